Background: an optimization exercise with open tools, aiming at a short achievable clock period and few clock cycles per item. Do not read the settings as production practice.
RTL that was checked went through simulation tests only; none was proved equivalent to the original.
The runs stand in the order in which they began. Some may have run side by side, so a run need not build on the results above it, and the first need not be the original design.
The series may have gaps, and a smaller design here may also do less where the tests do not look.
Function not checked in runs 2 to 4 and 6: the RTL went through the layout flow alone.
Power and IR drop assume default switching activity.

==> design/flow/design.v <==
`default_nettype none
package cpu_pkg;
    typedef enum logic [2:0] {
        IDLE,
        FETCH,
        DECODE,
        EXECUTE,
        MEM_LOAD,
        MEM_STORE,
        WRITE_BACK
    } cpu_state_e;
    typedef enum logic [2:0] {
        OP_ADDSUB = 3'b000,    
        OP_SLTMUL = 3'b001,    
        OP_LOAD   = 3'b010,
        OP_STORE  = 3'b011,
        OP_BEQ    = 3'b100,
        OP_JUMP   = 3'b101
    } opcode_e;
    typedef struct packed {
        opcode_e                   op;
        logic [4-1:0] rs;
        logic [4-1:0] rt;
        logic [4-1:0] rd;
        logic                      func;
    } inst_t;
    typedef struct packed {
        logic signed [16-1:0] rs_data;
        logic signed [16-1:0] rt_data;
    } operands_t;
    typedef struct packed {
        logic                   arvalid;
        logic [32-1:0] araddr;
        logic                   rready;
    } axi_rd_m_t;
    typedef struct packed {
        logic                   arready;
        logic                   rvalid;
        logic [16-1:0] rdata;
    } axi_rd_s_t;
    typedef struct packed {
        logic                   awvalid;
        logic [32-1:0] awaddr;
        logic                   wvalid;
        logic [16-1:0] wdata;
        logic                   bready;
    } axi_wr_m_t;
    typedef struct packed {
        logic awready;
        logic wready;
        logic bvalid;
    } axi_wr_s_t;
endpackage
`default_nettype wire
`timescale 1ns/1ps
`default_nettype none
module cpu_control
(
    input  logic  clk,
    input  logic  rst_n,
    input  cpu_pkg::inst_t inst,
    input  logic  inst_valid,
    input  logic  load_valid,
    input  logic  store_done,
    output logic  fetch_start,
    output logic  decode_en,
    output logic  exec_en,
    output logic  wb_en,
    output logic  load_start,
    output logic  store_start,
    output logic  io_stall
);
    cpu_pkg::cpu_state_e state;
    cpu_pkg::cpu_state_e next_state;
    always_ff @(posedge clk or negedge rst_n) begin
        if (!rst_n) begin
            state <= cpu_pkg::IDLE;
        end else begin
            state <= next_state;
        end
    end
    always_comb begin
        next_state = state;
        case (state)
            cpu_pkg::IDLE:       next_state = cpu_pkg::FETCH;
            cpu_pkg::FETCH:      if (inst_valid) next_state = cpu_pkg::DECODE;
            cpu_pkg::DECODE:     next_state = cpu_pkg::EXECUTE;
            cpu_pkg::EXECUTE: begin
                case (inst.op)
                    cpu_pkg::OP_ADDSUB, cpu_pkg::OP_SLTMUL: next_state = cpu_pkg::WRITE_BACK;
                    cpu_pkg::OP_LOAD:              next_state = cpu_pkg::MEM_LOAD;
                    cpu_pkg::OP_STORE:             next_state = cpu_pkg::MEM_STORE;
                    default:              next_state = cpu_pkg::FETCH;   
                endcase
            end
            cpu_pkg::MEM_LOAD:   if (load_valid) next_state = cpu_pkg::FETCH;
            cpu_pkg::MEM_STORE:  if (store_done) next_state = cpu_pkg::FETCH;
            cpu_pkg::WRITE_BACK: next_state = cpu_pkg::FETCH;
            default:    next_state = cpu_pkg::IDLE;
        endcase
    end
    assign decode_en = (state == cpu_pkg::DECODE);
    assign exec_en   = (state == cpu_pkg::EXECUTE);
    assign wb_en     = (state == cpu_pkg::WRITE_BACK);
    always_ff @(posedge clk or negedge rst_n) begin
        if (!rst_n) begin
            fetch_start <= 1'b0;
            load_start  <= 1'b0;
            store_start <= 1'b0;
            io_stall    <= 1'b1;
        end else begin
            fetch_start <= (next_state == cpu_pkg::FETCH) && (state != cpu_pkg::FETCH);
            load_start  <= (next_state == cpu_pkg::MEM_LOAD) && (state != cpu_pkg::MEM_LOAD);
            store_start <= (next_state == cpu_pkg::MEM_STORE) && (state != cpu_pkg::MEM_STORE);
            io_stall    <= !((next_state == cpu_pkg::FETCH) && (state != cpu_pkg::FETCH) && (state != cpu_pkg::IDLE));
        end
    end
endmodule
`default_nettype wire
`timescale 1ns/1ps
`default_nettype none
module fetch_unit
(
    input  logic      clk,
    input  logic      rst_n,
    input  logic      fetch_start,
    input  logic      exec_en,
    input  logic      branch_taken,
    output cpu_pkg::axi_rd_m_t imem_m,
    input  cpu_pkg::axi_rd_s_t imem_s,
    output cpu_pkg::inst_t     inst,
    output logic      inst_valid
);
    logic [12-1:0]   pc;
    logic [12-1:0]   br_offset;
    logic [32-1:0] ar_addr;
    logic                   ar_valid;
    logic                   r_ready;
    assign br_offset = {{(12-6){inst.rd[3]}}, inst.rd, inst.func, 1'b0};
    always_ff @(posedge clk or negedge rst_n) begin
        if (!rst_n) begin
            pc <= '0;
        end else if (exec_en) begin
            if (inst.op == cpu_pkg::OP_JUMP) begin
                pc <= inst[12-1:0];    
            end else if (inst.op == cpu_pkg::OP_BEQ && branch_taken) begin
                pc <= pc + 12'd2 + br_offset;
            end else begin
                pc <= pc + 12'd2;
            end
        end
    end
    always_ff @(posedge clk or negedge rst_n) begin
        if (!rst_n) begin
            ar_valid   <= 1'b0;
            r_ready    <= 1'b0;
            inst_valid <= 1'b0;
        end else begin
            inst_valid <= 1'b0;
            if (fetch_start) begin
                ar_valid <= 1'b1;
            end else if (ar_valid && imem_s.arready) begin
                ar_valid <= 1'b0;
                r_ready  <= 1'b1;
            end else if (r_ready && imem_s.rvalid) begin
                r_ready    <= 1'b0;
                inst_valid <= 1'b1;
            end
        end
    end
    always_ff @(posedge clk) begin
        if (fetch_start) begin
            ar_addr <= 32'h1000 + {{(32-12){1'b0}}, pc};
        end
        if (r_ready && imem_s.rvalid) begin
            inst <= imem_s.rdata;
        end
    end
    assign imem_m = {ar_valid, ar_addr, r_ready};
endmodule
`default_nettype wire
`timescale 1ns/1ps
`default_nettype none
module reg_file
(
    input  logic                   clk,
    input  logic                   rst_n,
    input  cpu_pkg::inst_t                  inst,
    input  logic                   decode_en,
    input  logic                   wb_en,
    input  logic                   load_valid,
    input  logic [16-1:0] alu_result,
    input  logic [16-1:0] load_data,
    output cpu_pkg::operands_t              operands
);
    localparam int NUM_REGS = 1 << 4;
    logic signed [16-1:0] regs [NUM_REGS];
    always_ff @(posedge clk or negedge rst_n) begin
        if (!rst_n) begin
            for (int i = 0; i < NUM_REGS; i++) begin
                regs[i] <= '0;
            end
        end else if (wb_en) begin
            regs[inst.rd] <= alu_result;       
        end else if (load_valid) begin
            regs[inst.rt] <= load_data;        
        end
    end
    always_ff @(posedge clk) begin
        if (decode_en) begin
            operands.rs_data <= regs[inst.rs];
            operands.rt_data <= regs[inst.rt];
        end
    end
endmodule
`default_nettype wire
`timescale 1ns/1ps
`default_nettype none
module execute_unit
(
    input  logic                   clk,
    input  logic                   rst_n,
    input  logic                   exec_en,
    input  cpu_pkg::inst_t                  inst,
    input  cpu_pkg::operands_t              operands,
    output logic [16-1:0] alu_result,
    output logic [12-1:0]   data_addr,
    output logic                   branch_taken
);
    logic signed [2*16-1:0] product;
    logic [16-1:0]          alu_next;
    logic [16-1:0]          imm_ext;
    logic [16-1:0]          addr_sum;
    logic                            less_than;
    assign product   = operands.rs_data * operands.rt_data;
    assign less_than = $signed(operands.rs_data) < $signed(operands.rt_data);    
    always_comb begin
        if (inst.op == cpu_pkg::OP_SLTMUL) begin
            if (inst.func) begin
                alu_next = product[16-1:0];     
            end else begin
                alu_next = {{(16-1){1'b0}}, less_than};
            end
        end else if (inst.func) begin
            alu_next = operands.rs_data - operands.rt_data;
        end else begin
            alu_next = operands.rs_data + operands.rt_data;
        end
    end
    assign imm_ext  = {{(16-5){inst.rd[3]}}, inst.rd, inst.func};
    assign addr_sum = operands.rs_data + imm_ext;
    always_ff @(posedge clk or negedge rst_n) begin
        if (!rst_n) begin
            alu_result <= '0;
            data_addr  <= '0;
        end else if (exec_en) begin
            alu_result <= alu_next;
            data_addr  <= {addr_sum[12-2:0], 1'b0};
        end
    end
    assign branch_taken = (operands.rs_data == operands.rt_data);
endmodule
`default_nettype wire
`timescale 1ns/1ps
`default_nettype none
module mem_unit
(
    input  logic                   clk,
    input  logic                   rst_n,
    input  logic                   load_start,
    input  logic                   store_start,
    input  logic [12-1:0]   data_addr,
    input  cpu_pkg::operands_t              operands,
    output cpu_pkg::axi_rd_m_t              dmem_rd_m,
    input  cpu_pkg::axi_rd_s_t              dmem_rd_s,
    output cpu_pkg::axi_wr_m_t              dmem_wr_m,
    input  cpu_pkg::axi_wr_s_t              dmem_wr_s,
    output logic [16-1:0] load_data,
    output logic                   load_valid,
    output logic                   store_done
);
    typedef enum logic [1:0] {LD_IDLE, LD_ADDR, LD_DATA} load_state_e;
    typedef enum logic [1:0] {ST_IDLE, ST_AW, ST_W, ST_B} store_state_e;
    load_state_e            ld_state;
    store_state_e           st_state;
    logic [32-1:0] mem_addr;      
    logic [16-1:0] st_data;
    always_ff @(posedge clk or negedge rst_n) begin
        if (!rst_n) begin
            ld_state   <= LD_IDLE;
            load_valid <= 1'b0;
        end else begin
            load_valid <= 1'b0;
            case (ld_state)
                LD_IDLE: if (load_start) ld_state <= LD_ADDR;
                LD_ADDR: if (dmem_rd_s.arready) ld_state <= LD_DATA;
                LD_DATA: begin
                    if (dmem_rd_s.rvalid) begin
                        ld_state   <= LD_IDLE;
                        load_valid <= 1'b1;
                    end
                end
                default: ld_state <= LD_IDLE;
            endcase
        end
    end
    always_ff @(posedge clk or negedge rst_n) begin
        if (!rst_n) begin
            st_state   <= ST_IDLE;
            store_done <= 1'b0;
        end else begin
            store_done <= 1'b0;
            case (st_state)
                ST_IDLE: if (store_start) st_state <= ST_AW;
                ST_AW:   if (dmem_wr_s.awready) st_state <= ST_W;
                ST_W:    if (dmem_wr_s.wready) st_state <= ST_B;
                ST_B: begin
                    if (dmem_wr_s.bvalid) begin
                        st_state   <= ST_IDLE;
                        store_done <= 1'b1;
                    end
                end
                default: st_state <= ST_IDLE;
            endcase
        end
    end
    always_ff @(posedge clk) begin
        if (load_start || store_start) begin
            mem_addr <= 32'h1000 + {{(32-12){1'b0}}, data_addr};
        end
        if (store_start) st_data <= operands.rt_data;
        if (ld_state == LD_DATA && dmem_rd_s.rvalid) load_data <= dmem_rd_s.rdata;
    end
    assign dmem_rd_m = {(ld_state == LD_ADDR), mem_addr, (ld_state == LD_DATA)};
    assign dmem_wr_m = {(st_state == ST_AW), mem_addr, (st_state == ST_W), st_data, (st_state == ST_B)};
endmodule
`default_nettype wire
`timescale 1ns/1ps
`default_nettype none
module cpu_top
(
    input  logic                   clk,
    input  logic                   rst_n,
    output logic                   io_stall,
    output logic                   imem_arvalid,
    output logic [32-1:0] imem_araddr,
    output logic                   imem_rready,
    input  logic                   imem_arready,
    input  logic                   imem_rvalid,
    input  logic [16-1:0] imem_rdata,
    output logic                   dmem_arvalid,
    output logic [32-1:0] dmem_araddr,
    output logic                   dmem_rready,
    input  logic                   dmem_arready,
    input  logic                   dmem_rvalid,
    input  logic [16-1:0] dmem_rdata,
    output logic                   dmem_awvalid,
    output logic [32-1:0] dmem_awaddr,
    output logic                   dmem_wvalid,
    output logic [16-1:0] dmem_wdata,
    output logic                   dmem_bready,
    input  logic                   dmem_awready,
    input  logic                   dmem_wready,
    input  logic                   dmem_bvalid
);
    cpu_pkg::axi_rd_m_t imem_m;
    cpu_pkg::axi_rd_s_t imem_s;
    cpu_pkg::axi_rd_m_t dmem_rd_m;
    cpu_pkg::axi_rd_s_t dmem_rd_s;
    cpu_pkg::axi_wr_m_t dmem_wr_m;
    cpu_pkg::axi_wr_s_t dmem_wr_s;
    assign imem_arvalid = imem_m.arvalid;
    assign imem_araddr  = imem_m.araddr;
    assign imem_rready  = imem_m.rready;
    assign imem_s       = {imem_arready, imem_rvalid, imem_rdata};
    assign dmem_arvalid = dmem_rd_m.arvalid;
    assign dmem_araddr  = dmem_rd_m.araddr;
    assign dmem_rready  = dmem_rd_m.rready;
    assign dmem_rd_s    = {dmem_arready, dmem_rvalid, dmem_rdata};
    assign dmem_awvalid = dmem_wr_m.awvalid;
    assign dmem_awaddr  = dmem_wr_m.awaddr;
    assign dmem_wvalid  = dmem_wr_m.wvalid;
    assign dmem_wdata   = dmem_wr_m.wdata;
    assign dmem_bready  = dmem_wr_m.bready;
    assign dmem_wr_s    = {dmem_awready, dmem_wready, dmem_bvalid};
    logic fetch_start;
    logic decode_en;
    logic exec_en;
    logic wb_en;
    logic load_start;
    logic store_start;
    logic inst_valid;
    logic load_valid;
    logic store_done;
    cpu_pkg::inst_t                  inst;
    cpu_pkg::operands_t              operands;
    logic [16-1:0] alu_result;
    logic [16-1:0] load_data;
    logic [12-1:0]   data_addr;
    logic                   branch_taken;
    cpu_control u_control (
        .clk(clk), .rst_n(rst_n), .inst(inst),
        .inst_valid(inst_valid), .load_valid(load_valid), .store_done(store_done),
        .fetch_start(fetch_start), .decode_en(decode_en), .exec_en(exec_en),
        .wb_en(wb_en), .load_start(load_start), .store_start(store_start),
        .io_stall(io_stall)
    );
    fetch_unit u_fetch (
        .clk(clk), .rst_n(rst_n), .fetch_start(fetch_start), .exec_en(exec_en),
        .branch_taken(branch_taken), .imem_m(imem_m), .imem_s(imem_s),
        .inst(inst), .inst_valid(inst_valid)
    );
    reg_file u_reg_file (
        .clk(clk), .rst_n(rst_n), .inst(inst), .decode_en(decode_en),
        .wb_en(wb_en), .load_valid(load_valid), .alu_result(alu_result),
        .load_data(load_data), .operands(operands)
    );
    execute_unit u_execute (
        .clk(clk), .rst_n(rst_n), .exec_en(exec_en), .inst(inst),
        .operands(operands), .alu_result(alu_result), .data_addr(data_addr),
        .branch_taken(branch_taken)
    );
    mem_unit u_mem (
        .clk(clk), .rst_n(rst_n), .load_start(load_start), .store_start(store_start),
        .data_addr(data_addr), .operands(operands),
        .dmem_rd_m(dmem_rd_m), .dmem_rd_s(dmem_rd_s),
        .dmem_wr_m(dmem_wr_m), .dmem_wr_s(dmem_wr_s),
        .load_data(load_data), .load_valid(load_valid), .store_done(store_done)
    );
endmodule
`default_nettype wire
==> design/flow/run.sh <==
#!/bin/bash
# synth_recipe.tcl (not shown) runs the flow's synth.tcl, then flattens the netlist and writes it again
# the make line also repeats each setting of config.mk as NAME=value (left out here)
make -C /OpenROAD-flow-scripts/flow DESIGN_CONFIG=/design/flow/config.mk WORK_HOME=/design/flow/orfs CLKGATE_MAP_FILE= SYNTH_SCRIPT=/design/flow/synth_recipe.tcl finish
==> design/flow/config.mk <==
export PLATFORM = sky130hd
export DESIGN_NAME = cpu_top
export DESIGN_NICKNAME = cpu_top
export VERILOG_FILES = /design/flow/design.v
export SDC_FILE = /design/flow/constraint.sdc
export NUM_CORES = 4
export LEC_CHECK = 0
export CAP_MARGIN = 20
export CORE_MARGIN = 2
export CORE_UTILIZATION = 40
export SLEW_MARGIN = 20
==> design/flow/constraint.sdc <==
create_clock -name core_clock -period 7.0 [get_ports {clk}]
set_input_delay 1.4000 -clock core_clock [delete_from_list [all_inputs] [get_ports {clk}]]
set_output_delay 1.4000 -clock core_clock [all_outputs]
set_load 0.01 [all_outputs]
==> flow_metrics.env, run 1 <==
export IMPL_outcome="complete, no violations"
export IMPL_relSlewSlack_pct=14.8
export IMPL_seq_area_sq_mm=0.0109
export IMPL_synth_edf_count=103
export IMPL_hold_path_depth=0
export IMPL_grtUsageTotal_pct=26.9
export IMPL_detail_route_antenna_nets=0
export IMPL_tritoncts="done"
export IMPL_wl_per_cell_um=24.7
export IMPL_clkTransAtPathRegs_ps=70
export IMPL_cts_buffer_depth=3
export IMPL_r2r_end="u_execute.alu_result[14]"
export IMPL_rr_worst_depth=20
export IMPL_worstSetupPathType="flop to flop"
export IMPL_dieArea_sq_mm=0.0648
export IMPL_synth_area_sq_mm=0.0251
export IMPL_reg2reg_from="u_reg_file.operands[21]"
export IMPL_die_h_um=255
export IMPL_rrSetupSlack_ps=1030
export IMPL_viasPerCell=5.91
export IMPL_hp_class="flop to flop"
export IMPL_grt_max_degree=146
export IMPL_ys_flop_type="dfrtp_1"
export IMPL_synthTopCellsByArea="dfrtp_1, edfxtp_1, a21oi_1"
export IMPL_drive_gt1_share_pct=8.07
export IMPL_drt_initial_drc_count=2326
export IMPL_synth_cells=2632
export IMPL_cts_hold_buffers=0
export IMPL_leakage_uw=0.0124
export IMPL_fin_crit_sh_pct=85.3
export IMPL_clk_latency_ps=610
export IMPL_dp_hpwl_mm=56.0
export IMPL_diodes=0
export IMPL_setup_tns_ps=0
export IMPL_cp_end_kind="flop"
export IMPL_p_total_uw=11700
export IMPL_final_common_cell="a21oi_1"
export IMPL_multi_input_area_sq_mm=0.0130
export IMPL_place_ws_ps=1130
export IMPL_core_area_sq_mm=0.0619
export IMPL_power_density_mw_per_mm2=409
export IMPL_grt_pass1_vias=20600
export IMPL_io_pin_count=161
export IMPL_synth_top_cell_area_share_pct=30.9
export IMPL_yosysUniqueCellTypes=75
export IMPL_fin_nets=2922
export IMPL_worst_ep_required_time_ps=7420
export IMPL_ir_drop_mv=0.253
export IMPL_initial_core_util_pct=40.6
export IMPL_path_max_fanout=14
export IMPL_routed_wl_mm=87.7
export IMPL_whs_endpoint="u_mem.mem_addr[10]"
export IMPL_worstPathArrival_ps=6400
export IMPL_hold_violations=0
export IMPL_portBuffers=98
export IMPL_finalMaxSlewViolations=0
export IMPL_layout_common_cells="a21oi_1, nor2_1, dfrtp_1"
export IMPL_fin_skew_ps=55.2
export IMPL_die_x_um=255
export IMPL_clock_sinks=414
export IMPL_cts_repair_resized=0
export IMPL_first_pass_iters=8
export IMPL_synth_async_reset_ratio_pct=75.1
export IMPL_synth_seq_cells=414
export IMPL_synth_top_area_cell="dfrtp_1"
export IMPL_worstMarginPinSlew_ps=1270
export IMPL_cts_buffers=46
export IMPL_setup_violations_final=0
export IMPL_critPathLaunchType="flop"
export IMPL_hp_start="u_execute.data_addr[10]"
export IMPL_fillerInstances=5884
export IMPL_cap_violations=0
export IMPL_core_rowCount=91
export IMPL_fmax_mhz=167
export IMPL_cts_setup_buffers=0
export IMPL_via_count=21000
export IMPL_finalWorstSetupSlack_ps=1030
export IMPL_grt_ovfl_total=0
export IMPL_cts_root_buf="clkbuf_16"
export IMPL_syn_to_final_growth_pct=13.8
export IMPL_drc_errors=0
export IMPL_min_period_ps=5970
export IMPL_rsz0062_at_grt="no"
export IMPL_yosysSeqAreaShare_pct=43.3
export IMPL_place_congestion=0.965
export IMPL_avgSynthCellArea_sq_um=9.55
export IMPL_grt_pass1_wl_mm=130
export IMPL_antenna_found_initial=3
export IMPL_ys_warn_count=6
export IMPL_htree_levels=2
## layout make-up
cell class                 instances  area share (%)
inverter                         180            2.36
clock inverter                    21           0.709
tap                              837            3.66
clock buffer                      63            4.47
sequential                       414            38.1
timing repair buffer             168            5.38
multi-input combinational       1869            45.4
## how the worst max path moves through the flow
stage | startpoint | end | depth (start not counted)
final | u_reg_file.operands[21] | u_execute.alu_result[14] | 20
after global routing | u_reg_file.operands[1] | u_execute.alu_result[14] | 18
after CTS | u_reg_file.operands[1] | u_execute.alu_result[14] | 18
after detailed placement | u_reg_file.operands[1] | u_execute.alu_result[14] | 18
after global placement | u_reg_file.operands[21] | u_execute.alu_result[14] | 20
after floorplan | u_reg_file.operands[1] | u_execute.alu_result[15] | 19
## Yosys cell counts (all sizes together), types with 9 or more instances
library cell and n:
a22o 26, o21ai 64, nor2 350, nand4 44
fa 82, dfrtp 310, a22oi 176, mux2i 24
ha 120, inv 179, o211ai 12, a21oi 334
o22a 35, nand2b 22, o31ai 10, o32ai 9
clkbuf 138, a211oi 10, nand2 146, a221oi 34
xor2 23, xnor2 50, nand3 55, buf 91
and2 44, edfxtp 103, nor3 32
## flip-flops by register name, summed over array words and instances (netlist names), 2 cells and up
register and count:
u_reg_file.regs 256, u_reg_file.operands 32, u_execute.alu_result 16, u_fetch.inst 16, u_mem.load_data 16, u_mem.st_data 16, u_fetch.ar_addr 12, u_fetch.pc 12
u_execute.data_addr 11, u_mem.mem_addr 11, u_control.state 3, u_mem.ld_state 2, u_mem.st_state 2
## report_power, final
part | internal [uW] | switching, uW
Combinational | 2080 | 2720
Sequential | 3530 | 945
Clock | 1360 | 1040
Total | 6980 | 4710
## worst max-delay path, cell delays in order (launching register included)
cell and delay (ps):
edfxtp_1 770, ha_1 360, xnor2_1 100, ha_1 190, a31oi_1 200, fa_1 480, fa_1 490, fa_1 550
inv_1 50, fa_1 470, inv_1 50, fa_1 480, inv_1 40, ha_1 370, nand3_1 110, a211oi_1 260
nor3_1 120, nor3_1 270, xnor2_1 110, a32oi_1 210, o21ai_1 80
## through the flow
| stage | hold WS [ps] | util (%) | cell area, sq um | instances |
|---|---|---|---|---|
| floorplan | 421 | - | 25300 | 2692 |
| global placement | 432 | 43.7 | 27100 | 3465 |
| detailed placement | 431 | 43.7 | 27100 | 3465 |
| CTS | 429 | 46.1 | 28500 | 3549 |
| global route | 441 | 46.1 | 28600 | 3552 |
| finish | 433 | 46.1 | 28600 | 3552 |
## layer usage
layer	global-route usage, %	vias to the layer above	part of all wire (%)
met4	13.6	0	5.6
li1	-	9254	-
met2	42.2	1175	45
met5	0	-	0
met3	6.96	352	9.7
met1	34.4	10200	40
## cell families (layout without fill, tap and decap cells)
group                      Yosys count  after routing  share of synthesized area [%]
AOI/OAI and AO/OA                  771            771                           20.1
xor gates and xnor gates            74             74                           2.63
adders and majority gates          202            202                           12.5
buffers and inverters              409            432                           7.31
DFF                                414            414                           43.3
muxes                               25             25                           1.00
other                                2             62                         0.0299
and+or+nand+nor                    735            735                           13.1
Testbench counts, summed over its fixed seeds: cycles 195,998, instructions 24,000.
==> run 2: changes to the inputs <==
==> design/flow/design.v (replaced) <==
`default_nettype none
package cpu_pkg;
    typedef enum logic [2:0] {
        IDLE,
        FETCH,
        DECODE,
        EXECUTE,
        MEM_LOAD,
        MEM_STORE,
        WRITE_BACK
    } cpu_state_e;
    typedef enum logic [2:0] {
        OP_ADDSUB = 3'b000,    
        OP_SLTMUL = 3'b001,    
        OP_LOAD   = 3'b010,
        OP_STORE  = 3'b011,
        OP_BEQ    = 3'b100,
        OP_JUMP   = 3'b101
    } opcode_e;
    typedef struct packed {
        opcode_e                   op;
        logic [4-1:0] rs;
        logic [4-1:0] rt;
        logic [4-1:0] rd;
        logic                      func;
    } inst_t;
    typedef struct packed {
        logic signed [16-1:0] rs_data;
        logic signed [16-1:0] rt_data;
    } operands_t;
    typedef struct packed {
        logic                   arvalid;
        logic [32-1:0] araddr;
        logic                   rready;
    } axi_rd_m_t;
    typedef struct packed {
        logic                   arready;
        logic                   rvalid;
        logic [16-1:0] rdata;
    } axi_rd_s_t;
    typedef struct packed {
        logic                   awvalid;
        logic [32-1:0] awaddr;
        logic                   wvalid;
        logic [16-1:0] wdata;
        logic                   bready;
    } axi_wr_m_t;
    typedef struct packed {
        logic awready;
        logic wready;
        logic bvalid;
    } axi_wr_s_t;
endpackage
`default_nettype wire
`timescale 1ns/1ps
`default_nettype none
module cpu_control
(
    input  logic clk,
    input  logic rst_n,
    input  logic done_alu,        
    input  logic done_mem,        
    input  logic complete,        
    input  logic a_v,             
    input  logic p_v,             
    output logic hold,            
    output logic io_stall
);
    logic [7:0] c0;
    logic [5:0] c1, c2;
    logic [7:0] c0_n;
    logic [5:0] c1_n, c2_n;
    logic [1:0] nout;
    always_comb begin
        c0_n = c0;
        c1_n = c1;
        c2_n = c2;
        nout = {1'b0, a_v} + {1'b0, p_v};
        if (complete) begin
            c0_n = c0 + {2'b0, c1};
            c1_n = c2;
            c2_n = '0;
            nout = nout - 2'd1;
        end
        if (done_mem) begin
            if (nout == 2'd0) c1_n = 6'd1;
            else              c2_n = 6'd1;
        end
        if (done_alu) begin
            if (nout == 2'd0)      c0_n = c0_n + 8'd1;
            else if (nout == 2'd1) c1_n = c1_n + 6'd1;
            else                   c2_n = c2_n + 6'd1;
        end
        if (c0 != 8'd0) c0_n = c0_n - 8'd1;
    end
    always_ff @(posedge clk or negedge rst_n) begin
        if (!rst_n) begin
            c0       <= '0;
            c1       <= '0;
            c2       <= '0;
            hold     <= 1'b0;
            io_stall <= 1'b1;
        end else begin
            c0       <= c0_n;
            c1       <= c1_n;
            c2       <= c2_n;
            hold     <= (c0_n > 8'd180) || (c1_n > 6'd48) || (c2_n > 6'd48);
            io_stall <= (c0 == 8'd0);
        end
    end
endmodule
`default_nettype wire
`timescale 1ns/1ps
`default_nettype none
module fetch_unit
#(
    parameter int IW   = 5,      
    parameter int DIST = 12      
)
(
    input  logic        clk,
    input  logic        rst_n,
    output logic        imem_arvalid,
    output logic [31:0] imem_araddr,
    output logic        imem_rready,
    input  logic        imem_arready,
    input  logic        imem_rvalid,
    input  logic [15:0] imem_rdata,
    input  logic        d_stall,        
    input  logic        redirect,       
    input  logic [11:0] redirect_pc,
    output logic        d_v,
    output logic [15:0] d_inst,
    output logic [11:0] d_pc,
    output logic        d_pt            
);
    localparam int NE = 1 << IW;
    localparam int TW = 11 - IW;
    logic [NE-1:0]  c_val;
    logic [TW-1:0]  c_tag  [NE];
    logic [15:0]    c_inst [NE];
    logic [NE-1:0]  c_pt;
    logic [NE-1:0]  c_isj;
    logic [10:0]    c_tgt  [NE];        
    logic [11:0]    fpc;
    logic           resp_v;
    logic [10:0]    resp_a;
    logic [15:0]    resp_d;
    logic           ar_v;
    logic [10:0]    ar_a;
    logic [10:0]    spc;
    logic [10:0]    f_a [4];
    logic [1:0]     f_rp, f_wp;
    logic [2:0]     f_cnt;
    logic [2:0]  r_op;
    logic        r_isj, r_pt;
    logic [10:0] r_tgt;
    assign r_op  = resp_d[15:13];
    assign r_isj = (r_op == 3'b101);
    assign r_pt  = r_isj || ((r_op == 3'b100) && (resp_d[4] || (resp_d[12:9] == resp_d[8:5])));
    assign r_tgt = r_isj ? resp_d[11:1]
                         : (resp_a + 11'd1 + {{6{resp_d[4]}}, resp_d[4:0]});
    logic [10:0]   fw;
    logic [IW-1:0] fidx;
    logic [TW-1:0] ftag;
    assign fw   = fpc[11:1];
    assign fidx = fw[IW-1:0];
    assign ftag = fw[10:IW];
    logic        c_hit, r_hit, hit;
    logic [15:0] l_inst;
    logic        l_pt, l_isj;
    logic [10:0] l_tgt;
    logic [11:0] l_next;
    assign c_hit = c_val[fidx] && (c_tag[fidx] == ftag);
    assign r_hit = resp_v && (resp_a == fw);
    assign hit   = c_hit || r_hit;
    always_comb begin
        if (r_hit) begin
            l_inst = resp_d;
            l_pt   = r_pt;
            l_isj  = r_isj;
            l_tgt  = r_tgt;
        end else begin
            l_inst = c_inst[fidx];
            l_pt   = c_pt[fidx];
            l_isj  = c_isj[fidx];
            l_tgt  = c_tgt[fidx];
        end
        if (l_pt) l_next = {l_tgt, l_isj ? l_inst[0] : fpc[0]};
        else      l_next = fpc + 12'd2;
    end
    always_ff @(posedge clk or negedge rst_n) begin
        if (!rst_n) begin
            fpc <= '0;
            d_v <= 1'b0;
        end else if (redirect) begin
            fpc <= redirect_pc;
            d_v <= 1'b0;
        end else if (!d_stall) begin
            d_v <= hit;
            if (hit) fpc <= l_next;
        end
    end
    always_ff @(posedge clk) begin
        if (!d_stall) begin
            d_inst <= l_inst;
            d_pc   <= fpc;
            d_pt   <= l_pt;
        end
    end
    logic [IW-1:0] ridx;
    assign ridx = resp_a[IW-1:0];
    always_ff @(posedge clk or negedge rst_n) begin
        if (!rst_n) begin
            c_val <= '0;
        end else if (resp_v) begin
            c_val[ridx] <= 1'b1;
        end
    end
    always_ff @(posedge clk) begin
        if (resp_v) begin
            c_tag[ridx]  <= resp_a[10:IW];
            c_inst[ridx] <= resp_d;
            c_pt[ridx]   <= r_pt;
            c_isj[ridx]  <= r_isj;
            c_tgt[ridx]  <= r_tgt;
        end
    end
    logic       ar_hs, r_hs;
    logic       infl, restart, ahead_ok, room, slot_free, issue;
    logic [10:0] s_dist;
    logic [3:0] f_live;
    assign ar_hs = ar_v && imem_arready;
    assign r_hs  = imem_rvalid && (f_cnt != 3'd0);
    always_comb begin
        for (int i = 0; i < 4; i++) begin
            f_live[i] = (2'(i - f_rp) < f_cnt[1:0]) || f_cnt[2];
        end
        infl = ar_v && (ar_a == fw);
        for (int i = 0; i < 4; i++) begin
            if (f_live[i] && (f_a[i] == fw)) infl = 1'b1;
        end
    end
    assign s_dist      = spc - fw;
    assign restart   = !hit && !infl && (spc != fw);
    assign ahead_ok  = (s_dist < 11'(DIST));
    assign room      = ({1'b0, f_cnt} + {3'b0, ar_v}) <= 4'd3;
    assign slot_free = !ar_v || ar_hs;
    assign issue     = slot_free && room && (restart || ahead_ok);
    always_ff @(posedge clk or negedge rst_n) begin
        if (!rst_n) begin
            ar_v   <= 1'b0;
            spc    <= '0;
            f_rp   <= '0;
            f_wp   <= '0;
            f_cnt  <= '0;
            resp_v <= 1'b0;
        end else begin
            if (issue) begin
                ar_v <= 1'b1;
                spc  <= (restart ? fw : spc) + 11'd1;
            end else begin
                if (ar_hs) ar_v <= 1'b0;
                if (restart) spc <= fw;
            end
            if (ar_hs) f_wp <= f_wp + 2'd1;
            if (r_hs)  f_rp <= f_rp + 2'd1;
            f_cnt  <= f_cnt + {2'b0, ar_hs} - {2'b0, r_hs};
            resp_v <= r_hs;
        end
    end
    always_ff @(posedge clk) begin
        if (issue) ar_a <= restart ? fw : spc;
        if (ar_hs) f_a[f_wp] <= ar_a;
        if (r_hs) begin
            resp_a <= f_a[f_rp];
            resp_d <= imem_rdata;
        end
    end
    assign imem_arvalid = ar_v;
    assign imem_araddr  = {20'h00001, ar_a, 1'b0};
    assign imem_rready  = 1'b1;
endmodule
`default_nettype wire
`timescale 1ns/1ps
`default_nettype none
module reg_file
(
    input  logic        clk,
    input  logic        rst_n,
    input  logic        we_e,
    input  logic [3:0]  wa_e,
    input  logic [15:0] wd_e,
    input  logic        we_m,
    input  logic [3:0]  wa_m,
    input  logic [15:0] wd_m,
    input  logic        we_l,
    input  logic [3:0]  wa_l,
    input  logic [15:0] wd_l,
    output logic [255:0] regs
);
    always_ff @(posedge clk or negedge rst_n) begin
        if (!rst_n) begin
            regs <= '0;
        end else begin
            for (int i = 0; i < 16; i++) begin
                if (we_e && wa_e == 4'(i))      regs[16*i +: 16] <= wd_e;
                else if (we_m && wa_m == 4'(i)) regs[16*i +: 16] <= wd_m;
                else if (we_l && wa_l == 4'(i)) regs[16*i +: 16] <= wd_l;
            end
        end
    end
endmodule
`default_nettype wire
`timescale 1ns/1ps
`default_nettype none
module execute_unit
(
    input  logic [15:0] a,
    input  logic [15:0] b,
    input  logic        sub,
    input  logic        slt,
    input  logic [10:0] imm,
    output logic [15:0] result,
    output logic        eq,
    output logic [10:0] addr,
    output logic [15:0] pp_lo,
    output logic [7:0]  pp_hi
);
    logic [15:0] sum;
    logic        less;
    assign sum    = sub ? (a - b) : (a + b);
    assign less   = $signed(a) < $signed(b);
    assign result = slt ? {15'b0, less} : sum;
    assign eq     = (a == b);
    assign addr   = a[10:0] + imm;
    assign pp_lo  = a * {8'b0, b[7:0]};
    assign pp_hi  = a[7:0] * b[15:8];
endmodule
`default_nettype wire
`timescale 1ns/1ps
`default_nettype none
module mem_unit
(
    input  logic        clk,
    input  logic        rst_n,
    input  logic        req,            
    input  logic        req_st,
    input  logic [10:0] req_addr,       
    input  logic [15:0] req_data,
    input  logic [3:0]  req_rd,
    output logic        accept,
    output logic        complete,       
    output logic        a_v,            
    output logic        p_v,            
    output logic        ld_v,
    output logic [3:0]  ld_rd,
    output logic [15:0] ld_data,
    output logic        dmem_arvalid,
    output logic [31:0] dmem_araddr,
    output logic        dmem_rready,
    input  logic        dmem_arready,
    input  logic        dmem_rvalid,
    input  logic [15:0] dmem_rdata,
    output logic        dmem_awvalid,
    output logic [31:0] dmem_awaddr,
    output logic        dmem_wvalid,
    output logic [15:0] dmem_wdata,
    output logic        dmem_bready,
    input  logic        dmem_awready,
    input  logic        dmem_wready,
    input  logic        dmem_bvalid
);
    logic        a_st;
    logic [3:0]  a_rd;
    logic        ar_v, aw_v, w_v;
    logic [10:0] a_addr;
    logic [15:0] a_data;
    logic        p_st;
    logic [3:0]  p_rd;
    logic [10:0] p_addr;
    logic [15:0] p_data;
    logic complete_ld, complete_st, afree;
    assign accept      = !p_v;
    assign complete_ld = a_v && !a_st && !ar_v && dmem_rvalid;
    assign complete_st = a_v && a_st && !aw_v && !w_v && dmem_bvalid;
    assign complete    = complete_ld || complete_st;
    assign afree       = !a_v || complete;
    logic        n_load;       
    logic        n_st;
    logic [3:0]  n_rd;
    logic [10:0] n_addr;
    logic [15:0] n_data;
    assign n_load = afree && (p_v || req);
    assign n_st   = p_v ? p_st   : req_st;
    assign n_rd   = p_v ? p_rd   : req_rd;
    assign n_addr = p_v ? p_addr : req_addr;
    assign n_data = p_v ? p_data : req_data;
    always_ff @(posedge clk or negedge rst_n) begin
        if (!rst_n) begin
            a_v  <= 1'b0;
            a_st <= 1'b0;
            ar_v <= 1'b0;
            aw_v <= 1'b0;
            w_v  <= 1'b0;
            p_v  <= 1'b0;
            ld_v <= 1'b0;
        end else begin
            if (n_load) begin
                a_v  <= 1'b1;
                a_st <= n_st;
                ar_v <= !n_st;
                aw_v <= n_st;
                w_v  <= n_st;
            end else begin
                if (complete) a_v <= 1'b0;
                if (dmem_arready) ar_v <= 1'b0;
                if (dmem_awready) aw_v <= 1'b0;
                if (dmem_wready)  w_v  <= 1'b0;
            end
            if (afree && p_v) p_v <= 1'b0;
            else if (req && accept && !afree) p_v <= 1'b1;
            ld_v <= complete_ld;
        end
    end
    always_ff @(posedge clk) begin
        if (n_load) begin
            a_rd   <= n_rd;
            a_addr <= n_addr;
            a_data <= n_data;
        end
        if (req && accept && !afree) begin
            p_st   <= req_st;
            p_rd   <= req_rd;
            p_addr <= req_addr;
            p_data <= req_data;
        end
        if (complete_ld) begin
            ld_rd   <= a_rd;
            ld_data <= dmem_rdata;
        end
    end
    assign dmem_arvalid = ar_v;
    assign dmem_araddr  = {20'h00001, a_addr, 1'b0};
    assign dmem_rready  = 1'b1;
    assign dmem_awvalid = aw_v;
    assign dmem_awaddr  = {20'h00001, a_addr, 1'b0};
    assign dmem_wvalid  = w_v;
    assign dmem_wdata   = a_data;
    assign dmem_bready  = 1'b1;
endmodule
`default_nettype wire
`timescale 1ns/1ps
`default_nettype none
module cpu_top
(
    input  logic                   clk,
    input  logic                   rst_n,
    output logic                   io_stall,
    output logic                   imem_arvalid,
    output logic [32-1:0] imem_araddr,
    output logic                   imem_rready,
    input  logic                   imem_arready,
    input  logic                   imem_rvalid,
    input  logic [16-1:0] imem_rdata,
    output logic                   dmem_arvalid,
    output logic [32-1:0] dmem_araddr,
    output logic                   dmem_rready,
    input  logic                   dmem_arready,
    input  logic                   dmem_rvalid,
    input  logic [16-1:0] dmem_rdata,
    output logic                   dmem_awvalid,
    output logic [32-1:0] dmem_awaddr,
    output logic                   dmem_wvalid,
    output logic [16-1:0] dmem_wdata,
    output logic                   dmem_bready,
    input  logic                   dmem_awready,
    input  logic                   dmem_wready,
    input  logic                   dmem_bvalid
);
    logic        d_v, d_pt, d_stall;
    logic [15:0] d_inst;
    logic [11:0] d_pc;
    logic        redirect;
    logic [11:0] redirect_pc;
    logic [255:0] regs;
    logic        e_v;
    logic        e_walu, e_sub, e_slt, e_mul, e_ld, e_st, e_beq, e_pt;
    logic [3:0]  e_rd;
    logic [15:0] e_a, e_b;
    logic [10:0] e_imm;
    logic [11:0] e_fall, e_tgt;
    logic        m_v;
    logic [3:0]  m_rd;
    logic [15:0] m_lo;
    logic [7:0]  m_hi;
    logic [15:0] mul_res;
    logic        mu_accept, mu_complete, mu_a_v, mu_p_v;
    logic        ld_v;
    logic [3:0]  ld_rd;
    logic [15:0] ld_data;
    logic [15:0] sb;            
    logic        hold;
    fetch_unit u_fetch (
        .clk(clk), .rst_n(rst_n),
        .imem_arvalid(imem_arvalid), .imem_araddr(imem_araddr), .imem_rready(imem_rready),
        .imem_arready(imem_arready), .imem_rvalid(imem_rvalid), .imem_rdata(imem_rdata),
        .d_stall(d_stall), .redirect(redirect), .redirect_pc(redirect_pc),
        .d_v(d_v), .d_inst(d_inst), .d_pc(d_pc), .d_pt(d_pt)
    );
    logic [2:0]  op;
    logic [3:0]  rs, rt, rd, dst;
    logic        func;
    logic        uses_rs, uses_rt, writes;
    logic        i_ld, i_st, i_mem;
    logic [15:0] pend;
    logic        hazard, stall_e, e_fire;
    assign op   = d_inst[15:13];
    assign rs   = d_inst[12:9];
    assign rt   = d_inst[8:5];
    assign rd   = d_inst[4:1];
    assign func = d_inst[0];
    assign i_ld    = (op == 3'b010);
    assign i_st    = (op == 3'b011);
    assign i_mem   = i_ld || i_st;
    assign uses_rs = !op[2] || (op == 3'b100);
    assign uses_rt = (op == 3'b000) || (op == 3'b001) || (op == 3'b011) || (op == 3'b100);
    assign writes  = (op == 3'b000) || (op == 3'b001) || i_ld;
    assign dst     = i_ld ? rt : rd;
    always_comb begin
        pend = sb;
        if (ld_v) pend[ld_rd] = 1'b0;
        if (e_v && e_ld) pend[e_rd] = 1'b1;
    end
    logic mulhaz_rs, mulhaz_rt;
    assign mulhaz_rs = e_v && e_mul && (e_rd == rs);
    assign mulhaz_rt = e_v && e_mul && (e_rd == rt);
    assign hazard = (uses_rs && (pend[rs] || mulhaz_rs)) ||
                    (uses_rt && (pend[rt] || mulhaz_rt)) ||
                    (writes && pend[dst]);
    assign stall_e = e_v && (hold || ((e_ld || e_st) && !mu_accept));
    assign e_fire  = e_v && !stall_e;
    assign d_stall = d_v && (hazard || stall_e);
    logic [15:0] alu_res;
    logic [15:0] opa, opb;
    always_comb begin
        if (e_v && e_walu && e_rd == rs)  opa = alu_res;
        else if (m_v && m_rd == rs)       opa = mul_res;
        else if (ld_v && ld_rd == rs)     opa = ld_data;
        else                              opa = regs[16*rs +: 16];
        if (e_v && e_walu && e_rd == rt)  opb = alu_res;
        else if (m_v && m_rd == rt)       opb = mul_res;
        else if (ld_v && ld_rd == rt)     opb = ld_data;
        else                              opb = regs[16*rt +: 16];
    end
    logic [15:0] imm16;
    assign imm16 = {{11{d_inst[4]}}, d_inst[4:0]};
    always_ff @(posedge clk or negedge rst_n) begin
        if (!rst_n) begin
            e_v <= 1'b0;
        end else if (!stall_e) begin
            e_v <= d_v && !hazard && !redirect;
        end
    end
    always_ff @(posedge clk) begin
        if (!stall_e) begin
            e_walu <= (op == 3'b000) || ((op == 3'b001) && !func);
            e_sub  <= (op == 3'b000) && func;
            e_slt  <= (op == 3'b001) && !func;
            e_mul  <= (op == 3'b001) && func;
            e_ld   <= i_ld;
            e_st   <= i_st;
            e_beq  <= (op == 3'b100);
            e_pt   <= d_pt;
            e_rd   <= dst;
            e_a    <= opa;
            e_b    <= opb;
            e_imm  <= imm16[10:0];
            e_fall <= d_pc + 12'd2;
            e_tgt  <= d_pc + 12'd2 + {imm16[10:0], 1'b0};
        end
    end
    logic        eq;
    logic [10:0] daddr;
    logic [15:0] pp_lo;
    logic [7:0]  pp_hi;
    execute_unit u_execute (
        .a(e_a), .b(e_b), .sub(e_sub), .slt(e_slt), .imm(e_imm),
        .result(alu_res), .eq(eq), .addr(daddr), .pp_lo(pp_lo), .pp_hi(pp_hi)
    );
    assign redirect    = e_fire && e_beq && (eq != e_pt);
    assign redirect_pc = eq ? e_tgt : e_fall;
    always_ff @(posedge clk or negedge rst_n) begin
        if (!rst_n) begin
            m_v <= 1'b0;
        end else begin
            m_v <= e_fire && e_mul;
        end
    end
    always_ff @(posedge clk) begin
        if (e_fire && e_mul) begin
            m_rd <= e_rd;
            m_lo <= pp_lo;
            m_hi <= pp_hi;
        end
    end
    assign mul_res = {m_lo[15:8] + m_hi, m_lo[7:0]};
    reg_file u_reg_file (
        .clk(clk), .rst_n(rst_n),
        .we_e(e_fire && e_walu), .wa_e(e_rd), .wd_e(alu_res),
        .we_m(m_v), .wa_m(m_rd), .wd_m(mul_res),
        .we_l(ld_v), .wa_l(ld_rd), .wd_l(ld_data),
        .regs(regs)
    );
    always_ff @(posedge clk or negedge rst_n) begin
        if (!rst_n) begin
            sb <= '0;
        end else begin
            for (int i = 0; i < 16; i++) begin
                if (e_fire && e_ld && e_rd == 4'(i)) sb[i] <= 1'b1;
                else if (ld_v && ld_rd == 4'(i))     sb[i] <= 1'b0;
            end
        end
    end
    mem_unit u_mem (
        .clk(clk), .rst_n(rst_n),
        .req(e_v && !hold && (e_ld || e_st)), .req_st(e_st), .req_addr(daddr),
        .req_data(e_b), .req_rd(e_rd),
        .accept(mu_accept), .complete(mu_complete), .a_v(mu_a_v), .p_v(mu_p_v),
        .ld_v(ld_v), .ld_rd(ld_rd), .ld_data(ld_data),
        .dmem_arvalid(dmem_arvalid), .dmem_araddr(dmem_araddr), .dmem_rready(dmem_rready),
        .dmem_arready(dmem_arready), .dmem_rvalid(dmem_rvalid), .dmem_rdata(dmem_rdata),
        .dmem_awvalid(dmem_awvalid), .dmem_awaddr(dmem_awaddr), .dmem_wvalid(dmem_wvalid),
        .dmem_wdata(dmem_wdata), .dmem_bready(dmem_bready),
        .dmem_awready(dmem_awready), .dmem_wready(dmem_wready), .dmem_bvalid(dmem_bvalid)
    );
    cpu_control u_control (
        .clk(clk), .rst_n(rst_n),
        .done_alu(e_fire && !(e_ld || e_st)), .done_mem(e_fire && (e_ld || e_st)),
        .complete(mu_complete), .a_v(mu_a_v), .p_v(mu_p_v),
        .hold(hold), .io_stall(io_stall)
    );
endmodule
`default_nettype wire
==> run 2 against run 1 <==
Final cell count grew to 2.6 times the previous value. Synthesized cell count grew 130%. Clock skew increased by 36 ps. Area after synthesis grew to 3.5 times the previous value. Count of clock-buffer cells in the layout rose by 183. Non-clock buffer count increased by 104. Still clean. Largest cell class is now sequential cells. Combinational power rose by 130%. Core utilization shrank 1.1 points. Critical path depth shrank 4. Register-to-register slack improved by 520 ps. Clock power grew to 4.1 times the previous value.
==> flow_metrics.env, run 2 <==
export IMPL_crit_family="multiplexers"
export IMPL_wl_met3_mm=22.1
export IMPL_cts_setup_buffers=0
export IMPL_power_density_mw_per_mm2=363
export IMPL_largest_register="u_fetch.c_inst"
export IMPL_synth_cells=6131
export IMPL_worstSetupPathType="flop to flop"
export IMPL_diodes=0
export IMPL_detail_route_antenna_nets=0
export IMPL_ir_drop_mv=0.287
export IMPL_rsz0062_at_grt="no"
export IMPL_clk_latency_ps=870
export IMPL_io_pin_count=161
export IMPL_fmax_mhz=183
export IMPL_portBuffers=94
export IMPL_drive_gt1_share_pct=17.5
export IMPL_setup_tns_ps=0
export IMPL_synth_common_cells="edfxtp_1, nand2_1, mux4_2, o21ai_0, dfrtp_1"
export IMPL_path_buf_inv=2
export IMPL_avgSynthCellArea_sq_um=14.2
export IMPL_cts_root_buf="clkbuf_16"
export IMPL_synth_top_cell_area_share_pct=47.5
export IMPL_hp_class="input port to asynchronous set/reset pin"
export IMPL_grtUsageTotal_pct=23.4
export IMPL_setup_violations_final=0
export IMPL_critPathLaunchType="flop"
export IMPL_drt_met1_wl_mm=107
export IMPL_synth_edf_count=1380
export IMPL_grt_max_degree=124
export IMPL_initial_core_util_pct=40.2
export IMPL_fin_nets=6403
export IMPL_die_x_um=471
export IMPL_fillerInstances=19100
export IMPL_synth_area_sq_mm=0.0873
export IMPL_cp_end_kind="flop"
export IMPL_route_met2_wl_mm=125
export IMPL_place_congestion=0.886
export IMPL_dp_hpwl_mm=156
export IMPL_ys_warn_count=5
export IMPL_relSlewSlack_pct=24.6
export IMPL_reg2reg_from="u_fetch.fpc[1]"
export IMPL_reg_top3="u_fetch.c_inst x512, u_fetch.c_tgt x352, u_reg_file.regs x256"
export IMPL_placed_area_sq_mm=0.0914
export IMPL_synth_async_reset_ratio_pct=21.0
export IMPL_cts_buffers=188
export IMPL_yosysUniqueCellTypes=95
export IMPL_cts_repair_resized=0
export IMPL_syn_to_final_growth_pct=11.9
export IMPL_dieArea_sq_mm=0.222
export IMPL_synthMostInstantiatedCell="edfxtp_1"
export IMPL_via_count=55400
export IMPL_grt_ovfl_total=0
export IMPL_clock_sinks=1747
export IMPL_antenna_found_initial=3
export IMPL_clkTransAtPathRegs_ps=60
export IMPL_grt_pass1_wl_mm=384
export IMPL_yosysSeqAreaShare_pct=58.0
export IMPL_outcome="complete, no violations"
export IMPL_layout_common_cells="edfxtp_1, nand2_1, mux4_2"
export IMPL_slowest_stage="dfrtp_4"
export IMPL_cts_buffer_depth=3
export IMPL_fin_cells=9141
export IMPL_fin_area_sq_mm=0.0977
export IMPL_htree_levels=4
export IMPL_final_common_cell="edfxtp_1"
export IMPL_finalMaxSlewViolations=0
export IMPL_path_max_fanout=31
export IMPL_drt_initial_drc_count=6824
export IMPL_wl_per_cell_um=28.9
export IMPL_synth_seq_cells=1747
export IMPL_largest_reg_flops=512
export IMPL_die_h_um=471
export IMPL_leakage_uw=0.0357
export IMPL_cts_hold_buffers=0
export IMPL_ys_flop_type="edfxtp_1"
export IMPL_worstSetupStartpoint="u_fetch.fpc[1]"
export IMPL_drc_errors=0
export IMPL_core_area_sq_mm=0.217
export IMPL_dp_cells=8787
export IMPL_worstPathArrival_ps=6180
export IMPL_crit_chain="buf_4 -> mux4_2 -> mux4_2 -> mux2i_1 -> nor3_2 -> a21oi_4 -> o311ai_4 -> buf_4 -> o21ai_1 -> ha_1 -> nand2b_1 -> or3_1 -> or3_1 -> mux2i_2 -> o21ai_1 -> xnor2_1"
export IMPL_tritoncts="done"
export IMPL_hold_violations=0
export IMPL_min_period_ps=5460
export IMPL_first_pass_iters=6
export IMPL_fin_skew_ps=91.4
export IMPL_grt_pass1_vias=55100
export IMPL_fin_crit_sh_pct=78.0
export IMPL_slowest_delay_ps=800
export IMPL_viasPerCell=6.06
export IMPL_worstMarginPinSlew_ps=1130
export IMPL_worst_ep_required_time_ps=7720
export IMPL_routed_wl_mm=264
export IMPL_synthTopCellsByArea="edfxtp_1, mux4_2, dfrtp_1"
export IMPL_core_rowCount=171
export IMPL_top_layer_used="met5"
export IMPL_synth_top_area_cell="edfxtp_1"
export IMPL_cap_violations=0
run 2: cell types whose count changed in the layout (fill, tap and decap cells not counted), moves of 95 or more:
cell / before / now
edfxtp_1: 103 / 1380
mux4_2: 0 / 506
nand2_1: 146 / 570
o21ai_0: 53 / 390
mux2i_1: 14 / 315
o211ai_1: 12 / 307
a21oi_1: 334 / 95
nor2_1: 332 / 151
a22oi_1: 176 / 9
clkbuf_16: 47 / 188
buf_4: 66 / 168
xnor2_1: 50 / 145
run 2: routing by layer:
| metal | global-route usage [%] | vias up |
|---|---|---|
| li1 | - | 23400 |
| met1 | 32.0 | 28700 |
| met2 | 37.4 | 2621 |
| met3 | 4.37 | 565 |
| met4 | 8.51 | 4 |
| met5 | 0 | - |
run 2: stage by stage:
stage	util (%)	hold slack (ps)	power, uW	worst slack, ps
floorplan	-	400	21900	1140
global placement	42.1	405	25500	1350
detailed placement	42.1	405	25700	1260
CTS	45.0	426	35600	1590
global route	45.0	389	37000	1220
finish	45.0	407	35500	1540
run 2: cell families after synthesis:
logic type | synth area share (%)
flip-flops | 58.0
AND/OR/NAND/NOR | 6.27
AO/OA/AOI/OAI | 8.29
multiplexers | 17.2
buffers and inverters | 3.72
XOR/XNOR | 2.43
adder cells (fa/ha/maj) | 4.08
other | 0.00860
run 2: worst register-to-register path, delay by kind of cell, from the launching register on:
kind	cells	cell delay, ps
buf+inv	2	680
compound gates	4	870
xor+xnor	1	140
simple gates	4	910
mux	4	1640
fa+ha+maj	1	280
flops	1	800
run 2: path summary, 6_finish.rpt:
path	endpoint	slack, ps	depth (start not counted)
worst max-delay path	u_fetch.spc[10]	1540	16
worst min-delay path	u_reg_file.regs[13]	410	1
worst max register to register	u_fetch.spc[10]	1540	16
worst min register to register	u_mem.ld_rd[2]	420	0
max in group asynchronous	u_reg_file.regs[197]	4940	3
min in group core_clock	u_mem.ld_rd[2]	420	0
run 2: layout make-up:
type	count	area [sq um]	share of cell area [%]
inverter	198	748	0.766
multi-input combinational	3718	34100	34.9
sequential	1747	50600	51.8
clock inverter	106	1120	1.15
clock buffer	246	5060	5.18
tap	2854	3570	3.66
timing repair buffer	272	2420	2.48
run 2: report_power, final:
part	total [uW]	switching, uW	internal (uW)
sequential	14500	1110	13400
combinational	11100	6690	4370
clock	9950	4350	5590
total	35500	12200	23300
==> run 3: changes to the inputs <==
--- a/design/flow/design.v
+++ b/design/flow/design.v
@@ -104,7 +104,7 @@
             c0       <= c0_n;
             c1       <= c1_n;
             c2       <= c2_n;
-            hold     <= (c0_n > 8'd180) || (c1_n > 6'd48) || (c2_n > 6'd48);
+            hold     <= (c0 > 8'd170) || (c1 > 6'd44) || (c2 > 6'd44);
             io_stall <= (c0 == 8'd0);
         end
     end
@@ -241,7 +241,10 @@
             if (f_live[i] && (f_a[i] == fw)) infl = 1'b1;
         end
     end
-    assign s_dist      = spc - fw;
+    logic [10:0] fw_p1, spc_p1;
+    assign fw_p1     = fw + 11'd1;
+    assign spc_p1    = spc + 11'd1;
+    assign s_dist    = spc - fw;
     assign restart   = !hit && !infl && (spc != fw);
     assign ahead_ok  = (s_dist < 11'(DIST));
     assign room      = ({1'b0, f_cnt} + {3'b0, ar_v}) <= 4'd3;
@@ -258,7 +261,7 @@
         end else begin
             if (issue) begin
                 ar_v <= 1'b1;
-                spc  <= (restart ? fw : spc) + 11'd1;
+                spc  <= restart ? fw_p1 : spc_p1;
             end else begin
                 if (ar_hs) ar_v <= 1'b0;
                 if (restart) spc <= fw;
@@ -320,12 +323,10 @@
     input  logic [15:0] b,
     input  logic        sub,
     input  logic        slt,
-    input  logic [10:0] imm,
     output logic [15:0] result,
     output logic        eq,
-    output logic [10:0] addr,
-    output logic [15:0] pp_lo,
-    output logic [7:0]  pp_hi
+    output logic [15:0] mul_s,
+    output logic [15:0] mul_c
 );
     logic [15:0] sum;
     logic        less;
@@ -333,9 +334,49 @@
     assign less   = $signed(a) < $signed(b);
     assign result = slt ? {15'b0, less} : sum;
     assign eq     = (a == b);
-    assign addr   = a[10:0] + imm;
-    assign pp_lo  = a * {8'b0, b[7:0]};
-    assign pp_hi  = a[7:0] * b[15:8];
+    logic [15:0] pp [16];
+    always_comb begin
+        for (int i = 0; i < 16; i++) pp[i] = (a << i) & {16{b[i]}};
+    end
+    logic [15:0] l1 [11];
+    logic [15:0] l2 [8];
+    logic [15:0] l3 [6];
+    logic [15:0] l4 [4];
+    logic [15:0] l5 [3];
+    function automatic logic [15:0] csa_s(input logic [15:0] x, input logic [15:0] y, input logic [15:0] z);
+        csa_s = x ^ y ^ z;
+    endfunction
+    function automatic logic [15:0] csa_c(input logic [15:0] x, input logic [15:0] y, input logic [15:0] z);
+        csa_c = ((x & y) | (x & z) | (y & z)) << 1;
+    endfunction
+    always_comb begin
+        for (int k = 0; k < 5; k++) begin
+            l1[2*k]   = csa_s(pp[3*k], pp[3*k+1], pp[3*k+2]);
+            l1[2*k+1] = csa_c(pp[3*k], pp[3*k+1], pp[3*k+2]);
+        end
+        l1[10] = pp[15];
+        for (int k = 0; k < 3; k++) begin
+            l2[2*k]   = csa_s(l1[3*k], l1[3*k+1], l1[3*k+2]);
+            l2[2*k+1] = csa_c(l1[3*k], l1[3*k+1], l1[3*k+2]);
+        end
+        l2[6] = l1[9];
+        l2[7] = l1[10];
+        for (int k = 0; k < 2; k++) begin
+            l3[2*k]   = csa_s(l2[3*k], l2[3*k+1], l2[3*k+2]);
+            l3[2*k+1] = csa_c(l2[3*k], l2[3*k+1], l2[3*k+2]);
+        end
+        l3[4] = l2[6];
+        l3[5] = l2[7];
+        for (int k = 0; k < 2; k++) begin
+            l4[2*k]   = csa_s(l3[3*k], l3[3*k+1], l3[3*k+2]);
+            l4[2*k+1] = csa_c(l3[3*k], l3[3*k+1], l3[3*k+2]);
+        end
+        l5[0] = csa_s(l4[0], l4[1], l4[2]);
+        l5[1] = csa_c(l4[0], l4[1], l4[2]);
+        l5[2] = l4[3];
+        mul_s = csa_s(l5[0], l5[1], l5[2]);
+        mul_c = csa_c(l5[0], l5[1], l5[2]);
+    end
 endmodule
 `default_nettype wire
 `timescale 1ns/1ps
@@ -346,14 +387,18 @@
     input  logic        rst_n,
     input  logic        req,            
     input  logic        req_st,
-    input  logic [10:0] req_addr,       
+    input  logic [10:0] req_base,       
+    input  logic [10:0] req_imm,
     input  logic [15:0] req_data,
     input  logic [3:0]  req_rd,
+    input  logic        kill,           
+    input  logic [3:0]  kill_rd,        
     output logic        accept,
     output logic        complete,       
     output logic        a_v,            
     output logic        p_v,            
     output logic        ld_v,
+    output logic        ld_kill,
     output logic [3:0]  ld_rd,
     output logic [15:0] ld_data,
     output logic        dmem_arvalid,
@@ -372,13 +417,15 @@
     input  logic        dmem_bvalid
 );
     logic        a_st;
+    logic        a_kill;
     logic [3:0]  a_rd;
     logic        ar_v, aw_v, w_v;
-    logic [10:0] a_addr;
+    logic [10:0] a_base, a_imm, a_addr;
     logic [15:0] a_data;
     logic        p_st;
+    logic        p_kill;
     logic [3:0]  p_rd;
-    logic [10:0] p_addr;
+    logic [10:0] p_base, p_imm;
     logic [15:0] p_data;
     logic complete_ld, complete_st, afree;
     assign accept      = !p_v;
@@ -386,15 +433,21 @@
     assign complete_st = a_v && a_st && !aw_v && !w_v && dmem_bvalid;
     assign complete    = complete_ld || complete_st;
     assign afree       = !a_v || complete;
+    logic        a_kill_n, p_kill_n;
+    assign a_kill_n = a_kill || (kill && (a_rd == kill_rd));
+    assign p_kill_n = p_kill || (kill && (p_rd == kill_rd));
     logic        n_load;       
+    logic        n_kill;
     logic        n_st;
     logic [3:0]  n_rd;
-    logic [10:0] n_addr;
+    logic [10:0] n_base, n_imm;
     logic [15:0] n_data;
     assign n_load = afree && (p_v || req);
     assign n_st   = p_v ? p_st   : req_st;
+    assign n_kill = p_v ? p_kill_n : 1'b0;
     assign n_rd   = p_v ? p_rd   : req_rd;
-    assign n_addr = p_v ? p_addr : req_addr;
+    assign n_base = p_v ? p_base : req_base;
+    assign n_imm  = p_v ? p_imm  : req_imm;
     assign n_data = p_v ? p_data : req_data;
     always_ff @(posedge clk or negedge rst_n) begin
         if (!rst_n) begin
@@ -405,7 +458,15 @@
             w_v  <= 1'b0;
             p_v  <= 1'b0;
             ld_v <= 1'b0;
+            a_kill  <= 1'b0;
+            p_kill  <= 1'b0;
+            ld_kill <= 1'b0;
         end else begin
+            if (n_load) a_kill <= n_kill;
+            else        a_kill <= a_kill_n;
+            if (req && accept && !afree) p_kill <= 1'b0;
+            else                         p_kill <= p_kill_n;
+            ld_kill <= a_kill_n;
             if (n_load) begin
                 a_v  <= 1'b1;
                 a_st <= n_st;
@@ -426,13 +487,15 @@
     always_ff @(posedge clk) begin
         if (n_load) begin
             a_rd   <= n_rd;
-            a_addr <= n_addr;
+            a_base <= n_base;
+            a_imm  <= n_imm;
             a_data <= n_data;
         end
         if (req && accept && !afree) begin
             p_st   <= req_st;
             p_rd   <= req_rd;
-            p_addr <= req_addr;
+            p_base <= req_base;
+            p_imm  <= req_imm;
             p_data <= req_data;
         end
         if (complete_ld) begin
@@ -440,6 +503,7 @@
             ld_data <= dmem_rdata;
         end
     end
+    assign a_addr = a_base + a_imm;
     assign dmem_arvalid = ar_v;
     assign dmem_araddr  = {20'h00001, a_addr, 1'b0};
     assign dmem_rready  = 1'b1;
@@ -485,18 +549,16 @@
     logic [11:0] redirect_pc;
     logic [255:0] regs;
     logic        e_v;
-    logic        e_walu, e_sub, e_slt, e_mul, e_ld, e_st, e_beq, e_pt;
+    logic        e_walu, e_sub, e_slt, e_mul, e_beq, e_pt;
     logic [3:0]  e_rd;
     logic [15:0] e_a, e_b;
-    logic [10:0] e_imm;
     logic [11:0] e_fall, e_tgt;
     logic        m_v;
     logic [3:0]  m_rd;
-    logic [15:0] m_lo;
-    logic [7:0]  m_hi;
+    logic [15:0] m_s, m_c;
     logic [15:0] mul_res;
     logic        mu_accept, mu_complete, mu_a_v, mu_p_v;
-    logic        ld_v;
+    logic        ld_v, ld_kill, ld_ok;
     logic [3:0]  ld_rd;
     logic [15:0] ld_data;
     logic [15:0] sb;            
@@ -514,7 +576,7 @@
     logic        uses_rs, uses_rt, writes;
     logic        i_ld, i_st, i_mem;
     logic [15:0] pend;
-    logic        hazard, stall_e, e_fire;
+    logic        hazard, d_ok, d_fire;
     assign op   = d_inst[15:13];
     assign rs   = d_inst[12:9];
     assign rt   = d_inst[8:5];
@@ -527,30 +589,29 @@
     assign uses_rt = (op == 3'b000) || (op == 3'b001) || (op == 3'b011) || (op == 3'b100);
     assign writes  = (op == 3'b000) || (op == 3'b001) || i_ld;
     assign dst     = i_ld ? rt : rd;
+    assign ld_ok = ld_v && !ld_kill;
     always_comb begin
         pend = sb;
-        if (ld_v) pend[ld_rd] = 1'b0;
-        if (e_v && e_ld) pend[e_rd] = 1'b1;
+        if (ld_ok) pend[ld_rd] = 1'b0;
     end
     logic mulhaz_rs, mulhaz_rt;
     assign mulhaz_rs = e_v && e_mul && (e_rd == rs);
     assign mulhaz_rt = e_v && e_mul && (e_rd == rt);
     assign hazard = (uses_rs && (pend[rs] || mulhaz_rs)) ||
-                    (uses_rt && (pend[rt] || mulhaz_rt)) ||
-                    (writes && pend[dst]);
-    assign stall_e = e_v && (hold || ((e_ld || e_st) && !mu_accept));
-    assign e_fire  = e_v && !stall_e;
-    assign d_stall = d_v && (hazard || stall_e);
+                    (uses_rt && (pend[rt] || mulhaz_rt));
+    assign d_ok    = !hazard && !hold && !(i_mem && !mu_accept);
+    assign d_fire  = d_v && d_ok && !redirect;
+    assign d_stall = d_v && !d_ok;
     logic [15:0] alu_res;
     logic [15:0] opa, opb;
     always_comb begin
         if (e_v && e_walu && e_rd == rs)  opa = alu_res;
         else if (m_v && m_rd == rs)       opa = mul_res;
-        else if (ld_v && ld_rd == rs)     opa = ld_data;
+        else if (ld_ok && ld_rd == rs)     opa = ld_data;
         else                              opa = regs[16*rs +: 16];
         if (e_v && e_walu && e_rd == rt)  opb = alu_res;
         else if (m_v && m_rd == rt)       opb = mul_res;
-        else if (ld_v && ld_rd == rt)     opb = ld_data;
+        else if (ld_ok && ld_rd == rt)     opb = ld_data;
         else                              opb = regs[16*rt +: 16];
     end
     logic [15:0] imm16;
@@ -558,58 +619,53 @@
     always_ff @(posedge clk or negedge rst_n) begin
         if (!rst_n) begin
             e_v <= 1'b0;
-        end else if (!stall_e) begin
-            e_v <= d_v && !hazard && !redirect;
+        end else begin
+            e_v <= d_fire && !i_mem;
         end
     end
     always_ff @(posedge clk) begin
-        if (!stall_e) begin
+        begin
             e_walu <= (op == 3'b000) || ((op == 3'b001) && !func);
             e_sub  <= (op == 3'b000) && func;
             e_slt  <= (op == 3'b001) && !func;
             e_mul  <= (op == 3'b001) && func;
-            e_ld   <= i_ld;
-            e_st   <= i_st;
             e_beq  <= (op == 3'b100);
             e_pt   <= d_pt;
             e_rd   <= dst;
             e_a    <= opa;
             e_b    <= opb;
-            e_imm  <= imm16[10:0];
             e_fall <= d_pc + 12'd2;
             e_tgt  <= d_pc + 12'd2 + {imm16[10:0], 1'b0};
         end
     end
     logic        eq;
-    logic [10:0] daddr;
-    logic [15:0] pp_lo;
-    logic [7:0]  pp_hi;
+    logic [15:0] mul_s, mul_c;
     execute_unit u_execute (
-        .a(e_a), .b(e_b), .sub(e_sub), .slt(e_slt), .imm(e_imm),
-        .result(alu_res), .eq(eq), .addr(daddr), .pp_lo(pp_lo), .pp_hi(pp_hi)
+        .a(e_a), .b(e_b), .sub(e_sub), .slt(e_slt),
+        .result(alu_res), .eq(eq), .mul_s(mul_s), .mul_c(mul_c)
     );
-    assign redirect    = e_fire && e_beq && (eq != e_pt);
+    assign redirect    = e_v && e_beq && (eq != e_pt);
     assign redirect_pc = eq ? e_tgt : e_fall;
     always_ff @(posedge clk or negedge rst_n) begin
         if (!rst_n) begin
             m_v <= 1'b0;
         end else begin
-            m_v <= e_fire && e_mul;
+            m_v <= e_v && e_mul;
         end
     end
     always_ff @(posedge clk) begin
-        if (e_fire && e_mul) begin
+        if (e_v && e_mul) begin
             m_rd <= e_rd;
-            m_lo <= pp_lo;
-            m_hi <= pp_hi;
+            m_s  <= mul_s;
+            m_c  <= mul_c;
         end
     end
-    assign mul_res = {m_lo[15:8] + m_hi, m_lo[7:0]};
+    assign mul_res = m_s + m_c;
     reg_file u_reg_file (
         .clk(clk), .rst_n(rst_n),
-        .we_e(e_fire && e_walu), .wa_e(e_rd), .wd_e(alu_res),
+        .we_e(e_v && e_walu), .wa_e(e_rd), .wd_e(alu_res),
         .we_m(m_v), .wa_m(m_rd), .wd_m(mul_res),
-        .we_l(ld_v), .wa_l(ld_rd), .wd_l(ld_data),
+        .we_l(ld_ok), .wa_l(ld_rd), .wd_l(ld_data),
         .regs(regs)
     );
     always_ff @(posedge clk or negedge rst_n) begin
@@ -617,17 +673,18 @@
             sb <= '0;
         end else begin
             for (int i = 0; i < 16; i++) begin
-                if (e_fire && e_ld && e_rd == 4'(i)) sb[i] <= 1'b1;
-                else if (ld_v && ld_rd == 4'(i))     sb[i] <= 1'b0;
+                if (d_fire && writes && dst == 4'(i)) sb[i] <= i_ld;
+                else if (ld_ok && ld_rd == 4'(i))     sb[i] <= 1'b0;
             end
         end
     end
     mem_unit u_mem (
         .clk(clk), .rst_n(rst_n),
-        .req(e_v && !hold && (e_ld || e_st)), .req_st(e_st), .req_addr(daddr),
-        .req_data(e_b), .req_rd(e_rd),
+        .req(d_fire && i_mem), .req_st(i_st), .req_base(opa[10:0]), .req_imm(imm16[10:0]),
+        .req_data(opb), .req_rd(rt),
+        .kill(d_fire && writes), .kill_rd(dst),
         .accept(mu_accept), .complete(mu_complete), .a_v(mu_a_v), .p_v(mu_p_v),
-        .ld_v(ld_v), .ld_rd(ld_rd), .ld_data(ld_data),
+        .ld_v(ld_v), .ld_kill(ld_kill), .ld_rd(ld_rd), .ld_data(ld_data),
         .dmem_arvalid(dmem_arvalid), .dmem_araddr(dmem_araddr), .dmem_rready(dmem_rready),
         .dmem_arready(dmem_arready), .dmem_rvalid(dmem_rvalid), .dmem_rdata(dmem_rdata),
         .dmem_awvalid(dmem_awvalid), .dmem_awaddr(dmem_awaddr), .dmem_wvalid(dmem_wvalid),
@@ -636,7 +693,7 @@
     );
     cpu_control u_control (
         .clk(clk), .rst_n(rst_n),
-        .done_alu(e_fire && !(e_ld || e_st)), .done_mem(e_fire && (e_ld || e_st)),
+        .done_alu(d_fire && !i_mem), .done_mem(d_fire && i_mem),
         .complete(mu_complete), .a_v(mu_a_v), .p_v(mu_p_v),
         .hold(hold), .io_stall(io_stall)
     );
--- a/design/flow/config.mk
+++ b/design/flow/config.mk
@@ -8,4 +8,5 @@
 export CAP_MARGIN = 20
 export CORE_MARGIN = 2
 export CORE_UTILIZATION = 40
+export SETUP_SLACK_MARGIN = 3.5
 export SLEW_MARGIN = 20
==> run 3 against run 2 <==
Wire length up 7.1%. Clock skew down 15 ps. Core utilization up 3.5 points.
==> flow_metrics.env, run 3 <==
export IMPL_outcome="complete, no violations"
export IMPL_grtUsageMet2_pct=39.5
export IMPL_relSlewSlack_pct=16.9
export IMPL_htree_levels=4
export IMPL_place_ws_ps=1710
export IMPL_fin_crit_sh_pct=64.8
export IMPL_drc_errors=0
export IMPL_worstMarginPinSlew_ps=1240
export IMPL_core_area_sq_mm=0.215
export IMPL_grt_max_degree=139
export IMPL_synth_seq_cells=1754
export IMPL_grt_pass1_vias=57000
export IMPL_multi_input_area_sq_mm=0.0369
export IMPL_initial_core_util_pct=40.3
export IMPL_ys_flop_type="edfxtp_1"
export IMPL_fmax_mhz=220
export IMPL_synth_async_reset_ratio_pct=21.1
export IMPL_r2r_end="m_s[15]"
export IMPL_cp_end_kind="primary output"
export IMPL_yosysSeqAreaShare_pct=58.1
export IMPL_worstPathArrival_ps=3140
export IMPL_yosysUniqueCellTypes=85
export IMPL_reg_top3="u_fetch.c_inst x512, u_fetch.c_tgt x352, u_reg_file.regs x256"
export IMPL_slowest_delay_ps=420
export IMPL_path_max_fanout=2
export IMPL_cap_violations=0
export IMPL_ys_warn_count=12
export IMPL_synth_common_cells="edfxtp_1, nand2_1, mux4_2, o21ai_0, dfrtp_1"
export IMPL_syn_to_final_growth_pct=20.4
export IMPL_ir_drop_mv=0.314
export IMPL_first_pass_iters=6
export IMPL_synth_top_cell_area_share_pct=45.9
export IMPL_clock_sinks=1754
export IMPL_reg2reg_from="e_b[14]"
export IMPL_drt_initial_drc_count=6919
export IMPL_whs_endpoint="e_pt"
export IMPL_die_h_um=469
export IMPL_slowest_stage="edfxtp_1"
export IMPL_grtUsageTotal_pct=25.1
export IMPL_largest_reg_flops=512
export IMPL_synth_edf_count=1320
export IMPL_hold_path_depth=0
export IMPL_gr_usage_met3_pct=4.63
export IMPL_synth_cells=6092
export IMPL_layout_common_cells="edfxtp_1, mux4_2, nand2_1"
export IMPL_clk_latency_ps=870
export IMPL_fin_nets=6707
export IMPL_critPathLaunchType="flop"
export IMPL_avgSynthCellArea_sq_um=14.2
export IMPL_min_period_ps=4540
export IMPL_portBuffers=94
export IMPL_final_common_cell="edfxtp_1"
export IMPL_cts_hold_buffers=0
export IMPL_detail_route_antenna_nets=0
export IMPL_synth_area_sq_mm=0.0864
export IMPL_die_x_um=469
export IMPL_seq_area_sq_mm=0.0503
export IMPL_cts_buffer_depth=3
export IMPL_crit_chain="ha_4 -> inv_2 -> fa_2 -> inv_2 -> a21oi_2 -> o21bai_2 -> a21oi_2 -> o21bai_4 -> a21oi_2 -> nor2_1 -> o21ai_1 -> nand2b_1 -> a21oi_2 -> xnor2_2 -> buf_2"
export IMPL_fin_skew_ps=76.3
export IMPL_rsz0062_at_grt="yes"
export IMPL_cts_buffers=185
export IMPL_wl_per_cell_um=29.9
export IMPL_use_met1_pct=33.6
export IMPL_grt_ovfl_total=0
export IMPL_hp_start="u_fetch.d_pt"
export IMPL_clkTransAtPathRegs_ps=60
export IMPL_finalMaxSlewViolations=0
export IMPL_routed_wl_mm=282
export IMPL_tritoncts="done"
export IMPL_io_pin_count=161
export IMPL_fin_util_pct=48.5
export IMPL_p_total_uw=39900
export IMPL_dieArea_sq_mm=0.220
export IMPL_rr_worst_depth=16
export IMPL_largest_register="u_fetch.c_inst"
export IMPL_leakage_uw=0.0374
export IMPL_via_count=57900
export IMPL_synthTopCellsByArea="edfxtp_1, mux4_2, dfrtp_1"
export IMPL_place_congestion=0.906
export IMPL_viasPerCell=6.14
export IMPL_rrSetupSlack_ps=2710
export IMPL_synthMostInstantiatedCell="edfxtp_1"
export IMPL_synth_top_area_cell="edfxtp_1"
export IMPL_whs_ps=368
export IMPL_worst_ep_required_time_ps=5600
export IMPL_dp_hpwl_mm=159
export IMPL_antenna_found_initial=5
export IMPL_cts_root_buf="clkbuf_16"
export IMPL_drive_gt1_share_pct=30.4
export IMPL_setup_tns_ps=0
export IMPL_hold_violations=0
export IMPL_fillerInstances=18000
export IMPL_path_common_cell="a21oi_2"
export IMPL_busiest_layer="met2"
export IMPL_worstSetupPathType="flop to primary output"
export IMPL_core_rowCount=170
export IMPL_power_density_mw_per_mm2=383
export IMPL_hp_class="flop to flop"
export IMPL_grt_pass1_wl_mm=401
export IMPL_setup_violations_final=0
export IMPL_finalWorstSetupSlack_ps=2460
run 3: per-layer routing:
metal	share of wire, %	wire, um
met1	39	110000
met2	46	131000
met4	5.7	16000
met3	9.0	25400
met5	0.0046	13
run 3: through the flow:
step           instance area [sq um]  instances
6_report                      104000       9434
5_1_grt                       104000       9433
4_1_cts                       102000       9322
3_5_place_dp                   91000       8737
3_3_place_gp                   91000       8735
2_1_floorplan                  87300       6156
run 3: worst max-delay path by stage:
stage	start	endpoint	slack, ps
2_1_floorplan	dmem_rvalid	u_control.c0[7]	2570
3_3_place_gp	u_mem.ld_rd[1]	u_mem.a_data[14]	1760
3_5_place_dp	u_mem.ld_rd[1]	u_mem.a_data[15]	1710
4_1_cts	u_mem.a_base[0]	dmem_awaddr[11]	2430
5_1_grt	u_mem.a_base[0]	dmem_awaddr[11]	2290
6_report	u_mem.a_base[0]	dmem_awaddr[11]	2460
run 3: critical path, delay by kind of cell (launching register included):
family,cells,cell delay (ps)
AND/OR/NAND/NOR,2,150
buffers and inverters,3,240
XOR/XNOR,1,130
AO/OA/AOI/OAI,7,980
flip-flops,1,420
adder cells (fa/ha/maj),2,380
run 3: final cells by class:
class                   count  share of cell area (%)
diodes                      4                 0.00962
clock buffers             239                    4.81
clock inverters           108                    1.00
inverters                 187                   0.722
multi-input cells        3712                    35.4
flip-flops and latches   1754                    48.3
well taps                2838                    3.41
repair buffers            591                    6.29
repair inverters            1                 0.00601
run 3: power by group:
group	leakage [uW]	total (uW)	internal, uW	switching (uW)
Sequential	0.0176	14500	13400	1070
Clock	0.00293	9830	5470	4360
Combinational	0.0169	15500	6660	8890
Total	0.0374	39900	25600	14300
run 3: what timing repair did:
action | CTS | global route
setup buffers | 210 | 88
endpoints found under the hold margin | 0 | 0
pin swaps | 138 | 174
endpoints found under the setup margin | 676 | 479
gates cloned | 28 | 19
gates resized for setup | 658 | 353
run 3: kinds of logic (layout without fill, tap and decap cells):
group / Yosys count / count (layout) / share of synthesized area [%]
xor+xnor: 261 / 261 / 2.65
compound gates: 1122 / 1124 / 8.25
flops: 1754 / 1754 / 58.1
buf+inv: 703 / 1126 / 3.44
fa+ha+maj: 234 / 234 / 4.18
simple gates: 1219 / 1230 / 6.51
other cells: 2 / 70 / 0.00869
mux: 797 / 797 / 16.9
==> run 4: changes to the inputs <==
--- a/design/flow/design.v
+++ b/design/flow/design.v
@@ -387,8 +387,7 @@
     input  logic        rst_n,
     input  logic        req,            
     input  logic        req_st,
-    input  logic [10:0] req_base,       
-    input  logic [10:0] req_imm,
+    input  logic [10:0] req_addr,       
     input  logic [15:0] req_data,
     input  logic [3:0]  req_rd,
     input  logic        kill,           
@@ -401,6 +400,8 @@
     output logic        ld_kill,
     output logic [3:0]  ld_rd,
     output logic [15:0] ld_data,
+    output logic        lw_v,
+    output logic [3:0]  lw_rd,
     output logic        dmem_arvalid,
     output logic [31:0] dmem_araddr,
     output logic        dmem_rready,
@@ -420,15 +421,17 @@
     logic        a_kill;
     logic [3:0]  a_rd;
     logic        ar_v, aw_v, w_v;
-    logic [10:0] a_base, a_imm, a_addr;
+    logic [10:0] a_addr;
     logic [15:0] a_data;
     logic        p_st;
     logic        p_kill;
     logic [3:0]  p_rd;
-    logic [10:0] p_base, p_imm;
+    logic [10:0] p_addr;
     logic [15:0] p_data;
     logic complete_ld, complete_st, afree;
     assign accept      = !p_v;
+    assign lw_v        = a_v && !a_st && !ar_v && !a_kill;
+    assign lw_rd       = a_rd;
     assign complete_ld = a_v && !a_st && !ar_v && dmem_rvalid;
     assign complete_st = a_v && a_st && !aw_v && !w_v && dmem_bvalid;
     assign complete    = complete_ld || complete_st;
@@ -440,14 +443,13 @@
     logic        n_kill;
     logic        n_st;
     logic [3:0]  n_rd;
-    logic [10:0] n_base, n_imm;
+    logic [10:0] n_addr;
     logic [15:0] n_data;
     assign n_load = afree && (p_v || req);
     assign n_st   = p_v ? p_st   : req_st;
     assign n_kill = p_v ? p_kill_n : 1'b0;
     assign n_rd   = p_v ? p_rd   : req_rd;
-    assign n_base = p_v ? p_base : req_base;
-    assign n_imm  = p_v ? p_imm  : req_imm;
+    assign n_addr = p_v ? p_addr : req_addr;
     assign n_data = p_v ? p_data : req_data;
     always_ff @(posedge clk or negedge rst_n) begin
         if (!rst_n) begin
@@ -487,15 +489,13 @@
     always_ff @(posedge clk) begin
         if (n_load) begin
             a_rd   <= n_rd;
-            a_base <= n_base;
-            a_imm  <= n_imm;
+            a_addr <= n_addr;
             a_data <= n_data;
         end
         if (req && accept && !afree) begin
             p_st   <= req_st;
             p_rd   <= req_rd;
-            p_base <= req_base;
-            p_imm  <= req_imm;
+            p_addr <= req_addr;
             p_data <= req_data;
         end
         if (complete_ld) begin
@@ -503,7 +503,6 @@
             ld_data <= dmem_rdata;
         end
     end
-    assign a_addr = a_base + a_imm;
     assign dmem_arvalid = ar_v;
     assign dmem_araddr  = {20'h00001, a_addr, 1'b0};
     assign dmem_rready  = 1'b1;
@@ -562,6 +561,9 @@
     logic [3:0]  ld_rd;
     logic [15:0] ld_data;
     logic [15:0] sb;            
+    logic        lw_v;          
+    logic [3:0]  lw_rd;
+    logic        fw_rs, fw_rt;  
     logic        hold;
     fetch_unit u_fetch (
         .clk(clk), .rst_n(rst_n),
@@ -597,25 +599,46 @@
     logic mulhaz_rs, mulhaz_rt;
     assign mulhaz_rs = e_v && e_mul && (e_rd == rs);
     assign mulhaz_rt = e_v && e_mul && (e_rd == rt);
-    assign hazard = (uses_rs && (pend[rs] || mulhaz_rs)) ||
-                    (uses_rt && (pend[rt] || mulhaz_rt));
+    assign fw_rs  = lw_v && (lw_rd == rs) && dmem_rvalid;
+    assign fw_rt  = lw_v && (lw_rd == rt) && dmem_rvalid;
+    logic slthaz;
+    assign slthaz = i_mem && e_v && e_slt && (e_rd == rs);
+    assign hazard = slthaz ||
+                    (uses_rs && ((pend[rs] && !fw_rs) || mulhaz_rs)) ||
+                    (uses_rt && ((pend[rt] && !fw_rt) || mulhaz_rt));
     assign d_ok    = !hazard && !hold && !(i_mem && !mu_accept);
     assign d_fire  = d_v && d_ok && !redirect;
     assign d_stall = d_v && !d_ok;
     logic [15:0] alu_res;
     logic [15:0] opa, opb;
     always_comb begin
-        if (e_v && e_walu && e_rd == rs)  opa = alu_res;
+        if (fw_rs)                        opa = dmem_rdata;
+        else if (e_v && e_walu && e_rd == rs)  opa = alu_res;
         else if (m_v && m_rd == rs)       opa = mul_res;
         else if (ld_ok && ld_rd == rs)     opa = ld_data;
         else                              opa = regs[16*rs +: 16];
-        if (e_v && e_walu && e_rd == rt)  opb = alu_res;
+        if (fw_rt)                        opb = dmem_rdata;
+        else if (e_v && e_walu && e_rd == rt)  opb = alu_res;
         else if (m_v && m_rd == rt)       opb = mul_res;
         else if (ld_ok && ld_rd == rt)     opb = ld_data;
         else                              opb = regs[16*rt +: 16];
     end
     logic [15:0] imm16;
     assign imm16 = {{11{d_inst[4]}}, d_inst[4:0]};
+    logic [10:0] imm11, addr_in, addr_rf, addr_e, addr_m, daddr;
+    logic [15:0] base_rf;
+    assign imm11   = imm16[10:0];
+    assign base_rf = (ld_ok && ld_rd == rs) ? ld_data : regs[16*rs +: 16];
+    assign addr_in = dmem_rdata[10:0] + imm11;
+    assign addr_rf = base_rf[10:0] + imm11;
+    assign addr_e  = e_a[10:0] + (e_b[10:0] ^ {11{e_sub}}) + imm11 + {10'b0, e_sub};
+    assign addr_m  = m_s[10:0] + m_c[10:0] + imm11;
+    always_comb begin
+        if (fw_rs)                            daddr = addr_in;
+        else if (e_v && e_walu && e_rd == rs) daddr = addr_e;
+        else if (m_v && m_rd == rs)           daddr = addr_m;
+        else                                  daddr = addr_rf;
+    end
     always_ff @(posedge clk or negedge rst_n) begin
         if (!rst_n) begin
             e_v <= 1'b0;
@@ -680,11 +703,11 @@
     end
     mem_unit u_mem (
         .clk(clk), .rst_n(rst_n),
-        .req(d_fire && i_mem), .req_st(i_st), .req_base(opa[10:0]), .req_imm(imm16[10:0]),
+        .req(d_fire && i_mem), .req_st(i_st), .req_addr(daddr),
         .req_data(opb), .req_rd(rt),
         .kill(d_fire && writes), .kill_rd(dst),
         .accept(mu_accept), .complete(mu_complete), .a_v(mu_a_v), .p_v(mu_p_v),
-        .ld_v(ld_v), .ld_kill(ld_kill), .ld_rd(ld_rd), .ld_data(ld_data),
+        .ld_v(ld_v), .ld_kill(ld_kill), .ld_rd(ld_rd), .ld_data(ld_data), .lw_v(lw_v), .lw_rd(lw_rd),
         .dmem_arvalid(dmem_arvalid), .dmem_araddr(dmem_araddr), .dmem_rready(dmem_rready),
         .dmem_arready(dmem_arready), .dmem_rvalid(dmem_rvalid), .dmem_rdata(dmem_rdata),
         .dmem_awvalid(dmem_awvalid), .dmem_awaddr(dmem_awaddr), .dmem_wvalid(dmem_wvalid),
--- a/design/flow/config.mk
+++ b/design/flow/config.mk
@@ -8,5 +8,5 @@
 export CAP_MARGIN = 20
 export CORE_MARGIN = 2
 export CORE_UTILIZATION = 40
-export SETUP_SLACK_MARGIN = 3.5
+export SETUP_SLACK_MARGIN = 4.0
 export SLEW_MARGIN = 20
==> run 4 against run 3 <==
Sequential power is essentially flat. Worst setup slack improved by 120 ps. Clock power decreased by 2%. Maximum frequency increased by 2.7%. Area after synthesis rose by 2.8%. Largest power group unchanged.
==> flow_metrics.env, run 4 <==
export IMPL_outcome="complete, no violations"
export IMPL_cap_violations=0
export IMPL_via_count=63400
export IMPL_htree_levels=4
export IMPL_worstMarginPinSlew_ps=1230
export IMPL_fillerInstances=18400
export IMPL_io_pin_count=161
export IMPL_finalMaxSlewViolations=0
export IMPL_hold_violations=0
export IMPL_synth_cells=6631
export IMPL_setup_violations_final=0
export IMPL_grt_max_degree=139
export IMPL_reg2reg_from="u_fetch.d_inst[9]"
export IMPL_synthMostInstantiatedCell="edfxtp_1"
export IMPL_cts_root_buf="clkbuf_16"
export IMPL_synth_async_reset_ratio_pct=21.2
export IMPL_place_congestion=0.930
export IMPL_rr_worst_depth=19
export IMPL_fin_crit_sh_pct=63.1
export IMPL_synth_edf_count=1310
export IMPL_core_rowCount=172
export IMPL_first_pass_iters=8
export IMPL_placed_area_sq_mm=0.0938
export IMPL_slowest_delay_ps=530
export IMPL_setup_tns_ps=0
export IMPL_largest_reg_flops=512
export IMPL_synth_top_cell_area_share_pct=44.3
export IMPL_slowest_stage="mux4_2"
export IMPL_ys_flop_type="edfxtp_1"
export IMPL_portBuffers=94
export IMPL_tritoncts="done"
export IMPL_r2r_end="u_mem.a_addr[6]"
export IMPL_multi_input_area_sq_mm=0.0409
export IMPL_grt_ovfl_total=0
export IMPL_path_max_fanout=6
export IMPL_fmax_mhz=226
export IMPL_layout_common_cells="edfxtp_1, nand2_1, mux4_2"
export IMPL_synthTopCellsByArea="edfxtp_1, mux4_2, dfrtp_1"
export IMPL_die_x_um=475
export IMPL_fin_nets=7473
export IMPL_largest_register="u_fetch.c_inst"
export IMPL_grt_pass1_wl_mm=439
export IMPL_cts_hold_buffers=0
export IMPL_core_area_sq_mm=0.220
export IMPL_yosysSeqAreaShare_pct=56.2
export IMPL_wl_per_cell_um=30.4
export IMPL_synth_top_area_cell="edfxtp_1"
export IMPL_reg_top3="u_fetch.c_inst x512, u_fetch.c_tgt x352, u_reg_file.regs x256"
export IMPL_dp_hpwl_mm=167
export IMPL_syn_to_final_growth_pct=24.8
export IMPL_fin_util_pct=50.3
export IMPL_clk_latency_ps=850
export IMPL_critPathLaunchType="flop"
export IMPL_path_buf_inv=5
export IMPL_worstSetupPathType="flop to flop"
export IMPL_ir_drop_mv=0.524
export IMPL_synth_area_sq_mm=0.0888
export IMPL_crit_chain="buf_12 -> buf_16 -> buf_12 -> mux4_2 -> mux4_2 -> mux2_4 -> ha_4 -> inv_2 -> fa_2 -> nor2b_2 -> o21ai_1 -> nand2b_1 -> a21oi_2 -> o21bai_2 -> buf_4 -> xor2_1 -> o211ai_1 -> a31oi_1 -> mux2_2"
export IMPL_die_h_um=475
export IMPL_cts_buffers=181
export IMPL_drive_gt1_share_pct=33.9
export IMPL_avgSynthCellArea_sq_um=13.4
export IMPL_clkTransAtPathRegs_ps=70
export IMPL_synth_seq_cells=1744
export IMPL_path_depth=19
export IMPL_relSlewSlack_pct=18.1
export IMPL_drt_initial_drc_count=8362
export IMPL_min_period_ps=4420
export IMPL_worstSetupStartpoint="u_fetch.d_inst[9]"
export IMPL_worst_ep_required_time_ps=7580
export IMPL_synth_common_cells="edfxtp_1, nand2_1, mux4_2, o21ai_0, dfrtp_1"
export IMPL_rrSetupSlack_ps=2580
export IMPL_crit_family="multiplexers"
export IMPL_crit_end="u_mem.a_addr[6]"
export IMPL_whs_ps=425
export IMPL_yosysUniqueCellTypes=93
export IMPL_grtUsageTotal_pct=26.9
export IMPL_hp_class="flop to flop"
export IMPL_cp_end_kind="flop"
export IMPL_detail_route_antenna_nets=0
export IMPL_initial_core_util_pct=40.3
export IMPL_viasPerCell=6.18
export IMPL_final_common_cell="edfxtp_1"
export IMPL_clock_sinks=1744
export IMPL_fin_area_sq_mm=0.111
export IMPL_power_density_mw_per_mm2=418
export IMPL_antenna_found_initial=7
export IMPL_seq_area_sq_mm=0.0500
export IMPL_rsz0062_at_grt="yes"
export IMPL_leakage_uw=0.0403
export IMPL_routed_wl_mm=311
export IMPL_dieArea_sq_mm=0.226
export IMPL_place_ws_ps=1310
export IMPL_ys_warn_count=12
export IMPL_cts_buffer_depth=3
export IMPL_finalWorstSetupSlack_ps=2580
export IMPL_grt_pass1_vias=61900
export IMPL_fin_skew_ps=48.5
export IMPL_drc_errors=0
export IMPL_worstPathArrival_ps=5000
run 4: final cells by class:
type / count / area share [%]
timing repair buffer: 795 / 8.42
clock buffer: 250 / 4.47
inverter: 239 / 0.978
clock inverter: 76 / 0.798
tap: 2958 / 3.34
antenna: 4 / 0.00903
multi-input combinational: 4184 / 36.9
timing repair inverter: 1 / 0.00677
sequential: 1744 / 45.1
run 4: power by group:
part / total (uW) / switching, uW / leakage, uW / internal (uW)
logic: 21900 / 11900 / 0.0202 / 10100
clock network: 9670 / 4270 / 0.00283 / 5390
registers: 14800 / 1250 / 0.0173 / 13500
total: 46400 / 17400 / 0.0403 / 29000
run 4: cell families (layout without fill, tap and decap cells):
logic type	Yosys count	count (layout)	share of synthesized area, %
AOI/OAI and AO/OA	1231	1239	8.72
buffers and inverters	787	1361	3.81
other	2	70	0.00846
muxes	762	762	15.8
xor gates and xnor gates	293	293	2.89
and+or+nand+nor	1526	1538	7.63
DFF	1744	1744	56.2
adders and majority gates	286	286	4.93
run 4: per-layer routing:
metal	track usage (%)	part of all wire, %	up-vias
met1	35.3	38	32400
met5	0	0.0074	-
met3	5.50	9.7	972
li1	-	-	26100
met4	14.7	6.4	4
met2	42.0	46	3877
run 4: worst min path at each step:
stage	slack, ps	end	cells past startpoint	from
floorplan	320	e_pt	0	u_fetch.d_pt
global placement	390	e_pt	0	u_fetch.d_pt
detailed placement	390	e_pt	0	u_fetch.d_pt
CTS	410	e_pt	0	u_fetch.d_pt
global route	410	e_pt	0	u_fetch.d_pt
finish	420	e_pt	0	u_fetch.d_pt
run 4: worst register-to-register path, cell delays in order, from the launching register on:
cell and delay (ps):
edfxtp_1 410, buf_12 150, buf_16 140, buf_12 140
mux4_2 440, mux4_2 530, mux2_4 300, ha_4 170
inv_2 50, fa_2 210, nor2b_2 50, o21ai_1 140
nand2b_1 110, a21oi_2 150, o21bai_2 110, buf_4 150
xor2_1 150, o211ai_1 260, a31oi_1 170, mux2_2 330
run 4: stage by stage:
step | std cells | power [uW]
finish | 10300 | 46400
global route | 10200 | 48000
CTS | 10100 | 44200
detailed placement | 9359 | 29600
global placement | 9359 | 29400
floorplan | 6695 | 25100
run 4: repair_timing:
| action | in CTS | in global routing |
|---|---|---|
| setup endpoints to repair | 1575 | 794 |
| endpoints found under the hold margin | 0 | 0 |
| setup buffers | 344 | 135 |
| pin swaps | 280 | 217 |
| resized for setup | 1099 | 453 |
| gates cloned | 63 | 18 |
==> run 5: changes to the inputs <==
--- a/design/flow/design.v
+++ b/design/flow/design.v
@@ -128,11 +128,12 @@
     input  logic [15:0] imem_rdata,
     input  logic        d_stall,        
     input  logic        redirect,       
-    input  logic [11:0] redirect_pc,
     output logic        d_v,
     output logic [15:0] d_inst,
     output logic [11:0] d_pc,
-    output logic        d_pt            
+    output logic        d_pt,           
+    output logic [15:0] d_rs_oh,        
+    output logic [15:0] d_rt_oh
 );
     localparam int NE = 1 << IW;
     localparam int TW = 11 - IW;
@@ -143,6 +144,11 @@
     logic [NE-1:0]  c_isj;
     logic [10:0]    c_tgt  [NE];        
     logic [11:0]    fpc;
+    logic [11:0]    d_alt;              
+    logic           x_hit;
+    logic [15:0]    x_inst;
+    logic           x_pt;
+    logic [11:0]    x_pc, x_next, x_alt;
     logic           resp_v;
     logic [10:0]    resp_a;
     logic [15:0]    resp_d;
@@ -189,23 +195,62 @@
         if (l_pt) l_next = {l_tgt, l_isj ? l_inst[0] : fpc[0]};
         else      l_next = fpc + 12'd2;
     end
+    logic [11:0] l_alt;
+    assign l_alt = l_pt ? (fpc + 12'd2) : {l_tgt, fpc[0]};
+    logic [10:0]   aw;
+    logic [IW-1:0] aidx;
+    logic          a_hit;
+    logic [15:0]   a_inst;
+    logic          a_pt, a_isj;
+    logic [10:0]   a_tgt;
+    logic [11:0]   a_next, a_alt;
+    assign aw     = d_alt[11:1];
+    assign aidx   = aw[IW-1:0];
+    assign a_hit  = c_val[aidx] && (c_tag[aidx] == aw[10:IW]);
+    assign a_inst = c_inst[aidx];
+    assign a_pt   = c_pt[aidx];
+    assign a_isj  = c_isj[aidx];
+    assign a_tgt  = c_tgt[aidx];
+    assign a_next = a_pt ? {a_tgt, a_isj ? a_inst[0] : d_alt[0]} : (d_alt + 12'd2);
+    assign a_alt  = a_pt ? (d_alt + 12'd2) : {a_tgt, d_alt[0]};
+    always_ff @(posedge clk) begin
+        x_inst <= a_inst;
+        x_pt   <= a_pt;
+        x_pc   <= d_alt;
+        x_next <= a_next;
+        x_alt  <= a_alt;
+    end
+    always_ff @(posedge clk or negedge rst_n) begin
+        if (!rst_n) x_hit <= 1'b0;
+        else        x_hit <= a_hit;
+    end
     always_ff @(posedge clk or negedge rst_n) begin
         if (!rst_n) begin
             fpc <= '0;
             d_v <= 1'b0;
         end else if (redirect) begin
-            fpc <= redirect_pc;
-            d_v <= 1'b0;
+            fpc <= x_hit ? x_next : x_pc;
+            d_v <= x_hit;
         end else if (!d_stall) begin
             d_v <= hit;
             if (hit) fpc <= l_next;
         end
     end
     always_ff @(posedge clk) begin
-        if (!d_stall) begin
-            d_inst <= l_inst;
-            d_pc   <= fpc;
-            d_pt   <= l_pt;
+        if (redirect) begin
+            d_inst  <= x_inst;
+            d_pc    <= x_pc;
+            d_pt    <= x_pt;
+            d_alt   <= x_alt;
+            d_rs_oh <= 16'd1 << x_inst[12:9];
+            d_rt_oh <= 16'd1 << x_inst[8:5];
+        end else if (!d_stall) begin
+            d_inst  <= l_inst;
+            d_pc    <= fpc;
+            d_pt    <= l_pt;
+            d_alt   <= l_alt;
+            d_rs_oh <= 16'd1 << l_inst[12:9];
+            d_rt_oh <= 16'd1 << l_inst[8:5];
         end
     end
     logic [IW-1:0] ridx;
@@ -543,15 +588,14 @@
 );
     logic        d_v, d_pt, d_stall;
     logic [15:0] d_inst;
+    logic [15:0] d_rs_oh, d_rt_oh;
     logic [11:0] d_pc;
     logic        redirect;
-    logic [11:0] redirect_pc;
     logic [255:0] regs;
     logic        e_v;
     logic        e_walu, e_sub, e_slt, e_mul, e_beq, e_pt;
     logic [3:0]  e_rd;
     logic [15:0] e_a, e_b;
-    logic [11:0] e_fall, e_tgt;
     logic        m_v;
     logic [3:0]  m_rd;
     logic [15:0] m_s, m_c;
@@ -569,8 +613,9 @@
         .clk(clk), .rst_n(rst_n),
         .imem_arvalid(imem_arvalid), .imem_araddr(imem_araddr), .imem_rready(imem_rready),
         .imem_arready(imem_arready), .imem_rvalid(imem_rvalid), .imem_rdata(imem_rdata),
-        .d_stall(d_stall), .redirect(redirect), .redirect_pc(redirect_pc),
-        .d_v(d_v), .d_inst(d_inst), .d_pc(d_pc), .d_pt(d_pt)
+        .d_stall(d_stall), .redirect(redirect),
+        .d_v(d_v), .d_inst(d_inst), .d_pc(d_pc), .d_pt(d_pt),
+        .d_rs_oh(d_rs_oh), .d_rt_oh(d_rt_oh)
     );
     logic [2:0]  op;
     logic [3:0]  rs, rt, rd, dst;
@@ -596,6 +641,18 @@
         pend = sb;
         if (ld_ok) pend[ld_rd] = 1'b0;
     end
+    logic [15:0] rf_rs, rf_rt;
+    logic        pend_rs, pend_rt;
+    always_comb begin
+        rf_rs = '0;
+        rf_rt = '0;
+        for (int i = 0; i < 16; i++) begin
+            rf_rs = rf_rs | (regs[16*i +: 16] & {16{d_rs_oh[i]}});
+            rf_rt = rf_rt | (regs[16*i +: 16] & {16{d_rt_oh[i]}});
+        end
+    end
+    assign pend_rs = |(pend & d_rs_oh);
+    assign pend_rt = |(pend & d_rt_oh);
     logic mulhaz_rs, mulhaz_rt;
     assign mulhaz_rs = e_v && e_mul && (e_rd == rs);
     assign mulhaz_rt = e_v && e_mul && (e_rd == rt);
@@ -604,8 +661,8 @@
     logic slthaz;
     assign slthaz = i_mem && e_v && e_slt && (e_rd == rs);
     assign hazard = slthaz ||
-                    (uses_rs && ((pend[rs] && !fw_rs) || mulhaz_rs)) ||
-                    (uses_rt && ((pend[rt] && !fw_rt) || mulhaz_rt));
+                    (uses_rs && ((pend_rs && !fw_rs) || mulhaz_rs)) ||
+                    (uses_rt && ((pend_rt && !fw_rt) || mulhaz_rt));
     assign d_ok    = !hazard && !hold && !(i_mem && !mu_accept);
     assign d_fire  = d_v && d_ok && !redirect;
     assign d_stall = d_v && !d_ok;
@@ -616,19 +673,19 @@
         else if (e_v && e_walu && e_rd == rs)  opa = alu_res;
         else if (m_v && m_rd == rs)       opa = mul_res;
         else if (ld_ok && ld_rd == rs)     opa = ld_data;
-        else                              opa = regs[16*rs +: 16];
+        else                              opa = rf_rs;
         if (fw_rt)                        opb = dmem_rdata;
         else if (e_v && e_walu && e_rd == rt)  opb = alu_res;
         else if (m_v && m_rd == rt)       opb = mul_res;
         else if (ld_ok && ld_rd == rt)     opb = ld_data;
-        else                              opb = regs[16*rt +: 16];
+        else                              opb = rf_rt;
     end
     logic [15:0] imm16;
     assign imm16 = {{11{d_inst[4]}}, d_inst[4:0]};
     logic [10:0] imm11, addr_in, addr_rf, addr_e, addr_m, daddr;
     logic [15:0] base_rf;
     assign imm11   = imm16[10:0];
-    assign base_rf = (ld_ok && ld_rd == rs) ? ld_data : regs[16*rs +: 16];
+    assign base_rf = (ld_ok && ld_rd == rs) ? ld_data : rf_rs;
     assign addr_in = dmem_rdata[10:0] + imm11;
     assign addr_rf = base_rf[10:0] + imm11;
     assign addr_e  = e_a[10:0] + (e_b[10:0] ^ {11{e_sub}}) + imm11 + {10'b0, e_sub};
@@ -657,8 +714,6 @@
             e_rd   <= dst;
             e_a    <= opa;
             e_b    <= opb;
-            e_fall <= d_pc + 12'd2;
-            e_tgt  <= d_pc + 12'd2 + {imm16[10:0], 1'b0};
         end
     end
     logic        eq;
@@ -668,7 +723,6 @@
         .result(alu_res), .eq(eq), .mul_s(mul_s), .mul_c(mul_c)
     );
     assign redirect    = e_v && e_beq && (eq != e_pt);
-    assign redirect_pc = eq ? e_tgt : e_fall;
     always_ff @(posedge clk or negedge rst_n) begin
         if (!rst_n) begin
             m_v <= 1'b0;
==> run 5 against run 4 <==
Non-clock buffer count is 98 higher. Worst setup slack better by 130 ps. Register-to-register slack better by 130 ps. Largest power group unchanged. Final cell count is 14% higher. Highest routed layer unchanged. First-iteration DRC count is 39% higher. Count of clock-buffer cells in the layout is 1 lower. Cell area is 11% higher. Via count is 20% higher. Total power is 26% higher. Critical endpoint is now u_control.c0[6].
==> flow_metrics.env, run 5 <==
export IMPL_outcome="complete, no violations"
export IMPL_cp_end_kind="flop"
export IMPL_htree_levels=4
export IMPL_viasPerCell=6.49
export IMPL_ys_flop_type="edfxtp_1"
export IMPL_p_switching_uw=23100
export IMPL_sw_frac_of_total_pct=39.6
export IMPL_synthTopCellsByArea="edfxtp_1, mux4_2, dfrtp_1"
export IMPL_fin_nets=8533
export IMPL_largest_register="u_fetch.c_inst"
export IMPL_detail_route_antenna_nets=0
export IMPL_grt_pass1_wl_mm=531
export IMPL_worstMarginPinSlew_ps=1370
export IMPL_final_common_cell="edfxtp_1"
export IMPL_via_count=76000
export IMPL_crit_chain="buf_4 -> or4_4 -> o21a_4 -> or3_1 -> a2bb2oi_2 -> nand4_1 -> o31a_1 -> nor3_4 -> buf_6 -> mux2i_4 -> ha_4 -> nand2_2 -> or3_4 -> o32ai_4 -> mux2_4 -> xor2_2"
export IMPL_antenna_found_initial=8
export IMPL_dieArea_sq_mm=0.252
export IMPL_grt_ovfl_total=0
export IMPL_grt_max_degree=120
export IMPL_drt_initial_drc_count=11600
export IMPL_synth_seq_cells=1810
export IMPL_hold_violations=0
export IMPL_largest_reg_flops=512
export IMPL_cts_buffers=200
export IMPL_synth_common_cells="edfxtp_1, nand2_1, mux4_2, o21ai_0, clkbuf_1"
export IMPL_worst_ep_required_time_ps=7790
export IMPL_fin_skew_ps=104
export IMPL_synth_area_sq_mm=0.0992
export IMPL_slowest_delay_ps=490
export IMPL_place_congestion=0.951
export IMPL_grtUsageTotal_pct=29.2
export IMPL_drc_errors=0
export IMPL_wl_per_cell_um=32.5
export IMPL_syn_to_final_growth_pct=24.0
export IMPL_setup_violations_final=0
export IMPL_cts_root_buf="clkbuf_16"
export IMPL_intPower_uw=35200
export IMPL_critPathLaunchType="flop"
export IMPL_fin_crit_sh_pct=61.3
export IMPL_core_rowCount=182
export IMPL_synth_async_reset_ratio_pct=20.5
export IMPL_leakage_uw=0.0444
export IMPL_fillerInstances=20800
export IMPL_tritoncts="done"
export IMPL_seq_power_share_pct=27.9
export IMPL_rsz0062_at_grt="yes"
export IMPL_power_density_mw_per_mm2=474
export IMPL_synthMostInstantiatedCell="edfxtp_1"
export IMPL_slowest_stage="or4_4"
export IMPL_initial_core_util_pct=40.3
export IMPL_power_frac_clock_pct=19.3
export IMPL_synth_edf_count=1342
export IMPL_clock_sinks=1810
export IMPL_core_area_sq_mm=0.246
export IMPL_ys_warn_count=12
export IMPL_min_period_ps=4290
export IMPL_portBuffers=94
export IMPL_clkTransAtPathRegs_ps=70
export IMPL_worstPathArrival_ps=5090
export IMPL_die_x_um=502
export IMPL_cap_violations=0
export IMPL_synth_top_cell_area_share_pct=40.6
export IMPL_yosysSeqAreaShare_pct=51.9
export IMPL_seq_area_sq_mm=0.0517
export IMPL_avgSynthCellArea_sq_um=12.8
export IMPL_layout_common_cells="edfxtp_1, mux4_2, nand2_1"
export IMPL_setup_tns_ps=0
export IMPL_finalMaxSlewViolations=0
export IMPL_cts_buffer_depth=3
export IMPL_hp_class="flop to flop"
export IMPL_synth_top_area_cell="edfxtp_1"
export IMPL_clk_latency_ps=920
export IMPL_first_pass_iters=10
export IMPL_fin_util_pct=49.9
export IMPL_multi_input_area_sq_mm=0.0492
export IMPL_yosysUniqueCellTypes=95
export IMPL_synth_cells=7732
export IMPL_grt_pass1_vias=73400
export IMPL_relSlewSlack_pct=8.55
export IMPL_dp_hpwl_mm=216
export IMPL_path_max_fanout=10
export IMPL_die_h_um=502
export IMPL_drive_gt1_share_pct=34.1
export IMPL_routed_wl_mm=381
export IMPL_combinationalPowerShare_pct=52.8
export IMPL_ir_drop_mv=0.317
export IMPL_reg_top3="u_fetch.c_inst x512, u_fetch.c_tgt x352, u_reg_file.regs x256"
export IMPL_fmax_mhz=233
export IMPL_worstSetupPathType="flop to flop"
export IMPL_io_pin_count=161
[run 5: changes by cell type in the layout (fill, tap and decap cells not counted), moves of 49 or more]
cell / before / now
mux4_2: 504 / 689
nand3_1: 207 / 323
a21oi_1: 106 / 155
buf_4: 365 / 459
a22oi_1: 7 / 160
o21ai_0: 210 / 387
a221oi_1: 1 / 59
nor2_1: 208 / 276
o211ai_1: 305 / 189
a22o_1: 1 / 67
[run 5: logic make-up after synthesis]
| kind of cell | synth area share, % |
|---|---|
| AOI/OAI and AO/OA | 10.2 |
| DFF | 51.9 |
| xor gates and xnor gates | 2.52 |
| buffers and inverters | 3.96 |
| and+or+nand+nor | 8.51 |
| muxes | 18.6 |
| adders and majority gates | 4.29 |
| other | 0.00757 |
[run 5: layer usage]
layer | wire (um) | part of all wire [%] | track usage, % | vias to the layer above
li1 | - | - | - | 30600
met1 | 140000 | 37 | 38.0 | 38900
met2 | 173000 | 46 | 45.3 | 5293
met3 | 42600 | 11 | 7.26 | 1257
met4 | 24400 | 6.4 | 14.8 | 4
met5 | 91 | 0.024 | 0 | -
[run 5: path summary, 6_finish.rpt]
path                                 from              endpoint  slack [ps]  cells after the start
setup / recovery           u_mem.ld_rd[2]       u_control.c0[6]        2710                     16
hold / removal               u_fetch.d_pt                  e_pt         330                      0
setup reg to reg           u_mem.ld_rd[2]       u_control.c0[6]        2710                     16
hold reg to reg              u_fetch.d_pt                  e_pt         330                      0
max in group asynchronous           rst_n        u_fetch.resp_v        5010                      2
min in group asynchronous           rst_n  u_reg_file.regs[169]         560                      1
[run 5: area by class of cell]
cell class / count / share of cell area (%)
sequential: 1810 / 42.0
multi-input combinational: 5083 / 40.0
timing repair buffer: 893 / 8.16
clock buffer: 249 / 4.37
tap: 3312 / 3.37
clock inverter: 129 / 1.30
inverter: 225 / 0.821
timing repair inverter: 2 / 0.0153
antenna: 6 / 0.0122
[run 5: what timing repair did]
item                                    in CTS  in global routing
endpoints found under the setup margin    1943                821
pin swaps                                  204                248
resized for setup                          907                660
hold buffers                                 0                  0
setup buffers                              350                173
cloned                                      49                 16
[run 5: worst max-delay path: cells and delay by family, from the launching register on]
kind | cells | cell delay, ps
AO/OA/AOI/OAI | 4 | 910
AND/OR/NAND/NOR | 6 | 1640
adder cells (fa/ha/maj) | 1 | 160
XOR/XNOR | 1 | 140
buffers and inverters | 2 | 360
multiplexers | 2 | 600
flip-flops | 1 | 370
[run 5: per-stage QoR]
stage	hold WS, ps	cell area (sq um)	total power (uW)	setup WS, ps	instances
floorplan	323	101000	31300	2370	7796
global placement	331	105000	37400	1430	10700
detailed placement	350	105000	37800	1460	10700
CTS	357	119000	54300	2700	11500
global route	344	123000	60300	2560	11700
finish	331	123000	58400	2710	11700
[run 5: power groups by stage]
stage	Clock, uW	Sequential [uW]	Combinational (uW)
5_1_grt	11800	16400	32100
4_1_cts	11300	16200	26800
3_3_place_gp	0	16700	20700
6_report	11300	16300	30800
2_1_floorplan	0	15500	15800
3_5_place_dp	0	16800	21000
Testbench counts for the RTL of run 5, summed over its fixed seeds: cycles 28,048, instructions 24,000.
==> run 6: changes to the inputs <==
--- a/design/flow/design.v
+++ b/design/flow/design.v
@@ -56,55 +56,55 @@
 `default_nettype none
 module cpu_control
 (
-    input  logic clk,
-    input  logic rst_n,
-    input  logic done_alu,        
-    input  logic done_mem,        
-    input  logic complete,        
-    input  logic a_v,             
-    input  logic p_v,             
-    output logic hold,            
-    output logic io_stall
+    input  logic       clk,
+    input  logic       rst_n,
+    input  logic       done_alu,        
+    input  logic       done_mem,        
+    input  logic       complete,        
+    input  logic       a_v,             
+    input  logic [1:0] nq,              
+    output logic       hold,            
+    output logic       io_stall
 );
-    logic [7:0] c0;
-    logic [5:0] c1, c2;
-    logic [7:0] c0_n;
-    logic [5:0] c1_n, c2_n;
+    localparam int N = 3;
+    logic [7:0] c0, c0_n;
+    logic [5:0] c   [1:N];
+    logic [5:0] c_n [1:N];
     logic [1:0] nout;
     always_comb begin
         c0_n = c0;
-        c1_n = c1;
-        c2_n = c2;
-        nout = {1'b0, a_v} + {1'b0, p_v};
+        for (int k = 1; k <= N; k++) c_n[k] = c[k];
+        nout = {1'b0, a_v} + nq;
         if (complete) begin
-            c0_n = c0 + {2'b0, c1};
-            c1_n = c2;
-            c2_n = '0;
+            c0_n = c0 + {2'b0, c[1]};
+            for (int k = 1; k < N; k++) c_n[k] = c[k+1];
+            c_n[N] = '0;
             nout = nout - 2'd1;
         end
         if (done_mem) begin
-            if (nout == 2'd0) c1_n = 6'd1;
-            else              c2_n = 6'd1;
+            for (int k = 1; k <= N; k++) if (nout == 2'(k-1)) c_n[k] = 6'd1;
         end
         if (done_alu) begin
-            if (nout == 2'd0)      c0_n = c0_n + 8'd1;
-            else if (nout == 2'd1) c1_n = c1_n + 6'd1;
-            else                   c2_n = c2_n + 6'd1;
+            if (nout == 2'd0) c0_n = c0_n + 8'd1;
+            for (int k = 1; k <= N; k++) if (nout == 2'(k)) c_n[k] = c_n[k] + 6'd1;
         end
         if (c0 != 8'd0) c0_n = c0_n - 8'd1;
     end
+    logic near_full;
+    always_comb begin
+        near_full = (c0 > 8'd170);
+        for (int k = 1; k <= N; k++) if (c[k] > 6'd44) near_full = 1'b1;
+    end
     always_ff @(posedge clk or negedge rst_n) begin
         if (!rst_n) begin
             c0       <= '0;
-            c1       <= '0;
-            c2       <= '0;
+            for (int k = 1; k <= N; k++) c[k] <= '0;
             hold     <= 1'b0;
             io_stall <= 1'b1;
         end else begin
             c0       <= c0_n;
-            c1       <= c1_n;
-            c2       <= c2_n;
-            hold     <= (c0 > 8'd170) || (c1 > 6'd44) || (c2 > 6'd44);
+            for (int k = 1; k <= N; k++) c[k] <= c_n[k];
+            hold     <= near_full;
             io_stall <= (c0 == 8'd0);
         end
     end
@@ -115,7 +115,7 @@
 module fetch_unit
 #(
     parameter int IW   = 5,      
-    parameter int DIST = 12      
+    parameter int DIST = 16      
 )
 (
     input  logic        clk,
@@ -370,8 +370,7 @@
     input  logic        slt,
     output logic [15:0] result,
     output logic        eq,
-    output logic [15:0] mul_s,
-    output logic [15:0] mul_c
+    output logic [63:0] mul_r
 );
     logic [15:0] sum;
     logic        less;
@@ -387,7 +386,6 @@
     logic [15:0] l2 [8];
     logic [15:0] l3 [6];
     logic [15:0] l4 [4];
-    logic [15:0] l5 [3];
     function automatic logic [15:0] csa_s(input logic [15:0] x, input logic [15:0] y, input logic [15:0] z);
         csa_s = x ^ y ^ z;
     endfunction
@@ -416,11 +414,7 @@
             l4[2*k]   = csa_s(l3[3*k], l3[3*k+1], l3[3*k+2]);
             l4[2*k+1] = csa_c(l3[3*k], l3[3*k+1], l3[3*k+2]);
         end
-        l5[0] = csa_s(l4[0], l4[1], l4[2]);
-        l5[1] = csa_c(l4[0], l4[1], l4[2]);
-        l5[2] = l4[3];
-        mul_s = csa_s(l5[0], l5[1], l5[2]);
-        mul_c = csa_c(l5[0], l5[1], l5[2]);
+        mul_r = {l4[3], l4[2], l4[1], l4[0]};
     end
 endmodule
 `default_nettype wire
@@ -440,11 +434,7 @@
     output logic        accept,
     output logic        complete,       
     output logic        a_v,            
-    output logic        p_v,            
-    output logic        ld_v,
-    output logic        ld_kill,
-    output logic [3:0]  ld_rd,
-    output logic [15:0] ld_data,
+    output logic [1:0]  nq,             
     output logic        lw_v,
     output logic [3:0]  lw_rd,
     output logic        dmem_arvalid,
@@ -468,52 +458,90 @@
     logic        ar_v, aw_v, w_v;
     logic [10:0] a_addr;
     logic [15:0] a_data;
-    logic        p_st;
-    logic        p_kill;
-    logic [3:0]  p_rd;
-    logic [10:0] p_addr;
-    logic [15:0] p_data;
+    localparam int Q = 2;
+    logic [Q-1:0] q_v, q_st, q_kill;
+    logic [3:0]   q_rd   [Q];
+    logic [10:0]  q_addr [Q];
+    logic [15:0]  q_data [Q];
     logic complete_ld, complete_st, afree;
-    assign accept      = !p_v;
+    assign accept      = !q_v[Q-1];
     assign lw_v        = a_v && !a_st && !ar_v && !a_kill;
     assign lw_rd       = a_rd;
     assign complete_ld = a_v && !a_st && !ar_v && dmem_rvalid;
     assign complete_st = a_v && a_st && !aw_v && !w_v && dmem_bvalid;
     assign complete    = complete_ld || complete_st;
     assign afree       = !a_v || complete;
-    logic        a_kill_n, p_kill_n;
+    always_comb begin
+        nq = '0;
+        for (int i = 0; i < Q; i++) nq = nq + {1'b0, q_v[i]};
+    end
+    logic         a_kill_n;
+    logic [Q-1:0] q_kill_n;
     assign a_kill_n = a_kill || (kill && (a_rd == kill_rd));
-    assign p_kill_n = p_kill || (kill && (p_rd == kill_rd));
+    always_comb begin
+        for (int i = 0; i < Q; i++) q_kill_n[i] = q_kill[i] || (kill && (q_rd[i] == kill_rd));
+    end
     logic        n_load;       
     logic        n_kill;
     logic        n_st;
     logic [3:0]  n_rd;
     logic [10:0] n_addr;
     logic [15:0] n_data;
-    assign n_load = afree && (p_v || req);
-    assign n_st   = p_v ? p_st   : req_st;
-    assign n_kill = p_v ? p_kill_n : 1'b0;
-    assign n_rd   = p_v ? p_rd   : req_rd;
-    assign n_addr = p_v ? p_addr : req_addr;
-    assign n_data = p_v ? p_data : req_data;
+    assign n_load = afree && (q_v[0] || req);
+    assign n_st   = q_v[0] ? q_st[0]     : req_st;
+    assign n_kill = q_v[0] ? q_kill_n[0] : 1'b0;
+    assign n_rd   = q_v[0] ? q_rd[0]     : req_rd;
+    assign n_addr = q_v[0] ? q_addr[0]   : req_addr;
+    assign n_data = q_v[0] ? q_data[0]   : req_data;
+    logic         shift, enq;
+    logic [Q-1:0] s_v, s_st, s_kill, s_new;
+    logic [3:0]   s_rd   [Q];
+    logic [10:0]  s_addr [Q];
+    logic [15:0]  s_data [Q];
+    assign shift = afree && q_v[0];
+    assign enq   = req && accept && !(afree && !q_v[0]);
+    always_comb begin
+        for (int i = 0; i < Q; i++) begin
+            if (shift && i + 1 < Q) begin
+                s_v[i]    = q_v[i+1];
+                s_st[i]   = q_st[i+1];
+                s_kill[i] = q_kill_n[i+1];
+                s_rd[i]   = q_rd[i+1];
+                s_addr[i] = q_addr[i+1];
+                s_data[i] = q_data[i+1];
+            end else if (shift) begin
+                s_v[i]    = 1'b0;
+                s_st[i]   = q_st[i];
+                s_kill[i] = q_kill_n[i];
+                s_rd[i]   = q_rd[i];
+                s_addr[i] = q_addr[i];
+                s_data[i] = q_data[i];
+            end else begin
+                s_v[i]    = q_v[i];
+                s_st[i]   = q_st[i];
+                s_kill[i] = q_kill_n[i];
+                s_rd[i]   = q_rd[i];
+                s_addr[i] = q_addr[i];
+                s_data[i] = q_data[i];
+            end
+        end
+        for (int i = 0; i < Q; i++) begin
+            s_new[i] = enq && !s_v[i] && ((i == 0) || s_v[(i == 0) ? 0 : i-1]);
+        end
+    end
     always_ff @(posedge clk or negedge rst_n) begin
         if (!rst_n) begin
-            a_v  <= 1'b0;
-            a_st <= 1'b0;
-            ar_v <= 1'b0;
-            aw_v <= 1'b0;
-            w_v  <= 1'b0;
-            p_v  <= 1'b0;
-            ld_v <= 1'b0;
-            a_kill  <= 1'b0;
-            p_kill  <= 1'b0;
-            ld_kill <= 1'b0;
+            a_v    <= 1'b0;
+            a_st   <= 1'b0;
+            ar_v   <= 1'b0;
+            aw_v   <= 1'b0;
+            w_v    <= 1'b0;
+            a_kill <= 1'b0;
+            q_v    <= '0;
+            q_kill <= '0;
         end else begin
             if (n_load) a_kill <= n_kill;
             else        a_kill <= a_kill_n;
-            if (req && accept && !afree) p_kill <= 1'b0;
-            else                         p_kill <= p_kill_n;
-            ld_kill <= a_kill_n;
             if (n_load) begin
                 a_v  <= 1'b1;
                 a_st <= n_st;
@@ -526,9 +554,10 @@
                 if (dmem_awready) aw_v <= 1'b0;
                 if (dmem_wready)  w_v  <= 1'b0;
             end
-            if (afree && p_v) p_v <= 1'b0;
-            else if (req && accept && !afree) p_v <= 1'b1;
-            ld_v <= complete_ld;
+            for (int i = 0; i < Q; i++) begin
+                q_v[i]    <= s_v[i] || s_new[i];
+                q_kill[i] <= s_new[i] ? 1'b0 : s_kill[i];
+            end
         end
     end
     always_ff @(posedge clk) begin
@@ -537,15 +566,18 @@
             a_addr <= n_addr;
             a_data <= n_data;
         end
-        if (req && accept && !afree) begin
-            p_st   <= req_st;
-            p_rd   <= req_rd;
-            p_addr <= req_addr;
-            p_data <= req_data;
-        end
-        if (complete_ld) begin
-            ld_rd   <= a_rd;
-            ld_data <= dmem_rdata;
+        for (int i = 0; i < Q; i++) begin
+            if (s_new[i]) begin
+                q_st[i]   <= req_st;
+                q_rd[i]   <= req_rd;
+                q_addr[i] <= req_addr;
+                q_data[i] <= req_data;
+            end else if (shift) begin
+                q_st[i]   <= s_st[i];
+                q_rd[i]   <= s_rd[i];
+                q_addr[i] <= s_addr[i];
+                q_data[i] <= s_data[i];
+            end
         end
     end
     assign dmem_arvalid = ar_v;
@@ -598,12 +630,11 @@
     logic [15:0] e_a, e_b;
     logic        m_v;
     logic [3:0]  m_rd;
-    logic [15:0] m_s, m_c;
+    logic [15:0] m_r [4];
     logic [15:0] mul_res;
-    logic        mu_accept, mu_complete, mu_a_v, mu_p_v;
-    logic        ld_v, ld_kill, ld_ok;
-    logic [3:0]  ld_rd;
-    logic [15:0] ld_data;
+    logic        mu_accept, mu_complete, mu_a_v;
+    logic [1:0]  mu_nq;
+    logic        ld_ok;         
     logic [15:0] sb;            
     logic        lw_v;          
     logic [3:0]  lw_rd;
@@ -636,11 +667,8 @@
     assign uses_rt = (op == 3'b000) || (op == 3'b001) || (op == 3'b011) || (op == 3'b100);
     assign writes  = (op == 3'b000) || (op == 3'b001) || i_ld;
     assign dst     = i_ld ? rt : rd;
-    assign ld_ok = ld_v && !ld_kill;
-    always_comb begin
-        pend = sb;
-        if (ld_ok) pend[ld_rd] = 1'b0;
-    end
+    assign ld_ok = lw_v && dmem_rvalid;
+    assign pend  = sb;
     logic [15:0] rf_rs, rf_rt;
     logic        pend_rs, pend_rt;
     always_comb begin
@@ -659,7 +687,7 @@
     assign fw_rs  = lw_v && (lw_rd == rs) && dmem_rvalid;
     assign fw_rt  = lw_v && (lw_rd == rt) && dmem_rvalid;
     logic slthaz;
-    assign slthaz = i_mem && e_v && e_slt && (e_rd == rs);
+    assign slthaz = i_mem && ((e_v && e_slt && (e_rd == rs)) || (m_v && (m_rd == rs)));
     assign hazard = slthaz ||
                     (uses_rs && ((pend_rs && !fw_rs) || mulhaz_rs)) ||
                     (uses_rt && ((pend_rt && !fw_rt) || mulhaz_rt));
@@ -672,28 +700,40 @@
         if (fw_rs)                        opa = dmem_rdata;
         else if (e_v && e_walu && e_rd == rs)  opa = alu_res;
         else if (m_v && m_rd == rs)       opa = mul_res;
-        else if (ld_ok && ld_rd == rs)     opa = ld_data;
         else                              opa = rf_rs;
         if (fw_rt)                        opb = dmem_rdata;
         else if (e_v && e_walu && e_rd == rt)  opb = alu_res;
         else if (m_v && m_rd == rt)       opb = mul_res;
-        else if (ld_ok && ld_rd == rt)     opb = ld_data;
         else                              opb = rf_rt;
     end
     logic [15:0] imm16;
     assign imm16 = {{11{d_inst[4]}}, d_inst[4:0]};
-    logic [10:0] imm11, addr_in, addr_rf, addr_e, addr_m, daddr;
+    logic [10:0] imm11, addr_in, addr_rf, addr_e, daddr;
     logic [15:0] base_rf;
     assign imm11   = imm16[10:0];
-    assign base_rf = (ld_ok && ld_rd == rs) ? ld_data : rf_rs;
-    assign addr_in = dmem_rdata[10:0] + imm11;
-    assign addr_rf = base_rf[10:0] + imm11;
-    assign addr_e  = e_a[10:0] + (e_b[10:0] ^ {11{e_sub}}) + imm11 + {10'b0, e_sub};
-    assign addr_m  = m_s[10:0] + m_c[10:0] + imm11;
+    assign base_rf = rf_rs;
+    function automatic logic [10:0] addr_add(input logic [10:0] base, input logic [4:0] imm);
+        logic [5:0] lo;
+        logic [5:0] hi, hi_p, hi_m;
+        lo   = {1'b0, base[4:0]} + {1'b0, imm};
+        hi   = base[10:5];
+        hi_p = base[10:5] + 6'd1;
+        hi_m = base[10:5] - 6'd1;
+        if (imm[4]) addr_add = {lo[5] ? hi   : hi_m, lo[4:0]};
+        else        addr_add = {lo[5] ? hi_p : hi,   lo[4:0]};
+    endfunction
+    logic [10:0] ea_x, ea_y, ea_z, ea_s, ea_c;
+    assign ea_x   = e_a[10:0];
+    assign ea_y   = e_b[10:0] ^ {11{e_sub}};
+    assign ea_z   = imm11;
+    assign ea_s   = ea_x ^ ea_y ^ ea_z;
+    assign ea_c   = {((ea_x[9:0] & ea_y[9:0]) | (ea_x[9:0] & ea_z[9:0]) | (ea_y[9:0] & ea_z[9:0])), e_sub};
+    assign addr_in = addr_add(dmem_rdata[10:0], d_inst[4:0]);
+    assign addr_rf = addr_add(base_rf[10:0], d_inst[4:0]);
+    assign addr_e  = ea_s + ea_c;
     always_comb begin
         if (fw_rs)                            daddr = addr_in;
         else if (e_v && e_walu && e_rd == rs) daddr = addr_e;
-        else if (m_v && m_rd == rs)           daddr = addr_m;
         else                                  daddr = addr_rf;
     end
     always_ff @(posedge clk or negedge rst_n) begin
@@ -717,10 +757,10 @@
         end
     end
     logic        eq;
-    logic [15:0] mul_s, mul_c;
+    logic [63:0] mul_r;
     execute_unit u_execute (
         .a(e_a), .b(e_b), .sub(e_sub), .slt(e_slt),
-        .result(alu_res), .eq(eq), .mul_s(mul_s), .mul_c(mul_c)
+        .result(alu_res), .eq(eq), .mul_r(mul_r)
     );
     assign redirect    = e_v && e_beq && (eq != e_pt);
     always_ff @(posedge clk or negedge rst_n) begin
@@ -733,16 +773,20 @@
     always_ff @(posedge clk) begin
         if (e_v && e_mul) begin
             m_rd <= e_rd;
-            m_s  <= mul_s;
-            m_c  <= mul_c;
+            for (int k = 0; k < 4; k++) m_r[k] <= mul_r[16*k +: 16];
         end
     end
-    assign mul_res = m_s + m_c;
+    logic [15:0] m_s0, m_c0, m_s1, m_c1;
+    assign m_s0    = m_r[0] ^ m_r[1] ^ m_r[2];
+    assign m_c0    = ((m_r[0] & m_r[1]) | (m_r[0] & m_r[2]) | (m_r[1] & m_r[2])) << 1;
+    assign m_s1    = m_s0 ^ m_c0 ^ m_r[3];
+    assign m_c1    = ((m_s0 & m_c0) | (m_s0 & m_r[3]) | (m_c0 & m_r[3])) << 1;
+    assign mul_res = m_s1 + m_c1;
     reg_file u_reg_file (
         .clk(clk), .rst_n(rst_n),
         .we_e(e_v && e_walu), .wa_e(e_rd), .wd_e(alu_res),
         .we_m(m_v), .wa_m(m_rd), .wd_m(mul_res),
-        .we_l(ld_ok), .wa_l(ld_rd), .wd_l(ld_data),
+        .we_l(ld_ok), .wa_l(lw_rd), .wd_l(dmem_rdata),
         .regs(regs)
     );
     always_ff @(posedge clk or negedge rst_n) begin
@@ -751,7 +795,7 @@
         end else begin
             for (int i = 0; i < 16; i++) begin
                 if (d_fire && writes && dst == 4'(i)) sb[i] <= i_ld;
-                else if (ld_ok && ld_rd == 4'(i))     sb[i] <= 1'b0;
+                else if (ld_ok && lw_rd == 4'(i))     sb[i] <= 1'b0;
             end
         end
     end
@@ -760,8 +804,8 @@
         .req(d_fire && i_mem), .req_st(i_st), .req_addr(daddr),
         .req_data(opb), .req_rd(rt),
         .kill(d_fire && writes), .kill_rd(dst),
-        .accept(mu_accept), .complete(mu_complete), .a_v(mu_a_v), .p_v(mu_p_v),
-        .ld_v(ld_v), .ld_kill(ld_kill), .ld_rd(ld_rd), .ld_data(ld_data), .lw_v(lw_v), .lw_rd(lw_rd),
+        .accept(mu_accept), .complete(mu_complete), .a_v(mu_a_v), .nq(mu_nq),
+        .lw_v(lw_v), .lw_rd(lw_rd),
         .dmem_arvalid(dmem_arvalid), .dmem_araddr(dmem_araddr), .dmem_rready(dmem_rready),
         .dmem_arready(dmem_arready), .dmem_rvalid(dmem_rvalid), .dmem_rdata(dmem_rdata),
         .dmem_awvalid(dmem_awvalid), .dmem_awaddr(dmem_awaddr), .dmem_wvalid(dmem_wvalid),
@@ -771,7 +815,7 @@
     cpu_control u_control (
         .clk(clk), .rst_n(rst_n),
         .done_alu(d_fire && !i_mem), .done_mem(d_fire && i_mem),
-        .complete(mu_complete), .a_v(mu_a_v), .p_v(mu_p_v),
+        .complete(mu_complete), .a_v(mu_a_v), .nq(mu_nq),
         .hold(hold), .io_stall(io_stall)
     );
 endmodule
--- a/design/flow/config.mk
+++ b/design/flow/config.mk
@@ -8,5 +8,5 @@
 export CAP_MARGIN = 20
 export CORE_MARGIN = 2
 export CORE_UTILIZATION = 40
-export SETUP_SLACK_MARGIN = 4.0
+export SETUP_SLACK_MARGIN = 3.0
 export SLEW_MARGIN = 20
==> run 6 against run 5 <==
Core utilization fell by 4.4 points. Register-to-register slack improved by 370 ps. Worst setup slack improved by 370 ps. Critical endpoint is now u_mem.q_addr[0][8]. Critical path depth fell by 3. Highest routed layer unchanged. Global-route usage fell by 3.3 points. Clock power fell by 5%. Cell area fell by 9.0%. Hold slack improved by 49 ps. Critical path type unchanged. Clock skew fell by 26 ps.
==> flow_metrics.env, run 6 <==
export IMPL_core_rowCount=182
export IMPL_synthTopCellsByArea="edfxtp_1, mux4_2, dfrtp_1"
export IMPL_yosys_area_share_adder_pct=3.92
export IMPL_detail_route_antenna_nets=0
export IMPL_grt_pass1_wl_mm=477
export IMPL_htree_levels=4
export IMPL_fin_nets=7771
export IMPL_dieArea_sq_mm=0.251
export IMPL_outcome="complete, no violations"
export IMPL_hp_start="u_fetch.d_pt"
export IMPL_tritoncts="done"
export IMPL_setup_tns_ps=0
export IMPL_slowest_delay_ps=550
export IMPL_routed_wl_mm=331
export IMPL_first_pass_iters=10
export IMPL_synth_compound_area_share_pct=8.80
export IMPL_io_pin_count=161
export IMPL_drt_initial_drc_count=9265
export IMPL_crit_family="compound AO/OA/AOI/OAI gates"
export IMPL_r2r_end="u_mem.q_addr[0][8]"
export IMPL_synthMostInstantiatedCell="edfxtp_1"
export IMPL_synth_seq_cells=1837
export IMPL_hold_violations=0
export IMPL_drc_errors=0
export IMPL_yosys_area_share_simple_pct=7.38
export IMPL_ys_warn_count=23
export IMPL_reg2reg_from="u_fetch.d_rs_oh[14]"
export IMPL_cts_root_buf="clkbuf_16"
export IMPL_fin_crit_sh_pct=56.1
export IMPL_grt_pass1_vias=67900
export IMPL_reg_top3="u_fetch.c_inst x512, u_fetch.c_tgt x352, u_reg_file.regs x256"
export IMPL_cts_buffers=195
export IMPL_hp_class="flop to flop"
export IMPL_synth_top_area_cell="edfxtp_1"
export IMPL_ys_flop_type="edfxtp_1"
export IMPL_worstPathArrival_ps=4480
export IMPL_hold_path_depth=0
export IMPL_synth_cells=7468
export IMPL_relSlewSlack_pct=20.9
export IMPL_core_area_sq_mm=0.246
export IMPL_layout_common_cells="edfxtp_1, mux4_2, nand2_1"
export IMPL_setup_violations_final=0
export IMPL_worstMarginPinSlew_ps=1180
export IMPL_synth_area_sq_mm=0.0990
export IMPL_antenna_found_initial=11
export IMPL_synth_common_cells="edfxtp_1, mux4_2, nand2_1, nor2_1, o21ai_0"
export IMPL_largest_reg_flops=512
export IMPL_crit_chain="buf_4 -> a22o_1 -> a221oi_1 -> and3_1 -> nand4_1 -> ha_1 -> a21o_1 -> nand3_1 -> mux2i_2 -> xnor2_1 -> a21oi_1 -> a21oi_2 -> mux2_2"
export IMPL_grt_ovfl_total=0
export IMPL_synth_comb_area_leader="multiplexers"
export IMPL_min_period_ps=3920
export IMPL_die_x_um=501
export IMPL_via_count=68400
export IMPL_path_depth=13
export IMPL_syn_to_final_growth_pct=13.1
export IMPL_synth_async_reset_ratio_pct=20.5
export IMPL_yosysUniqueCellTypes=91
export IMPL_cts_buffer_depth=3
export IMPL_ir_drop_mv=0.303
export IMPL_worst_ep_required_time_ps=7560
export IMPL_leakage_uw=0.0395
export IMPL_yosysSeqAreaShare_pct=52.8
export IMPL_grtUsageTotal_pct=25.9
export IMPL_synth_top_cell_area_share_pct=41.3
export IMPL_dp_hpwl_mm=198
export IMPL_portBuffers=94
export IMPL_clkTransAtPathRegs_ps=60
export IMPL_rrSetupSlack_ps=3080
export IMPL_wl_per_cell_um=30.4
export IMPL_fillerInstances=21700
export IMPL_muxShareOfSynthArea_pct=20.7
export IMPL_rsz0062_at_grt="yes"
export IMPL_largest_register="u_fetch.c_inst"
export IMPL_worstSetupPathType="flop to flop"
export IMPL_synth_edf_count=1363
export IMPL_rr_worst_depth=13
export IMPL_whs_ps=380
export IMPL_power_density_mw_per_mm2=363
export IMPL_grt_max_degree=158
export IMPL_fin_skew_ps=77.6
export IMPL_die_h_um=501
export IMPL_viasPerCell=6.29
export IMPL_path_buf_inv=1
export IMPL_initial_core_util_pct=40.2
export IMPL_critPathLaunchType="flop"
export IMPL_clock_sinks=1837
export IMPL_clk_latency_ps=880
export IMPL_whs_endpoint="e_pt"
export IMPL_cap_violations=0
export IMPL_place_congestion=0.936
export IMPL_synth_xor_area_share_pct=2.51
export IMPL_path_max_fanout=17
export IMPL_fmax_mhz=255
export IMPL_avgSynthCellArea_sq_um=13.3
export IMPL_slowest_stage="ha_1"
export IMPL_cp_end_kind="flop"
export IMPL_drive_gt1_share_pct=20.7
export IMPL_final_common_cell="edfxtp_1"
export IMPL_finalMaxSlewViolations=0
## run 6: changes by cell type after synthesis, moves of 76 or more
cell / change
mux2i_1: +277
nand3_1: -215
o21ai_0: -193
nand2_1: -163
nor2_1: +130
o211ai_1: -120
a21oi_1: +76
## run 6: report_power, final
group	internal, uW	leakage (uW)	switching [uW]	total [uW]
clock	6010	0.00320	4660	10700
combinational	5790	0.0182	8720	14500
sequential	14000	0.0181	1400	15400
## run 6: cell families (layout without fill, tap and decap cells)
group | after synthesis | in the layout
AOI/OAI and AO/OA | 1402 | 1403
xor gates and xnor gates | 284 | 284
adders and majority gates | 248 | 248
buffers and inverters | 865 | 985
DFF | 1837 | 1837
muxes | 1197 | 1197
other | 2 | 70
and+or+nand+nor | 1633 | 1633
## run 6: what timing repair did
item / in CTS / in global routing
endpoints found under the setup margin: 425 / 140
resized for setup: 105 / 83
setup buffers: 32 / 23
hold buffers: 0 / 0
cloned: 3 / 4
pin swaps: 13 / 23
## run 6: how the worst max path moves through the flow
stage	slack [ps]	to	startpoint
3_5_place_dp	1540	u_mem.q_addr[0][8]	dmem_rvalid
3_3_place_gp	1640	u_mem.q_addr[0][3]	dmem_rvalid
2_1_floorplan	2820	u_mem.q_addr[0][0]	dmem_rvalid
6_report	3080	u_mem.q_addr[0][8]	u_fetch.d_rs_oh[14]
5_1_grt	2950	u_control.c0[6]	e_b[12]
4_1_cts	2960	u_mem.a_data[12]	e_a[0]
## run 6: final cells by class
class                      instances  area [sq um]  area share, %
sequential                      1837         52400           46.8
multi-input combinational       4831         44300           39.5
clock buffer                     260          5370           4.80
tap                             3220          4030           3.60
timing repair buffer             394          3830           3.42
clock inverter                   108          1220           1.09
inverter                         223           883          0.789
antenna                            4          10.0        0.00894
## run 6: per-stage QoR
stage          total power, uW  utilization [%]  setup WS (ps)  std cells  area, sq um
6_report                 40600             45.5           3080      10900       112000
5_1_grt                  42200             45.5           2950      10900       112000
4_1_cts                  40200             45.2           2960      10800       111000
3_5_place_dp             29300             42.2           1540      10400       104000
3_3_place_gp             29100             42.2           1640      10400       104000
2_1_floorplan            24400                -           2820       7532        99300
## run 6: per-layer routing
metal  GRT usage (%)  vias up  share of wire, %
li1                -    28500                 -
met1            33.9    35000                38
met2            41.8     4087                47
met3            5.21      941               9.7
met4            11.2        2               5.0
met5          0.0579        -            0.0045
==> run 7: changes to the inputs <==
--- a/design/flow/design.v
+++ b/design/flow/design.v
@@ -71,20 +71,35 @@
     logic [5:0] c   [1:N];
     logic [5:0] c_n [1:N];
     logic [1:0] nout;
+    logic       q_alu, q_mem, q_complete;
+    logic [1:0] q_nout;
+    always_ff @(posedge clk or negedge rst_n) begin
+        if (!rst_n) begin
+            q_alu      <= 1'b0;
+            q_mem      <= 1'b0;
+            q_complete <= 1'b0;
+            q_nout     <= '0;
+        end else begin
+            q_alu      <= done_alu;
+            q_mem      <= done_mem;
+            q_complete <= complete;
+            q_nout     <= {1'b0, a_v} + nq;
+        end
+    end
     always_comb begin
         c0_n = c0;
         for (int k = 1; k <= N; k++) c_n[k] = c[k];
-        nout = {1'b0, a_v} + nq;
-        if (complete) begin
+        nout = q_nout;
+        if (q_complete) begin
             c0_n = c0 + {2'b0, c[1]};
             for (int k = 1; k < N; k++) c_n[k] = c[k+1];
             c_n[N] = '0;
             nout = nout - 2'd1;
         end
-        if (done_mem) begin
+        if (q_mem) begin
             for (int k = 1; k <= N; k++) if (nout == 2'(k-1)) c_n[k] = 6'd1;
         end
-        if (done_alu) begin
+        if (q_alu) begin
             if (nout == 2'd0) c0_n = c0_n + 8'd1;
             for (int k = 1; k <= N; k++) if (nout == 2'(k)) c_n[k] = c_n[k] + 6'd1;
         end
--- a/design/flow/config.mk
+++ b/design/flow/config.mk
@@ -8,5 +8,5 @@
 export CAP_MARGIN = 20
 export CORE_MARGIN = 2
 export CORE_UTILIZATION = 40
-export SETUP_SLACK_MARGIN = 3.0
+export SETUP_SLACK_MARGIN = 3.5
 export SLEW_MARGIN = 20
==> run 7 against run 6 <==
Sequential share of layout area shrank 1.4 points. Still clean on timing, DRC and antenna. Combinational power increased by 110%. Count of clock-buffer cells in the layout grew 8. Via count increased by 4.7%. Sequential cell count up 4. Maximum frequency shrank 3.4%. Clock skew grew 1.4 ps. Critical path depth is 3 higher. Total power is 42% higher. Final cell count grew 2.3%. Core utilization grew 1.5 points.
==> flow_metrics.env, run 7 <==
export IMPL_worstSetupStartpoint="u_fetch.d_rs_oh[11]"
export IMPL_yosysUniqueCellTypes=86
export IMPL_largest_register="u_fetch.c_inst"
export IMPL_leakage_uw=0.0410
export IMPL_seq_area_sq_mm=0.0525
export IMPL_layout_common_cells="edfxtp_1, nand2_1, mux4_2"
export IMPL_finalMaxSlewViolations=0
export IMPL_io_pin_count=161
export IMPL_power_frac_clock_pct=18.6
export IMPL_die_h_um=501
export IMPL_ir_drop_mv=0.404
export IMPL_grt_pass1_vias=69500
export IMPL_grtUsageTotal_pct=28.1
export IMPL_yosysSeqAreaShare_pct=53.1
export IMPL_die_x_um=501
export IMPL_antenna_found_initial=16
export IMPL_synthMostInstantiatedCell="edfxtp_1"
export IMPL_combinationalPowerShare_pct=52.9
export IMPL_clk_latency_ps=890
export IMPL_setup_tns_ps=0
export IMPL_sw_frac_of_total_pct=42.2
export IMPL_ys_warn_count=23
export IMPL_cts_root_buf="clkbuf_16"
export IMPL_intPower_uw=33200
export IMPL_synth_top_area_cell="edfxtp_1"
export IMPL_worstSetupPathType="flop to flop"
export IMPL_routed_wl_mm=362
export IMPL_synth_common_cells="edfxtp_1, nand2_1, mux4_2, o21ai_0, clkbuf_1"
export IMPL_synthTopCellsByArea="edfxtp_1, mux4_2, dfrtp_1"
export IMPL_largest_reg_flops=512
export IMPL_reg_top3="u_fetch.c_inst x512, u_fetch.c_tgt x352, u_reg_file.regs x256"
export IMPL_detail_route_antenna_nets=0
export IMPL_fillerInstances=21100
export IMPL_slowest_stage="edfxtp_1"
export IMPL_core_area_sq_mm=0.246
export IMPL_cts_buffer_depth=3
export IMPL_htree_levels=4
export IMPL_fin_crit_sh_pct=58.0
export IMPL_reg2reg_from="u_fetch.d_rs_oh[11]"
export IMPL_dieArea_sq_mm=0.251
export IMPL_p_switching_uw=24300
export IMPL_core_rowCount=182
export IMPL_synth_async_reset_ratio_pct=20.7
export IMPL_place_ws_ps=1600
export IMPL_synth_cells=7517
export IMPL_portBuffers=94
export IMPL_power_density_mw_per_mm2=498
export IMPL_wl_per_cell_um=32.5
export IMPL_synth_edf_count=1363
export IMPL_drc_errors=0
export IMPL_final_common_cell="edfxtp_1"
export IMPL_path_max_fanout=9
export IMPL_cts_buffers=199
export IMPL_ys_flop_type="edfxtp_1"
export IMPL_fmax_mhz=246
export IMPL_worstMarginPinSlew_ps=1320
export IMPL_synth_top_cell_area_share_pct=41.5
export IMPL_multi_input_area_sq_mm=0.0452
export IMPL_tritoncts="done"
export IMPL_grt_pass1_wl_mm=507
export IMPL_cap_violations=0
export IMPL_worstPathArrival_ps=4660
export IMPL_viasPerCell=6.44
export IMPL_outcome="complete, no violations"
export IMPL_hp_start="u_fetch.d_pt"
export IMPL_clock_sinks=1841
export IMPL_fin_nets=8016
export IMPL_via_count=71700
export IMPL_crit_chain="buf_4 -> a22o_1 -> a221oi_1 -> and3_1 -> nand4_1 -> buf_4 -> ha_1 -> inv_1 -> o21bai_2 -> a21oi_4 -> nor4_2 -> a22oi_2 -> mux2_4 -> a211oi_4 -> a21oi_2 -> mux2_4"
export IMPL_syn_to_final_growth_pct=17.1
export IMPL_cp_end_kind="flop"
export IMPL_grt_ovfl_total=0
export IMPL_slowest_delay_ps=510
export IMPL_place_congestion=0.973
export IMPL_min_period_ps=4060
export IMPL_whs_ps=343
export IMPL_drive_gt1_share_pct=25.1
export IMPL_path_buf_inv=3
export IMPL_crit_family="compound AO/OA/AOI/OAI gates"
export IMPL_synth_seq_cells=1841
export IMPL_hold_violations=0
export IMPL_finalWorstSetupSlack_ps=2940
export IMPL_seq_power_share_pct=28.5
export IMPL_worst_ep_required_time_ps=7590
export IMPL_relSlewSlack_pct=11.9
export IMPL_rsz0062_at_grt="yes"
export IMPL_critPathLaunchType="flop"
export IMPL_dp_hpwl_mm=212
export IMPL_clkTransAtPathRegs_ps=60
export IMPL_avgSynthCellArea_sq_um=13.1
export IMPL_initial_core_util_pct=40.2
export IMPL_setup_violations_final=0
export IMPL_drt_initial_drc_count=10500
export IMPL_synth_area_sq_mm=0.0987
export IMPL_hp_class="flop to flop"
export IMPL_first_pass_iters=10
export IMPL_fin_skew_ps=79.1
export IMPL_grt_max_degree=124
==> run 7: changes by cell type in the layout (fill, tap and decap cells not counted), sizes merged, moves of 15 or more <==
cell / before / now
nor2: 525 / 340
mux2: 78 / 100
mux2i: 448 / 262
o211ai: 69 / 146
nand2: 591 / 836
nand3: 125 / 234
o31ai: 37 / 52
buf: 294 / 471
==> run 7: worst paths after layout <==
path | to | depth (start not counted) | slack, ps
worst max register to register | u_mem.a_addr[10] | 16 | 2940
worst min-delay path | e_pt | 0 | 340
min in group asynchronous | u_reg_file.regs[222] | 1 | 560
worst max-delay path | u_mem.a_addr[10] | 16 | 2940
worst min register to register | e_pt | 0 | 340
max in group asynchronous | u_control.c[1][5] | 2 | 4900
==> run 7: layer usage <==
layer  vias up  share of wire (%)  wire length [um]  GRT usage [%]
met3      1138                 11             41600           7.50
met1     36500                 37            134000           36.5
met4         4                6.2             22400           14.1
li1      29100                  -                 -              -
met2      4898                 45            164000           43.4
met5         -             0.0064                23              0
==> run 7: power by group through the flow <==
| stage | Sequential [uW] | Clock (uW) | Combinational, uW |
|---|---|---|---|
| CTS | 16300 | 10800 | 28000 |
| finish | 16400 | 10700 | 30400 |
| global route | 16500 | 11200 | 31800 |
| global placement | 16800 | 0 | 25100 |
| detailed placement | 16800 | 0 | 25400 |
| floorplan | 15600 | 0 | 17300 |
==> run 7: cells by family after synthesis <==
group	after synthesis	share of synthesized area (%)
flops	1841	53.1
simple gates	1755	7.85
compound gates	1480	9.41
mux	1042	19.4
buf+inv	869	3.85
xor+xnor	280	2.49
fa+ha+maj	248	3.93
other cells	2	0.00761
==> run 7: stage by stage <==
step	util (%)	area, sq um	instances	power, uW
after floorplan	-	99400	7581	33000
final	47.0	116000	11100	57500
after global placement	42.1	104000	10500	41900
after detailed placement	42.2	104000	10500	42200
after CTS	46.2	114000	11000	55100
after global routing	47.0	116000	11100	59600
==> run 7: what timing repair did <==
action,CTS,global route
pin swaps,80,102
cloned,36,13
hold buffers,0,0
resized for setup,344,269
setup endpoints to repair,902,570
setup buffers,131,81
==> run 7: area by class of cell <==
| class | instances | area share [%] |
|---|---|---|
| tap | 3220 | 3.49 |
| clock buffer | 268 | 4.80 |
| multi-input combinational | 4888 | 39.1 |
| timing repair inverter | 1 | 0.00758 |
| timing repair buffer | 576 | 5.49 |
| sequential | 1841 | 45.4 |
| inverter | 220 | 0.774 |
| clock inverter | 104 | 0.876 |
| antenna | 7 | 0.0152 |
Testbench counts for the RTL of run 7, summed over its fixed seeds: cycles 27,669, instructions 24,000.
==> run 8: changes to the inputs <==
--- a/design/flow/design.v
+++ b/design/flow/design.v
@@ -143,12 +143,15 @@
     input  logic [15:0] imem_rdata,
     input  logic        d_stall,        
     input  logic        redirect,       
-    output logic        d_v,
-    output logic [15:0] d_inst,
-    output logic [11:0] d_pc,
-    output logic        d_pt,           
-    output logic [15:0] d_rs_oh,        
-    output logic [15:0] d_rt_oh
+    input  logic [11:0] d_alt,          
+    output logic        f_v,
+    output logic [15:0] f_inst,
+    output logic        f_pt,           
+    output logic [11:0] f_alt,
+    output logic        x_hit,          
+    output logic [15:0] x_inst,
+    output logic        x_pt,
+    output logic [11:0] x_alt
 );
     localparam int NE = 1 << IW;
     localparam int TW = 11 - IW;
@@ -159,11 +162,7 @@
     logic [NE-1:0]  c_isj;
     logic [10:0]    c_tgt  [NE];        
     logic [11:0]    fpc;
-    logic [11:0]    d_alt;              
-    logic           x_hit;
-    logic [15:0]    x_inst;
-    logic           x_pt;
-    logic [11:0]    x_pc, x_next, x_alt;
+    logic [11:0]    x_pc, x_next;
     logic           resp_v;
     logic [10:0]    resp_a;
     logic [15:0]    resp_d;
@@ -173,14 +172,12 @@
     logic [10:0]    f_a [4];
     logic [1:0]     f_rp, f_wp;
     logic [2:0]     f_cnt;
-    logic [2:0]  r_op;
     logic        r_isj, r_pt;
     logic [10:0] r_tgt;
-    assign r_op  = resp_d[15:13];
-    assign r_isj = (r_op == 3'b101);
-    assign r_pt  = r_isj || ((r_op == 3'b100) && (resp_d[4] || (resp_d[12:9] == resp_d[8:5])));
-    assign r_tgt = r_isj ? resp_d[11:1]
-                         : (resp_a + 11'd1 + {{6{resp_d[4]}}, resp_d[4:0]});
+    logic [2:0]  i_op;
+    logic [10:0] i_a;
+    assign i_op = imem_rdata[15:13];
+    assign i_a  = f_a[f_rp];
     logic [10:0]   fw;
     logic [IW-1:0] fidx;
     logic [TW-1:0] ftag;
@@ -239,33 +236,47 @@
         if (!rst_n) x_hit <= 1'b0;
         else        x_hit <= a_hit;
     end
+    logic [10:0]   yw;
+    logic [IW-1:0] yidx;
+    logic          y_hit;
+    logic [15:0]   y_inst;
+    logic          y_pt, y_isj;
+    logic [10:0]   y_tgt;
+    logic [11:0]   y_next, y_alt;
+    assign yw     = x_next[11:1];
+    assign yidx   = yw[IW-1:0];
+    assign y_hit  = c_val[yidx] && (c_tag[yidx] == yw[10:IW]);
+    assign y_inst = c_inst[yidx];
+    assign y_pt   = c_pt[yidx];
+    assign y_isj  = c_isj[yidx];
+    assign y_tgt  = c_tgt[yidx];
+    assign y_next = y_pt ? {y_tgt, y_isj ? y_inst[0] : x_next[0]} : (x_next + 12'd2);
+    assign y_alt  = y_pt ? (x_next + 12'd2) : {y_tgt, x_next[0]};
+    logic f_free;
+    assign f_free = !f_v || !d_stall;
     always_ff @(posedge clk or negedge rst_n) begin
         if (!rst_n) begin
             fpc <= '0;
-            d_v <= 1'b0;
+            f_v <= 1'b0;
         end else if (redirect) begin
-            fpc <= x_hit ? x_next : x_pc;
-            d_v <= x_hit;
-        end else if (!d_stall) begin
-            d_v <= hit;
+            if (x_hit && y_hit) fpc <= y_next;
+            else if (x_hit)     fpc <= x_next;
+            else                fpc <= x_pc;
+            f_v <= x_hit && y_hit;
+        end else if (f_free) begin
+            f_v <= hit;
             if (hit) fpc <= l_next;
         end
     end
     always_ff @(posedge clk) begin
         if (redirect) begin
-            d_inst  <= x_inst;
-            d_pc    <= x_pc;
-            d_pt    <= x_pt;
-            d_alt   <= x_alt;
-            d_rs_oh <= 16'd1 << x_inst[12:9];
-            d_rt_oh <= 16'd1 << x_inst[8:5];
-        end else if (!d_stall) begin
-            d_inst  <= l_inst;
-            d_pc    <= fpc;
-            d_pt    <= l_pt;
-            d_alt   <= l_alt;
-            d_rs_oh <= 16'd1 << l_inst[12:9];
-            d_rt_oh <= 16'd1 << l_inst[8:5];
+            f_inst <= y_inst;
+            f_pt   <= y_pt;
+            f_alt  <= y_alt;
+        end else if (f_free) begin
+            f_inst <= l_inst;
+            f_pt   <= l_pt;
+            f_alt  <= l_alt;
         end
     end
     logic [IW-1:0] ridx;
@@ -296,16 +307,19 @@
         for (int i = 0; i < 4; i++) begin
             f_live[i] = (2'(i - f_rp) < f_cnt[1:0]) || f_cnt[2];
         end
-        infl = ar_v && (ar_a == fw);
+        infl = ar_v && (ar_a == mw);
         for (int i = 0; i < 4; i++) begin
-            if (f_live[i] && (f_a[i] == fw)) infl = 1'b1;
+            if (f_live[i] && (f_a[i] == mw)) infl = 1'b1;
         end
     end
     logic [10:0] fw_p1, spc_p1;
     assign fw_p1     = fw + 11'd1;
     assign spc_p1    = spc + 11'd1;
     assign s_dist    = spc - fw;
-    assign restart   = !hit && !infl && (spc != fw);
+    logic        m_miss;
+    logic [10:0] mw, mw_p1;
+    assign mw_p1     = mw + 11'd1;
+    assign restart   = m_miss && !infl && (spc != mw) && !(resp_v && resp_a == mw);
     assign ahead_ok  = (s_dist < 11'(DIST));
     assign room      = ({1'b0, f_cnt} + {3'b0, ar_v}) <= 4'd3;
     assign slot_free = !ar_v || ar_hs;
@@ -314,17 +328,19 @@
         if (!rst_n) begin
             ar_v   <= 1'b0;
             spc    <= '0;
+            m_miss <= 1'b0;
             f_rp   <= '0;
             f_wp   <= '0;
             f_cnt  <= '0;
             resp_v <= 1'b0;
         end else begin
+            m_miss <= !hit && !redirect;
             if (issue) begin
                 ar_v <= 1'b1;
-                spc  <= restart ? fw_p1 : spc_p1;
+                spc  <= restart ? mw_p1 : spc_p1;
             end else begin
                 if (ar_hs) ar_v <= 1'b0;
-                if (restart) spc <= fw;
+                if (restart) spc <= mw;
             end
             if (ar_hs) f_wp <= f_wp + 2'd1;
             if (r_hs)  f_rp <= f_rp + 2'd1;
@@ -333,11 +349,17 @@
         end
     end
     always_ff @(posedge clk) begin
-        if (issue) ar_a <= restart ? fw : spc;
+        if (issue) ar_a <= restart ? mw : spc;
+        mw <= fw;
         if (ar_hs) f_a[f_wp] <= ar_a;
         if (r_hs) begin
-            resp_a <= f_a[f_rp];
+            resp_a <= i_a;
             resp_d <= imem_rdata;
+            r_isj  <= (i_op == 3'b101);
+            r_pt   <= (i_op == 3'b101) ||
+                      ((i_op == 3'b100) && (imem_rdata[4] || (imem_rdata[12:9] == imem_rdata[8:5])));
+            r_tgt  <= (i_op == 3'b101) ? imem_rdata[11:1]
+                                       : (i_a + 11'd1 + {{6{imem_rdata[4]}}, imem_rdata[4:0]});
         end
     end
     assign imem_arvalid = ar_v;
@@ -633,14 +655,21 @@
     input  logic                   dmem_wready,
     input  logic                   dmem_bvalid
 );
+    logic        f_v, f_pt;
+    logic [15:0] f_inst;
+    logic [11:0] f_alt;
+    logic        x_hit, x_pt;
+    logic [15:0] x_inst;
+    logic [11:0] x_alt;
     logic        d_v, d_pt, d_stall;
     logic [15:0] d_inst;
     logic [15:0] d_rs_oh, d_rt_oh;
-    logic [11:0] d_pc;
+    logic [11:0] d_alt;
+    logic [15:0] d_ra, d_rb;     
     logic        redirect;
     logic [255:0] regs;
     logic        e_v;
-    logic        e_walu, e_sub, e_slt, e_mul, e_beq, e_pt;
+    logic        e_walu, e_sub, e_slt, e_mul, e_beq, e_pt, e_eq;
     logic [3:0]  e_rd;
     logic [15:0] e_a, e_b;
     logic        m_v;
@@ -659,10 +688,27 @@
         .clk(clk), .rst_n(rst_n),
         .imem_arvalid(imem_arvalid), .imem_araddr(imem_araddr), .imem_rready(imem_rready),
         .imem_arready(imem_arready), .imem_rvalid(imem_rvalid), .imem_rdata(imem_rdata),
-        .d_stall(d_stall), .redirect(redirect),
-        .d_v(d_v), .d_inst(d_inst), .d_pc(d_pc), .d_pt(d_pt),
-        .d_rs_oh(d_rs_oh), .d_rt_oh(d_rt_oh)
+        .d_stall(d_stall), .redirect(redirect), .d_alt(d_alt),
+        .f_v(f_v), .f_inst(f_inst), .f_pt(f_pt), .f_alt(f_alt),
+        .x_hit(x_hit), .x_inst(x_inst), .x_pt(x_pt), .x_alt(x_alt)
     );
+    function automatic logic [15:0] rf_read(input logic [255:0] r, input logic [3:0] a);
+        logic [15:0] oh;
+        logic [15:0] v;
+        oh = 16'd1 << a;
+        v  = '0;
+        for (int i = 0; i < 16; i++) v = v | (r[16*i +: 16] & {16{oh[i]}});
+        rf_read = v;
+    endfunction
+    logic [15:0] rf_fa, rf_fb, rf_xa, rf_xb;
+    assign rf_fa = rf_read(regs, f_inst[12:9]);
+    assign rf_fb = rf_read(regs, f_inst[8:5]);
+    assign rf_xa = rf_read(regs, x_inst[12:9]);
+    assign rf_xb = rf_read(regs, x_inst[8:5]);
+    logic        lwe_v, lwm_v, lwl_v;
+    logic [3:0]  lwe_a, lwm_a, lwl_a;
+    logic [15:0] lwe_d, lwm_d, lwl_d;
+    logic [15:0] ra_cur, rb_cur;
     logic [2:0]  op;
     logic [3:0]  rs, rt, rd, dst;
     logic        func;
@@ -684,16 +730,18 @@
     assign dst     = i_ld ? rt : rd;
     assign ld_ok = lw_v && dmem_rvalid;
     assign pend  = sb;
-    logic [15:0] rf_rs, rf_rt;
-    logic        pend_rs, pend_rt;
+    logic sa_e, sa_m, sa_l, sb_e, sb_m, sb_l;
     always_comb begin
-        rf_rs = '0;
-        rf_rt = '0;
-        for (int i = 0; i < 16; i++) begin
-            rf_rs = rf_rs | (regs[16*i +: 16] & {16{d_rs_oh[i]}});
-            rf_rt = rf_rt | (regs[16*i +: 16] & {16{d_rt_oh[i]}});
-        end
+        if (sa_e)      ra_cur = lwe_d;
+        else if (sa_m) ra_cur = lwm_d;
+        else if (sa_l) ra_cur = lwl_d;
+        else           ra_cur = d_ra;
+        if (sb_e)      rb_cur = lwe_d;
+        else if (sb_m) rb_cur = lwm_d;
+        else if (sb_l) rb_cur = lwl_d;
+        else           rb_cur = d_rb;
     end
+    logic        pend_rs, pend_rt;
     assign pend_rs = |(pend & d_rs_oh);
     assign pend_rt = |(pend & d_rt_oh);
     logic mulhaz_rs, mulhaz_rt;
@@ -702,7 +750,8 @@
     assign fw_rs  = lw_v && (lw_rd == rs) && dmem_rvalid;
     assign fw_rt  = lw_v && (lw_rd == rt) && dmem_rvalid;
     logic slthaz;
-    assign slthaz = i_mem && ((e_v && e_slt && (e_rd == rs)) || (m_v && (m_rd == rs)));
+    assign slthaz = (i_mem && ((e_v && e_slt && (e_rd == rs)) || (m_v && (m_rd == rs)))) ||
+                    ((op == 3'b100) && m_v && ((m_rd == rs) || (m_rd == rt)));
     assign hazard = slthaz ||
                     (uses_rs && ((pend_rs && !fw_rs) || mulhaz_rs)) ||
                     (uses_rt && ((pend_rt && !fw_rt) || mulhaz_rt));
@@ -711,22 +760,54 @@
     assign d_stall = d_v && !d_ok;
     logic [15:0] alu_res;
     logic [15:0] opa, opb;
+    logic [15:0] oth_a, oth_b;
+    logic        eh_a, eh_b;
+    always_comb begin
+        if (fw_rs)                   oth_a = dmem_rdata;
+        else if (m_v && m_rd == rs)  oth_a = mul_res;
+        else                         oth_a = ra_cur;
+        if (fw_rt)                   oth_b = dmem_rdata;
+        else if (m_v && m_rd == rt)  oth_b = mul_res;
+        else                         oth_b = rb_cur;
+    end
+    assign eh_a = !fw_rs && e_v && e_walu && (e_rd == rs);
+    assign eh_b = !fw_rt && e_v && e_walu && (e_rd == rt);
+    assign opa  = eh_a ? alu_res : oth_a;
+    assign opb  = eh_b ? alu_res : oth_b;
+    logic [15:0] cmp_a, cmp_b;
+    assign cmp_a = fw_rs ? dmem_rdata : ra_cur;
+    assign cmp_b = fw_rt ? dmem_rdata : rb_cur;
+    function automatic logic sum_is(input logic [15:0] x, input logic [15:0] y,
+                                    input logic cin, input logic [15:0] c);
+        logic [15:0] k, h;
+        h = x ^ y ^ c;                        
+        k = {(x[14:0] & y[14:0]) | ((x[14:0] ^ y[14:0]) & h[14:0]), cin};
+        sum_is = (h == k);
+    endfunction
+    logic        less_e;
+    logic [15:0] ey;
+    assign ey     = e_b ^ {16{e_sub}};
+    assign less_e = $signed(e_a) < $signed(e_b);
+    logic eq_oo, eq_ao, eq_oa, eq_d;
+    assign eq_oo = (cmp_a == cmp_b);
+    assign eq_ao = e_slt ? ((cmp_b[15:1] == 15'd0) && (cmp_b[0] == less_e))
+                         : sum_is(e_a, ey, e_sub, cmp_b);
+    assign eq_oa = e_slt ? ((cmp_a[15:1] == 15'd0) && (cmp_a[0] == less_e))
+                         : sum_is(e_a, ey, e_sub, cmp_a);
     always_comb begin
-        if (fw_rs)                        opa = dmem_rdata;
-        else if (e_v && e_walu && e_rd == rs)  opa = alu_res;
-        else if (m_v && m_rd == rs)       opa = mul_res;
-        else                              opa = rf_rs;
-        if (fw_rt)                        opb = dmem_rdata;
-        else if (e_v && e_walu && e_rd == rt)  opb = alu_res;
-        else if (m_v && m_rd == rt)       opb = mul_res;
-        else                              opb = rf_rt;
+        case ({eh_a, eh_b})
+            2'b00:   eq_d = eq_oo;
+            2'b10:   eq_d = eq_ao;
+            2'b01:   eq_d = eq_oa;
+            default: eq_d = 1'b1;
+        endcase
     end
     logic [15:0] imm16;
     assign imm16 = {{11{d_inst[4]}}, d_inst[4:0]};
     logic [10:0] imm11, addr_in, addr_rf, addr_e, daddr;
     logic [15:0] base_rf;
     assign imm11   = imm16[10:0];
-    assign base_rf = rf_rs;
+    assign base_rf = ra_cur;
     function automatic logic [10:0] addr_add(input logic [10:0] base, input logic [4:0] imm);
         logic [5:0] lo;
         logic [5:0] hi, hi_p, hi_m;
@@ -758,6 +839,79 @@
             e_v <= d_fire && !i_mem;
         end
     end
+    always_ff @(posedge clk or negedge rst_n) begin
+        if (!rst_n) begin
+            d_v <= 1'b0;
+        end else if (redirect) begin
+            d_v <= x_hit;
+        end else if (!d_stall) begin
+            d_v <= f_v;
+        end
+    end
+    always_ff @(posedge clk) begin
+        if (redirect) begin
+            d_inst  <= x_inst;
+            d_pt    <= x_pt;
+            d_alt   <= x_alt;
+            d_rs_oh <= 16'd1 << x_inst[12:9];
+            d_rt_oh <= 16'd1 << x_inst[8:5];
+            d_ra    <= rf_xa;
+            d_rb    <= rf_xb;
+        end else if (!d_stall) begin
+            d_inst  <= f_inst;
+            d_pt    <= f_pt;
+            d_alt   <= f_alt;
+            d_rs_oh <= 16'd1 << f_inst[12:9];
+            d_rt_oh <= 16'd1 << f_inst[8:5];
+            d_ra    <= rf_fa;
+            d_rb    <= rf_fb;
+        end else begin
+            d_ra    <= ra_cur;
+            d_rb    <= rb_cur;
+        end
+    end
+    logic [3:0] n_rs, n_rt;
+    always_comb begin
+        if (redirect)      begin n_rs = x_inst[12:9]; n_rt = x_inst[8:5]; end
+        else if (!d_stall) begin n_rs = f_inst[12:9]; n_rt = f_inst[8:5]; end
+        else               begin n_rs = rs;           n_rt = rt;          end
+    end
+    always_ff @(posedge clk or negedge rst_n) begin
+        if (!rst_n) begin
+            sa_e <= 1'b0;
+            sa_m <= 1'b0;
+            sa_l <= 1'b0;
+            sb_e <= 1'b0;
+            sb_m <= 1'b0;
+            sb_l <= 1'b0;
+        end else begin
+            sa_e <= e_v && e_walu && (e_rd == n_rs);
+            sa_m <= m_v && (m_rd == n_rs);
+            sa_l <= ld_ok && (lw_rd == n_rs);
+            sb_e <= e_v && e_walu && (e_rd == n_rt);
+            sb_m <= m_v && (m_rd == n_rt);
+            sb_l <= ld_ok && (lw_rd == n_rt);
+        end
+    end
+    always_ff @(posedge clk or negedge rst_n) begin
+        if (!rst_n) begin
+            lwe_v <= 1'b0;
+            lwm_v <= 1'b0;
+            lwl_v <= 1'b0;
+        end else begin
+            lwe_v <= e_v && e_walu;
+            lwm_v <= m_v;
+            lwl_v <= ld_ok;
+        end
+    end
+    always_ff @(posedge clk) begin
+        lwe_a <= e_rd;
+        lwe_d <= alu_res;
+        lwm_a <= m_rd;
+        lwm_d <= mul_res;
+        lwl_a <= lw_rd;
+        lwl_d <= dmem_rdata;
+    end
     always_ff @(posedge clk) begin
         begin
             e_walu <= (op == 3'b000) || ((op == 3'b001) && !func);
@@ -766,6 +920,7 @@
             e_mul  <= (op == 3'b001) && func;
             e_beq  <= (op == 3'b100);
             e_pt   <= d_pt;
+            e_eq   <= eq_d;
             e_rd   <= dst;
             e_a    <= opa;
             e_b    <= opb;
@@ -777,7 +932,7 @@
         .a(e_a), .b(e_b), .sub(e_sub), .slt(e_slt),
         .result(alu_res), .eq(eq), .mul_r(mul_r)
     );
-    assign redirect    = e_v && e_beq && (eq != e_pt);
+    assign redirect    = e_v && e_beq && (e_eq != e_pt);
     always_ff @(posedge clk or negedge rst_n) begin
         if (!rst_n) begin
             m_v <= 1'b0;
--- a/design/flow/config.mk
+++ b/design/flow/config.mk
@@ -8,5 +8,5 @@
 export CAP_MARGIN = 20
 export CORE_MARGIN = 2
 export CORE_UTILIZATION = 40
-export SETUP_SLACK_MARGIN = 3.5
+export SETUP_SLACK_MARGIN = 3.0
 export SLEW_MARGIN = 20
==> run 8 against run 7 <==
Highest routed layer unchanged. Critical endpoint is now e_eq. Final cell count is 21% higher. Clock skew rose by 39 ps. Still clean. Area after synthesis is 20% higher.
==> flow_metrics.env, run 8 <==
export IMPL_outcome="complete, no violations"
export IMPL_routed_wl_mm=504
export IMPL_rrSetupSlack_ps=3010
export IMPL_ir_drop_mv=0.356
export IMPL_cts_root_buf="clkbuf_16"
export IMPL_worstMarginPinSlew_ps=1270
export IMPL_grtUsageTotal_pct=32.8
export IMPL_hold_violations=0
export IMPL_synth_area_sq_mm=0.119
export IMPL_yosysUniqueCellTypes=89
export IMPL_drc_errors=0
export IMPL_leakage_uw=0.0477
export IMPL_drt_initial_drc_count=15900
export IMPL_htree_levels=4
export IMPL_clock_sinks=1981
export IMPL_ys_flop_type="edfxtp_1"
export IMPL_portBuffers=94
export IMPL_rsz0062_at_grt="yes"
export IMPL_die_x_um=549
export IMPL_synth_edf_count=1403
export IMPL_tritoncts="done"
export IMPL_detail_route_antenna_nets=0
export IMPL_hp_class="input port to asynchronous set/reset pin"
export IMPL_ys_warn_count=23
export IMPL_dp_hpwl_mm=302
export IMPL_grt_max_degree=136
export IMPL_worstSetupPathType="input port to flop"
export IMPL_synth_async_reset_ratio_pct=19.6
export IMPL_via_count=93100
export IMPL_path_max_fanout=6
export IMPL_wl_per_cell_um=37.5
export IMPL_place_ws_ps=1200
export IMPL_grt_ovfl_total=0
export IMPL_synth_seq_cells=1981
export IMPL_worst_ep_required_time_ps=7790
export IMPL_largest_register="u_fetch.c_inst"
export IMPL_initial_core_util_pct=40.1
export IMPL_crit_family="simple AND/OR/NAND/NOR gates"
export IMPL_power_density_mw_per_mm2=426
export IMPL_worstPathArrival_ps=4810
export IMPL_finalWorstSetupSlack_ps=2980
export IMPL_grt_pass1_vias=90200
export IMPL_fin_skew_ps=118
export IMPL_path_buf_inv=3
export IMPL_critPathLaunchType="input port"
export IMPL_setup_tns_ps=0
export IMPL_dieArea_sq_mm=0.301
export IMPL_synthTopCellsByArea="edfxtp_1, mux4_2, dfrtp_1"
export IMPL_avgSynthCellArea_sq_um=12.8
export IMPL_layout_common_cells="edfxtp_1, mux4_2, nand2_1"
export IMPL_drive_gt1_share_pct=23.8
export IMPL_relSlewSlack_pct=15.4
export IMPL_place_congestion=0.999
export IMPL_core_area_sq_mm=0.296
export IMPL_synth_top_area_cell="edfxtp_1"
export IMPL_fin_util_pct=45.5
export IMPL_grt_pass1_wl_mm=700
export IMPL_multi_input_area_sq_mm=0.0606
export IMPL_min_period_ps=4020
export IMPL_cap_violations=0
export IMPL_clk_latency_ps=980
export IMPL_finalMaxSlewViolations=0
export IMPL_synth_common_cells="edfxtp_1, mux4_2, nand2_1, o21ai_0, clkbuf_1"
export IMPL_synth_top_cell_area_share_pct=35.5
export IMPL_synth_cells=9312
export IMPL_cp_end_kind="flop"
export IMPL_final_common_cell="edfxtp_1"
export IMPL_clkTransAtPathRegs_ps=60
export IMPL_cts_buffer_depth=4
export IMPL_setup_violations_final=0
export IMPL_crit_chain="clkdlybuf4s15_2 -> nand2b_4 -> or4b_4 -> or3_4 -> buf_12 -> nor2_1 -> a21o_1 -> inv_1 -> fa_1 -> xnor2_2 -> nor4_2 -> nand4_1 -> o21ai_1 -> o21a_1 -> a211o_1"
export IMPL_first_pass_iters=11
export IMPL_fin_crit_sh_pct=57.4
export IMPL_fillerInstances=26200
export IMPL_core_rowCount=200
export IMPL_die_h_um=549
export IMPL_yosysSeqAreaShare_pct=46.9
export IMPL_slowest_delay_ps=550
export IMPL_reg_top3="u_fetch.c_inst x512, u_fetch.c_tgt x352, u_reg_file.regs x256"
export IMPL_p_total_uw=57300
export IMPL_fin_nets=9612
export IMPL_io_pin_count=161
export IMPL_viasPerCell=6.93
export IMPL_cts_buffers=226
export IMPL_fmax_mhz=249
export IMPL_largest_reg_flops=512
export IMPL_antenna_found_initial=39
export IMPL_slowest_stage="or4b_4"
export IMPL_seq_area_sq_mm=0.0557
export IMPL_syn_to_final_growth_pct=13.3
export IMPL_synthMostInstantiatedCell="edfxtp_1"
-- run 8: changes by cell type after synthesis, sizes merged, moves of 69 or more --
cell / delta
a21oi: -103
a22oi: +160
clkbuf: +175
dfxtp: +92
mux2i: +187
mux4: +340
nand2: +154
o211ai: +69
o21ai: +118
xnor2: +96
-- run 8: worst paths after layout --
check | from | endpoint | cells past startpoint
worst max-delay path | dmem_rvalid | e_eq | 15
worst min-delay path | rst_n | u_fetch.f_wp[1] | 1
worst max register to register | e_b[1] | u_mem.a_data[3] | 11
worst min register to register | d_pt | e_pt | 0
max in group asynchronous | rst_n | u_reg_file.regs[226] | 2
min in group core_clock | d_pt | e_pt | 0
-- run 8: what timing repair did --
item,in CTS,in global routing
hold buffers,0,0
pin swaps,41,20
gates cloned,15,4
setup buffers,80,31
resized for setup,155,94
setup endpoints to repair,656,338
-- run 8: cells by family (layout without fill, tap and decap cells) --
family / after synthesis / count (layout) / share of synthesized area (%)
AO/OA/AOI/OAI: 1902 / 1906 / 10.6
XOR/XNOR: 394 / 394 / 2.91
adder cells (fa/ha/maj): 278 / 278 / 3.77
buffers and inverters: 1125 / 1219 / 3.89
flip-flops: 1981 / 1981 / 46.9
multiplexers: 1594 / 1594 / 24.3
other: 2 / 96 / 0.00632
AND/OR/NAND/NOR: 2036 / 2044 / 7.61
-- run 8: layout make-up --
| cell class | instances | share of cell area, % |
|---|---|---|
| Sequential cell | 1981 | 41.4 |
| Inverter | 271 | 0.792 |
| Tap cell | 3939 | 3.66 |
| Timing Repair inverter | 1 | 0.00372 |
| Multi-Input combinational cell | 6282 | 45.0 |
| Antenna cell | 30 | 0.0558 |
| Clock buffer | 307 | 4.66 |
| Timing Repair Buffer | 530 | 3.66 |
| Clock inverter | 110 | 0.758 |
-- run 8: layer usage --
metal | vias up | global-route usage, % | part of all wire [%] | routed length [um]
met4 | 30 | 19.9 | 7.5 | 37800
met2 | 7542 | 48.7 | 44 | 219000
met1 | 47400 | 42.0 | 36 | 183000
li1 | 36200 | - | - | -
met5 | - | 0.712 | 0.067 | 337
met3 | 1973 | 10.1 | 13 | 63000
-- run 8: power breakdown --
| part | switching (uW) | internal [uW] |
|---|---|---|
| Clock | 5170 | 6850 |
| Combinational | 16500 | 11300 |
| Sequential | 2500 | 15000 |
-- run 8: through the flow --
| step | instances | cell area (sq um) | hold slack [ps] |
|---|---|---|---|
| final | 13500 | 135000 | 277 |
| after global routing | 13400 | 135000 | 344 |
| after CTS | 13400 | 134000 | 333 |
| after detailed placement | 12900 | 125000 | 331 |
| after global placement | 12900 | 125000 | 331 |
| after floorplan | 9376 | 119000 | 323 |
-- run 8: worst register-to-register path, cell delays in order (launching register included) --
cell	delay, ps
dfxtp_2	540
clkinvlp_4	220
ha_1	330
a21oi_1	70
o21bai_1	290
a21oi_1	150
xnor2_1	210
nand2b_2	320
clkinvlp_4	210
o21ai_0	110
a21o_1	350
o21ai_0	830
Testbench counts for the RTL of run 8, summed over its fixed seeds: cycles 27,751, instructions 24,000.
==> run 9: changes to the inputs <==
--- a/design/flow/config.mk
+++ b/design/flow/config.mk
@@ -7,6 +7,6 @@
 export LEC_CHECK = 0
 export CAP_MARGIN = 20
 export CORE_MARGIN = 2
-export CORE_UTILIZATION = 40
-export SETUP_SLACK_MARGIN = 3.0
+export CORE_UTILIZATION = 55
+export SETUP_SLACK_MARGIN = 3.3
 export SLEW_MARGIN = 20
==> run 9 against run 8 <==
Largest cell class unchanged. Worst setup slack improved by 69 ps. Hold slack improved by 84 ps. Critical path type is now flop to flop. Non-clock buffer count increased by 180. Total power increased by 1.6%. Count of clock-buffer cells in the layout decreased by 25. Wire length increased by 0.85%. Final cell count decreased by 6.9%. Cell area increased by 0.70%. Combinational power increased by 4%. Critical path depth decreased by 8. Sequential power about the same. Still clean on timing, DRC and antenna.
==> flow_metrics.env, run 9 <==
export IMPL_outcome="complete, no violations"
export IMPL_reg2reg_from="u_fetch.x_inst[10]"
export IMPL_worstPathArrival_ps=4760
export IMPL_hp_class="flop to flop"
export IMPL_cts_buffers=215
export IMPL_synth_edf_count=1403
export IMPL_reg_top3="u_fetch.c_inst x512, u_fetch.c_tgt x352, u_reg_file.regs x256"
export IMPL_wl_per_cell_um=40.6
export IMPL_fin_util_pct=63.2
export IMPL_r2r_end="d_ra[3]"
export IMPL_via_count=95100
export IMPL_worstSetupPathType="flop to flop"
export IMPL_synth_top_area_cell="edfxtp_1"
export IMPL_cts_root_buf="clkbuf_16"
export IMPL_largest_reg_flops=512
export IMPL_path_max_fanout=12
export IMPL_first_pass_iters=17
export IMPL_synthTopCellsByArea="edfxtp_1, mux4_2, dfrtp_1"
export IMPL_crit_chain="nand2b_1 -> nor2_1 -> buf_4 -> a22oi_1 -> nand4_1 -> o21ai_0 -> o21ai_0"
export IMPL_finalMaxSlewViolations=0
export IMPL_p_switching_uw=24700
export IMPL_hold_violations=0
export IMPL_yosysUniqueCellTypes=89
export IMPL_grt_pass1_wl_mm=703
export IMPL_avgSynthCellArea_sq_um=12.8
export IMPL_clock_sinks=1981
export IMPL_critPathLaunchType="flop"
export IMPL_finalWorstSetupSlack_ps=3050
export IMPL_fin_skew_ps=85.6
export IMPL_relSlewSlack_pct=8.13
export IMPL_htree_levels=4
export IMPL_synth_cells=9312
export IMPL_seq_area_sq_mm=0.0557
export IMPL_viasPerCell=7.59
export IMPL_portBuffers=94
export IMPL_fillerInstances=16100
export IMPL_clk_latency_ps=940
export IMPL_cts_hold_buffers=0
export IMPL_dieArea_sq_mm=0.220
export IMPL_ir_drop_mv=0.441
export IMPL_path_buf_inv=1
export IMPL_syn_to_final_growth_pct=14.1
export IMPL_sw_frac_of_total_pct=42.4
export IMPL_tritoncts="done"
export IMPL_worstMarginPinSlew_ps=1370
export IMPL_min_period_ps=3950
export IMPL_rrSetupSlack_ps=3050
export IMPL_routed_wl_mm=508
export IMPL_synthMostInstantiatedCell="edfxtp_1"
export IMPL_place_congestion=1.01
export IMPL_leakage_uw=0.0488
export IMPL_largest_register="u_fetch.c_inst"
export IMPL_core_rowCount=170
export IMPL_dp_hpwl_mm=303
export IMPL_synth_area_sq_mm=0.119
export IMPL_grt_max_degree=123
export IMPL_synth_seq_cells=1981
export IMPL_dp_cells=11800
export IMPL_power_density_mw_per_mm2=430
export IMPL_drc_errors=0
export IMPL_initial_core_util_pct=55.3
export IMPL_rsz0062_at_grt="yes"
export IMPL_busiest_layer="met2"
export IMPL_setup_violations_final=0
export IMPL_core_area_sq_mm=0.215
export IMPL_grt_pass1_vias=90100
export IMPL_gr_usage_met3_pct=17.2
export IMPL_synth_top_cell_area_share_pct=35.5
export IMPL_yosysSeqAreaShare_pct=46.9
export IMPL_antenna_found_initial=37
export IMPL_die_x_um=469
export IMPL_drive_gt1_share_pct=25.7
export IMPL_use_met1_pct=57.4
export IMPL_whs_endpoint="e_pt"
export IMPL_die_h_um=469
export IMPL_io_pin_count=161
export IMPL_layout_common_cells="edfxtp_1, mux4_2, nand2_1"
export IMPL_worst_ep_required_time_ps=7810
export IMPL_multi_input_area_sq_mm=0.0609
export IMPL_place_ws_ps=1140
export IMPL_setup_tns_ps=0
export IMPL_rr_worst_depth=7
export IMPL_hold_path_depth=0
export IMPL_slowest_stage="nor2_1"
export IMPL_ys_warn_count=23
export IMPL_fin_crit_sh_pct=56.4
export IMPL_cts_buffer_depth=3
export IMPL_detail_route_antenna_nets=0
export IMPL_seq_power_share_pct=30.1
export IMPL_intPower_uw=33500
export IMPL_hp_start="d_pt"
export IMPL_drt_initial_drc_count=16600
export IMPL_crit_family="simple AND/OR/NAND/NOR gates"
export IMPL_fin_cells=12500
export IMPL_final_common_cell="edfxtp_1"
export IMPL_clkTransAtPathRegs_ps=60
export IMPL_synth_common_cells="edfxtp_1, mux4_2, nand2_1, o21ai_0, clkbuf_1"
export IMPL_grt_ovfl_total=0
export IMPL_slowest_delay_ps=1090
export IMPL_cp_end_kind="flop"
export IMPL_path_common_cell="o21ai_0"
export IMPL_fmax_mhz=253
export IMPL_ys_flop_type="edfxtp_1"
export IMPL_power_frac_clock_pct=20.1
export IMPL_combinationalPowerShare_pct=49.8
export IMPL_grtUsageMet2_pct=66.2
export IMPL_grtUsageTotal_pct=46.0
export IMPL_fin_nets=9779
export IMPL_synth_async_reset_ratio_pct=19.6
export IMPL_cap_violations=0
==> run 9: cell counts after synthesis <==
Identical to the previous run, type by type.
==> run 9: power groups by stage <==
stage,logic (uW),registers (uW),clock network [uW]
CTS,27200,17400,11700
floorplan,17700,16200,0
finish,29000,17500,11700
detailed placement,25700,17800,0
global placement,25500,17700,0
global route,30100,17600,12200
==> run 9: layout make-up <==
type	count	area share, %
diodes	37	0.0683
flip-flops and latches	1981	41.1
well taps	2838	2.62
inverters	271	0.813
multi-input cells	6280	44.9
clock inverters	123	1.06
clock buffers	282	4.24
repair inverters	1	0.00554
repair buffers	710	5.13
==> run 9: metal layers <==
layer / part of all wire [%] / wire [um] / up-vias
met5: 0.14 / 713 / -
met4: 9.1 / 46300 / 35
met3: 14 / 69300 / 2409
met2: 43 / 218000 / 8407
met1: 34 / 174000 / 47600
li1: - / - / 36600
==> run 9: worst max-delay path by stage <==
stage                                     end               start  depth (start not counted)  slack, ps
after global placement       u_mem.a_data[13]         dmem_rvalid                         10       1180
after detailed placement      u_mem.a_data[8]         dmem_rvalid                         10       1140
after floorplan                          sa_l         dmem_rvalid                         12       2370
final                                 d_ra[3]  u_fetch.x_inst[10]                          7       3050
after global routing          u_mem.a_addr[9]                sa_l                         17       3100
after CTS                 u_mem.q_addr[0][10]               e_sub                         18       3210
==> run 9: kinds of logic (layout without fill, tap and decap cells) <==
logic type / Yosys count / count (layout) / share of synthesized area, %
and+or+nand+nor: 2036 / 2044 / 7.61
xor gates and xnor gates: 394 / 394 / 2.91
other: 2 / 103 / 0.00632
adders and majority gates: 278 / 278 / 3.77
muxes: 1594 / 1594 / 24.3
DFF: 1981 / 1981 / 46.9
AOI/OAI and AO/OA: 1902 / 1904 / 10.6
buffers and inverters: 1125 / 1387 / 3.89
==> run 9: metrics by stage <==
| stage | hold WS, ps | cell area (sq um) | power [uW] |
|---|---|---|---|
| 6_report | 361 | 136000 | 58200 |
| 5_1_grt | 362 | 135000 | 59900 |
| 4_1_cts | 360 | 134000 | 56400 |
| 3_5_place_dp | 344 | 124000 | 43500 |
| 3_3_place_gp | 341 | 124000 | 43300 |
| 2_1_floorplan | 323 | 119000 | 33900 |
==> run 9: what timing repair did <==
action | CTS | global route
cloned | 19 | 4
pin swaps | 74 | 55
setup buffers | 185 | 93
endpoints found under the hold margin | 0 | 0
gates resized for setup | 251 | 137
setup endpoints to repair | 1259 | 410
==> run 9: worst register-to-register path, stage by stage, from the launching register on <==
cell and delay (ps):
dfxtp_1 920, nand2b_1 260, nor2_1 1090, buf_4 570, a22oi_1 210, nand4_1 90
o21ai_0 480, o21ai_0 280

## static timing again, ports no longer ideal
How much do the figures lean on ideal ports? The routed layouts below were timed once more, with nothing changed but the port constraints.
Step 1 (the two cells are an assumption about what drives the block):
set clk [get_ports {clk}]
set_driving_cell -lib_cell sky130_fd_sc_hd__clkbuf_16 $clk
set_driving_cell -lib_cell sky130_fd_sc_hd__buf_2 [delete_from_list [all_inputs] $clk]
Step 2, shift: input delay + t, output delay - t, t = (earliest + latest rising clock arrival at the registers) / 2. This alone moves slack from input paths to output paths.
a / b / c = ideal ports / drivers / drivers and shift; a / b = the first two.
| run | t (ns) | setup slack, ns | worst setup path at the end | slew at the worst register clock pin (ns) | cell pins on the clock port's net |
|---|---|---|---|---|---|
| run 1 | 0.640 | 1.027 / 1.027 / 1.027 | register to register | 0.07 / 0.07 | 1 |
| run 2 | 0.918 | 1.543 / 1.543 / 1.288 | input to register | 0.07 / 0.07 | 1 |
| run 3 | 0.924 | 2.463 / 2.376 / 2.117 | input to register | 0.07 / 0.07 | 1 |
| run 4 | 0.923 | 2.581 / 2.581 / 1.984 | input to register | 0.07 / 0.07 | 1 |
| run 5 | 0.948 | 2.708 / 2.708 / 2.034 | input to register | 0.07 / 0.07 | 1 |
| run 6 | 0.940 | 3.076 / 3.076 / 2.191 | input to register | 0.07 / 0.07 | 1 |
| run 7 | 0.944 | 2.939 / 2.939 / 2.171 | input to register | 0.07 / 0.07 | 1 |
| run 8 | 1.018 | 2.983 / 3.007 / 2.035 | input to register | 0.07 / 0.07 | 1 |
| run 9 | 0.988 | 3.052 / 3.052 / 2.258 | input to register | 0.08 / 0.08 | 1 |
After both steps setup and hold are still met in every run listed. For run 8, which loses most, drivers alone change the setup slack by +0.024 ns; drivers and shift together by -0.948 ns.
